What follows belongs to an exercise in optimizing a design on an open flow for small area; a production flow would make more cautious choices. Function was checked by simulation only, so behaviour that the tests miss may differ from the original. Runs are listed by start time; runs that overlapped did not see each other's results, and the first one shown may already differ from the original design. Not every run is shown, and edits may drop behaviour that the tests do not exercise.

[run.sh]
#!/bin/bash
# synth_recipe.tcl (not shown) runs the flow's synth.tcl, then flattens the netlist and writes it again
# the make line also repeats each setting of config.mk as NAME=value (left out here)
make -C /OpenROAD-flow-scripts/flow DESIGN_CONFIG=/design/flow/config.mk WORK_HOME=/design/flow/orfs CLKGATE_MAP_FILE= SYNTH_SCRIPT=/design/flow/synth_recipe.tcl finish
[config.mk]
export PLATFORM = sky130hd
export DESIGN_NAME = arithmetic_unit
export DESIGN_NICKNAME = arithmetic_unit
export VERILOG_FILES = /design/flow/design.v
export SDC_FILE = /design/flow/constraint.sdc
export NUM_CORES = 4
export LEC_CHECK = 0
export CAP_MARGIN = 20
export CORE_MARGIN = 2
export CORE_UTILIZATION = 40
export SLEW_MARGIN = 20
[constraint.sdc]
create_clock -name core_clock -period 18.0 [get_ports {clk}]
set_input_delay 3.6000 -clock core_clock [delete_from_list [all_inputs] [get_ports {clk}]]
set_output_delay 3.6000 -clock core_clock [all_outputs]
set_load 0.01 [all_outputs]
[design.v]
package arith_pkg;
  localparam logic [2:0] OP_ADD  = 3'b000;
  localparam logic [2:0] OP_SUB  = 3'b001;
  localparam logic [2:0] OP_SLT  = 3'b010;
  localparam logic [2:0] OP_SLTU = 3'b011;
  localparam logic [2:0] OP_MULU = 3'b100;
  localparam logic [2:0] OP_FADD = 3'b101;
  localparam logic [2:0] OP_FSUB = 3'b110;
  localparam logic [2:0] OP_FMUL = 3'b111;
  localparam int FP_EXP_W = 8;
  localparam int FP_MAN_W = 23;
  localparam logic signed [9:0] FP_BIAS = 10'sd127;
  localparam logic [31:0]       FP_QNAN = 32'h7FC00000;
endpackage
import arith_pkg::*;
module fp_add_sub
(
  input  logic [31:0] a_i,
  input  logic [31:0] b_i,
  input  logic        sub_i,
  output logic [31:0] res_o
);
  logic                 sa, sb, sx, sy, a_big, found;
  logic [FP_EXP_W-1:0]  ea, eb, ex, ey, d;
  logic [FP_MAN_W:0]    ma, mb, mx, my, my_al, norm;
  logic [FP_MAN_W+1:0]  sum;
  logic [4:0]           lz;
  logic signed [9:0]    e_res;
  logic                 unused_norm;
  assign unused_norm = norm[FP_MAN_W];
  always_comb begin
    sa    = a_i[31];
    sb    = b_i[31] ^ sub_i;
    ea    = a_i[30:23];
    eb    = b_i[30:23];
    ma    = (ea == '0) ? '0 : {1'b1, a_i[22:0]};
    mb    = (eb == '0) ? '0 : {1'b1, b_i[22:0]};
    a_big = {ea, ma} >= {eb, mb};
    sx    = a_big ? sa : sb;
    sy    = a_big ? sb : sa;
    ex    = a_big ? ea : eb;
    ey    = a_big ? eb : ea;
    mx    = a_big ? ma : mb;
    my    = a_big ? mb : ma;
    d     = ex - ey;
    my_al = (d >= 8'd25) ? '0 : (my >> d);
    sum   = (sx == sy) ? ({1'b0, mx} + {1'b0, my_al}) : ({1'b0, mx} - {1'b0, my_al});
    lz    = 5'd0;
    found = 1'b0;
    for (int i = 23; i >= 0; i--) begin
      if (!found && sum[i]) begin
        lz    = 5'(23 - i);
        found = 1'b1;
      end
    end
    if (sum[24]) begin
      norm  = sum[24:1];
      e_res = $signed({2'b00, ex}) + 10'sd1;
    end else begin
      norm  = sum[23:0] << lz;
      e_res = $signed({2'b00, ex}) - $signed({5'b00000, lz});
    end
    if (ea == 8'hFF || eb == 8'hFF) begin
      res_o = FP_QNAN;
    end else if (sum == '0) begin
      res_o = 32'h0;
    end else if (e_res <= 10'sd0) begin
      res_o = {sx, 31'h0};
    end else if (e_res >= 10'sd255) begin
      res_o = {sx, 8'hFF, 23'h0};
    end else begin
      res_o = {sx, e_res[7:0], norm[22:0]};
    end
  end
endmodule
import arith_pkg::*;
module arithmetic_unit
(
  input  logic        clk,
  input  logic        rst,
  input  logic [31:0] a,
  input  logic [31:0] b,
  input  logic [2:0]  op,
  output logic [63:0] out
);
  logic [63:0]        out_q, out_d;
  logic [32:0]        add_w, sub_w;
  logic [63:0]        mul_w;
  logic [31:0]        fadd_w, fmul_w;
  logic               fm_s;
  logic [23:0]        fm_ma, fm_mb;
  logic [47:0]        fm_p;
  logic signed [9:0]  fm_e;
  logic [22:0]        fm_man;
  logic               unused_fm_bits;
  assign add_w = {1'b0, a} + {1'b0, b};
  assign sub_w = {1'b0, a} - {1'b0, b};
  assign mul_w = 64'(a) * 64'(b);
  assign unused_fm_bits = ^fm_p[22:0];
  fp_add_sub u_fp_add_sub (
    .a_i   (a),
    .b_i   (b),
    .sub_i (op == OP_FSUB),
    .res_o (fadd_w)
  );
  always_comb begin
    fm_s  = a[31] ^ b[31];
    fm_ma = {1'b1, a[22:0]};
    fm_mb = {1'b1, b[22:0]};
    fm_p  = fm_ma * fm_mb;
    fm_e  = $signed({2'b00, a[30:23]}) + $signed({2'b00, b[30:23]}) - FP_BIAS;
    if (fm_p[47]) begin
      fm_man = fm_p[46:24];
      fm_e   = fm_e + 10'sd1;
    end else begin
      fm_man = fm_p[45:23];
    end
    if (a[30:23] == 8'hFF || b[30:23] == 8'hFF) begin
      fmul_w = FP_QNAN;
    end else if (a[30:23] == 8'h00 || b[30:23] == 8'h00) begin
      fmul_w = {fm_s, 31'h0};
    end else if (fm_e <= 10'sd0) begin
      fmul_w = {fm_s, 31'h0};
    end else if (fm_e >= 10'sd255) begin
      fmul_w = {fm_s, 8'hFF, 23'h0};
    end else begin
      fmul_w = {fm_s, fm_e[7:0], fm_man};
    end
  end
  always_comb begin
    out_d = '0;
    case (op)
      OP_ADD:  out_d = {31'h0, add_w};
      OP_SUB:  out_d = {{31{sub_w[32]}}, sub_w};
      OP_SLT:  out_d = {63'h0, $signed(a) < $signed(b)};
      OP_SLTU: out_d = {63'h0, a < b};
      OP_MULU: out_d = mul_w;
      OP_FADD: out_d = {32'h0, fadd_w};
      OP_FSUB: out_d = {32'h0, fadd_w};
      OP_FMUL: out_d = {32'h0, fmul_w};
      default: out_d = '0;
    endcase
  end
  always_ff @(posedge clk) begin
    if (rst) out_q <= '0;
    else     out_q <= out_d;
  end
  assign out = out_q;
endmodule
==> results of run 1 <==
==> worst max-delay path: cells and delay by family <==
family                   cells  cell delay, ns
buffers and inverters        7            1.37
AND/OR/NAND/NOR             21            6.65
XOR/XNOR                     1            0.07
AO/OA/AOI/OAI               17            4.35
adder cells (fa/ha/maj)      5            1.39
==> worst min-delay path by stage <==
stage / from / endpoint / slack, ns / cells past startpoint
2_1_floorplan: out_q[0]$_SDFF_PP0_ / out[0] / 3.90 / 0
3_3_place_gp: out_q[59]$_SDFF_PP0_ / out[59] / 4.35 / 1
3_5_place_dp: out_q[48]$_SDFF_PP0_ / out[48] / 4.34 / 1
4_1_cts: op[0] / out_q[21]$_SDFF_PP0_ / 4.00 / 5
5_1_grt: rst / out_q[29]$_SDFF_PP0_ / 4.06 / 3
6_report: rst / out_q[29]$_SDFF_PP0_ / 4.03 / 3
==> cells by family after synthesis <==
family / share of synthesized area, %
fa+ha+maj: 55.9
mux: 1.75
compound gates: 10.3
buf+inv: 12.5
simple gates: 14.9
xor+xnor: 2.54
flops: 2.06
==> metal layers <==
metal / GRT usage (%) / share of wire [%] / vias to the layer above
li1: - / - / 22600
met1: 40.5 / 42 / 26400
met2: 46.6 / 45 / 2236
met3: 5.10 / 8.2 / 417
met4: 12.1 / 5.0 / 8
met5: 0 / 0.022 / -
==> cells in the final DEF (no fill, tap or decap), drive strengths merged, types with 126 or more instances in the layout <==
cell type  count
fa          1388
a21oi        261
inv         1702
ha           563
xnor2        126
o21ai        219
nand2        913
and2         328
buf          229
nor2         291
==> timing repair <==
action                                 CTS  global route
setup buffers                            0             4
gates resized for setup                  0            10
setup endpoints to repair                0            31
endpoints found under the hold margin    0             0
==> cell type report <==
class | count | area, um^2 | area share (%)
repair buffers | 323 | 2620 | 3.93
clock inverters | 6 | 67.6 | 0.102
inverters | 1709 | 6410 | 9.65
clock buffers | 10 | 239 | 0.359
diodes | 6 | 15.0 | 0.0226
well taps | 2044 | 2560 | 3.85
flip-flops and latches | 64 | 1280 | 1.93
multi-input cells | 5166 | 53300 | 80.2
==> metrics by stage <==
stage	hold WS (ns)	area (um^2)	TNS [ns]
2_1_floorplan	3.90	62300	0
3_3_place_gp	4.35	66100	-0.00675
3_5_place_dp	4.34	66100	0
4_1_cts	4.00	66400	0
5_1_grt	4.06	66500	0
6_report	4.03	66500	0
==> out/results.tsv, run 1 <==
stage	metric	value	unit
outcome	result of the run	timing/DRC/antenna clean	
sta	RSZ-0062 raised after global routing	no	
critical_path	delay of the slowest critical-path stage	0.70	ns
global_route	combined global-route utilization of all metal layers	29.6	%
route	routed vias/inst	5.54	
logic_synthesis	synth warn	2	
logic_synthesis	top-count cell post-synth	sky130_fd_sc_hd__inv_1	
placed_design	detailed-placement wirelength estimate	192000	um
placed_design	Cell Count Post-Placement	9301	
global_route	wire length of the first global-routing pass	348000	um
logic_synthesis	top cell type by total area after synthesis	sky130_fd_sc_hd__fa_1	
clock_network	clock slew at the register clock pins of the worst setup and hold paths	0.07	ns
critical_path	capturing element type of the critical path	register	
route	remaining number of nets flagged by the antenna check after routing	0	
critical_path	crit path from	b[27]	
logic_synthesis	Synth Area per Inst	8.55	um^2
clock_network	TritonCTS clock tree	built	
die	vertical extent of the die	399	um
critical_path	category of the worst setup path launch point	input port	
clock_network	cell chosen for the clock root	sky130_fd_sc_hd__clkbuf_16	
sta	transition at the pin with the smallest max-transition slack	1.02	ns
logic_synthesis	gate count of the mapped netlist	7284	
logic_synthesis	sequential fraction of the synthesis area	2.06	%
layout	final core utilization	43.1	%
die	FP Rows	144	
die	Die Outline Area	0.159	mm^2
placed_design	post-place setup slack	0.0115	ns
sta	number of pins exceeding their max-slew limit in the final report	0	
route	drt drc	0	
die	initial standard-cell utilization of the core	40.3	%
layout	flip-flop count of the largest register after layout	64	
sta	final critical-path required period	17.18	ns
critical_path	most used cell, CP	sky130_fd_sc_hd__nand2_1	
sta	fraction of the cycle the final worst path needs	95.5	%
logic_synthesis	largest cells by area after synthesis	sky130_fd_sc_hd__fa_1 45%, sky130_fd_sc_hd__ha_1 11%, sky130_fd_sc_hd__inv_1 10%, sky130_fd_sc_hd__nand2_1 5.5%, sky130_fd_sc_hd__and2_1 3.3%	
placed_design	count of input and output buffers	132	
logic_synthesis	Post-Syn Nets	9304	
die	Core Footprint	0.154	mm^2
sta	final hold violation count	0	
route	drt first pass iters	7	
layout	number of fill cells	15500	
placed_design	RePlAce Congestion	1.03	
route	Post-Route WL	230000	um
clock_network	clk sink count	64	
critical_path	Setup crit end	out_q[11]$_SDFF_PP0_	
die	number of top-level pins	133	
layout	largest register by flop count	out_q	
sta	Rel. slew slack	30.2	%
clock_network	clock buffer depth	2	
global_route	overflow left after global routing	0	
logic_synthesis	count of flip-flops with a built-in enable after synthesis	0	
critical_path	data required time of the critical path	18.31	ns
logic_synthesis	count of cell types in the netlist	107	
critical_path	maximum fanout along the worst path	19	
critical_path	classification of the worst setup path	input port to register	
min_path	Hold Path Class	input port to register	
route	Routed WL per cell	24.7	um
clock_network	number of hold buffers added after cts	0	
clock_network	TritonCTS buffer count	9	
run	max-capacitance violation count	0	
route	routed vias	51700	
logic_synthesis	portion of synthesized cell area occupied by the leading cell type	44.6	%
route	iteration-0 DRC count of the detailed router	4989	
sta	final setup fails	0	
logic_synthesis	number of flip-flops and latches in the synthesized netlist	64	
logic_synthesis	share of synthesized flip-flops with an asynchronous set or reset	0	%
sta	post-route worst setup slack	0.817	ns
global_route	largest net degree at the start of global routing	54	
sta	Highest Clock Rate	0.0582	GHz
global_route	number of global-route vias before repair	54000	
global_route	antenna violations before repair	16	
logic_synthesis	commonest cells in the synthesized netlist	1698 x sky130_fd_sc_hd__inv_1, 1388 x sky130_fd_sc_hd__fa_1, 910 x sky130_fd_sc_hd__nand2_1	
layout	fin nets	9293	
logic_synthesis	post-synthesis instance area	0.0623	mm^2
layout	layout cell share with drive strength beyond 1	4.73	%
layout	Area Overhead vs Synth	6.77	%
logic_synthesis	dominant synthesized flop cell	sky130_fd_sc_hd__dfxtp_1	
clock_network	CTS H-tree lvls	3	
layout	count of placed standard cells in the final layout, fillers left out	9328	
layout	largest registers ranked by flip-flop count	out_q: 64 flops	
critical_path	Crit-path slowest cell	sky130_fd_sc_hd__or4b_1	
die	die outline width	399	um
critical_path	CP Data Arrival Time	17.49	ns
Power of run 1 is not shown: default switching activity piles up to over one toggle a cycle in this logic, so the estimate is an artifact.
--- run 2: outline of the changes from run 1 ---
design.v: 149 -> 3827 lines; modules unchanged: 0
  fp_add_sub: edited, 60 -> 54 lines
  arithmetic_unit: edited, 73 -> 81 lines
  mul32: new, 3676 lines, shown in part
==> module fp_add_sub as of run 2 <==
module fp_add_sub
(
  input  logic [31:0] a_i,
  input  logic [31:0] b_i,
  input  logic        sub_i,
  output logic [31:0] res_o
);
  logic                 sa, sb, sx, a_big, eff_sub;
  logic [FP_EXP_W-1:0]  ea, eb, ex, d;
  logic [FP_MAN_W:0]    ma, mb, mx, my, my_al;
  logic [FP_MAN_W+1:0]  sum, v0, v1, v2, v3, v4, v5;
  logic [4:0]           lz;
  logic [9:0]           e_res;
  always_comb begin
    sa      = a_i[31];
    sb      = b_i[31] ^ sub_i;
    ea      = a_i[30:23];
    eb      = b_i[30:23];
    ma      = (ea == '0) ? '0 : {1'b1, a_i[22:0]};
    mb      = (eb == '0) ? '0 : {1'b1, b_i[22:0]};
    a_big   = a_i[30:0] >= b_i[30:0];
    sx      = a_big ? sa : sb;
    eff_sub = sa ^ sb;
    ex      = a_big ? ea : eb;
    d       = a_big ? (ea - eb) : (eb - ea);
    mx      = a_big ? ma : mb;
    my      = a_big ? mb : ma;
    my_al   = (d[7:5] != 3'd0) ? '0 : (my >> d[4:0]);
    sum     = eff_sub ? ({1'b0, mx} - {1'b0, my_al}) : ({1'b0, mx} + {1'b0, my_al});
    v0    = sum;
    lz[4] = (v0[24:9] == '0);
    v1    = lz[4] ? {v0[8:0], 16'h0} : v0;
    lz[3] = (v1[24:17] == '0);
    v2    = lz[3] ? {v1[16:0], 8'h0} : v1;
    lz[2] = (v2[24:21] == '0);
    v3    = lz[2] ? {v2[20:0], 4'h0} : v2;
    lz[1] = (v3[24:23] == '0);
    v4    = lz[1] ? {v3[22:0], 2'h0} : v3;
    lz[0] = ~v4[24];
    v5    = lz[0] ? {v4[23:0], 1'h0} : v4;
    e_res = {2'b00, ex} + 10'd1 - {5'b00000, lz};
    if (ea == 8'hFF || eb == 8'hFF) begin
      res_o = FP_QNAN;
    end else if (!v5[24]) begin
      res_o = 32'h0;
    end else if (e_res[9] || e_res == 10'd0) begin
      res_o = {sx, 31'h0};
    end else if (e_res[8] || e_res[7:0] == 8'hFF) begin
      res_o = {sx, 8'hFF, 23'h0};
    end else begin
      res_o = {sx, e_res[7:0], v5[23:1]};
    end
  end
endmodule
==> module arithmetic_unit as of run 2 <==
module arithmetic_unit
(
  input  logic        clk,
  input  logic        rst,
  input  logic [31:0] a,
  input  logic [31:0] b,
  input  logic [2:0]  op,
  output logic [63:0] out
);
  logic [63:0]        out_q, out_d;
  logic               is_fmul, is_sub;
  logic [31:0]        mul_x, mul_y;
  logic [63:0]        mul_w;
  logic [32:0]        alu_w;
  logic               slt, sltu;
  logic [31:0]        fadd_w, fmul_w;
  logic               fm_s, fm_zero, fm_nan, fm_uf0, fm_uf1, fm_of0, fm_of1, fm_uf, fm_of;
  logic [9:0]         fm_e0, fm_e1, fm_e;
  logic [22:0]        fm_man;
  assign is_fmul = (op == OP_FMUL);
  assign is_sub  = (op != OP_ADD);
  assign mul_x = is_fmul ? {8'h00, 1'b1, a[22:0]} : a;
  assign mul_y = is_fmul ? {8'h00, 1'b1, b[22:0]} : b;
  mul32 u_mul (
    .x (mul_x),
    .y (mul_y),
    .p (mul_w)
  );
  assign alu_w = is_sub ? ({1'b0, a} - {1'b0, b}) : ({1'b0, a} + {1'b0, b});
  assign sltu  = alu_w[32];
  assign slt   = alu_w[32] ^ a[31] ^ b[31];
  fp_add_sub u_fp_add_sub (
    .a_i   (a),
    .b_i   (b),
    .sub_i (op == OP_FSUB),
    .res_o (fadd_w)
  );
  always_comb begin
    fm_s    = a[31] ^ b[31];
    fm_nan  = (a[30:23] == 8'hFF) || (b[30:23] == 8'hFF);
    fm_zero = (a[30:23] == 8'h00) || (b[30:23] == 8'h00);
    fm_e0   = {2'b00, a[30:23]} + {2'b00, b[30:23]} - 10'd127;
    fm_e1   = {2'b00, a[30:23]} + {2'b00, b[30:23]} - 10'd126;
    fm_uf0  = fm_zero || fm_e0[9] || fm_e0 == 10'd0;
    fm_uf1  = fm_zero || fm_e1[9] || fm_e1 == 10'd0;
    fm_of0  = fm_e0[8] || fm_e0[7:0] == 8'hFF;
    fm_of1  = fm_e1[8] || fm_e1[7:0] == 8'hFF;
    fm_uf   = mul_w[47] ? fm_uf1 : fm_uf0;
    fm_of   = mul_w[47] ? fm_of1 : fm_of0;
    fm_e    = mul_w[47] ? fm_e1 : fm_e0;
    fm_man  = mul_w[47] ? mul_w[46:24] : mul_w[45:23];
    if (fm_nan) begin
      fmul_w = FP_QNAN;
    end else if (fm_uf) begin
      fmul_w = {fm_s, 31'h0};
    end else if (fm_of) begin
      fmul_w = {fm_s, 8'hFF, 23'h0};
    end else begin
      fmul_w = {fm_s, fm_e[7:0], fm_man};
    end
  end
  always_comb begin
    out_d = '0;
    case (op)
      OP_ADD:  out_d = {31'h0, alu_w};
      OP_SUB:  out_d = {{31{alu_w[32]}}, alu_w};
      OP_SLT:  out_d = {63'h0, slt};
      OP_SLTU: out_d = {63'h0, sltu};
      OP_MULU: out_d = mul_w;
      OP_FADD: out_d = {32'h0, fadd_w};
      OP_FSUB: out_d = {32'h0, fadd_w};
      OP_FMUL: out_d = {32'h0, fmul_w};
      default: out_d = '0;
    endcase
  end
  always_ff @(posedge clk) begin
    if (rst) out_q <= '0;
    else     out_q <= out_d;
  end
  assign out = out_q;
endmodule
==> module mul32 as of run 2, first 125 of 3676 lines <==
module mul32 (
  input  logic [31:0] x,
  input  logic [31:0] y,
  output logic [63:0] p
);
  logic one1;
  logic two2;
  logic neg3;
  logic pp4;
  logic pp5;
  logic pp6;
  logic pp7;
  logic pp8;
  logic pp9;
  logic pp10;
  logic pp11;
  logic pp12;
  logic pp13;
  logic pp14;
  logic pp15;
  logic pp16;
  logic pp17;
  logic pp18;
  logic pp19;
  logic pp20;
  logic pp21;
  logic pp22;
  logic pp23;
  logic pp24;
  logic pp25;
  logic pp26;
  logic pp27;
  logic pp28;
  logic pp29;
  logic pp30;
  logic pp31;
  logic pp32;
  logic pp33;
  logic pp34;
  logic pp35;
  logic pp36;
  logic one37;
  logic two38;
  logic neg39;
  logic pp40;
  logic pp41;
  logic pp42;
  logic pp43;
  logic pp44;
  logic pp45;
  logic pp46;
  logic pp47;
  logic pp48;
  logic pp49;
  logic pp50;
  logic pp51;
  logic pp52;
  logic pp53;
  logic pp54;
  logic pp55;
  logic pp56;
  logic pp57;
  logic pp58;
  logic pp59;
  logic pp60;
  logic pp61;
  logic pp62;
  logic pp63;
  logic pp64;
  logic pp65;
  logic pp66;
  logic pp67;
  logic pp68;
  logic pp69;
  logic pp70;
  logic pp71;
  logic pp72;
  logic one73;
  logic two74;
  logic neg75;
  logic pp76;
  logic pp77;
  logic pp78;
  logic pp79;
  logic pp80;
  logic pp81;
  logic pp82;
  logic pp83;
  logic pp84;
  logic pp85;
  logic pp86;
  logic pp87;
  logic pp88;
  logic pp89;
  logic pp90;
  logic pp91;
  logic pp92;
  logic pp93;
  logic pp94;
  logic pp95;
  logic pp96;
  logic pp97;
  logic pp98;
  logic pp99;
  logic pp100;
  logic pp101;
  logic pp102;
  logic pp103;
  logic pp104;
  logic pp105;
  logic pp106;
  logic pp107;
  logic pp108;
  logic one109;
  logic two110;
  logic neg111;
  logic pp112;
  logic pp113;
  logic pp114;
  logic pp115;
  logic pp116;
  logic pp117;
  logic pp118;
  logic pp119;
  logic pp120;
==> run 2 against run 1 <==
  * Flip-flop and latch count stayed put
  * Worst hold slack worse by 0.12 ns
  * Setup slack worse by 0.067 ns
  * Global-route usage is 5.2 points higher
  * Cell count is 33% lower
  * Largest cell class unchanged
==> out/results.tsv, run 2 <==
stage	metric	value	unit	change
logic_synthesis	sequential fraction of the synthesis area	3.23	%	+1.2 points
sta	final hold violation count	0		unchanged
sta	number of pins exceeding their max-slew limit in the final report	0		unchanged
layout	final core utilization	43.5	%	+0.48 points
route	routed vias	39400		-24%
route	post-route met1 wirelength	74500	um	-23%
critical_path	most used cell, CP	sky130_fd_sc_hd__a21oi_1		
logic_synthesis	adder-cell area share of the yosys netlist	32.8	%	-23 points
sta	RSZ-0062 raised after global routing	no		
global_route	combined global-route utilization of all metal layers	34.9	%	+5.2 points
sta	accumulated negative setup slack	0	ns	unchanged
min_path	number of stages on the worst hold path	3		unchanged
critical_path	category of the worst setup path launch point	input port		
placed_design	post-place setup slack	0.536	ns	+0.524 ns
logic_synthesis	area share of xor/xnor cells in the synthesized design	14.7	%	+12 points
logic_synthesis	share of synthesized flip-flops with an asynchronous set or reset	0	%	unchanged
sta	Highest Clock Rate	0.0580	GHz	-0.39%
critical_path	CP Data Arrival Time	17.49	ns	about the same
sta	post-route worst setup slack	0.750	ns	-0.0675 ns
route	drt first pass iters	7		unchanged
logic_synthesis	count of flip-flops with a built-in enable after synthesis	0		unchanged
clock_network	cell chosen for the clock root	sky130_fd_sc_hd__clkbuf_16		
route	Post-Route WL	182000	um	-21%
layout	largest register by flop count	out_q		
layout	number of fill cells	9941		-36%
logic_synthesis	combinational family with the most area after synthesis	adder cells		
global_route	overflow left after global routing	0		unchanged
layout	commonest non-fill, non-tap cells in the layout	722 x sky130_fd_sc_hd__inv_1, 593 x sky130_fd_sc_hd__xnor2_1, 540 x sky130_fd_sc_hd__fa_1, 486 x sky130_fd_sc_hd__a22oi_1, 348 x sky130_fd_sc_hd__nand2_1		
clock_network	number of hold buffers added after cts	0		unchanged
route	remaining number of nets flagged by the antenna check after routing	0		unchanged
global_route	wire length of the first global-routing pass	264000	um	-24%
critical_path	maximum fanout along the worst path	17		-2
sta	transition at the pin with the smallest max-transition slack	1.27	ns	+0.250 ns
placed_design	count of input and output buffers	132		unchanged
logic_synthesis	Synth Area per Inst	7.82	um^2	-8.5%
route	met2 wire len	74500	um	-28%
sta	final critical-path required period	17.25	ns	+0.0675 ns
critical_path	data required time of the critical path	18.24	ns	-0.07 ns
placed_design	detailed-placement wirelength estimate	134000	um	-30%
die	Die Outline Area	0.102	mm^2	-36%
layout	Area Overhead vs Synth	8.06	%	
logic_synthesis	simple-gate portion of the synthesized area	11.8	%	-3.1 points
die	number of top-level pins	133		unchanged
die	FP Rows	115		-20%
critical_path	count of buffer and inverter cells on the critical path	10		+3
logic_synthesis	dominant synthesized flop cell	sky130_fd_sc_hd__dfxtp_1		
clock_network	TritonCTS buffer count	9		unchanged
critical_path	Crit-path slowest cell	sky130_fd_sc_hd__clkdlybuf4s50_1		
route	routed vias/inst	6.29		+14%
outcome	result of the run	timing/DRC/antenna clean		
clock_network	clock buffer depth	2		unchanged
die	Core Footprint	0.0983	mm^2	-36%
logic_synthesis	commonest cells in the synthesized netlist	722 x sky130_fd_sc_hd__inv_1, 595 x sky130_fd_sc_hd__xnor2_1, 540 x sky130_fd_sc_hd__fa_1		
logic_synthesis	portion of synthesized cell area occupied by the leading cell type	27.3	%	-17 points
layout	flip-flop count of the largest register after layout	64		unchanged
logic_synthesis	mux share of post-synthesis cell area	2.99	%	+1.2 points
route	drt drc	0		unchanged
logic_synthesis	top cell type by total area after synthesis	sky130_fd_sc_hd__fa_1		
clock_network	clock slew at the register clock pins of the worst setup and hold paths	0.06	ns	about the same
min_path	Hold Path Class	input port to register		
logic_synthesis	largest cells by area after synthesis	sky130_fd_sc_hd__fa_1 27%, sky130_fd_sc_hd__xnor2_1 13%, sky130_fd_sc_hd__a22oi_1 9.2%, sky130_fd_sc_hd__inv_1 6.8%, sky130_fd_sc_hd__ha_1 5.4%		
min_path	hold endpoint	out_q[0]$_SDFF_PP0_		
run	max-capacitance violation count	0		unchanged
logic_synthesis	count of cell types in the netlist	108		+0.93%
placed_design	RePlAce Congestion	1.04		+0.58%
layout	most common cell after layout, fill and taps aside	sky130_fd_sc_hd__inv_1		
clock_network	TritonCTS clock tree	built		
die	die outline width	319	um	-20%
logic_synthesis	Post-Syn Nets	5842		-37%
logic_synthesis	synth warn	2		unchanged
logic_synthesis	post-synthesis instance area	0.0396	mm^2	-36%
die	initial standard-cell utilization of the core	40.3	%	about the same
layout	fin nets	5754		-38%
sta	fraction of the cycle the final worst path needs	95.8	%	+0.37 points
route	iteration-0 DRC count of the detailed router	5681		+14%
global_route	largest net degree at the start of global routing	57		+5.6%
sta	final setup fails	0		unchanged
logic_synthesis	post-synthesis compound-gate area fraction	23.1	%	+13 points
critical_path	largest delay contributor family on the critical path	compound AO/OA/AOI/OAI gates		
global_route	antenna violations before repair	7		-9
sta	Rel. slew slack	15.3	%	-15 points
min_path	startpoint of the most critical hold path	b[0]		
clock_network	clk sink count	64		unchanged
route	wire length on met3	22600	um	+19%
critical_path	capturing element type of the critical path	register		
critical_path	delay of the slowest critical-path stage	0.69	ns	about the same
logic_synthesis	top-count cell post-synth	sky130_fd_sc_hd__inv_1		
global_route	number of global-route vias before repair	38300		-29%
critical_path	classification of the worst setup path	input port to register		
logic_synthesis	number of flip-flops and latches in the synthesized netlist	64		unchanged
layout	largest registers ranked by flip-flop count	out_q: 64 flops		
clock_network	CTS H-tree lvls	3		unchanged
logic_synthesis	gate count of the mapped netlist	5062		-31%
layout	layout cell share with drive strength beyond 1	7.49	%	+2.8 points
route	uppermost routed layer	met5		
route	Routed WL per cell	29.0	um	+17%
die	vertical extent of the die	319	um	-20%
## run 2: cell count changes in the layout (fill, tap and decap cells not counted), moves of 22 or more
| cell | delta |
|---|---|
| sky130_fd_sc_hd__fa_1 | -848 |
| sky130_fd_sc_hd__xnor2_1 | +469 |
| sky130_fd_sc_hd__a22oi_1 | +476 |
| sky130_fd_sc_hd__o2111ai_1 | -24 |
| sky130_fd_sc_hd__nor2_1 | -27 |
| sky130_fd_sc_hd__and2_1 | -297 |
| sky130_fd_sc_hd__mux2i_1 | +30 |
| sky130_fd_sc_hd__a21oi_1 | -42 |
| sky130_fd_sc_hd__buf_4 | +22 |
| sky130_fd_sc_hd__nand2_1 | -562 |
| sky130_fd_sc_hd__ha_1 | -391 |
| sky130_fd_sc_hd__a21o_1 | -27 |
| sky130_fd_sc_hd__inv_1 | -976 |
| sky130_fd_sc_hd__nor3_1 | -24 |
## run 2: kinds of logic after synthesis
logic type                 after synthesis
DFF                                     64
buffers and inverters                 1180
adders and majority gates              714
muxes                                  112
AOI/OAI and AO/OA                     1317
xor gates and xnor gates               665
and+or+nand+nor                       1010
## run 2: cell type report
class | count | area (um^2) | area share (%)
antenna | 2 | 5.00 | 0.0117
tap | 1287 | 1610 | 3.76
timing repair buffer | 343 | 2770 | 6.48
multi-input combinational | 3819 | 34000 | 79.5
sequential | 64 | 1280 | 2.99
inverter | 737 | 2770 | 6.46
clock inverter | 6 | 115 | 0.269
clock buffer | 10 | 239 | 0.558
## run 2: per-stage QoR
stage | cell area, um^2 | instances | hold slack [ns]
after global routing | 42800 | 6267 | 3.91
after floorplan | 39600 | 5062 | 3.68
after global placement | 42400 | 6248 | 4.23
after detailed placement | 42400 | 6248 | 4.25
after CTS | 42800 | 6264 | 3.88
final | 42800 | 6268 | 3.91
## run 2: worst max path at each step
| stage | depth (start not counted) | endpoint | from |
|---|---|---|---|
| floorplan | 60 | out_q[10]$_SDFF_PP0_ | b[21] |
| global placement | 55 | out_q[5]$_SDFF_PP0_ | b[10] |
| detailed placement | 55 | out_q[3]$_SDFF_PP0_ | b[10] |
| CTS | 55 | out_q[3]$_SDFF_PP0_ | b[10] |
| global route | 56 | out_q[10]$_SDFF_PP0_ | a[23] |
| finish | 55 | out_q[17]$_SDFF_PP0_ | a[23] |
## run 2: metal layers
| layer | vias up | GRT usage [%] |
|---|---|---|
| li1 | 16800 | - |
| met1 | 19300 | 49.3 |
| met2 | 2823 | 50.5 |
| met3 | 520 | 7.58 |
| met4 | 6 | 16.1 |
| met5 | - | 0 |
## run 2: what timing repair did
item	in CTS	in global routing
setup endpoints to repair	0	15
resized for setup	0	2
setup buffers	0	0
Power of run 2 is left out for the same reason.
==> run 3: too many edits to list; what changed since run 2 <==
design.v: 3827 -> 3378 lines; modules unchanged: 0
  fp_add_sub: edited, 54 -> 60 lines
  arithmetic_unit: edited, 81 -> 106 lines
  mul32: edited, 3676 -> 3196 lines, shown in part
==> module fp_add_sub as of run 3 <==
module fp_add_sub
(
  input  logic [31:0] a_i,
  input  logic [31:0] b_i,
  input  logic        sub_i,
  input  logic        a_big_i,
  output logic [31:0] res_o
);
  logic                 sa, sb, sx, eff_sub, e_gt, ec;
  logic [FP_EXP_W-1:0]  ea, eb, ex, t, sh;
  logic [FP_MAN_W:0]    ma, mb, mx, sh_in, my_al;
  logic [FP_MAN_W+1:0]  sum, v0, v1, v2, v3, v4, v5;
  logic [4:0]           lz;
  logic [9:0]           e_res;
  always_comb begin
    sa      = a_i[31];
    sb      = b_i[31] ^ sub_i;
    ea      = a_i[30:23];
    eb      = b_i[30:23];
    ma      = (ea == '0) ? '0 : {1'b1, a_i[22:0]};
    mb      = (eb == '0) ? '0 : {1'b1, b_i[22:0]};
    sx      = a_big_i ? sa : sb;
    eff_sub = sa ^ sb;
    mx      = a_big_i ? ma : mb;
    ec = 1'b0;
    for (int i = 0; i < FP_EXP_W; i++) begin
      t[i] = ea[i] ^ ~eb[i] ^ ec;
      ec   = (ea[i] & ~eb[i]) | (ea[i] & ec) | (~eb[i] & ec);
    end
    e_gt  = ec;
    ex    = e_gt ? ea : eb;
    sh    = e_gt ? t : ~t;
    sh_in = e_gt ? {1'b0, mb[FP_MAN_W:1]} : (a_big_i ? mb : ma);
    my_al = (sh[7:5] != 3'd0) ? '0 : (sh_in >> sh[4:0]);
    sum   = eff_sub ? ({1'b0, mx} - {1'b0, my_al}) : ({1'b0, mx} + {1'b0, my_al});
    v0    = sum;
    lz[4] = (v0[24:9] == '0);
    v1    = lz[4] ? {v0[8:0], 16'h0} : v0;
    lz[3] = (v1[24:17] == '0);
    v2    = lz[3] ? {v1[16:0], 8'h0} : v1;
    lz[2] = (v2[24:21] == '0);
    v3    = lz[2] ? {v2[20:0], 4'h0} : v2;
    lz[1] = (v3[24:23] == '0);
    v4    = lz[1] ? {v3[22:0], 2'h0} : v3;
    lz[0] = ~v4[24];
    v5    = lz[0] ? {v4[23:0], 1'h0} : v4;
    e_res = {2'b00, ex} + 10'd1 - {5'b00000, lz};
    if (ea == 8'hFF || eb == 8'hFF) begin
      res_o = FP_QNAN;
    end else if (!v5[24]) begin
      res_o = 32'h0;
    end else if (e_res[9] || e_res == 10'd0) begin
      res_o = {sx, 31'h0};
    end else if (e_res[8] || e_res[7:0] == 8'hFF) begin
      res_o = {sx, 8'hFF, 23'h0};
    end else begin
      res_o = {sx, e_res[7:0], v5[23:1]};
    end
  end
endmodule
==> module arithmetic_unit, changes in run 3 <==
@@ -12,6 +12,8 @@
   logic [31:0]        mul_x, mul_y;
   logic [63:0]        mul_w;
   logic [32:0]        alu_w;
+  logic [31:0]        alu_bi, alu_s;
+  logic               alu_c, alu_bc, alu_pre, alu_z, alu_c31;
   logic               slt, sltu;
   logic [31:0]        fadd_w, fmul_w;
   logic               fm_s, fm_zero, fm_nan, fm_uf0, fm_uf1, fm_of0, fm_of1, fm_uf, fm_of;
@@ -26,13 +28,36 @@
     .y (mul_y),
     .p (mul_w)
   );
-  assign alu_w = is_sub ? ({1'b0, a} - {1'b0, b}) : ({1'b0, a} + {1'b0, b});
+  always_comb begin
+    alu_bi = b ^ {32{is_sub}};
+    alu_c  = is_sub;
+    alu_c31 = 1'b0;
+    for (int i = 0; i < 8; i++) begin
+      alu_s[i] = a[i] ^ alu_bi[i] ^ alu_c;
+      alu_c    = (a[i] & alu_bi[i]) | (a[i] & alu_c) | (alu_bi[i] & alu_c);
+    end
+    for (int k = 1; k < 4; k++) begin
+      alu_bc  = alu_c;
+      alu_c   = 1'b0;
+      alu_pre = 1'b1;
+      for (int i = 8 * k; i < 8 * k + 8; i++) begin
+        alu_z    = a[i] ^ alu_bi[i] ^ alu_c;
+        alu_c    = (a[i] & alu_bi[i]) | (a[i] & alu_c) | (alu_bi[i] & alu_c);
+        alu_s[i] = alu_z ^ (alu_bc & alu_pre);
+        alu_pre  = alu_pre & alu_z;
+        if (i == 30) alu_c31 = alu_c | (alu_bc & alu_pre);
+      end
+      alu_c = alu_c | (alu_bc & alu_pre);
+    end
+    alu_w = {alu_c ^ is_sub, alu_s};
+  end
   assign sltu  = alu_w[32];
   assign slt   = alu_w[32] ^ a[31] ^ b[31];
   fp_add_sub u_fp_add_sub (
     .a_i   (a),
     .b_i   (b),
     .sub_i (op == OP_FSUB),
+    .a_big_i (alu_c31),
     .res_o (fadd_w)
   );
   always_comb begin
==> module mul32, changes in run 3, first 36 of 1503 lines <==
@@ -2418,1022 +2418,542 @@
   assign c610 = neg435 & pp28;
   assign s611 = pp29 ^ pp63;
   assign c612 = pp29 & pp63;
-  assign s613 = neg471 ^ pp30 ^ pp64;
-  assign c614 = (neg471 & pp30) | (neg471 & pp64) | (pp30 & pp64);
+  assign {c614, s613} = {1'b0, neg471} + {1'b0, pp30} + {1'b0, pp64};
   assign s615 = pp98 ^ pp132;
   assign c616 = pp98 & pp132;
-  assign s617 = pp31 ^ pp65 ^ pp99;
-  assign c618 = (pp31 & pp65) | (pp31 & pp99) | (pp65 & pp99);
+  assign {c618, s617} = {1'b0, pp31} + {1'b0, pp65} + {1'b0, pp99};
   assign s619 = pp133 ^ pp167;
   assign c620 = pp133 & pp167;
-  assign s621 = neg507 ^ pp32 ^ pp66;
-  assign c622 = (neg507 & pp32) | (neg507 & pp66) | (pp32 & pp66);
-  assign s623 = pp100 ^ pp134 ^ pp168;
-  assign c624 = (pp100 & pp134) | (pp100 & pp168) | (pp134 & pp168);
+  assign {c622, s621} = {1'b0, neg507} + {1'b0, pp32} + {1'b0, pp66};
+  assign {c624, s623} = {1'b0, pp100} + {1'b0, pp134} + {1'b0, pp168};
   assign s625 = pp202 ^ pp236;
   assign c626 = pp202 & pp236;
-  assign s627 = pp33 ^ pp67 ^ pp101;
-  assign c628 = (pp33 & pp67) | (pp33 & pp101) | (pp67 & pp101);
-  assign s629 = pp135 ^ pp169 ^ pp203;
-  assign c630 = (pp135 & pp169) | (pp135 & pp203) | (pp169 & pp203);
+  assign {c628, s627} = {1'b0, pp33} + {1'b0, pp67} + {1'b0, pp101};
+  assign {c630, s629} = {1'b0, pp135} + {1'b0, pp169} + {1'b0, pp203};
   assign s631 = pp237 ^ pp271;
   assign c632 = pp237 & pp271;
-  assign s633 = neg543 ^ pp34 ^ pp68;
-  assign c634 = (neg543 & pp34) | (neg543 & pp68) | (pp34 & pp68);
-  assign s635 = pp102 ^ pp136 ^ pp170;
-  assign c636 = (pp102 & pp136) | (pp102 & pp170) | (pp136 & pp170);
-  assign s637 = pp204 ^ pp238 ^ pp272;
-  assign c638 = (pp204 & pp238) | (pp204 & pp272) | (pp238 & pp272);
--- a/config.mk
+++ b/config.mk
@@ -5,7 +5,8 @@
 export SDC_FILE = /design/flow/constraint.sdc
 export NUM_CORES = 4
 export LEC_CHECK = 0
+export ABC_AREA = 1
 export CAP_MARGIN = 20
 export CORE_MARGIN = 2
-export CORE_UTILIZATION = 40
+export CORE_UTILIZATION = 65
 export SLEW_MARGIN = 20
==> run 3 against run 2 <==
  * Fmax up 1.2%
  * First-iteration DRC count fell by 6.3%
  * Critical path type unchanged
  * Non-clock buffer count fell by 66
  * Count of clock-buffer cells in the layout unchanged
  * Cell area fell by 13%
  * Flip-flop and latch count is the same
  * Die area down 46%
  * Still clean on timing, DRC and antenna
  * Area after synthesis down 12%
  * Critical endpoint is now out_q[9]$_SDFF_PP0_
  * Via count down 11%
  * Routed wire length fell by 22%
  * Setup slack improved by 0.20 ns
==> out/results.tsv, run 3 <==
stage	metric	value	unit	change
outcome	result of the run	timing/DRC/antenna clean		
critical_path	Crit-path slowest cell	sky130_fd_sc_hd__clkdlybuf4s50_1		
layout	final core utilization	70.3	%	+27 points
critical_path	category of the worst setup path launch point	input port		
sta	final hold violation count	0		unchanged
global_route	wire length of the first global-routing pass	212000	um	-20%
logic_synthesis	top-count cell post-synth	sky130_fd_sc_hd__nand2_1		
logic_synthesis	simple-gate portion of the synthesized area	17.8	%	+6.0 points
placed_design	post-place setup slack	-0.247	ns	-0.783 ns
logic_synthesis	number of flip-flops and latches in the synthesized netlist	64		unchanged
logic_synthesis	top cell type by total area after synthesis	sky130_fd_sc_hd__fa_1		
logic_synthesis	largest cells by area after synthesis	sky130_fd_sc_hd__fa_1 33%, sky130_fd_sc_hd__xor2_1 15%, sky130_fd_sc_hd__o22ai_1 9.2%, sky130_fd_sc_hd__nand2_1 7.0%, sky130_fd_sc_hd__inv_1 6.4%		
route	routed vias	35100		-11%
logic_synthesis	gate count of the mapped netlist	4531		-10%
route	Routed WL per cell	27.5	um	-5.2%
logic_synthesis	adder-cell area share of the yosys netlist	36.6	%	+3.8 points
logic_synthesis	combinational family with the most area after synthesis	adder cells		
sta	final setup fails	0		unchanged
die	Die Outline Area	0.0553	mm^2	-46%
route	remaining number of nets flagged by the antenna check after routing	0		unchanged
die	Core Footprint	0.0528	mm^2	-46%
sta	fraction of the cycle the final worst path needs	94.7	%	-1.1 points
clock_network	clk sink count	64		unchanged
global_route	largest net degree at the start of global routing	58		+1.8%
logic_synthesis	mux share of post-synthesis cell area	0	%	-3.0 points
route	Post-Route WL	142000	um	-22%
layout	fin nets	5217		-9.3%
layout	largest register by flop count	out_q		
layout	flip-flop count of the largest register after layout	64		unchanged
min_path	hold endpoint	out_q[63]$_SDFF_PP0_		
sta	final critical-path required period	17.05	ns	-0.197 ns
critical_path	maximum fanout along the worst path	26		+9
logic_synthesis	count of cell types in the netlist	72		-33%
logic_synthesis	Synth Area per Inst	7.67	um^2	-2.0%
sta	number of pins exceeding their max-slew limit in the final report	0		unchanged
logic_synthesis	count of flip-flops with a built-in enable after synthesis	0		unchanged
clock_network	number of hold buffers added after cts	0		unchanged
logic_synthesis	portion of synthesized cell area occupied by the leading cell type	32.9	%	+5.6 points
logic_synthesis	area share of xor/xnor cells in the synthesized design	16.1	%	+1.3 points
global_route	combined global-route utilization of all metal layers	51.0	%	+16 points
layout	most common cell after layout, fill and taps aside	sky130_fd_sc_hd__nand2_1		
sta	Highest Clock Rate	0.0586	GHz	+1.2%
global_route	overflow left after global routing	0		unchanged
critical_path	data required time of the critical path	18.32	ns	+0.08 ns
layout	number of fill cells	4505		-55%
die	die outline width	235	um	-26%
die	vertical extent of the die	235	um	-26%
critical_path	CP Data Arrival Time	17.37	ns	-0.12 ns
logic_synthesis	sequential fraction of the synthesis area	3.69	%	+0.45 points
die	FP Rows	84		-27%
logic_synthesis	post-synthesis compound-gate area fraction	14.4	%	-8.7 points
clock_network	cell chosen for the clock root	sky130_fd_sc_hd__clkbuf_16		
sta	Rel. slew slack	22.9	%	+7.6 points
die	initial standard-cell utilization of the core	65.9	%	+26 points
critical_path	capturing element type of the critical path	register		
placed_design	post-placement cell area	0.0365	mm^2	-14%
clock_network	TritonCTS buffer count	9		unchanged
layout	layout cell share with drive strength beyond 1	8.24	%	+0.75 points
layout	commonest non-fill, non-tap cells in the layout	644 x sky130_fd_sc_hd__nand2_1, 591 x sky130_fd_sc_hd__xor2_1, 587 x sky130_fd_sc_hd__inv_1, 570 x sky130_fd_sc_hd__fa_1, 511 x sky130_fd_sc_hd__o22ai_1		
placed_design	detailed-placement wirelength estimate	105000	um	-21%
route	drt first pass iters	9		+2
logic_synthesis	synth warn	2		unchanged
logic_synthesis	Post-Syn Nets	5274		-9.7%
layout	post-layout instance area	0.0371	mm^2	-13%
logic_synthesis	dominant synthesized flop cell	sky130_fd_sc_hd__dfxtp_1		
clock_network	TritonCTS clock tree	built		
route	routed vias/inst	6.80		+8.0%
placed_design	RePlAce Congestion	1.06		+2.0%
critical_path	delay of the slowest critical-path stage	0.53	ns	-0.16 ns
critical_path	classification of the worst setup path	input port to register		
sta	transition at the pin with the smallest max-transition slack	1.15	ns	-0.118 ns
clock_network	CTS H-tree lvls	3		unchanged
route	drt drc	0		unchanged
min_path	number of stages on the worst hold path	2		-1
logic_synthesis	post-synthesis instance area	0.0348	mm^2	-12%
route	iteration-0 DRC count of the detailed router	5324		-6.3%
die	number of top-level pins	133		unchanged
clock_network	clock slew at the register clock pins of the worst setup and hold paths	0.06	ns	about the same
placed_design	count of input and output buffers	132		unchanged
layout	Area Overhead vs Synth	6.71	%	
global_route	number of global-route vias before repair	34300		-10%
critical_path	largest delay contributor family on the critical path	simple AND/OR/NAND/NOR gates		
clock_network	clock buffer depth	2		unchanged
run	max-capacitance violation count	0		unchanged
logic_synthesis	commonest cells in the synthesized netlist	648 x sky130_fd_sc_hd__nand2_1, 591 x sky130_fd_sc_hd__xor2_1, 588 x sky130_fd_sc_hd__inv_1		
sta	post-route worst setup slack	0.947	ns	+0.197 ns
critical_path	count of buffer and inverter cells on the critical path	10		unchanged
logic_synthesis	share of synthesized flip-flops with an asynchronous set or reset	0	%	unchanged
critical_path	most used cell, CP	sky130_fd_sc_hd__nand2_1		
layout	largest registers ranked by flip-flop count	out_q: 64 flops		
global_route	antenna violations before repair	5		-2
min_path	Hold Path Class	input port to register		
sta	accumulated negative setup slack	0	ns	unchanged
min_path	startpoint of the most critical hold path	rst		
run 3: through the flow:
stage,instances,hold slack (ns)
floorplan,4531,3.77
detailed placement,5138,4.31
CTS,5154,3.92
global placement,5138,4.27
finish,5170,3.94
global route,5167,3.95
run 3: cells by family after synthesis:
kind of cell / after synthesis
DFF: 64
and+or+nand+nor: 1341
AOI/OAI and AO/OA: 829
adders and majority gates: 674
xor gates and xnor gates: 637
buffers and inverters: 986
run 3: worst max path at each step:
stage           from                    to  slack (ns)  cells after the start
3_5_place_dp   op[0]   out_q[1]$_SDFF_PP0_       -0.25                     84
3_3_place_gp   op[0]   out_q[2]$_SDFF_PP0_        0.11                     84
2_1_floorplan  op[1]  out_q[13]$_SDFF_PP0_        1.36                     86
6_report       op[0]   out_q[9]$_SDFF_PP0_        0.95                     85
5_1_grt        op[0]  out_q[10]$_SDFF_PP0_       -0.08                     90
4_1_cts        op[0]   out_q[1]$_SDFF_PP0_        0.08                     84
run 3: layout make-up:
type,instances,area [um^2],share of cell area [%]
multi-input combinational,3484,29700,80.2
timing repair buffer,277,2450,6.61
inverter,638,2410,6.50
sequential,64,1280,3.45
tap,688,861,2.32
clock buffer,10,239,0.644
clock inverter,6,91.3,0.246
antenna,3,7.51,0.0202
run 3: metal layers:
layer	vias to the layer above	track usage (%)	routed length [um]
li1	14500	-	-
met1	16500	64.4	49500
met2	3117	72.3	57300
met3	923	20.5	23400
met4	10	32.8	12000
met5	-	1.73	188
run 3: timing repair:
item                       4_1_cts  5_1_grt
setup endpoints to repair        0       31
hold endpoints to repair         0        0
setup buffers                    0        8
gates resized for setup          0       37
Power of run 3 is left out for the same reason.
==> run 4, diff against run 3 <==
==> flow/run.sh (new file) <==
#!/bin/bash
# Own flow: the standard layout, except that Yosys's generic synthesis skips its
# early "abc -fast" pass (synth -noabc). That pass rewrites the full-adder logic in
# inverted forms, so extract_fa then leaves inverters between the adder cells; the final
# technology-mapping abc pass still runs. The flip-flops get back the names the standard
# synthesis gives them (flow/fixregs.py), so they pair with the reference by name.
set -euo pipefail
W=$(pwd)
sed -e 's/yosys synth -nofsm -noshare /yosys synth -nofsm -noshare -noabc /' synth_recipe.tcl > flow_synth.tcl
grep -q -- '-noabc' flow_synth.tcl
echo "exec python3 $W/flow/fixregs.py \$::env(RESULTS_DIR)/1_2_yosys.v" >> flow_synth.tcl
sed -e "s#$W/synth_recipe.tcl#$W/flow_synth.tcl#" standard.sh > flow_standard.sh
grep -q flow_synth.tcl flow_standard.sh
bash flow_standard.sh finish > flow_make.log 2>&1
==> flow/fixregs.py (new file) <==
#!/usr/bin/env python3
"""Give each output flip-flop the name the standard synthesis gives it:
the flip-flop whose Q drives out[k] becomes \\out_q[k]$_SDFF_PP0_ ."""
import re
import sys

path = sys.argv[1]
text = open(path).read()
pat = re.compile(r'(sky130_fd_sc_hd__dfxtp_\d+\s+)(\\\S+\s|\S+)(\s*\((?:[^;]*?)\.Q\(out\[(\d+)\]\)\s*\);)', re.S)
names = set()
count = 0


def sub(m):
    global count
    k = int(m.group(4))
    new = "\\out_q[%d]$_SDFF_PP0_ " % k
    assert new not in names
    names.add(new)
    count += 1
    return m.group(1) + new + m.group(3)


text = pat.sub(sub, text)
open(path, "w").write(text)
print("fixregs: named %d flip-flops" % count)
==> standard.sh (new file) <==
#!/bin/bash
# synth_recipe.tcl (not shown) runs the flow's synth.tcl, then flattens the netlist and writes it again
# the make line also repeats each setting of config.mk as NAME=value (left out here)
make -C /OpenROAD-flow-scripts/flow DESIGN_CONFIG=/design/flow/config.mk WORK_HOME=/design/flow/orfs CLKGATE_MAP_FILE= SYNTH_SCRIPT=/design/flow/synth_recipe.tcl "${@:-finish}"
removed: run.sh
==> run 4 against run 3 <==
  * Non-clock buffer count is 4 lower
  * Via count is 1.2% higher
  * Area after synthesis is 4.6% lower
  * Fmax hardly changed
  * Critical path depth is 4 lower
  * Routed wire length is 1.7% higher
  * First-iteration DRC count is 30% higher
  * Critical path type unchanged
  * Largest cell class unchanged
==> out/results.tsv, run 4 <==
stage	metric	value	unit	change
clock_network	CTS H-tree lvls	3		unchanged
logic_synthesis	top cell type by total area after synthesis	sky130_fd_sc_hd__fa_1		
clock_network	cell chosen for the clock root	sky130_fd_sc_hd__clkbuf_16		
layout	largest registers ranked by flip-flop count	out_q: 64 flops		
logic_synthesis	sequential fraction of the synthesis area	3.87	%	+0.18 points
die	Core Footprint	0.0503	mm^2	-4.7%
sta	Highest Clock Rate	0.0586	GHz	about the same
layout	largest register by flop count	out_q		
critical_path	classification of the worst setup path	input port to register		
layout	post-layout instance area	0.0355	mm^2	-4.4%
min_path	Hold Path Class	input port to register		
logic_synthesis	Post-Syn Nets	4957		-6.0%
clock_network	TritonCTS clock tree	built		
logic_synthesis	largest cells by area after synthesis	sky130_fd_sc_hd__fa_1 35%, sky130_fd_sc_hd__xor2_1 16%, sky130_fd_sc_hd__o22ai_1 9.8%, sky130_fd_sc_hd__nand2_1 7.5%, sky130_fd_sc_hd__ha_1 4.0%		
critical_path	delay of the slowest critical-path stage	0.43	ns	-0.10 ns
clock_network	clock slew at the register clock pins of the worst setup and hold paths	0.06	ns	about the same
global_route	wire length of the first global-routing pass	214000	um	+0.93%
logic_synthesis	post-synthesis instance area	0.0331	mm^2	-4.6%
logic_synthesis	count of flip-flops with a built-in enable after synthesis	0		unchanged
logic_synthesis	count of cell types in the netlist	66		-8.3%
clock_network	TritonCTS buffer count	9		unchanged
logic_synthesis	dominant synthesized flop cell	sky130_fd_sc_hd__dfxtp_1		
placed_design	RePlAce Congestion	1.14		+7.3%
global_route	overflow left after global routing	0		unchanged
placed_design	post-placement cell area	0.0350	mm^2	-4.0%
route	routed vias	35600		+1.2%
logic_synthesis	gate count of the mapped netlist	4210		-7.1%
layout	most common cell after layout, fill and taps aside	sky130_fd_sc_hd__nand2_1		
die	initial standard-cell utilization of the core	65.9	%	about the same
sta	transition at the pin with the smallest max-transition slack	1.08	ns	-0.0743 ns
route	drt drc	0		unchanged
critical_path	most used cell, CP	sky130_fd_sc_hd__nand2_1		
clock_network	number of hold buffers added after cts	0		unchanged
layout	layout cell share with drive strength beyond 1	6.67	%	-1.6 points
critical_path	data required time of the critical path	18.25	ns	-0.07 ns
global_route	largest net degree at the start of global routing	51		-12%
outcome	result of the run	timing/DRC/antenna clean		
die	vertical extent of the die	230	um	-2.3%
route	iteration-0 DRC count of the detailed router	6918		+30%
logic_synthesis	number of flip-flops and latches in the synthesized netlist	64		unchanged
logic_synthesis	share of synthesized flip-flops with an asynchronous set or reset	0	%	unchanged
sta	final setup fails	0		unchanged
global_route	combined global-route utilization of all metal layers	53.9	%	+2.9 points
layout	Area Overhead vs Synth	7.02	%	
sta	final hold violation count	0		unchanged
clock_network	clk sink count	64		unchanged
route	drt first pass iters	13		+4
die	number of top-level pins	133		unchanged
logic_synthesis	top-count cell post-synth	sky130_fd_sc_hd__nand2_1		
sta	accumulated negative setup slack	0	ns	unchanged
die	Die Outline Area	0.0528	mm^2	-4.6%
die	FP Rows	82		-2.4%
critical_path	largest delay contributor family on the critical path	simple AND/OR/NAND/NOR gates		
placed_design	count of input and output buffers	132		unchanged
layout	number of fill cells	3967		-12%
route	routed vias/inst	7.34		+8.0%
layout	area taken by multi-input logic gates	0.0292	mm^2	-1.7%
layout	storage element area	0.00128	mm^2	unchanged
critical_path	depth of the critical timing path with buffers and inverters included	81		-4.7%
critical_path	Setup crit end	out_q[0]$_SDFF_PP0_		
route	remaining number of nets flagged by the antenna check after routing	0		unchanged
sta	post-route worst setup slack	0.944	ns	-0.00255 ns
min_path	startpoint of the most critical hold path	op[0]		
global_route	antenna violations before repair	7		+2
critical_path	maximum fanout along the worst path	28		+7.7%
run	max-capacitance violation count	0		unchanged
logic_synthesis	commonest cells in the synthesized netlist	660 x sky130_fd_sc_hd__nand2_1, 610 x sky130_fd_sc_hd__xor2_1, 573 x sky130_fd_sc_hd__fa_1		
placed_design	detailed-placement wirelength estimate	108000	um	+2.3%
layout	flip-flop count of the largest register after layout	64		unchanged
route	Post-Route WL	145000	um	+1.7%
critical_path	CP Data Arrival Time	17.30	ns	-0.07 ns
sta	fraction of the cycle the final worst path needs	94.8	%	about the same
logic_synthesis	portion of synthesized cell area occupied by the leading cell type	34.6	%	+1.7 points
clock_network	clock buffer depth	2		unchanged
layout	fin nets	4909		-5.9%
sta	worst hold-check slack	3.96	ns	+0.0249 ns
critical_path	Crit-path slowest cell	sky130_fd_sc_hd__fa_1		
critical_path	capturing element type of the critical path	register		
sta	number of pins exceeding their max-slew limit in the final report	0		unchanged
global_route	number of global-route vias before repair	35300		+2.7%
logic_synthesis	Synth Area per Inst	7.87	um^2	+2.6%
layout	commonest non-fill, non-tap cells in the layout	659 x sky130_fd_sc_hd__nand2_1, 610 x sky130_fd_sc_hd__xor2_1, 573 x sky130_fd_sc_hd__fa_1, 519 x sky130_fd_sc_hd__o22ai_1, 334 x sky130_fd_sc_hd__inv_1		
critical_path	crit path from	op[1]		
logic_synthesis	synth warn	2		unchanged
sta	final critical-path required period	17.06	ns	+0.00255 ns
route	Routed WL per cell	29.8	um	+8.5%
critical_path	category of the worst setup path launch point	input port		
sta	Rel. slew slack	28.0	%	+5.0 points
placed_design	post-place setup slack	0.0249	ns	+0.272 ns
die	die outline width	230	um	-2.3%
critical_path	count of buffer and inverter cells on the critical path	12		+2
[run 4: final cells by class]
class / instances / area share, %
inverters: 375 / 3.98
multi-input cells: 3439 / 82.4
diodes: 7 / 0.0494
repair buffers: 273 / 6.63
flip-flops and latches: 64 / 3.61
clock inverters: 7 / 0.293
clock buffers: 9 / 0.635
well taps: 672 / 2.37
[run 4: repair_timing]
item                                   4_1_cts  5_1_grt
resized for setup                            0       20
setup endpoints to repair                    0       31
setup buffers                                0        6
endpoints found under the hold margin        0        0
[run 4: layer usage]
metal / vias up / track usage (%) / routed length [um]
met1: 16500 / 66.5 / 48800
met4: 12 / 35.3 / 13700
met5: - / 0.919 / 290
met3: 1257 / 28.7 / 26400
li1: 13800 / - / -
met2: 3999 / 72.8 / 55500
[run 4: worst min path at each step]
stage | end | depth (start not counted)
CTS | out_q[32]$_SDFF_PP0_ | 2
finish | out_q[28]$_SDFF_PP0_ | 6
detailed placement | out[9] | 1
floorplan | out_q[32]$_SDFF_PP0_ | 1
global placement | out[58] | 1
global route | out_q[0]$_SDFF_PP0_ | 5
[run 4: logic make-up (layout without fill, tap and decap cells)]
group           Yosys count  in the layout  synth area share, %
simple gates           1238           1238                 16.4
compound gates          878            878                 15.8
buf+inv                 707            664                 8.26
fa+ha+maj               678            678                 38.6
xor+xnor                645            645                 17.0
flops                    64             64                 3.87
other cells               0              7                    0
[run 4: metrics by stage]
step	cells	util [%]
final	4846	70.6
after global routing	4840	70.5
after CTS	4833	70.3
after detailed placement	4817	69.7
after global placement	4817	69.7
after floorplan	4210	-
Power of run 4 is left out for the same reason.
==> run 5, diff against run 4 <==
--- a/design.v
+++ b/design.v
@@ -94,6 +94,8 @@
   logic [31:0]        fadd_w, fmul_w;
   logic               fm_s, fm_zero, fm_nan, fm_uf0, fm_uf1, fm_of0, fm_of1, fm_uf, fm_of;
   logic [9:0]         fm_e0, fm_e1, fm_e;
+  logic [8:0]         fm_es;
+  logic               fm_ec;
   logic [22:0]        fm_man;
   assign is_fmul = (op == OP_FMUL);
   assign is_sub  = (op != OP_ADD);
@@ -105,18 +107,18 @@
     .p (mul_w)
   );
   always_comb begin
-    alu_bi = b ^ {32{is_sub}};
-    alu_c  = is_sub;
+    alu_bi  = b ^ {32{is_sub}};
+    alu_c   = is_sub;
     alu_c31 = 1'b0;
-    for (int i = 0; i < 8; i++) begin
+    for (int i = 0; i < 4; i++) begin
       alu_s[i] = a[i] ^ alu_bi[i] ^ alu_c;
       alu_c    = (a[i] & alu_bi[i]) | (a[i] & alu_c) | (alu_bi[i] & alu_c);
     end
-    for (int k = 1; k < 4; k++) begin
+    for (int k = 1; k < 7; k++) begin
       alu_bc  = alu_c;
       alu_c   = 1'b0;
       alu_pre = 1'b1;
-      for (int i = 8 * k; i < 8 * k + 8; i++) begin
+      for (int i = 4 * k; i < ((k == 6) ? 32 : 4 * k + 4); i++) begin
         alu_z    = a[i] ^ alu_bi[i] ^ alu_c;
         alu_c    = (a[i] & alu_bi[i]) | (a[i] & alu_c) | (alu_bi[i] & alu_c);
         alu_s[i] = alu_z ^ (alu_bc & alu_pre);
@@ -140,12 +142,18 @@
     fm_s    = a[31] ^ b[31];
     fm_nan  = (a[30:23] == 8'hFF) || (b[30:23] == 8'hFF);
     fm_zero = (a[30:23] == 8'h00) || (b[30:23] == 8'h00);
-    fm_e0   = {2'b00, a[30:23]} + {2'b00, b[30:23]} - 10'd127;
-    fm_e1   = {2'b00, a[30:23]} + {2'b00, b[30:23]} - 10'd126;
-    fm_uf0  = fm_zero || fm_e0[9] || fm_e0 == 10'd0;
-    fm_uf1  = fm_zero || fm_e1[9] || fm_e1 == 10'd0;
-    fm_of0  = fm_e0[8] || fm_e0[7:0] == 8'hFF;
-    fm_of1  = fm_e1[8] || fm_e1[7:0] == 8'hFF;
+    fm_ec = 1'b0;
+    for (int i = 0; i < 8; i++) begin
+      fm_es[i] = a[23 + i] ^ b[23 + i] ^ fm_ec;
+      fm_ec    = (a[23 + i] & b[23 + i]) | (a[23 + i] & fm_ec) | (b[23 + i] & fm_ec);
+    end
+    fm_es[8] = fm_ec;
+    fm_e0   = {2'b00, fm_es[7:0] + 8'h81};
+    fm_e1   = {2'b00, fm_es[7:0] + 8'h82};
+    fm_uf0  = fm_zero || (!fm_es[8] && !fm_es[7]);
+    fm_uf1  = fm_zero || (!fm_es[8] && !fm_es[7] && !(&fm_es[6:0]));
+    fm_of0  = fm_es[8] && (fm_es[7] || (&fm_es[6:1]));
+    fm_of1  = fm_es[8] && (fm_es[7] || ((&fm_es[6:2]) && (fm_es[1] || fm_es[0])));
     fm_uf   = mul_w[47] ? fm_uf1 : fm_uf0;
     fm_of   = mul_w[47] ? fm_of1 : fm_of0;
     fm_e    = mul_w[47] ? fm_e1 : fm_e0;
--- a/flow/run.sh
+++ b/flow/run.sh
@@ -4,6 +4,8 @@
 # inverted forms, so extract_fa then leaves inverters between the adder cells; the final
 # technology-mapping abc pass still runs. The flip-flops get back the names the standard
 # synthesis gives them (flow/fixregs.py), so they pair with the reference by name.
+# Every input and output port still gets its buffer, a plain buf_1 instead of the delay
+# cell that buffer_ports picks by default.
 set -euo pipefail
 W=$(pwd)
 sed -e 's/yosys synth -nofsm -noshare /yosys synth -nofsm -noshare -noabc /' synth_recipe.tcl > flow_synth.tcl
@@ -11,4 +13,4 @@
 echo "exec python3 $W/flow/fixregs.py \$::env(RESULTS_DIR)/1_2_yosys.v" >> flow_synth.tcl
 sed -e "s#$W/synth_recipe.tcl#$W/flow_synth.tcl#" standard.sh > flow_standard.sh
 grep -q flow_synth.tcl flow_standard.sh
-bash flow_standard.sh finish > flow_make.log 2>&1
+bash flow_standard.sh "BUFFER_PORTS_ARGS=-buffer_cell sky130_fd_sc_hd__buf_1" finish > flow_make.log 2>&1
==> run 5 against run 4 <==
  * Still clean
  * Routed wire length is 1.2% lower
  * Fmax grew 1.5%
  * Cell count is 2.1% lower
  * Synthesized cell count fell by 1.7%
  * Non-clock buffer count down 23
  * Critical path depth down 35
  * Cell area decreased by 3.5%
  * Utilization is 2.2 points lower
  * Via count down 1.3%
  * Area after synthesis is 0.85% lower
  * Critical endpoint is now out_q[3]$_SDFF_PP0_
==> out/results.tsv, run 5 <==
stage	metric	value	unit	change
logic_synthesis	count of cell types in the netlist	59		-11%
logic_synthesis	Synth Area per Inst	7.94	um^2	+0.90%
clock_network	number of hold buffers added after cts	0		unchanged
critical_path	capturing element type of the critical path	register		
route	Routed WL per cell	30.1	um	+0.90%
sta	final critical-path required period	16.81	ns	-0.246 ns
global_route	antenna violations before repair	16		+9
die	Core Footprint	0.0501	mm^2	-0.41%
placed_design	RePlAce Congestion	1.08		-5.0%
route	routed vias	35100		-1.3%
sta	transition at the pin with the smallest max-transition slack	1.22	ns	+0.142 ns
route	routed vias/inst	7.40		+0.81%
critical_path	maximum fanout along the worst path	36		+29%
critical_path	most used cell, CP	sky130_fd_sc_hd__fa_1		
sta	accumulated negative setup slack	0	ns	unchanged
layout	storage element area	0.00128	mm^2	unchanged
critical_path	category of the worst setup path launch point	input port		
global_route	combined global-route utilization of all metal layers	53.6	%	-0.31 points
die	initial standard-cell utilization of the core	65.6	%	-0.29 points
run	max-capacitance violation count	0		unchanged
global_route	wire length of the first global-routing pass	211000	um	-1.4%
placed_design	detailed-placement wirelength estimate	107000	um	-1.1%
route	Post-Route WL	143000	um	-1.2%
sta	worst hold-check slack	3.87	ns	-0.0886 ns
sta	fraction of the cycle the final worst path needs	93.4	%	-1.4 points
logic_synthesis	number of flip-flops and latches in the synthesized netlist	64		unchanged
sta	post-route worst setup slack	1.19	ns	+0.246 ns
clock_network	TritonCTS clock tree	built		
clock_network	cell chosen for the clock root	sky130_fd_sc_hd__clkbuf_16		
critical_path	classification of the worst setup path	input port to register		
logic_synthesis	synth warn	2		unchanged
sta	Highest Clock Rate	0.0595	GHz	+1.5%
sta	final setup fails	0		unchanged
layout	fin nets	4800		-2.2%
clock_network	CTS H-tree lvls	3		unchanged
layout	area taken by multi-input logic gates	0.0289	mm^2	-1.0%
critical_path	delay of the slowest critical-path stage	0.90	ns	+0.47 ns
logic_synthesis	sequential fraction of the synthesis area	3.90	%	+0.033 points
critical_path	data required time of the critical path	18.27	ns	+0.02 ns
layout	number of fill cells	4082		+2.9%
clock_network	clock buffer depth	2		unchanged
global_route	number of global-route vias before repair	34900		-1.1%
layout	largest register by flop count	out_q		
clock_network	TritonCTS buffer count	9		unchanged
min_path	startpoint of the most critical hold path	op[0]		
logic_synthesis	count of flip-flops with a built-in enable after synthesis	0		unchanged
die	die outline width	229	um	-0.42%
global_route	largest net degree at the start of global routing	53		+3.9%
logic_synthesis	gate count of the mapped netlist	4137		-1.7%
logic_synthesis	dominant synthesized flop cell	sky130_fd_sc_hd__dfxtp_1		
layout	layout cell share with drive strength beyond 1	7.11	%	+0.44 points
layout	flip-flop count of the largest register after layout	64		unchanged
layout	post-layout instance area	0.0342	mm^2	-3.5%
route	iteration-0 DRC count of the detailed router	6160		-11%
layout	most common cell after layout, fill and taps aside	sky130_fd_sc_hd__nand2_1		
logic_synthesis	post-synthesis instance area	0.0329	mm^2	-0.85%
route	remaining number of nets flagged by the antenna check after routing	0		unchanged
critical_path	CP Data Arrival Time	17.08	ns	-0.22 ns
min_path	number of stages on the worst hold path	6		unchanged
min_path	hold endpoint	out_q[25]$_SDFF_PP0_		
layout	Area Overhead vs Synth	4.13	%	
critical_path	Crit-path slowest cell	sky130_fd_sc_hd__o21ai_2		
logic_synthesis	Post-Syn Nets	4878		-1.6%
clock_network	clock slew at the register clock pins of the worst setup and hold paths	0.06	ns	about the same
die	vertical extent of the die	229	um	-0.42%
logic_synthesis	top cell type by total area after synthesis	sky130_fd_sc_hd__fa_1		
die	Die Outline Area	0.0524	mm^2	-0.84%
logic_synthesis	largest cells by area after synthesis	sky130_fd_sc_hd__fa_1 35%, sky130_fd_sc_hd__xor2_1 16%, sky130_fd_sc_hd__o22ai_1 9.9%, sky130_fd_sc_hd__nand2_1 7.1%, sky130_fd_sc_hd__dfxtp_1 3.9%		
outcome	result of the run	timing/DRC/antenna clean		
route	drt first pass iters	22		+9
clock_network	clk sink count	64		unchanged
placed_design	post-placement cell area	0.0338	mm^2	-3.6%
sta	Rel. slew slack	18.6	%	-9.4 points
sta	number of pins exceeding their max-slew limit in the final report	0		unchanged
global_route	overflow left after global routing	0		unchanged
logic_synthesis	share of synthesized flip-flops with an asynchronous set or reset	0	%	unchanged
placed_design	count of input and output buffers	132		unchanged
placed_design	post-place setup slack	0.711	ns	+0.686 ns
logic_synthesis	commonest cells in the synthesized netlist	625 x sky130_fd_sc_hd__nand2_1, 600 x sky130_fd_sc_hd__xor2_1, 576 x sky130_fd_sc_hd__fa_1		
logic_synthesis	portion of synthesized cell area occupied by the leading cell type	35.1	%	+0.48 points
sta	RSZ-0062 raised after global routing	no		
layout	largest registers ranked by flip-flop count	out_q: 64 flops		
die	number of top-level pins	133		unchanged
route	drt drc	0		unchanged
layout	commonest non-fill, non-tap cells in the layout	624 x sky130_fd_sc_hd__nand2_1, 600 x sky130_fd_sc_hd__xor2_1, 575 x sky130_fd_sc_hd__fa_1, 521 x sky130_fd_sc_hd__o22ai_1, 326 x sky130_fd_sc_hd__inv_1		
min_path	Hold Path Class	input port to register		
sta	final hold violation count	0		unchanged
logic_synthesis	top-count cell post-synth	sky130_fd_sc_hd__nand2_1		
die	FP Rows	82		unchanged
run 5: changes by cell type in the layout (fill, tap and decap cells not counted), moves of 16 or more:
cell                              delta
sky130_fd_sc_hd__buf_1             +120
sky130_fd_sc_hd__clkdlybuf4s50_1   -118
sky130_fd_sc_hd__nand2_1            -35
sky130_fd_sc_hd__nor2_1             -29
sky130_fd_sc_hd__o21ai_0            -23
sky130_fd_sc_hd__buf_4              -21
sky130_fd_sc_hd__o21ai_1            +16
run 5: cell type report:
cell class,count,share of cell area [%]
well taps,672,2.46
flip-flops and latches,64,3.74
diodes,10,0.0731
multi-input cells,3368,84.6
clock buffers,9,0.658
clock inverters,7,0.373
repair buffers,250,4.08
inverters,366,4.03
run 5: worst max-delay path by stage:
| stage | cells after the start | slack, ns | startpoint | end |
|---|---|---|---|---|
| floorplan | 77 | 2.38 | op[1] | out_q[2]$_SDFF_PP0_ |
| global placement | 73 | 1.04 | op[1] | out_q[15]$_SDFF_PP0_ |
| detailed placement | 82 | 0.71 | op[1] | out_q[18]$_SDFF_PP0_ |
| CTS | 82 | 1.0 | op[1] | out_q[18]$_SDFF_PP0_ |
| global route | 77 | 0.09 | op[1] | out_q[16]$_SDFF_PP0_ |
| finish | 46 | 1.19 | b[3] | out_q[3]$_SDFF_PP0_ |
run 5: cells by family after synthesis:
| logic type | count (synthesis) | synth area share (%) |
|---|---|---|
| adder cells (fa/ha/maj) | 672 | 38.7 |
| buffers and inverters | 705 | 8.40 |
| AO/OA/AOI/OAI | 851 | 15.5 |
| XOR/XNOR | 638 | 17.0 |
| flip-flops | 64 | 3.90 |
| AND/OR/NAND/NOR | 1207 | 16.4 |
run 5: worst max-delay path: cells and delay by family:
kind / cells / cell delay [ns]
compound gates: 5 / 2.11
xor+xnor: 1 / 0.22
fa+ha+maj: 12 / 5.93
simple gates: 23 / 3.86
buf+inv: 5 / 1.30
run 5: what timing repair did:
action	4_1_cts	5_1_grt
setup endpoints to repair	0	31
resized for setup	0	10
setup buffers	0	5
run 5: per-stage QoR:
stage | std cells | utilization [%]
after floorplan | 4137 | -
after global placement | 4715 | 67.4
after detailed placement | 4715 | 67.4
after CTS | 4731 | 68.1
after global routing | 4740 | 68.3
final | 4746 | 68.3
run 5: per-layer routing:
| metal | wire length, um | vias up | track usage (%) |
|---|---|---|---|
| li1 | - | 13500 | - |
| met2 | 54900 | 3793 | 72.5 |
| met3 | 26300 | 1306 | 29.2 |
| met5 | 506 | - | 5.61 |
| met4 | 13300 | 22 | 35.6 |
| met1 | 47900 | 16400 | 64.9 |
Power of run 5 is left out for the same reason.
==> run 6, diff against run 5 <==
--- a/flow/run.sh
+++ b/flow/run.sh
@@ -4,11 +4,18 @@
 # inverted forms, so extract_fa then leaves inverters between the adder cells; the final
 # technology-mapping abc pass still runs. The flip-flops get back the names the standard
 # synthesis gives them (flow/fixregs.py), so they pair with the reference by name.
+# The final technology mapping uses flow/abc_area_map.script, an area-oriented ABC
+# mapping (dch -f; map -a) in place of ORFS's abc_area.script (dch; map -B 0.9).
 # Every input and output port still gets its buffer, a plain buf_1 instead of the delay
 # cell that buffer_ports picks by default.
 set -euo pipefail
 W=$(pwd)
-sed -e 's/yosys synth -nofsm -noshare /yosys synth -nofsm -noshare -noabc /' synth_recipe.tcl > flow_synth.tcl
+sed -e 's#^  log_cmd abc {\*}$abc_args#  log_cmd abc {*}[lreplace $abc_args 1 1 '"$W"'/flow/abc_area_map.script]#' \
+  "$FLOW_HOME/scripts/synth.tcl" > flow_synth_main.tcl
+grep -q abc_area_map.script flow_synth_main.tcl
+sed -e 's/yosys synth -nofsm -noshare /yosys synth -nofsm -noshare -noabc /' \
+  -e "s#source \$::env(SCRIPTS_DIR)/synth.tcl#source $W/flow_synth_main.tcl#" synth_recipe.tcl > flow_synth.tcl
+grep -q flow_synth_main.tcl flow_synth.tcl
 grep -q -- '-noabc' flow_synth.tcl
 echo "exec python3 $W/flow/fixregs.py \$::env(RESULTS_DIR)/1_2_yosys.v" >> flow_synth.tcl
 sed -e "s#$W/synth_recipe.tcl#$W/flow_synth.tcl#" standard.sh > flow_standard.sh
==> flow/abc_area_map.script (new file) <==
strash
dch -f
map -a
topo
stime -c
buffer -c
upsize -c
dnsize -c
--- a/config.mk
+++ b/config.mk
@@ -8,5 +8,5 @@
 export ABC_AREA = 1
 export CAP_MARGIN = 20
 export CORE_MARGIN = 2
-export CORE_UTILIZATION = 65
+export CORE_UTILIZATION = 55
 export SLEW_MARGIN = 20
==> run 6 against run 5 <==
  * Flip-flop and latch count is the same
  * Non-clock buffer count up 56
  * Cell area down 0.52%
  * Fmax decreased by 1.9%
  * Sequential share of layout area is essentially flat
  * Synthesized cell count is 6.2% lower
==> out/results.tsv, run 6 <==
stage	metric	value	unit	change
die	vertical extent of the die	245	um	+6.9%
layout	Area Overhead vs Synth	6.92	%	
layout	largest registers ranked by flip-flop count	out_q: 64 flops		
critical_path	CP Data Arrival Time	17.41	ns	+0.33 ns
layout	post-layout instance area	0.0340	mm^2	-0.52%
critical_path	count of buffer and inverter cells on the critical path	15		+10
placed_design	post-placement cell area	0.0333	mm^2	-1.5%
sta	final critical-path required period	17.13	ns	+0.317 ns
critical_path	delay of the slowest critical-path stage	0.69	ns	-0.21 ns
sta	number of pins exceeding their max-slew limit in the final report	0		unchanged
die	number of top-level pins	133		unchanged
logic_synthesis	post-synthesis instance area	0.0318	mm^2	-3.1%
layout	most common cell after layout, fill and taps aside	sky130_fd_sc_hd__xor2_1		
critical_path	category of the worst setup path launch point	input port		
sta	Highest Clock Rate	0.0584	GHz	-1.9%
logic_synthesis	gate count of the mapped netlist	3882		-6.2%
global_route	antenna violations before repair	2		-14
die	FP Rows	88		+7.3%
critical_path	classification of the worst setup path	input port to register		
clock_network	TritonCTS clock tree	built		
die	initial standard-cell utilization of the core	55.4	%	-10 points
critical_path	capturing element type of the critical path	register		
clock_network	number of hold buffers added after cts	0		unchanged
logic_synthesis	top-count cell post-synth	sky130_fd_sc_hd__xor2_1		
critical_path	most used cell, CP	sky130_fd_sc_hd__nor2_1		
route	Routed WL per cell	30.9	um	+2.6%
layout	layout cell share with drive strength beyond 1	8.14	%	+1.0 points
placed_design	count of input and output buffers	132		unchanged
clock_network	clock slew at the register clock pins of the worst setup and hold paths	0.06	ns	about the same
layout	flip-flop count of the largest register after layout	64		unchanged
layout	count of placed standard cells in the final layout, fillers left out	4639		-2.3%
route	routed vias	32000		-8.9%
run	max-capacitance violation count	0		unchanged
logic_synthesis	share of synthesized flip-flops with an asynchronous set or reset	0	%	unchanged
min_path	Hold Path Class	input port to register		
placed_design	detailed-placement wirelength estimate	107000	um	+0.62%
layout	commonest non-fill, non-tap cells in the layout	598 x sky130_fd_sc_hd__xor2_1, 574 x sky130_fd_sc_hd__fa_1, 534 x sky130_fd_sc_hd__o22ai_1, 384 x sky130_fd_sc_hd__nand2_1, 291 x sky130_fd_sc_hd__inv_1		
logic_synthesis	Post-Syn Nets	4623		-5.2%
route	drt first pass iters	8		-64%
route	iteration-0 DRC count of the detailed router	4303		-30%
logic_synthesis	synth warn	2		unchanged
logic_synthesis	portion of synthesized cell area occupied by the leading cell type	36.2	%	+1.1 points
global_route	largest net degree at the start of global routing	50		-5.7%
die	Core Footprint	0.0575	mm^2	+15%
sta	final setup fails	0		unchanged
logic_synthesis	dominant synthesized flop cell	sky130_fd_sc_hd__dfxtp_1		
critical_path	largest delay contributor family on the critical path	adder cells		
logic_synthesis	count of cell types in the netlist	58		-1.7%
placed_design	RePlAce Congestion	1.14		+5.8%
die	die outline width	245	um	+6.9%
logic_synthesis	Synth Area per Inst	8.20	um^2	+3.3%
placed_design	Cell Count Post-Placement	4601		-2.4%
global_route	combined global-route utilization of all metal layers	47.1	%	-6.6 points
global_route	number of global-route vias before repair	31700		-9.0%
logic_synthesis	number of flip-flops and latches in the synthesized netlist	64		unchanged
global_route	wire length of the first global-routing pass	208000	um	-1.4%
route	drt drc	0		unchanged
logic_synthesis	largest cells by area after synthesis	sky130_fd_sc_hd__fa_1 36%, sky130_fd_sc_hd__xor2_1 16%, sky130_fd_sc_hd__o22ai_1 10%, sky130_fd_sc_hd__nand2_1 4.5%, sky130_fd_sc_hd__dfxtp_1 4.0%		
sta	transition at the pin with the smallest max-transition slack	1.14	ns	-0.0753 ns
clock_network	CTS H-tree lvls	3		unchanged
logic_synthesis	count of flip-flops with a built-in enable after synthesis	0		unchanged
logic_synthesis	commonest cells in the synthesized netlist	598 x sky130_fd_sc_hd__xor2_1, 576 x sky130_fd_sc_hd__fa_1, 534 x sky130_fd_sc_hd__o22ai_1		
clock_network	clock buffer depth	2		unchanged
clock_network	cell chosen for the clock root	sky130_fd_sc_hd__clkbuf_16		
layout	fin nets	4607		-4.0%
route	remaining number of nets flagged by the antenna check after routing	0		unchanged
sta	Rel. slew slack	23.3	%	+4.7 points
clock_network	clk sink count	64		unchanged
route	Post-Route WL	143000	um	+0.27%
layout	largest register by flop count	out_q		
sta	final hold violation count	0		unchanged
die	Die Outline Area	0.0598	mm^2	+14%
route	routed vias/inst	6.90		-6.7%
critical_path	data required time of the critical path	18.28	ns	about the same
logic_synthesis	sequential fraction of the synthesis area	4.02	%	+0.13 points
clock_network	TritonCTS buffer count	9		unchanged
critical_path	Crit-path slowest cell	sky130_fd_sc_hd__fa_1		
critical_path	maximum fanout along the worst path	37		+2.8%
global_route	overflow left after global routing	0		unchanged
logic_synthesis	top cell type by total area after synthesis	sky130_fd_sc_hd__fa_1		
outcome	result of the run	timing/DRC/antenna clean		
sta	fraction of the cycle the final worst path needs	95.1	%	+1.8 points
run 6: path summary, 6_finish.rpt:
| kind | startpoint | to | cells after the start |
|---|---|---|---|
| max | b[5] | out_q[63]$_SDFF_PP0_ | 64 |
| min | rst | out_q[32]$_SDFF_PP0_ | 2 |
run 6: metrics by stage:
stage,hold slack [ns],utilization (%),setup TNS [ns],setup slack (ns)
after floorplan,3.67,-,0,1.21
after global placement,3.98,57.9,0,0.357
after detailed placement,3.99,57.9,0,0.243
after CTS,3.60,58.4,0,0.548
after global routing,3.64,59.2,-3.53,-0.193
final,3.63,59.2,0,0.873
run 6: area by class of cell:
cell class | count | area (um^2)
clock inverter | 5 | 80.1
sequential | 64 | 1280
fill | 5286 | 23400
antenna | 3 | 7.51
inverter | 338 | 1280
multi-input combinational | 3147 | 28300
clock buffer | 11 | 243
tap | 765 | 957
timing repair buffer | 306 | 1910
run 6: cells by family (layout without fill, tap and decap cells):
| family | Yosys count | count (layout) | synth area share (%) |
|---|---|---|---|
| buf+inv | 671 | 660 | 8.18 |
| fa+ha+maj | 672 | 672 | 40.0 |
| flops | 64 | 64 | 4.02 |
| mux | 23 | 23 | 0.723 |
| simple gates | 836 | 836 | 10.9 |
| xor+xnor | 640 | 640 | 17.6 |
| compound gates | 976 | 976 | 18.6 |
| other cells | 0 | 3 | 0 |
run 6: repair_timing:
item | in CTS | in global routing
setup buffers | 0 | 16
setup endpoints to repair | 0 | 31
hold endpoints to repair | 0 | 0
gates resized for setup | 0 | 54
run 6: metal layers:
| metal | share of wire [%] | global-route usage [%] |
|---|---|---|
| met3 | 13 | 14.2 |
| met4 | 7.4 | 28.7 |
| met1 | 36 | 58.3 |
| met2 | 44 | 72.3 |
| met5 | 0.0091 | 0 |
Power of run 6 is left out for the same reason.
==> run 7, diff against run 6 <==
--- a/design.v
+++ b/design.v
@@ -24,9 +24,19 @@
   logic                 sa, sb, sx, eff_sub, e_gt, ec;
   logic [FP_EXP_W-1:0]  ea, eb, ex, t, sh;
   logic [FP_MAN_W:0]    ma, mb, mx, sh_in, my_al;
-  logic [FP_MAN_W+1:0]  sum, v0, v1, v2, v3, v4, v5;
+  logic [FP_MAN_W+1:0]  sum, v1, v2, v3, v4, v5;
+  logic [31:0]          lzq;
+  logic [15:0]          lv1, lc1;
+  logic [7:0]           lv2;
+  logic [7:0][1:0]      lc2;
+  logic [3:0]           lv3;
+  logic [3:0][2:0]      lc3;
+  logic [1:0]           lv4;
+  logic [1:0][3:0]      lc4;
+  logic                 nz;
   logic [4:0]           lz;
   logic [9:0]           e_res;
+  logic                 e_uf, e_of;
   always_comb begin
     sa      = a_i[31];
     sb      = b_i[31] ^ sub_i;
@@ -48,25 +58,40 @@
     sh_in = e_gt ? {1'b0, mb[FP_MAN_W:1]} : (a_big_i ? mb : ma);
     my_al = (sh[7:5] != 3'd0) ? '0 : (sh_in >> sh[4:0]);
     sum   = eff_sub ? ({1'b0, mx} - {1'b0, my_al}) : ({1'b0, mx} + {1'b0, my_al});
-    v0    = sum;
-    lz[4] = (v0[24:9] == '0);
-    v1    = lz[4] ? {v0[8:0], 16'h0} : v0;
-    lz[3] = (v1[24:17] == '0);
+    lzq = {sum, 7'h7F};
+    for (int j = 0; j < 16; j++) begin
+      lv1[j]    = lzq[2 * j + 1] | lzq[2 * j];
+      lc1[j]    = ~lzq[2 * j + 1];
+    end
+    for (int j = 0; j < 8; j++) begin
+      lv2[j]    = lv1[2 * j + 1] | lv1[2 * j];
+      lc2[j]    = lv1[2 * j + 1] ? {1'b0, lc1[2 * j + 1]} : {1'b1, lc1[2 * j]};
+    end
+    for (int j = 0; j < 4; j++) begin
+      lv3[j]    = lv2[2 * j + 1] | lv2[2 * j];
+      lc3[j]    = lv2[2 * j + 1] ? {1'b0, lc2[j * 2 + 1]} : {1'b1, lc2[2 * j]};
+    end
+    for (int j = 0; j < 2; j++) begin
+      lv4[j]    = lv3[2 * j + 1] | lv3[2 * j];
+      lc4[j]    = lv3[2 * j + 1] ? {1'b0, lc3[2 * j + 1]} : {1'b1, lc3[2 * j]};
+    end
+    nz = (sum != 0);
+    lz = lv4[1] ? {1'b0, lc4[1]} : {1'b1, lc4[0]};
+    v1    = lz[4] ? {sum[8:0], 16'h0} : sum;
     v2    = lz[3] ? {v1[16:0], 8'h0} : v1;
-    lz[2] = (v2[24:21] == '0);
     v3    = lz[2] ? {v2[20:0], 4'h0} : v2;
-    lz[1] = (v3[24:23] == '0);
     v4    = lz[1] ? {v3[22:0], 2'h0} : v3;
-    lz[0] = ~v4[24];
     v5    = lz[0] ? {v4[23:0], 1'h0} : v4;
     e_res = {2'b00, ex} + 10'd1 - {5'b00000, lz};
+    e_uf  = (ex[7:5] == 3'd0) && (lz > ex[4:0]);
+    e_of  = (ex == 8'd254) && (lz == 5'd0);
     if (ea == 8'hFF || eb == 8'hFF) begin
       res_o = FP_QNAN;
-    end else if (!v5[24]) begin
+    end else if (!nz) begin
       res_o = 32'h0;
-    end else if (e_res[9] || e_res == 10'd0) begin
+    end else if (e_uf) begin
       res_o = {sx, 31'h0};
-    end else if (e_res[8] || e_res[7:0] == 8'hFF) begin
+    end else if (e_of) begin
       res_o = {sx, 8'hFF, 23'h0};
     end else begin
       res_o = {sx, e_res[7:0], v5[23:1]};
--- a/config.mk
+++ b/config.mk
@@ -8,5 +8,5 @@
 export ABC_AREA = 1
 export CAP_MARGIN = 20
 export CORE_MARGIN = 2
-export CORE_UTILIZATION = 55
+export CORE_UTILIZATION = 50
 export SLEW_MARGIN = 20
==> run 7 against run 6 <==
  * Still clean on timing, DRC and antenna
  * Worst hold slack improved by 0.092 ns
  * Flip-flop and latch count unchanged
  * Synthesized cell count increased by 1.5%
  * Sequential share of layout area about the same
  * Via count decreased by 3.3%
==> out/results.tsv, run 7 <==
stage	metric	value	unit	change
outcome	result of the run	timing/DRC/antenna clean		
logic_synthesis	dominant synthesized flop cell	sky130_fd_sc_hd__dfxtp_1		
die	Die Outline Area	0.0667	mm^2	+12%
critical_path	maximum fanout along the worst path	22		-41%
route	drt drc	0		unchanged
critical_path	delay of the slowest critical-path stage	0.79	ns	+0.10 ns
sta	final critical-path required period	16.68	ns	-0.449 ns
die	Core Footprint	0.0642	mm^2	+12%
logic_synthesis	mux share of post-synthesis cell area	0.743	%	+0.020 points
logic_synthesis	gate count of the mapped netlist	3939		+1.5%
logic_synthesis	area share of xor/xnor cells in the synthesized design	17.3	%	-0.33 points
global_route	combined global-route utilization of all metal layers	40.7	%	-6.4 points
logic_synthesis	top cell type by total area after synthesis	sky130_fd_sc_hd__fa_1		
logic_synthesis	count of flip-flops with a built-in enable after synthesis	0		unchanged
clock_network	CTS H-tree lvls	3		unchanged
global_route	largest net degree at the start of global routing	49		-2.0%
logic_synthesis	commonest cells in the synthesized netlist	610 x sky130_fd_sc_hd__xor2_1, 576 x sky130_fd_sc_hd__fa_1, 533 x sky130_fd_sc_hd__o22ai_1		
logic_synthesis	top-count cell post-synth	sky130_fd_sc_hd__xor2_1		
logic_synthesis	portion of synthesized cell area occupied by the leading cell type	35.7	%	-0.56 points
critical_path	category of the worst setup path launch point	input port		
logic_synthesis	adder-cell area share of the yosys netlist	40.0	%	about the same
layout	fin nets	4640		+0.72%
min_path	number of stages on the worst hold path	2		unchanged
run	max-capacitance violation count	0		unchanged
layout	layout cell share with drive strength beyond 1	7.00	%	-1.1 points
logic_synthesis	post-synthesis instance area	0.0323	mm^2	+1.6%
sta	worst hold-check slack	3.72	ns	+0.0920 ns
clock_network	TritonCTS clock tree	built		
logic_synthesis	sequential fraction of the synthesis area	3.96	%	-0.062 points
die	number of top-level pins	133		unchanged
logic_synthesis	combinational family with the most area after synthesis	adder cells		
route	Routed WL per cell	28.9	um	-6.3%
clock_network	clk sink count	64		unchanged
layout	largest register by flop count	out_q		
global_route	wire length of the first global-routing pass	202000	um	-3.1%
route	routed vias	30900		-3.3%
global_route	global routing usage on met2	59.3	%	-13 points
sta	fraction of the cycle the final worst path needs	92.7	%	-2.5 points
clock_network	cell chosen for the clock root	sky130_fd_sc_hd__clkbuf_16		
sta	final hold violation count	0		unchanged
global_route	most used routing layer	met2		
global_route	global-route met1 utilization	55.9	%	-2.3 points
critical_path	Crit-path slowest cell	sky130_fd_sc_hd__a2111oi_0		
die	vertical extent of the die	258	um	+5.6%
logic_synthesis	post-synthesis compound-gate area fraction	18.6	%	+0.070 points
route	remaining number of nets flagged by the antenna check after routing	0		unchanged
sta	accumulated negative setup slack	0	ns	unchanged
placed_design	detailed-placement wirelength estimate	103000	um	-3.6%
die	die outline width	258	um	+5.6%
clock_network	clock buffer depth	2		unchanged
global_route	overflow left after global routing	0		unchanged
layout	commonest non-fill, non-tap cells in the layout	610 x sky130_fd_sc_hd__xor2_1, 576 x sky130_fd_sc_hd__fa_1, 533 x sky130_fd_sc_hd__o22ai_1, 386 x sky130_fd_sc_hd__nand2_1, 307 x sky130_fd_sc_hd__inv_1		
layout	flip-flop count of the largest register after layout	64		unchanged
min_path	hold endpoint	out_q[22]$_SDFF_PP0_		
global_route	number of global-route vias before repair	30400		-4.2%
logic_synthesis	largest cells by area after synthesis	sky130_fd_sc_hd__fa_1 36%, sky130_fd_sc_hd__xor2_1 17%, sky130_fd_sc_hd__o22ai_1 10%, sky130_fd_sc_hd__nand2_1 4.5%, sky130_fd_sc_hd__ha_1 4.3%		
die	FP Rows	93		+5.7%
logic_synthesis	Post-Syn Nets	4695		+1.6%
global_route	antenna violations before repair	0		-2
sta	Highest Clock Rate	0.0600	GHz	+2.7%
layout	final core utilization	53.0	%	-6.2 points
layout	most common cell after layout, fill and taps aside	sky130_fd_sc_hd__xor2_1		
logic_synthesis	number of flip-flops and latches in the synthesized netlist	64		unchanged
die	initial standard-cell utilization of the core	50.3	%	-5.1 points
sta	Rel. slew slack	31.5	%	+8.2 points
critical_path	most used cell, CP	sky130_fd_sc_hd__fa_1		
sta	transition at the pin with the smallest max-transition slack	1.02	ns	-0.128 ns
route	iteration-0 DRC count of the detailed router	4136		-3.9%
global_route	met3 GRT Util	10.9	%	-3.3 points
layout	Area Overhead vs Synth	5.32	%	
logic_synthesis	simple-gate portion of the synthesized area	11.1	%	+0.18 points
placed_design	count of input and output buffers	132		unchanged
logic_synthesis	Synth Area per Inst	8.21	um^2	about the same
placed_design	RePlAce Congestion	1.03		-9.5%
critical_path	CP Data Arrival Time	16.89	ns	-0.52 ns
logic_synthesis	count of cell types in the netlist	66		+14%
clock_network	clock slew at the register clock pins of the worst setup and hold paths	0.05	ns	about the same
logic_synthesis	synth warn	2		unchanged
layout	largest registers ranked by flip-flop count	out_q: 64 flops		
critical_path	capturing element type of the critical path	register		
sta	number of pins exceeding their max-slew limit in the final report	0		unchanged
route	Post-Route WL	137000	um	-4.2%
clock_network	TritonCTS buffer count	9		unchanged
critical_path	classification of the worst setup path	input port to register		
route	drt first pass iters	8		unchanged
min_path	startpoint of the most critical hold path	rst		
min_path	Hold Path Class	input port to register		
critical_path	data required time of the critical path	18.21	ns	-0.07 ns
logic_synthesis	share of synthesized flip-flops with an asynchronous set or reset	0	%	unchanged
sta	final setup fails	0		unchanged
route	routed vias/inst	6.52		-5.5%
-- run 7: logic make-up after synthesis --
group,after synthesis
buffers and inverters,696
muxes,24
adders and majority gates,687
and+or+nand+nor,838
AOI/OAI and AO/OA,992
DFF,64
xor gates and xnor gates,638
-- run 7: final cells by class --
class | instances | area [um^2]
antenna | 1 | 2.50
fill | 6282 | 30200
sequential | 64 | 1280
inverter | 364 | 1370
clock buffer | 12 | 256
clock inverter | 3 | 65.1
multi-input combinational | 3180 | 28500
tap | 855 | 1070
timing repair buffer | 265 | 1510
-- run 7: worst max-delay path by stage --
stage,startpoint,endpoint,cells after the start
after detailed placement,op[1],out_q[30]$_SDFF_PP0_,88
after floorplan,op[0],out_q[30]$_SDFF_PP0_,75
final,b[5],out_q[21]$_SDFF_PP0_,48
after global placement,op[1],out_q[30]$_SDFF_PP0_,85
after CTS,op[1],out_q[30]$_SDFF_PP0_,87
after global routing,op[1],out_q[30]$_SDFF_PP0_,90
-- run 7: critical path: cells and delay by family --
kind	cells	cell delay, ns
compound gates	10	2.84
xor+xnor	1	0.24
fa+ha+maj	12	5.71
buf+inv	10	2.20
simple gates	15	2.23
-- run 7: routing by layer --
metal / vias to the layer above / wire length, um
li1: 13100 / -
met1: 15100 / 54300
met2: 2308 / 57500
met3: 399 / 17500
met4: 0 / 7910
met5: - / 0
-- run 7: timing repair --
item | CTS | global route
setup buffers | 0 | 3
hold buffers | 0 | 0
resized for setup | 0 | 4
setup endpoints to repair | 0 | 27
-- run 7: metrics by stage --
| step | cells | cell area, um^2 | worst slack, ns |
|---|---|---|---|
| 5_1_grt | 4743 | 34100 | -0.00114 |
| 4_1_cts | 4739 | 34000 | 1.04 |
| 2_1_floorplan | 3939 | 32300 | 2.50 |
| 3_5_place_dp | 4724 | 33700 | 0.770 |
| 3_3_place_gp | 4724 | 33700 | 0.974 |
| 6_report | 4744 | 34100 | 1.32 |
Power of run 7 is left out for the same reason.
==> run 8, diff against run 7 <==
--- a/design.v
+++ b/design.v
@@ -114,7 +114,10 @@
   logic [63:0]        mul_w;
   logic [32:0]        alu_w;
   logic [31:0]        alu_bi, alu_s;
-  logic               alu_c, alu_bc, alu_pre, alu_z, alu_c31;
+  logic               alu_c, alu_pre, alu_c31, alu_g30, alu_p30;
+  logic               alu_g10, alu_g32, alu_p32, alu_g54, alu_p54;
+  logic [31:0]        alu_z, alu_pin;
+  logic [6:0]         alu_g, alu_p, alu_bc;
   logic               slt, sltu;
   logic [31:0]        fadd_w, fmul_w;
   logic               fm_s, fm_zero, fm_nan, fm_uf0, fm_uf1, fm_of0, fm_of1, fm_uf, fm_of;
@@ -133,25 +136,48 @@
   );
   always_comb begin
     alu_bi  = b ^ {32{is_sub}};
+    alu_g   = '0;
+    alu_p   = '0;
     alu_c   = is_sub;
-    alu_c31 = 1'b0;
     for (int i = 0; i < 4; i++) begin
-      alu_s[i] = a[i] ^ alu_bi[i] ^ alu_c;
-      alu_c    = (a[i] & alu_bi[i]) | (a[i] & alu_c) | (alu_bi[i] & alu_c);
+      alu_z[i]   = a[i] ^ alu_bi[i] ^ alu_c;
+      alu_pin[i] = 1'b0;
+      alu_c      = (a[i] & alu_bi[i]) | (a[i] & alu_c) | (alu_bi[i] & alu_c);
     end
+    alu_g[0] = alu_c;
     for (int k = 1; k < 7; k++) begin
-      alu_bc  = alu_c;
       alu_c   = 1'b0;
       alu_pre = 1'b1;
       for (int i = 4 * k; i < ((k == 6) ? 32 : 4 * k + 4); i++) begin
-        alu_z    = a[i] ^ alu_bi[i] ^ alu_c;
-        alu_c    = (a[i] & alu_bi[i]) | (a[i] & alu_c) | (alu_bi[i] & alu_c);
-        alu_s[i] = alu_z ^ (alu_bc & alu_pre);
-        alu_pre  = alu_pre & alu_z;
-        if (i == 30) alu_c31 = alu_c | (alu_bc & alu_pre);
+        alu_pin[i] = alu_pre;
+        alu_z[i]   = a[i] ^ alu_bi[i] ^ alu_c;
+        alu_c      = (a[i] & alu_bi[i]) | (a[i] & alu_c) | (alu_bi[i] & alu_c);
+        alu_pre    = alu_pre & alu_z[i];
+        if (i == 30) begin
+          alu_g30 = alu_c;
+          alu_p30 = alu_pre;
+        end
       end
-      alu_c = alu_c | (alu_bc & alu_pre);
+      alu_g[k] = alu_c;
+      alu_p[k] = alu_pre;
     end
+    alu_g10 = alu_g[1] | (alu_p[1] & alu_g[0]);
+    alu_g32 = alu_g[3] | (alu_p[3] & alu_g[2]);
+    alu_p32 = alu_p[3] & alu_p[2];
+    alu_g54 = alu_g[5] | (alu_p[5] & alu_g[4]);
+    alu_p54 = alu_p[5] & alu_p[4];
+    alu_bc[0] = 1'b0;
+    alu_bc[1] = alu_g[0];
+    alu_bc[2] = alu_g10;
+    alu_bc[3] = alu_g[2] | (alu_p[2] & alu_g10);
+    alu_bc[4] = alu_g32 | (alu_p32 & alu_g10);
+    alu_bc[5] = alu_g[4] | (alu_p[4] & alu_bc[4]);
+    alu_bc[6] = alu_g54 | (alu_p54 & alu_bc[4]);
+    for (int i = 0; i < 32; i++) begin
+      alu_s[i] = alu_z[i] ^ (alu_bc[(i < 24) ? i / 4 : 6] & alu_pin[i]);
+    end
+    alu_c31 = alu_g30 | (alu_bc[6] & alu_p30);
+    alu_c   = alu_g[6] | (alu_bc[6] & alu_p[6]);
     alu_w = {alu_c ^ is_sub, alu_s};
   end
   assign sltu  = alu_w[32];
--- a/flow/run.sh
+++ b/flow/run.sh
@@ -5,7 +5,7 @@
 # technology-mapping abc pass still runs. The flip-flops get back the names the standard
 # synthesis gives them (flow/fixregs.py), so they pair with the reference by name.
 # The final technology mapping uses flow/abc_area_map.script, an area-oriented ABC
-# mapping (dch -f; map -a) in place of ORFS's abc_area.script (dch; map -B 0.9).
+# mapping (dch -f; amap) in place of ORFS's abc_area.script (dch; map -B 0.9).
 # Every input and output port still gets its buffer, a plain buf_1 instead of the delay
 # cell that buffer_ports picks by default.
 set -euo pipefail
==> flow/abc_area_map.script (replaced) <==
strash
dch -f
amap
topo
stime -c
buffer -c
upsize -c
dnsize -c
--- a/config.mk
+++ b/config.mk
@@ -9,4 +9,5 @@
 export CAP_MARGIN = 20
 export CORE_MARGIN = 2
 export CORE_UTILIZATION = 50
+export SETUP_SLACK_MARGIN = 0.5
 export SLEW_MARGIN = 20
==> run 8 against run 7 <==
  * Via count grew 11%
  * Setup slack got worse by 0.079 ns
  * Utilization increased by 1.1 points
  * First-iteration DRC count grew 4.7%
  * Largest cell class unchanged
==> out/results.tsv, run 8 <==
stage	metric	value	unit	change
outcome	result of the run	timing/DRC/antenna clean		
sta	final hold violation count	0		unchanged
layout	count of placed standard cells in the final layout, fillers left out	5043		+6.3%
run	max-capacitance violation count	0		unchanged
critical_path	capturing element type of the critical path	register		
sta	Highest Clock Rate	0.0597	GHz	-0.47%
layout	commonest non-fill, non-tap cells in the layout	633 x sky130_fd_sc_hd__nand2_1, 626 x sky130_fd_sc_hd__o22ai_1, 574 x sky130_fd_sc_hd__o21ai_0, 569 x sky130_fd_sc_hd__fa_1, 398 x sky130_fd_sc_hd__nor2_1		
die	FP Rows	92		-1.1%
logic_synthesis	count of cell types in the netlist	77		+17%
clock_network	clock slew at the register clock pins of the worst setup and hold paths	0.06	ns	about the same
logic_synthesis	portion of synthesized cell area occupied by the leading cell type	36.4	%	+0.69 points
route	remaining number of nets flagged by the antenna check after routing	0		unchanged
logic_synthesis	area share of xor/xnor cells in the synthesized design	0.110	%	-17 points
global_route	overflow left after global routing	0		unchanged
route	Routed WL per cell	29.2	um	+0.89%
layout	most common cell after layout, fill and taps aside	sky130_fd_sc_hd__nand2_1		
layout	Area Overhead vs Synth	7.19	%	
placed_design	detailed-placement wirelength estimate	107000	um	+3.1%
placed_design	RePlAce Congestion	1.03		-0.32%
sta	transition at the pin with the smallest max-transition slack	1.31	ns	+0.290 ns
die	Core Footprint	0.0629	mm^2	-2.2%
logic_synthesis	post-synthesis compound-gate area fraction	31.4	%	+13 points
global_route	wire length of the first global-routing pass	215000	um	+6.6%
logic_synthesis	post-synthesis instance area	0.0317	mm^2	-1.9%
logic_synthesis	mux share of post-synthesis cell area	0	%	-0.74 points
route	routed vias/inst	6.78		+4.0%
die	initial standard-cell utilization of the core	50.5	%	+0.12 points
logic_synthesis	count of flip-flops with a built-in enable after synthesis	0		unchanged
layout	largest register by flop count	out_q		
critical_path	crit path from	b[13]		
die	vertical extent of the die	256	um	-0.94%
global_route	combined global-route utilization of all metal layers	43.9	%	+3.2 points
logic_synthesis	number of flip-flops and latches in the synthesized netlist	64		unchanged
global_route	antenna violations before repair	1		+1
critical_path	delay of the slowest critical-path stage	0.65	ns	-0.14 ns
clock_network	clock buffer depth	2		unchanged
route	Post-Route WL	147000	um	+7.2%
clock_network	CTS H-tree lvls	3		unchanged
critical_path	data required time of the critical path	18.17	ns	-0.04 ns
critical_path	maximum fanout along the worst path	71		+220%
critical_path	category of the worst setup path launch point	input port		
logic_synthesis	adder-cell area share of the yosys netlist	40.8	%	+0.82 points
layout	layout cell share with drive strength beyond 1	8.29	%	+1.3 points
layout	flip-flop count of the largest register after layout	64		unchanged
sta	fraction of the cycle the final worst path needs	93.1	%	+0.44 points
layout	fin nets	4949		+6.7%
logic_synthesis	combinational family with the most area after synthesis	adder cells		
sta	final setup fails	0		unchanged
logic_synthesis	sequential fraction of the synthesis area	4.04	%	+0.077 points
die	die outline width	256	um	-0.94%
global_route	number of global-route vias before repair	32900		+8.1%
logic_synthesis	simple-gate portion of the synthesized area	15.6	%	+4.5 points
logic_synthesis	top-count cell post-synth	sky130_fd_sc_hd__o22ai_1		
logic_synthesis	synth warn	2		unchanged
logic_synthesis	Post-Syn Nets	5042		+7.4%
logic_synthesis	dominant synthesized flop cell	sky130_fd_sc_hd__dfxtp_1		
logic_synthesis	largest cells by area after synthesis	sky130_fd_sc_hd__fa_1 36%, sky130_fd_sc_hd__o22ai_1 13%, sky130_fd_sc_hd__o21ai_0 9.2%, sky130_fd_sc_hd__nand2_1 7.5%, sky130_fd_sc_hd__nor2_1 4.8%		
logic_synthesis	commonest cells in the synthesized netlist	640 x sky130_fd_sc_hd__o22ai_1, 633 x sky130_fd_sc_hd__nand2_1, 586 x sky130_fd_sc_hd__o21ai_0		
logic_synthesis	top cell type by total area after synthesis	sky130_fd_sc_hd__fa_1		
route	iteration-0 DRC count of the detailed router	4329		+4.7%
route	drt drc	0		unchanged
clock_network	number of hold buffers added after cts	0		unchanged
critical_path	classification of the worst setup path	input port to register		
critical_path	Setup crit end	out_q[63]$_SDFF_PP0_		
sta	final critical-path required period	16.76	ns	+0.0791 ns
critical_path	CP Data Arrival Time	16.93	ns	+0.04 ns
route	routed vias	34200		+11%
layout	largest registers ranked by flip-flop count	out_q: 64 flops		
logic_synthesis	share of synthesized flip-flops with an asynchronous set or reset	0	%	unchanged
clock_network	TritonCTS buffer count	9		unchanged
logic_synthesis	gate count of the mapped netlist	4285		+8.8%
min_path	Hold Path Class	input port to register		
clock_network	TritonCTS clock tree	built		
placed_design	count of input and output buffers	132		unchanged
die	Die Outline Area	0.0655	mm^2	-1.9%
global_route	largest net degree at the start of global routing	72		+47%
clock_network	clk sink count	64		unchanged
sta	accumulated negative setup slack	0	ns	unchanged
critical_path	Crit-path slowest cell	sky130_fd_sc_hd__buf_4		
sta	worst hold-check slack	3.67	ns	-0.0459 ns
critical_path	most used cell, CP	sky130_fd_sc_hd__fa_1		
clock_network	cell chosen for the clock root	sky130_fd_sc_hd__clkbuf_16		
die	number of top-level pins	133		unchanged
sta	RSZ-0062 raised after global routing	yes		
placed_design	Cell Count Post-Placement	5009		+6.0%
logic_synthesis	Synth Area per Inst	7.40	um^2	-9.8%
sta	Rel. slew slack	11.9	%	-20 points
route	drt first pass iters	8		unchanged
sta	number of pins exceeding their max-slew limit in the final report	0		unchanged
==> run 8: repair_timing <==
action | 4_1_cts | 5_1_grt
gates resized for setup | 0 | 95
endpoints found under the setup margin | 0 | 35
setup buffers | 0 | 15
==> run 8: per-layer routing <==
layer  up-vias  share of wire [%]  global-route usage [%]
met5         -             0.0088                       0
met3       547                 11                    9.67
li1      15000                  -                       -
met2      2345                 43                    66.8
met4         2                7.8                    28.2
met1     16300                 38                    56.7
==> run 8: metrics by stage <==
stage / setup WS [ns] / area [um^2] / utilization (%)
after floorplan: 0.742 / 31700 / -
after global placement: 0.355 / 33200 / 52.8
after detailed placement: 0.285 / 33200 / 52.8
after CTS: 0.608 / 33400 / 53.2
after global routing: 0.387 / 34000 / 54.1
final: 1.24 / 34000 / 54.1
==> run 8: final cells by class <==
| class | instances | area, um^2 |
|---|---|---|
| tap | 846 | 1060 |
| multi-input combinational | 3550 | 28400 |
| fill | 6191 | 28900 |
| clock buffer | 9 | 225 |
| antenna | 1 | 2.50 |
| clock inverter | 6 | 61.3 |
| timing repair buffer | 304 | 1950 |
| inverter | 263 | 1010 |
| sequential | 64 | 1280 |
==> run 8: how the worst min path moves through the flow <==
stage               slack, ns                  from                    to  cells past startpoint
finish                   3.67                   rst  out_q[32]$_SDFF_PP0_                      2
global route             3.70                   rst  out_q[32]$_SDFF_PP0_                      2
CTS                      3.67                   rst  out_q[32]$_SDFF_PP0_                      2
detailed placement       3.99  out_q[33]$_SDFF_PP0_               out[33]                      1
global placement         3.99  out_q[50]$_SDFF_PP0_               out[50]                      1
floorplan                3.85                 op[2]   out_q[0]$_SDFF_PP0_                      3
==> run 8: logic make-up (layout without fill, tap and decap cells) <==
logic type      Yosys count  count (layout)
compound gates         1650            1650
xor+xnor                  4               4
fa+ha+maj               688             688
buf+inv                 671             582
flops                    64              64
other cells               0               1
simple gates           1208            1208
==> run 8: critical path, delay by kind of cell <==
family                   cells  cell delay [ns]
adder cells (fa/ha/maj)     13             6.18
AND/OR/NAND/NOR             23             3.54
AO/OA/AOI/OAI                8             1.56
buffers and inverters       10             1.94
Power of run 8 is left out for the same reason.
==> run 9, diff against run 8 <==
--- a/config.mk
+++ b/config.mk
@@ -9,5 +9,6 @@
 export CAP_MARGIN = 20
 export CORE_MARGIN = 2
 export CORE_UTILIZATION = 50
-export SETUP_SLACK_MARGIN = 0.5
+export CTS_BUF_LIST = sky130_fd_sc_hd__clkbuf_8
+export SETUP_SLACK_MARGIN = 0.3
 export SLEW_MARGIN = 20
==> run 9 against run 8 <==
  * Largest cell class unchanged
  * Utilization is 0.53 points lower
  * Count of clock-buffer cells in the layout stayed put
  * Critical endpoint is now out_q[30]$_SDFF_PP0_
  * Flip-flop and latch count stayed put
==> out/results.tsv, run 9 <==
stage	metric	value	unit	change
logic_synthesis	synth warn	2		unchanged
critical_path	largest delay contributor family on the critical path	compound AO/OA/AOI/OAI gates		
clock_network	cell chosen for the clock root	sky130_fd_sc_hd__clkbuf_8		
layout	most common cell after layout, fill and taps aside	sky130_fd_sc_hd__nand2_1		
route	drt drc	0		unchanged
clock_network	CTS H-tree lvls	3		unchanged
logic_synthesis	post-synthesis compound-gate area fraction	31.4	%	unchanged
critical_path	maximum fanout along the worst path	33		-54%
critical_path	classification of the worst setup path	input port to register		
logic_synthesis	adder-cell area share of the yosys netlist	40.8	%	unchanged
critical_path	data required time of the critical path	18.18	ns	about the same
sta	worst hold-check slack	3.68	ns	+0.00473 ns
critical_path	capturing element type of the critical path	register		
sta	Highest Clock Rate	0.0590	GHz	-1.1%
sta	RSZ-0062 raised after global routing	yes		
sta	transition at the pin with the smallest max-transition slack	1.28	ns	-0.0248 ns
logic_synthesis	dominant synthesized flop cell	sky130_fd_sc_hd__dfxtp_1		
layout	largest register by flop count	out_q		
layout	largest registers ranked by flip-flop count	out_q: 64 flops		
placed_design	RePlAce Congestion	1.03		unchanged
layout	Area Overhead vs Synth	6.13	%	
route	remaining number of nets flagged by the antenna check after routing	0		unchanged
critical_path	delay of the slowest critical-path stage	0.42	ns	-0.23 ns
critical_path	count of buffer and inverter cells on the critical path	16		+6
logic_synthesis	Synth Area per Inst	7.40	um^2	unchanged
logic_synthesis	simple-gate portion of the synthesized area	15.6	%	unchanged
logic_synthesis	commonest cells in the synthesized netlist	640 x sky130_fd_sc_hd__o22ai_1, 633 x sky130_fd_sc_hd__nand2_1, 586 x sky130_fd_sc_hd__o21ai_0		
logic_synthesis	post-synthesis instance area	0.0317	mm^2	unchanged
layout	number of fill cells	6215		+0.39%
route	iteration-0 DRC count of the detailed router	4642		+7.2%
clock_network	TritonCTS clock tree	built		
logic_synthesis	Post-Syn Nets	5042		unchanged
critical_path	category of the worst setup path launch point	input port		
global_route	largest net degree at the start of global routing	72		unchanged
sta	final hold violation count	0		unchanged
min_path	Hold Path Class	input port to register		
sta	accumulated negative setup slack	0	ns	unchanged
die	Core Footprint	0.0629	mm^2	unchanged
logic_synthesis	combinational family with the most area after synthesis	adder cells		
layout	antenna fix cells	0		-1
clock_network	TritonCTS buffer count	9		unchanged
global_route	wire length of the first global-routing pass	215000	um	about the same
route	routed vias	34000		-0.36%
logic_synthesis	number of flip-flops and latches in the synthesized netlist	64		unchanged
sta	Rel. slew slack	13.6	%	+1.7 points
global_route	overflow left after global routing	0		unchanged
critical_path	crit path from	op[0]		
logic_synthesis	mux share of post-synthesis cell area	0	%	unchanged
placed_design	count of input and output buffers	132		unchanged
route	Routed WL per cell	29.1	um	-0.27%
sta	post-route worst setup slack	1.05	ns	-0.189 ns
clock_network	number of hold buffers added after cts	0		unchanged
logic_synthesis	area share of xor/xnor cells in the synthesized design	0.110	%	unchanged
logic_synthesis	top-count cell post-synth	sky130_fd_sc_hd__o22ai_1		
logic_synthesis	largest cells by area after synthesis	sky130_fd_sc_hd__fa_1 36%, sky130_fd_sc_hd__o22ai_1 13%, sky130_fd_sc_hd__o21ai_0 9.2%, sky130_fd_sc_hd__nand2_1 7.5%, sky130_fd_sc_hd__nor2_1 4.8%		
layout	flip-flop count of the largest register after layout	64		unchanged
outcome	result of the run	timing/DRC/antenna clean		
logic_synthesis	gate count of the mapped netlist	4285		unchanged
die	FP Rows	92		unchanged
sta	fraction of the cycle the final worst path needs	94.1	%	+1.1 points
clock_network	clk sink count	64		unchanged
layout	count of placed standard cells in the final layout, fillers left out	5042		-0.020%
route	Post-Route WL	147000	um	-0.29%
route	drt first pass iters	6		-2
run	max-capacitance violation count	0		unchanged
logic_synthesis	count of flip-flops with a built-in enable after synthesis	0		unchanged
die	number of top-level pins	133		unchanged
global_route	number of global-route vias before repair	32900		+0.067%
layout	fin nets	4949		unchanged
die	Die Outline Area	0.0655	mm^2	unchanged
layout	commonest non-fill, non-tap cells in the layout	633 x sky130_fd_sc_hd__nand2_1, 630 x sky130_fd_sc_hd__o22ai_1, 578 x sky130_fd_sc_hd__o21ai_0, 575 x sky130_fd_sc_hd__fa_1, 401 x sky130_fd_sc_hd__nor2_1		
sta	number of pins exceeding their max-slew limit in the final report	0		unchanged
placed_design	detailed-placement wirelength estimate	107000	um	unchanged
critical_path	CP Data Arrival Time	17.13	ns	+0.20 ns
sta	final setup fails	0		unchanged
global_route	antenna violations before repair	2		+1
logic_synthesis	top cell type by total area after synthesis	sky130_fd_sc_hd__fa_1		
placed_design	post-place setup slack	0.285	ns	unchanged
sta	final critical-path required period	16.95	ns	+0.189 ns
critical_path	most used cell, CP	sky130_fd_sc_hd__nor2_1		
logic_synthesis	sequential fraction of the synthesis area	4.04	%	unchanged
route	routed vias/inst	6.75		-0.34%
critical_path	Crit-path slowest cell	sky130_fd_sc_hd__fa_1		
placed_design	Cell Count Post-Placement	5009		unchanged
min_path	startpoint of the most critical hold path	rst		
clock_network	clock buffer depth	2		unchanged
die	initial standard-cell utilization of the core	50.5	%	unchanged
logic_synthesis	share of synthesized flip-flops with an asynchronous set or reset	0	%	unchanged
die	die outline width	256	um	unchanged
logic_synthesis	portion of synthesized cell area occupied by the leading cell type	36.4	%	unchanged
clock_network	clock slew at the register clock pins of the worst setup and hold paths	0.07	ns	about the same
global_route	combined global-route utilization of all metal layers	43.9	%	about the same
die	vertical extent of the die	256	um	unchanged
logic_synthesis	count of cell types in the netlist	77		unchanged
layout	layout cell share with drive strength beyond 1	7.60	%	-0.69 points
## run 9: cell types whose count changed in the layout (fill, tap and decap cells not counted), moves of 3 or more
cell                        change
sky130_fd_sc_hd__o21ai_0        +4
sky130_fd_sc_hd__o21ai_2        -6
sky130_fd_sc_hd__clkbuf_8       +9
sky130_fd_sc_hd__buf_12         -3
sky130_fd_sc_hd__o22ai_2        -4
sky130_fd_sc_hd__nor2_1         +3
sky130_fd_sc_hd__clkbuf_16     -11
sky130_fd_sc_hd__o22ai_1        +4
sky130_fd_sc_hd__fa_1           +6
sky130_fd_sc_hd__fa_2           -6
## run 9: metal layers
| metal | vias up | share of wire (%) | track usage [%] |
|---|---|---|---|
| met5 | - | 0.0089 | 0 |
| met4 | 2 | 7.6 | 27.2 |
| met3 | 542 | 12 | 10.4 |
| met2 | 2404 | 43 | 67.2 |
| met1 | 16100 | 37 | 56.3 |
| li1 | 15000 | - | - |
## run 9: final timing paths
check / endpoint / slack, ns / cells past startpoint
setup / recovery: out_q[30]$_SDFF_PP0_ / 1.05 / 84
hold / removal: out_q[32]$_SDFF_PP0_ / 3.68 / 2
## run 9: cell type report
type                            instances  area [um^2]  share of cell area (%)
Tap cell                              846         1060                    3.14
Multi-Input combinational cell       3550        28300                    84.0
Timing Repair Buffer                  303         1860                    5.54
Timing Repair inverter                  1         5.00                  0.0149
Clock inverter                          6         61.3                   0.182
Inverter                              263         1000                    2.98
Sequential cell                        64         1280                    3.81
Clock buffer                            9          124                   0.368
## run 9: through the flow
stage | util [%] | area (um^2)
final | 53.6 | 33700
after CTS | 53.1 | 33300
after floorplan | - | 31700
after global routing | 53.6 | 33700
after detailed placement | 52.8 | 33200
after global placement | 52.8 | 33200
## run 9: cells by family after synthesis
family | count (synthesis)
AO/OA/AOI/OAI | 1650
XOR/XNOR | 4
adder cells (fa/ha/maj) | 688
buffers and inverters | 671
flip-flops | 64
AND/OR/NAND/NOR | 1208
## run 9: what timing repair did
action,4_1_cts,5_1_grt
gates resized for setup,0,46
endpoints found under the setup margin,0,34
setup buffers,0,15
Power of run 9 is left out for the same reason.
==> run 10, diff against run 9 <==
--- a/config.mk
+++ b/config.mk
@@ -6,9 +6,8 @@
 export NUM_CORES = 4
 export LEC_CHECK = 0
 export ABC_AREA = 1
-export CAP_MARGIN = 20
+export CAP_MARGIN = 5
 export CORE_MARGIN = 2
 export CORE_UTILIZATION = 50
-export CTS_BUF_LIST = sky130_fd_sc_hd__clkbuf_8
 export SETUP_SLACK_MARGIN = 0.3
-export SLEW_MARGIN = 20
+export SLEW_MARGIN = 5
==> run 10 against run 9 <==
  * Cell count hardly changed
  * Cell area is 0.35% higher
  * Count of clock-buffer cells in the layout stayed put
  * Via count is 0.39% higher
  * Die area stayed put
  * Worst hold slack better by 0.014 ns
  * Largest cell class unchanged
  * Still clean
  * Routed wire length is 0.10% higher
  * Synthesized cell count stayed put
  * Sequential share of layout area hardly changed
  * Flip-flop and latch count stayed put
  * Highest routed layer is now met4
  * Critical path type unchanged
  * First-iteration DRC count is 3.4% lower
==> out/results.tsv, run 10 <==
stage	metric	value	unit	change
critical_path	capturing element type of the critical path	register		
logic_synthesis	post-synthesis instance area	0.0317	mm^2	unchanged
sta	transition at the pin with the smallest max-transition slack	1.38	ns	+0.0949 ns
placed_design	detailed-placement wirelength estimate	107000	um	unchanged
route	routed vias/inst	6.78		+0.35%
logic_synthesis	top-count cell post-synth	sky130_fd_sc_hd__o22ai_1		
placed_design	Cell Count Post-Placement	5009		unchanged
die	Core Footprint	0.0629	mm^2	unchanged
critical_path	data required time of the critical path	18.26	ns	+0.08 ns
logic_synthesis	share of synthesized flip-flops with an asynchronous set or reset	0	%	unchanged
logic_synthesis	Post-Syn Nets	5042		unchanged
die	FP Rows	92		unchanged
sta	Rel. slew slack	7.22	%	-6.4 points
layout	largest register by flop count	out_q		
die	initial standard-cell utilization of the core	50.5	%	unchanged
layout	fin nets	4950		+0.020%
global_route	number of global-route vias before repair	32900		-0.067%
run	max-capacitance violation count	0		unchanged
logic_synthesis	commonest cells in the synthesized netlist	640 x sky130_fd_sc_hd__o22ai_1, 633 x sky130_fd_sc_hd__nand2_1, 586 x sky130_fd_sc_hd__o21ai_0		
sta	Highest Clock Rate	0.0591	GHz	+0.14%
layout	layout cell share with drive strength beyond 1	7.67	%	+0.070 points
route	Post-Route WL	147000	um	+0.10%
global_route	antenna violations before repair	1		-1
layout	count of placed standard cells in the final layout, fillers left out	5044		+0.040%
logic_synthesis	Synth Area per Inst	7.40	um^2	unchanged
clock_network	clock buffer depth	2		unchanged
die	number of top-level pins	133		unchanged
sta	fraction of the cycle the final worst path needs	94.0	%	-0.13 points
route	drt drc	0		unchanged
logic_synthesis	count of cell types in the netlist	77		unchanged
global_route	largest net degree at the start of global routing	72		unchanged
global_route	overflow left after global routing	0		unchanged
route	routed vias	34200		+0.39%
critical_path	CP Data Arrival Time	17.18	ns	+0.05 ns
clock_network	clock slew at the register clock pins of the worst setup and hold paths	0.06	ns	about the same
logic_synthesis	largest cells by area after synthesis	sky130_fd_sc_hd__fa_1 36%, sky130_fd_sc_hd__o22ai_1 13%, sky130_fd_sc_hd__o21ai_0 9.2%, sky130_fd_sc_hd__nand2_1 7.5%, sky130_fd_sc_hd__nor2_1 4.8%		
route	met2 wire len	63500	um	-0.27%
sta	final hold violation count	0		unchanged
logic_synthesis	sequential fraction of the synthesis area	4.04	%	unchanged
route	uppermost routed layer	met4		
placed_design	count of input and output buffers	132		unchanged
placed_design	post-placement cell area	0.0332	mm^2	unchanged
layout	commonest non-fill, non-tap cells in the layout	633 x sky130_fd_sc_hd__nand2_1, 630 x sky130_fd_sc_hd__o22ai_1, 581 x sky130_fd_sc_hd__o21ai_0, 575 x sky130_fd_sc_hd__fa_1, 400 x sky130_fd_sc_hd__nor2_1		
clock_network	cell chosen for the clock root	sky130_fd_sc_hd__clkbuf_16		
sta	final critical-path required period	16.92	ns	-0.0239 ns
logic_synthesis	count of flip-flops with a built-in enable after synthesis	0		unchanged
logic_synthesis	number of flip-flops and latches in the synthesized netlist	64		unchanged
layout	largest registers ranked by flip-flop count	out_q: 64 flops		
critical_path	most used cell, CP	sky130_fd_sc_hd__fa_1		
critical_path	largest delay contributor family on the critical path	adder cells		
sta	accumulated negative setup slack	0	ns	unchanged
layout	post-layout instance area	0.0338	mm^2	+0.35%
critical_path	Crit-path slowest cell	sky130_fd_sc_hd__fa_1		
clock_network	TritonCTS clock tree	built		
route	iteration-0 DRC count of the detailed router	4483		-3.4%
route	post-route met1 wirelength	55100	um	+0.31%
global_route	combined global-route utilization of all metal layers	43.9	%	about the same
route	drt first pass iters	7		+1
critical_path	maximum fanout along the worst path	32		-3.0%
min_path	Hold Path Class	input port to register		
clock_network	clk sink count	64		unchanged
logic_synthesis	dominant synthesized flop cell	sky130_fd_sc_hd__dfxtp_1		
sta	RSZ-0062 raised after global routing	yes		
critical_path	count of buffer and inverter cells on the critical path	10		-6
global_route	wire length of the first global-routing pass	215000	um	about the same
layout	most common cell after layout, fill and taps aside	sky130_fd_sc_hd__nand2_1		
critical_path	category of the worst setup path launch point	input port		
die	Die Outline Area	0.0655	mm^2	unchanged
placed_design	RePlAce Congestion	1.03		unchanged
clock_network	TritonCTS buffer count	9		unchanged
die	die outline width	256	um	unchanged
route	Routed WL per cell	29.1	um	about the same
sta	number of pins exceeding their max-slew limit in the final report	0		unchanged
min_path	startpoint of the most critical hold path	rst		
logic_synthesis	top cell type by total area after synthesis	sky130_fd_sc_hd__fa_1		
critical_path	crit path from	b[0]		
clock_network	CTS H-tree lvls	3		unchanged
critical_path	classification of the worst setup path	input port to register		
sta	final setup fails	0		unchanged
route	remaining number of nets flagged by the antenna check after routing	0		unchanged
route	wire length on met3	16700	um	-2.5%
logic_synthesis	gate count of the mapped netlist	4285		unchanged
outcome	result of the run	timing/DRC/antenna clean		
layout	flip-flop count of the largest register after layout	64		unchanged
die	vertical extent of the die	256	um	unchanged
layout	Area Overhead vs Synth	6.50	%	
logic_synthesis	synth warn	2		unchanged
layout	number of fill cells	6203		-0.19%
logic_synthesis	portion of synthesized cell area occupied by the leading cell type	36.4	%	unchanged
critical_path	delay of the slowest critical-path stage	0.53	ns	+0.11 ns
run 10: repair_timing:
| action | CTS | global route |
|---|---|---|
| hold buffers | 0 | 0 |
| setup buffers | 0 | 16 |
| setup endpoints to repair | 0 | 34 |
| resized for setup | 0 | 50 |
| hold endpoints to repair | 0 | 0 |
run 10: worst paths after layout:
path | endpoint | slack (ns) | cells after the start
hold / removal | out_q[32]$_SDFF_PP0_ | 3.69 | 2
setup / recovery | out_q[62]$_SDFF_PP0_ | 1.08 | 63
run 10: area by class of cell:
class	instances	area, um^2	share of cell area [%]
timing repair inverter	1	5.00	0.0148
multi-input combinational	3550	28300	83.7
timing repair buffer	304	1880	5.55
clock buffer	9	225	0.667
clock inverter	6	61.3	0.181
inverter	263	1000	2.97
tap	846	1060	3.13
antenna	1	2.50	0.00741
sequential	64	1280	3.79
run 10: cells by family after synthesis:
| logic type | Yosys count | synth area share (%) |
|---|---|---|
| AO/OA/AOI/OAI | 1650 | 31.4 |
| AND/OR/NAND/NOR | 1208 | 15.6 |
| adder cells (fa/ha/maj) | 688 | 40.8 |
| buffers and inverters | 671 | 8.02 |
| flip-flops | 64 | 4.04 |
| XOR/XNOR | 4 | 0.110 |
run 10: per-layer routing:
layer | up-vias | track usage, %
li1 | 15000 | -
met2 | 2379 | 66.8
met4 | 0 | 28.2
met5 | - | 0
met3 | 553 | 9.67
met1 | 16300 | 56.7
run 10: metrics by stage:
step	hold slack [ns]	setup slack (ns)	util (%)
after global placement	3.99	0.355	52.8
final	3.69	1.08	53.8
after floorplan	3.85	0.742	-
after detailed placement	3.99	0.292	52.8
after global routing	3.70	0.0731	53.7
after CTS	3.67	0.615	53.2
Power of run 10 is left out for the same reason.
==> run 11, diff against run 10 <==
--- a/config.mk
+++ b/config.mk
@@ -6,8 +6,9 @@
 export NUM_CORES = 4
 export LEC_CHECK = 0
 export ABC_AREA = 1
-export CAP_MARGIN = 5
+export CAP_MARGIN = 20
 export CORE_MARGIN = 2
 export CORE_UTILIZATION = 50
-export SETUP_SLACK_MARGIN = 0.3
-export SLEW_MARGIN = 5
+export CTS_BUF_LIST = sky130_fd_sc_hd__clkbuf_8
+export SETUP_SLACK_MARGIN = 0.1
+export SLEW_MARGIN = 20
==> run 11 against run 10 <==
  * Sequential share of layout area hardly changed
  * Worst hold slack got worse by 0.043 ns
  * Routed wire length fell by 0.47%
  * Utilization is 0.56 points lower
  * Fmax shrank 0.80%
  * Critical path depth unchanged
  * Synthesized cell count is the same
  * Critical path type unchanged
  * Critical endpoint unchanged
==> out/results.tsv, run 11 <==
stage	metric	value	unit	change
global_route	overflow left after global routing	0		unchanged
logic_synthesis	share of synthesized flip-flops with an asynchronous set or reset	0	%	unchanged
global_route	number of global-route vias before repair	32900		+0.067%
route	Routed WL per cell	29.1	um	about the same
logic_synthesis	synth warn	2		unchanged
die	Die Outline Area	0.0655	mm^2	unchanged
logic_synthesis	largest cells by area after synthesis	sky130_fd_sc_hd__fa_1 36%, sky130_fd_sc_hd__o22ai_1 13%, sky130_fd_sc_hd__o21ai_0 9.2%, sky130_fd_sc_hd__nand2_1 7.5%, sky130_fd_sc_hd__nor2_1 4.8%		
clock_network	CTS H-tree lvls	3		unchanged
run	max-capacitance violation count	0		unchanged
clock_network	clk sink count	64		unchanged
logic_synthesis	count of cell types in the netlist	77		unchanged
clock_network	clock slew at the register clock pins of the worst setup and hold paths	0.08	ns	+0.02 ns
route	remaining number of nets flagged by the antenna check after routing	0		unchanged
die	FP Rows	92		unchanged
critical_path	most used cell, CP	sky130_fd_sc_hd__fa_1		
outcome	result of the run	timing/DRC/antenna clean		
logic_synthesis	gate count of the mapped netlist	4285		unchanged
logic_synthesis	Post-Syn Nets	5042		unchanged
critical_path	delay of the slowest critical-path stage	0.53	ns	about the same
min_path	Hold Path Class	input port to register		
clock_network	TritonCTS buffer count	9		unchanged
sta	worst hold-check slack	3.65	ns	-0.0432 ns
logic_synthesis	adder-cell area share of the yosys netlist	40.8	%	unchanged
logic_synthesis	portion of synthesized cell area occupied by the leading cell type	36.4	%	unchanged
sta	accumulated negative setup slack	0	ns	unchanged
critical_path	maximum fanout along the worst path	5		-84%
sta	final critical-path required period	17.06	ns	+0.137 ns
logic_synthesis	count of flip-flops with a built-in enable after synthesis	0		unchanged
route	Post-Route WL	146000	um	-0.47%
logic_synthesis	dominant synthesized flop cell	sky130_fd_sc_hd__dfxtp_1		
layout	fin nets	4931		-0.38%
logic_synthesis	commonest cells in the synthesized netlist	640 x sky130_fd_sc_hd__o22ai_1, 633 x sky130_fd_sc_hd__nand2_1, 586 x sky130_fd_sc_hd__o21ai_0		
critical_path	CP Data Arrival Time	17.35	ns	+0.17 ns
layout	number of fill cells	6231		+0.45%
sta	final hold violation count	0		unchanged
route	iteration-0 DRC count of the detailed router	4413		-1.6%
logic_synthesis	mux share of post-synthesis cell area	0	%	unchanged
layout	commonest non-fill, non-tap cells in the layout	633 x sky130_fd_sc_hd__nand2_1, 632 x sky130_fd_sc_hd__o22ai_1, 581 x sky130_fd_sc_hd__o21ai_0, 576 x sky130_fd_sc_hd__fa_1, 402 x sky130_fd_sc_hd__nor2_1		
global_route	wire length of the first global-routing pass	215000	um	about the same
layout	area taken by multi-input logic gates	0.0282	mm^2	-0.22%
clock_network	clock buffer depth	2		unchanged
logic_synthesis	area share of xor/xnor cells in the synthesized design	0.110	%	unchanged
die	number of top-level pins	133		unchanged
critical_path	capturing element type of the critical path	register		
logic_synthesis	sequential fraction of the synthesis area	4.04	%	unchanged
critical_path	Crit-path slowest cell	sky130_fd_sc_hd__fa_1		
clock_network	TritonCTS clock tree	built		
critical_path	category of the worst setup path launch point	input port		
die	die outline width	256	um	unchanged
logic_synthesis	top cell type by total area after synthesis	sky130_fd_sc_hd__fa_1		
placed_design	count of input and output buffers	132		unchanged
clock_network	number of hold buffers added after cts	0		unchanged
min_path	startpoint of the most critical hold path	rst		
route	routed vias/inst	6.75		-0.32%
min_path	number of stages on the worst hold path	2		unchanged
clock_network	buffers inserted by post-CTS timing repair	0		unchanged
logic_synthesis	top-count cell post-synth	sky130_fd_sc_hd__o22ai_1		
route	drt first pass iters	7		unchanged
die	vertical extent of the die	256	um	unchanged
sta	final setup fails	0		unchanged
layout	antenna fix cells	0		-1
die	Core Footprint	0.0629	mm^2	unchanged
global_route	combined global-route utilization of all metal layers	43.9	%	about the same
logic_synthesis	post-synthesis instance area	0.0317	mm^2	unchanged
layout	largest register by flop count	out_q		
layout	layout cell share with drive strength beyond 1	6.87	%	-0.80 points
logic_synthesis	Synth Area per Inst	7.40	um^2	unchanged
sta	Highest Clock Rate	0.0586	GHz	-0.80%
placed_design	RePlAce Congestion	1.03		unchanged
route	routed vias	33900		-0.72%
critical_path	data required time of the critical path	18.29	ns	+0.03 ns
sta	Rel. slew slack	13.6	%	+6.4 points
sta	RSZ-0062 raised after global routing	no		
logic_synthesis	combinational family with the most area after synthesis	adder cells		
logic_synthesis	post-synthesis compound-gate area fraction	31.4	%	unchanged
logic_synthesis	simple-gate portion of the synthesized area	15.6	%	unchanged
global_route	antenna violations before repair	2		+1
global_route	largest net degree at the start of global routing	72		unchanged
min_path	hold endpoint	out_q[32]$_SDFF_PP0_		
sta	fraction of the cycle the final worst path needs	94.8	%	+0.76 points
route	drt drc	0		unchanged
layout	Area Overhead vs Synth	5.39	%	
die	initial standard-cell utilization of the core	50.5	%	unchanged
clock_network	cell chosen for the clock root	sky130_fd_sc_hd__clkbuf_8		
layout	largest registers ranked by flip-flop count	out_q: 64 flops		
layout	flip-flop count of the largest register after layout	64		unchanged
sta	number of pins exceeding their max-slew limit in the final report	0		unchanged
layout	storage element area	0.00128	mm^2	unchanged
layout	most common cell after layout, fill and taps aside	sky130_fd_sc_hd__nand2_1		
logic_synthesis	number of flip-flops and latches in the synthesized netlist	64		unchanged
placed_design	detailed-placement wirelength estimate	107000	um	unchanged
critical_path	classification of the worst setup path	input port to register		
sta	transition at the pin with the smallest max-transition slack	1.28	ns	-0.0952 ns
## run 11: cell types whose count changed in the layout (fill, tap and decap cells not counted), moves of 4 or more
cell and change:
sky130_fd_sc_hd__clkbuf_16 -10, sky130_fd_sc_hd__buf_6 -4, sky130_fd_sc_hd__clkbuf_8 +9, sky130_fd_sc_hd__buf_4 -11
## run 11: repair_timing
| item | 4_1_cts | 5_1_grt |
|---|---|---|
| endpoints found under the hold margin | 0 | 0 |
| endpoints found under the setup margin | 0 | 31 |
| resized for setup | 0 | 18 |
## run 11: worst max-delay path, delay by kind of cell
kind / cells / cell delay [ns]
fa+ha+maj: 15 / 6.86
simple gates: 33 / 4.97
compound gates: 5 / 0.95
buf+inv: 10 / 0.94
## run 11: worst max-delay path by stage
| stage | start | end | cells past startpoint |
|---|---|---|---|
| floorplan | op[0] | out_q[14]$_SDFF_PP0_ | 85 |
| global placement | b[0] | out_q[8]$_SDFF_PP0_ | 58 |
| detailed placement | b[0] | out_q[8]$_SDFF_PP0_ | 58 |
| CTS | b[0] | out_q[8]$_SDFF_PP0_ | 58 |
| global route | op[0] | out_q[30]$_SDFF_PP0_ | 86 |
| finish | b[0] | out_q[62]$_SDFF_PP0_ | 63 |
## run 11: cell families (layout without fill, tap and decap cells)
| logic type | Yosys count | count (layout) |
|---|---|---|
| buf+inv | 671 | 564 |
| simple gates | 1208 | 1208 |
| compound gates | 1650 | 1650 |
| xor+xnor | 4 | 4 |
| flops | 64 | 64 |
| fa+ha+maj | 688 | 688 |
## run 11: layout make-up
cell class / instances / area share [%]
clock inverters: 6 / 0.183
repair buffers: 286 / 5.09
clock buffers: 9 / 0.371
flip-flops and latches: 64 / 3.83
multi-input cells: 3550 / 84.4
inverters: 263 / 2.97
well taps: 846 / 3.17
## run 11: through the flow
stage | area, um^2 | setup slack [ns] | utilization [%] | instances
global route | 33400 | 0.0808 | 53.2 | 5024
floorplan | 31700 | 0.742 | - | 4285
CTS | 33300 | 0.631 | 53.1 | 5024
finish | 33400 | 0.941 | 53.2 | 5024
global placement | 33200 | 0.355 | 52.8 | 5009
detailed placement | 33200 | 0.285 | 52.8 | 5009
## run 11: routing by layer
metal / GRT usage [%] / wire, um
met4: 27.2 / 11000
met1: 56.3 / 54700
met2: 67.2 / 63600
met3: 10.4 / 17000
met5: 0 / 13
Power of run 11 is left out for the same reason.
==> run 12, diff against run 11 <==
--- a/config.mk
+++ b/config.mk
@@ -10,5 +10,4 @@
 export CORE_MARGIN = 2
 export CORE_UTILIZATION = 50
 export CTS_BUF_LIST = sky130_fd_sc_hd__clkbuf_8
-export SETUP_SLACK_MARGIN = 0.1
 export SLEW_MARGIN = 20
==> run 12 against run 11 <==
  * Setup slack worse by 0.18 ns
  * Critical endpoint is now out_q[8]$_SDFF_PP0_
  * Area after synthesis unchanged
  * Still clean on timing, DRC and antenna
  * Routed wire length hardly changed
==> out/results.tsv, run 12 <==
stage	metric	value	unit	change
die	FP Rows	92		unchanged
global_route	overflow left after global routing	0		unchanged
layout	antenna fix cells	0		unchanged
route	routed vias/inst	6.73		-0.29%
critical_path	crit path from	b[0]		
global_route	largest net degree at the start of global routing	72		unchanged
logic_synthesis	synth warn	2		unchanged
die	number of top-level pins	133		unchanged
critical_path	category of the worst setup path launch point	input port		
logic_synthesis	Synth Area per Inst	7.40	um^2	unchanged
clock_network	TritonCTS buffer count	9		unchanged
placed_design	post-placement cell area	0.0332	mm^2	unchanged
logic_synthesis	gate count of the mapped netlist	4285		unchanged
logic_synthesis	sequential fraction of the synthesis area	4.04	%	unchanged
logic_synthesis	count of cell types in the netlist	77		unchanged
die	die outline width	256	um	unchanged
logic_synthesis	count of flip-flops with a built-in enable after synthesis	0		unchanged
die	Die Outline Area	0.0655	mm^2	unchanged
placed_design	RePlAce Congestion	1.03		unchanged
run	max-capacitance violation count	0		unchanged
sta	Rel. slew slack	9.00	%	-4.6 points
clock_network	clock slew at the register clock pins of the worst setup and hold paths	0.07	ns	about the same
clock_network	cell chosen for the clock root	sky130_fd_sc_hd__clkbuf_8		
min_path	Hold Path Class	input port to register		
critical_path	most used cell, CP	sky130_fd_sc_hd__fa_1		
clock_network	clk sink count	64		unchanged
sta	worst hold-check slack	3.66	ns	+0.00665 ns
die	Core Footprint	0.0629	mm^2	unchanged
min_path	number of stages on the worst hold path	2		unchanged
layout	largest registers ranked by flip-flop count	out_q: 64 flops		
critical_path	maximum fanout along the worst path	20		+15
route	routed vias	33800		-0.29%
sta	transition at the pin with the smallest max-transition slack	1.35	ns	+0.0688 ns
logic_synthesis	Post-Syn Nets	5042		unchanged
die	vertical extent of the die	256	um	unchanged
sta	fraction of the cycle the final worst path needs	95.8	%	+1.0 points
sta	final critical-path required period	17.24	ns	+0.182 ns
clock_network	buffers inserted by post-CTS timing repair	0		unchanged
logic_synthesis	number of flip-flops and latches in the synthesized netlist	64		unchanged
route	Post-Route WL	146000	um	about the same
layout	flip-flop count of the largest register after layout	64		unchanged
clock_network	CTS H-tree lvls	3		unchanged
route	iteration-0 DRC count of the detailed router	4381		-0.73%
route	Routed WL per cell	29.1	um	about the same
clock_network	TritonCTS clock tree	built		
critical_path	capturing element type of the critical path	register		
route	drt drc	0		unchanged
sta	final hold violation count	0		unchanged
route	drt first pass iters	9		+2
logic_synthesis	commonest cells in the synthesized netlist	640 x sky130_fd_sc_hd__o22ai_1, 633 x sky130_fd_sc_hd__nand2_1, 586 x sky130_fd_sc_hd__o21ai_0		
critical_path	Crit-path slowest cell	sky130_fd_sc_hd__or3_1		
logic_synthesis	share of synthesized flip-flops with an asynchronous set or reset	0	%	unchanged
logic_synthesis	portion of synthesized cell area occupied by the leading cell type	36.4	%	unchanged
layout	post-layout instance area	0.0334	mm^2	unchanged
critical_path	data required time of the critical path	18.28	ns	about the same
sta	accumulated negative setup slack	0	ns	unchanged
min_path	startpoint of the most critical hold path	rst		
layout	Area Overhead vs Synth	5.39	%	unchanged
global_route	wire length of the first global-routing pass	215000	um	unchanged
route	remaining number of nets flagged by the antenna check after routing	0		unchanged
placed_design	count of input and output buffers	132		unchanged
sta	number of pins exceeding their max-slew limit in the final report	0		unchanged
layout	most common cell after layout, fill and taps aside	sky130_fd_sc_hd__nand2_1		
global_route	antenna violations before repair	2		unchanged
logic_synthesis	largest cells by area after synthesis	sky130_fd_sc_hd__fa_1 36%, sky130_fd_sc_hd__o22ai_1 13%, sky130_fd_sc_hd__o21ai_0 9.2%, sky130_fd_sc_hd__nand2_1 7.5%, sky130_fd_sc_hd__nor2_1 4.8%		
sta	final setup fails	0		unchanged
layout	number of fill cells	6231		unchanged
critical_path	delay of the slowest critical-path stage	0.65	ns	+0.12 ns
logic_synthesis	post-synthesis instance area	0.0317	mm^2	unchanged
die	initial standard-cell utilization of the core	50.5	%	unchanged
layout	commonest non-fill, non-tap cells in the layout	633 x sky130_fd_sc_hd__nand2_1, 632 x sky130_fd_sc_hd__o22ai_1, 581 x sky130_fd_sc_hd__o21ai_0, 576 x sky130_fd_sc_hd__fa_1, 402 x sky130_fd_sc_hd__nor2_1		
logic_synthesis	dominant synthesized flop cell	sky130_fd_sc_hd__dfxtp_1		
outcome	result of the run	timing/DRC/antenna clean		
layout	layout cell share with drive strength beyond 1	6.85	%	-0.024 points
clock_network	clock buffer depth	2		unchanged
global_route	combined global-route utilization of all metal layers	43.9	%	unchanged
placed_design	detailed-placement wirelength estimate	107000	um	unchanged
sta	Highest Clock Rate	0.0580	GHz	-1.1%
critical_path	classification of the worst setup path	input port to register		
layout	largest register by flop count	out_q		
logic_synthesis	top cell type by total area after synthesis	sky130_fd_sc_hd__fa_1		
logic_synthesis	top-count cell post-synth	sky130_fd_sc_hd__o22ai_1		
critical_path	CP Data Arrival Time	17.52	ns	+0.17 ns
layout	fin nets	4931		unchanged
global_route	number of global-route vias before repair	32900		unchanged
## run 12: layer usage
metal / track usage (%) / routed length (um) / vias to the layer above
met3: 10.4 / 17300 / 522
met1: 56.3 / 54300 / 16000
met5: 0 / 13 / -
li1: - / - / 14900
met4: 27.2 / 11000 / 2
met2: 67.2 / 63500 / 2376
## run 12: final timing paths
check	to
worst max-delay path	out_q[8]$_SDFF_PP0_
worst min-delay path	out_q[32]$_SDFF_PP0_
## run 12: final cells by class
cell class / count / area [um^2] / share of cell area [%]
multi-input cells: 3550 / 28200 / 84.4
repair buffers: 286 / 1710 / 5.11
flip-flops and latches: 64 / 1280 / 3.83
well taps: 846 / 1060 / 3.17
inverters: 263 / 992 / 2.97
clock buffers: 9 / 124 / 0.371
clock inverters: 6 / 61.3 / 0.183
## run 12: critical path: cells and delay by family
kind | cells | cell delay (ns)
adders and majority gates | 15 | 6.84
AOI/OAI and AO/OA | 9 | 2.10
buffers and inverters | 11 | 1.20
and+or+nand+nor | 23 | 3.73
## run 12: repair_timing
item | 4_1_cts | 5_1_grt
endpoints found under the setup margin | 0 | 31
hold buffers | 0 | 0
resized for setup | 0 | 18
## run 12: cell families after synthesis
| group | share of synthesized area, % |
|---|---|
| AOI/OAI and AO/OA | 31.4 |
| xor gates and xnor gates | 0.110 |
| adders and majority gates | 40.8 |
| buffers and inverters | 8.02 |
| DFF | 4.04 |
| and+or+nand+nor | 15.6 |
## run 12: stage by stage
stage               cells  setup WS (ns)  utilization, %
floorplan            4285          0.742               -
global placement     5009          0.355            52.8
detailed placement   5009          0.285            52.8
CTS                  5024          0.631            53.1
global route         5024        -0.0185            53.2
finish               5024          0.759            53.2
Power of run 12 is left out for the same reason.

==> static timing again, ports no longer ideal <==
Ports are ideal in the flow. The routed layouts listed here were re-timed in OpenROAD. Step 1 assumes that a clkbuf_16 drives the clock port and a buf_2 every other input. Step 2 times the ports against the registers' clock, not the clock port: input delays grow and output delays shrink by t, the midpoint of the rising clock arrivals with the driver on. a / b / c = ideal / step 1 / step 2; a / b = the first two.
run	shift t [ns]	setup slack, ns	worst hold slack (ns)
run 1	0.467	0.817 / 0.841 / 0.374	4.028 / 3.997 / 4.356
run 2	0.401	0.750 / 0.743 / 0.341	3.913 / 3.927 / 4.328
run 3	0.436	0.947 / 0.977 / 0.541	3.938 / 3.899 / 4.335
run 4	0.373	0.944 / 0.965 / 0.592	3.963 / 3.946 / 4.319
run 5	0.367	1.190 / 1.187 / 0.820	3.874 / 3.889 / 4.001
run 6	0.408	0.873 / 0.900 / 0.491	3.627 / 3.596 / 4.004
run 7	0.382	1.322 / 1.348 / 0.966	3.719 / 3.694 / 3.995
run 8	0.376	1.243 / 1.257 / 0.882	3.673 / 3.657 / 4.013
run 9	0.386	1.054 / 1.056 / 0.670	3.678 / 3.665 / 4.023
run 10	0.376	1.078 / 1.036 / 0.660	3.692 / 3.677 / 4.015
run 11	0.391	0.941 / 0.918 / 0.527	3.649 / 3.637 / 4.023
run 12	0.392	0.759 / 0.736 / 0.344	3.656 / 3.643 / 4.023
After both steps every run listed still meets setup and hold. The setup slack of run 1, which loses most, moves by +0.024 ns with the drivers and by -0.443 ns with both steps.
